Background: an optimization exercise with open tools, aiming at small area, a short achievable clock period and few clock cycles. Do not read the settings as production practice.
Function was checked by simulation only, so behaviour that the tests miss may differ from the original.
The runs stand in the order in which they began. Some may have run side by side, so a run need not build on the results above it, and the first need not be the original design.
Some runs may be left out. An edit can pass the tests and still lose a function that they never use.

$ cat flow/run.sh
#!/bin/bash
# synth_recipe.tcl (not shown) runs the flow's synth.tcl, then flattens the netlist and writes it again
# the make line also repeats each setting of config.mk as NAME=value (left out here)
make -C /OpenROAD-flow-scripts/flow DESIGN_CONFIG=/design/flow/config.mk WORK_HOME=/design/flow/orfs CLKGATE_MAP_FILE= SYNTH_SCRIPT=/design/flow/synth_recipe.tcl finish
$ cat flow/config.mk
export PLATFORM = sky130hd
export DESIGN_NAME = f84_transition_probabilities
export DESIGN_NICKNAME = f84_transition_probabilities
export VERILOG_FILES = /design/flow/design.v
export SDC_FILE = /design/flow/constraint.sdc
export NUM_CORES = 8
export LEC_CHECK = 0
export CAP_MARGIN = 20
export CORE_MARGIN = 2
export CORE_UTILIZATION = 40
export SLEW_MARGIN = 20
$ cat flow/constraint.sdc
create_clock -name core_clock -period 14.0 [get_ports {i_clk}]
set_input_delay 2.8000 -clock core_clock [delete_from_list [all_inputs] [get_ports {i_clk}]]
set_output_delay 2.8000 -clock core_clock [all_outputs]
set_load 0.01 [all_outputs]
$ cat flow/design.v
package f84tp_pkg;
    localparam int FRAC_BITS   = 24;
    localparam int VALUE_WIDTH = 32;
    localparam int FREQ_W      = 25;
    localparam int WORD_W      = 32;
    localparam int EXP_SHIFT   = 62 - FRAC_BITS;
    localparam int SER_TERMS   = 21;
    localparam int NUM_POW     = 6;
    localparam logic [63:0] QF_ONE  = 64'd1 << FRAC_BITS;
    localparam logic [63:0] Q62_ONE = 64'd1 << 62;
    localparam logic signed [63:0] S64_MAX = {1'b0, {63{1'b1}}};
    localparam logic signed [63:0] S64_MIN = {1'b1, 63'd0};
    localparam logic signed [63:0] VAL_MAX = (64'sd1 <<< (VALUE_WIDTH - 1)) - 64'sd1;
    localparam logic signed [63:0] VAL_MIN = -VAL_MAX - 64'sd1;
    localparam logic [1:0] OP_PROB = 2'd0;
    localparam logic [1:0] OP_D1   = 2'd1;
    localparam logic [1:0] OP_D2   = 2'd2;
    localparam logic [2:0] CFG_FREQ_A = 3'd0;
    localparam logic [2:0] CFG_FREQ_C = 3'd1;
    localparam logic [2:0] CFG_FREQ_G = 3'd2;
    localparam logic [2:0] CFG_FREQ_T = 3'd3;
    localparam logic [2:0] CFG_KAPPA  = 3'd4;
    localparam logic [2:0] CFG_RATE   = 3'd5;
    localparam logic [2:0] CFG_PUR    = 3'd6;
    localparam logic [2:0] CFG_PYR    = 3'd7;
    typedef struct packed {
        logic [1:0]        op;
        logic              null_op;
        logic              whole;
        logic [1:0]        row_sel;
        logic [1:0]        col_sel;
        logic [WORD_W-1:0] distance;
    } t_item;
    localparam int ITEM_W = 2 + 1 + 1 + 2 + 2 + WORD_W;
    typedef struct packed {
        logic [FREQ_W-1:0] freq_a;
        logic [FREQ_W-1:0] freq_c;
        logic [FREQ_W-1:0] freq_g;
        logic [FREQ_W-1:0] freq_t;
        logic [WORD_W-1:0] kappa;
        logic [WORD_W-1:0] rate;
        logic [FREQ_W-1:0] pur;
        logic [FREQ_W-1:0] pyr;
    } t_cfg;
    typedef struct packed {
        logic [1:0]             row;
        logic [1:0]             col;
        logic [VALUE_WIDTH-1:0] value;
        logic                   last;
    } t_result;
    localparam int RESULT_W = 2 + 2 + VALUE_WIDTH + 1;
    typedef struct packed {
        logic               start;
        logic               s62;
        logic signed [63:0] a;
        logic signed [63:0] b;
    } t_mul_req;
    function automatic logic [63:0] f_mag(input logic signed [63:0] a);
        f_mag = a[63] ? 64'(-a) : 64'(a);
    endfunction
    function automatic logic signed [63:0] f_sneg(input logic signed [63:0] a);
        f_sneg = (a == S64_MIN) ? S64_MAX : -a;
    endfunction
    function automatic logic signed [63:0] f_sadd(input logic signed [63:0] a,
                                                  input logic signed [63:0] b);
        logic signed [64:0] s;
        s = 65'(a) + 65'(b);
        if (s[64] != s[63]) f_sadd = s[64] ? S64_MIN : S64_MAX;
        else                f_sadd = s[63:0];
    endfunction
    function automatic logic [VALUE_WIDTH-1:0] f_clamp(input logic signed [63:0] v);
        logic signed [63:0] c;
        c = v;
        if (v > VAL_MAX) c = VAL_MAX;
        if (v < VAL_MIN) c = VAL_MIN;
        f_clamp = c[VALUE_WIDTH-1:0];
    endfunction
endpackage
module f84tp_front (
    input  logic              i_clk,
    input  logic              i_rst_n,
    input  logic              i_push,
    output logic              o_full,
    input  logic [1:0]        i_op,
    input  logic              i_whole_matrix,
    input  logic [1:0]        i_row_sel,
    input  logic [1:0]        i_col_sel,
    input  logic [f84tp_pkg::WORD_W-1:0] i_distance,
    output f84tp_pkg::t_item             o_item,
    output logic              o_valid,
    input  logic              i_take
);
    logic [f84tp_pkg::ITEM_W-1:0] r_q [2];
    logic       r_wp, r_rp;
    logic [1:0] r_cnt;
    logic       wr, rd;
    f84tp_pkg::t_item      in_item;
    always_comb begin
        in_item.op       = i_op;
        in_item.null_op  = (i_op != f84tp_pkg::OP_PROB) && (i_op != f84tp_pkg::OP_D1) && (i_op != f84tp_pkg::OP_D2);
        in_item.whole    = i_whole_matrix;
        in_item.row_sel  = i_row_sel;
        in_item.col_sel  = i_col_sel;
        in_item.distance = i_distance;
    end
    assign o_full  = (r_cnt == 2'd2);
    assign o_valid = (r_cnt != 2'd0);
    assign o_item  = r_q[r_rp];
    assign wr      = i_push && !o_full;
    assign rd      = i_take && o_valid;
    always_ff @(posedge i_clk) begin
        if (wr) r_q[r_wp] <= in_item;
    end
    always_ff @(posedge i_clk) begin
        if (!i_rst_n) begin
            r_wp  <= 1'b0;
            r_rp  <= 1'b0;
            r_cnt <= 2'd0;
        end else begin
            if (wr) r_wp <= !r_wp;
            if (rd) r_rp <= !r_rp;
            r_cnt <= r_cnt + 2'(wr) - 2'(rd);
        end
    end
endmodule
module f84tp_mul (
    input  logic               i_clk,
    input  logic               i_rst_n,
    input  f84tp_pkg::t_mul_req           i_req,
    output logic signed [63:0] o_res,
    output logic               o_done
);
    logic [63:0]  r_am, r_bm;
    logic         r_neg, r_s62, r_busy;
    logic [127:0] r_acc;
    logic [2:0]   r_cnt;
    logic [31:0]  a_half, b_half;
    logic [63:0]  part;
    logic [127:0] part_sh, rsum, q;
    logic signed [63:0] res;
    always_comb begin
        a_half = r_cnt[1] ? r_am[63:32] : r_am[31:0];
        b_half = r_cnt[0] ? r_bm[63:32] : r_bm[31:0];
        part   = 64'(a_half) * 64'(b_half);
        case (r_cnt[1:0])
            2'd0:    part_sh = {64'd0, part};
            2'd3:    part_sh = {part, 64'd0};
            default: part_sh = {32'd0, part, 32'd0};
        endcase
    end
    always_comb begin
        rsum = r_acc + (r_s62 ? (128'd1 << 61) : (128'd1 << (f84tp_pkg::FRAC_BITS - 1)));
        q    = r_s62 ? (rsum >> 62) : (rsum >> f84tp_pkg::FRAC_BITS);
        if (r_neg) res = (|q[127:63]) ? f84tp_pkg::S64_MIN : -$signed(q[63:0]);
        else       res = (|q[127:63]) ? f84tp_pkg::S64_MAX : $signed(q[63:0]);
    end
    always_ff @(posedge i_clk) begin
        if (i_req.start) begin
            r_am  <= f84tp_pkg::f_mag(i_req.a);
            r_bm  <= f84tp_pkg::f_mag(i_req.b);
            r_neg <= i_req.a[63] ^ i_req.b[63];
            r_s62 <= i_req.s62;
            r_acc <= '0;
        end else if (r_busy && r_cnt != 3'd4) begin
            r_acc <= r_acc + part_sh;
        end
        if (r_busy && r_cnt == 3'd4) o_res <= res;
    end
    always_ff @(posedge i_clk) begin
        if (!i_rst_n) begin
            r_busy <= 1'b0;
            r_cnt  <= 3'd0;
            o_done <= 1'b0;
        end else begin
            o_done <= 1'b0;
            if (i_req.start) begin
                r_busy <= 1'b1;
                r_cnt  <= 3'd0;
            end else if (r_busy) begin
                if (r_cnt == 3'd4) begin
                    r_busy <= 1'b0;
                    o_done <= 1'b1;
                end else begin
                    r_cnt <= r_cnt + 3'd1;
                end
            end
        end
    end
endmodule
module f84tp_div (
    input  logic              i_clk,
    input  logic              i_rst_n,
    input  logic              i_start,
    input  logic [63:0]       i_num,
    input  logic [f84tp_pkg::FREQ_W-1:0] i_den,
    output logic [63:0]       o_quo,
    output logic              o_done
);
    logic [63:0]       r_num;
    logic [f84tp_pkg::FREQ_W-1:0] r_rem, r_den;
    logic [3:0]        r_cnt;
    logic              r_busy;
    logic [63:0]       n_num, n_quo;
    logic [f84tp_pkg::FREQ_W-1:0] n_rem;
    logic [f84tp_pkg::FREQ_W:0]   rem2;
    always_comb begin
        n_num = r_num;
        n_quo = o_quo;
        n_rem = r_rem;
        rem2  = '0;
        for (int s = 0; s < 4; s++) begin
            rem2  = {n_rem, n_num[63]};
            n_num = {n_num[62:0], 1'b0};
            if (rem2 >= {1'b0, r_den}) begin
                n_rem = f84tp_pkg::FREQ_W'(rem2 - {1'b0, r_den});
                n_quo = {n_quo[62:0], 1'b1};
            end else begin
                n_rem = rem2[f84tp_pkg::FREQ_W-1:0];
                n_quo = {n_quo[62:0], 1'b0};
            end
        end
    end
    always_ff @(posedge i_clk) begin
        if (i_start) begin
            r_num <= i_num;
            r_den <= (i_den == '0) ? f84tp_pkg::FREQ_W'(1) : i_den;
            r_rem <= '0;
            o_quo <= '0;
        end else if (r_busy) begin
            r_num <= n_num;
            r_rem <= n_rem;
            o_quo <= n_quo;
        end
    end
    always_ff @(posedge i_clk) begin
        if (!i_rst_n) begin
            r_busy <= 1'b0;
            r_cnt  <= 4'd0;
            o_done <= 1'b0;
        end else begin
            o_done <= 1'b0;
            if (i_start) begin
                r_busy <= 1'b1;
                r_cnt  <= 4'd0;
            end else if (r_busy) begin
                r_cnt <= r_cnt + 4'd1;
                if (r_cnt == 4'd15) begin
                    r_busy <= 1'b0;
                    o_done <= 1'b1;
                end
            end
        end
    end
endmodule
module f84tp_core (
    input  logic    i_clk,
    input  logic    i_rst_n,
    input  f84tp_pkg::t_item   i_item,
    input  logic    i_item_valid,
    output logic    o_item_pop,
    input  f84tp_pkg::t_cfg    i_cfg,
    output f84tp_pkg::t_result o_result,
    output logic    o_empty,
    input  logic    i_pop
);
    localparam logic [3:0] ST_IDLE  = 4'd0;
    localparam logic [3:0] ST_INIT  = 4'd1;
    localparam logic [3:0] ST_SER_M = 4'd2;
    localparam logic [3:0] ST_SER_D = 4'd3;
    localparam logic [3:0] ST_PSQ   = 4'd4;
    localparam logic [3:0] ST_LEN   = 4'd5;
    localparam logic [3:0] ST_EXP   = 4'd6;
    localparam logic [3:0] ST_EXP_P = 4'd7;
    localparam logic [3:0] ST_LEN2  = 4'd8;
    localparam logic [3:0] ST_R2    = 4'd9;
    localparam logic [3:0] ST_K2SQ  = 4'd10;
    localparam logic [3:0] ST_DIV   = 4'd11;
    localparam logic [3:0] ST_ENT   = 4'd12;
    localparam logic [3:0] ST_EMIT  = 4'd13;
    localparam logic [1:0] CTX_INIT = 2'd0;
    localparam logic [1:0] CTX_E1   = 2'd1;
    localparam logic [1:0] CTX_E2   = 2'd2;
    localparam logic [1:0] DST_A = 2'd0;
    localparam logic [1:0] DST_T = 2'd1;
    localparam logic [1:0] DST_V = 2'd2;
    logic [3:0]  r_state;
    logic [1:0]  r_ctx;
    logic        r_busy, r_pw_ok;
    logic [63:0] r_pw [f84tp_pkg::NUM_POW];
    logic [2:0]  r_b, r_dk;
    logic [63:0] r_term, r_sum, r_xq, r_arg, r_l;
    logic [4:0]  r_n;
    logic [5:0]  r_ip;
    logic signed [63:0] r_e1, r_e2, r_r2, r_k2sq, r_qa, r_qb, r_a, r_t, r_v;
    logic signed [63:0] r_qp [4];
    f84tp_pkg::t_item       r_item;
    logic [3:0]  r_k;
    logic [2:0]  r_ms;
    logic [f84tp_pkg::RESULT_W-1:0] r_oq [2];
    logic       r_owp, r_orp;
    logic [1:0] r_ocnt;
    logic       oq_push, oq_pop;
    f84tp_pkg::t_result    out_res;
    f84tp_pkg::t_mul_req           m_req;
    logic signed [63:0] m_res;
    logic               m_done;
    logic               d_go, d_done;
    logic [63:0]        d_num, d_quo;
    logic [f84tp_pkg::FREQ_W-1:0]  d_den;
    logic [63:0] k2, pw_b, ser_sum, exp_res;
    logic        ip_bit, ser_end;
    logic [1:0]         e_i, e_j, e_cidx;
    logic               e_diff, e_same_ij, e_nomul, e_fin, e_neg, e_last;
    logic [1:0]         e_dst;
    logic [f84tp_pkg::FREQ_W-1:0]  e_freq;
    logic signed [63:0] e_pj, e_qos, e_c, e_ma, e_mb, e_val, e_r, e_k;
    logic [1:0]         op;
    f84tp_mul u_mul (
        .i_clk   (i_clk),
        .i_rst_n (i_rst_n),
        .i_req   (m_req),
        .o_res   (m_res),
        .o_done  (m_done)
    );
    f84tp_div u_div (
        .i_clk   (i_clk),
        .i_rst_n (i_rst_n),
        .i_start (d_go),
        .i_num   (d_num),
        .i_den   (d_den),
        .o_quo   (d_quo),
        .o_done  (d_done)
    );
    always_comb begin
        k2      = 64'(i_cfg.kappa) + f84tp_pkg::QF_ONE;
        pw_b    = r_pw[r_b];
        ip_bit  = (r_b != 3'd6) && r_ip[r_b];
        ser_sum = r_n[0] ? ((r_sum >= d_quo) ? r_sum - d_quo : 64'd0) : r_sum + d_quo;
        ser_end = (r_n == 5'(f84tp_pkg::SER_TERMS));
        exp_res = (r_sum + (64'd1 << (f84tp_pkg::EXP_SHIFT - 1))) >> f84tp_pkg::EXP_SHIFT;
    end
    always_comb begin
        op        = r_item.op;
        e_i       = r_item.whole ? r_k[3:2] : r_item.row_sel;
        e_j       = r_item.whole ? r_k[1:0] : r_item.col_sel;
        e_last    = !r_item.whole || (&r_k);
        e_diff    = e_i[0] ^ e_j[0];
        e_same_ij = (e_i == e_j);
        case (e_j)
            2'd0:    e_freq = i_cfg.freq_a;
            2'd1:    e_freq = i_cfg.freq_c;
            2'd2:    e_freq = i_cfg.freq_g;
            default: e_freq = i_cfg.freq_t;
        endcase
        e_pj   = $signed(64'(e_freq));
        e_qos  = e_i[0] ? r_qb : r_qa;
        e_cidx = e_same_ij ? (e_j ^ 2'd2) : e_j;
        e_c    = e_same_ij ? r_qp[e_cidx] : f84tp_pkg::f_sneg(r_qp[e_cidx]);
        e_r    = (op == f84tp_pkg::OP_D1) ? $signed(64'(i_cfg.rate)) : r_r2;
        e_k    = (op == f84tp_pkg::OP_D1) ? $signed(k2) : r_k2sq;
        e_nomul = 1'b0;
        e_val   = '0;
        e_fin   = 1'b0;
        e_neg   = 1'b0;
        e_dst   = DST_T;
        e_ma    = '0;
        e_mb    = '0;
        if (r_item.null_op) begin
            e_nomul = 1'b1;
            e_fin   = 1'b1;
        end else if (e_diff) begin
            if (r_ms == 3'd0) begin
                e_ma = e_pj;
                if (op == f84tp_pkg::OP_PROB) begin
                    e_mb  = $signed(f84tp_pkg::QF_ONE) - r_e1;
                    e_dst = DST_V;
                    e_fin = 1'b1;
                end else begin
                    e_mb  = r_e1;
                    e_dst = DST_A;
                end
            end else begin
                e_ma  = e_r;
                e_mb  = r_a;
                e_dst = DST_V;
                e_fin = 1'b1;
                e_neg = (op == f84tp_pkg::OP_D2);
            end
        end else begin
            case (r_ms)
                3'd0: begin
                    e_ma  = e_pj;
                    e_mb  = e_qos;
                    e_dst = DST_T;
                end
                3'd1: begin
                    e_ma  = r_t;
                    e_mb  = r_e1;
                    e_dst = DST_A;
                end
                3'd2: begin
                    e_ma  = e_c;
                    e_mb  = (op == f84tp_pkg::OP_PROB) ? r_e2 : e_k;
                    e_dst = DST_T;
                end
                3'd3: begin
                    if (op == f84tp_pkg::OP_PROB) begin
                        e_nomul = 1'b1;
                        e_fin   = 1'b1;
                        e_val   = f84tp_pkg::f_sadd(f84tp_pkg::f_sadd(e_pj, r_a), r_t);
                    end else begin
                        e_ma  = r_t;
                        e_mb  = r_e2;
                        e_dst = DST_T;
                    end
                end
                default: begin
                    e_ma  = e_r;
                    e_mb  = (op == f84tp_pkg::OP_D1) ? f84tp_pkg::f_sadd(f84tp_pkg::f_sneg(r_a), f84tp_pkg::f_sneg(r_t))
                                          : f84tp_pkg::f_sadd(r_a, r_t);
                    e_dst = DST_V;
                    e_fin = 1'b1;
                end
            endcase
        end
    end
    always_comb begin
        m_req = '0;
        d_go  = 1'b0;
        d_num = '0;
        d_den = '0;
        case (r_state)
            ST_SER_M: begin
                m_req.a = r_term; m_req.b = r_xq; m_req.s62 = 1'b1;
                m_req.start = !r_busy;
            end
            ST_SER_D: begin
                d_num = r_term; d_den = f84tp_pkg::FREQ_W'(r_n); d_go = !r_busy;
            end
            ST_PSQ: begin
                m_req.a = pw_b; m_req.b = pw_b; m_req.s62 = 1'b1;
                m_req.start = !r_busy;
            end
            ST_EXP_P: begin
                m_req.a = r_sum; m_req.b = pw_b; m_req.s62 = 1'b1;
                m_req.start = !r_busy && ip_bit;
            end
            ST_LEN: begin
                m_req.a = 64'(i_cfg.rate); m_req.b = 64'(r_item.distance);
                m_req.start = !r_busy;
            end
            ST_LEN2: begin
                m_req.a = k2; m_req.b = r_l; m_req.start = !r_busy;
            end
            ST_R2: begin
                m_req.a = 64'(i_cfg.rate); m_req.b = 64'(i_cfg.rate);
                m_req.start = !r_busy;
            end
            ST_K2SQ: begin
                m_req.a = k2; m_req.b = k2; m_req.start = !r_busy;
            end
            ST_DIV: begin
                d_go = !r_busy;
                case (r_dk)
                    3'd0: begin d_num = {15'd0, i_cfg.pyr, 24'd0}; d_den = i_cfg.pur; end
                    3'd1: begin d_num = {15'd0, i_cfg.pur, 24'd0}; d_den = i_cfg.pyr; end
                    3'd2: begin d_num = {15'd0, i_cfg.freq_a, 24'd0}; d_den = i_cfg.pur; end
                    3'd3: begin d_num = {15'd0, i_cfg.freq_c, 24'd0}; d_den = i_cfg.pyr; end
                    3'd4: begin d_num = {15'd0, i_cfg.freq_g, 24'd0}; d_den = i_cfg.pur; end
                    default: begin d_num = {15'd0, i_cfg.freq_t, 24'd0}; d_den = i_cfg.pyr; end
                endcase
            end
            ST_ENT: begin
                m_req.a = e_ma; m_req.b = e_mb; m_req.start = !r_busy && !e_nomul;
            end
            default: ;
        endcase
    end
    assign o_item_pop = (r_state == ST_IDLE) && r_pw_ok && i_item_valid;
    always_comb begin
        out_res.row   = e_i;
        out_res.col   = e_j;
        out_res.value = f84tp_pkg::f_clamp(r_v);
        out_res.last  = e_last;
    end
    assign oq_push  = (r_state == ST_EMIT) && (r_ocnt != 2'd2);
    assign oq_pop   = i_pop && !o_empty;
    assign o_empty  = (r_ocnt == 2'd0);
    assign o_result = r_oq[r_orp];
    always_ff @(posedge i_clk) begin
        if (oq_push) r_oq[r_owp] <= out_res;
    end
    always_ff @(posedge i_clk) begin
        case (r_state)
            ST_IDLE: if (o_item_pop) r_item <= i_item;
            ST_INIT: begin
                r_xq <= f84tp_pkg::Q62_ONE; r_term <= f84tp_pkg::Q62_ONE; r_sum <= f84tp_pkg::Q62_ONE; r_n <= 5'd1;
            end
            ST_SER_M: if (m_done) r_term <= m_res;
            ST_SER_D: if (d_done) begin
                r_term <= d_quo;
                if (ser_end) begin
                    if (r_ctx == CTX_INIT) r_pw[0] <= ser_sum;
                    else                   r_sum <= ser_sum;
                    r_b <= 3'd0;
                end else begin
                    r_sum <= ser_sum;
                    r_n   <= r_n + 5'd1;
                end
            end
            ST_PSQ: if (m_done) begin
                r_pw[r_b + 3'd1] <= m_res;
                r_b <= r_b + 3'd1;
            end
            ST_LEN: if (m_done) begin
                r_l <= m_res; r_arg <= m_res;
            end
            ST_LEN2: if (m_done) r_arg <= m_res;
            ST_EXP: begin
                if (|r_arg[63:30]) begin
                    if (r_ctx == CTX_E1) r_e1 <= '0;
                    else                 r_e2 <= '0;
                end
                r_ip   <= r_arg[29:24];
                r_xq   <= {2'd0, r_arg[23:0], 38'd0};
                r_term <= f84tp_pkg::Q62_ONE;
                r_sum  <= f84tp_pkg::Q62_ONE;
                r_n    <= 5'd1;
            end
            ST_EXP_P: begin
                if (r_b == 3'd6) begin
                    if (r_ctx == CTX_E1) r_e1 <= $signed(exp_res);
                    else                 r_e2 <= $signed(exp_res);
                end else if (!ip_bit) begin
                    r_b <= r_b + 3'd1;
                end else if (m_done) begin
                    r_sum <= m_res;
                    r_b   <= r_b + 3'd1;
                end
            end
            ST_R2: if (m_done) r_r2 <= m_res;
            ST_K2SQ: if (m_done) begin
                r_k2sq <= m_res; r_dk <= 3'd0;
            end
            ST_DIV: if (d_done) begin
                case (r_dk)
                    3'd0:    r_qa <= $signed(d_quo);
                    3'd1:    r_qb <= $signed(d_quo);
                    default: r_qp[2'(r_dk - 3'd2)] <= $signed(d_quo);
                endcase
                r_dk <= r_dk + 3'd1;
                if (r_dk == 3'd5) begin
                    r_k <= 4'd0; r_ms <= 3'd0;
                end
            end
            ST_ENT: begin
                if (e_nomul) begin
                    r_v <= e_val;
                end else if (m_done) begin
                    case (e_dst)
                        DST_A:   r_a <= m_res;
                        DST_T:   r_t <= m_res;
                        default: r_v <= e_neg ? f84tp_pkg::f_sneg(m_res) : m_res;
                    endcase
                    if (!e_fin) r_ms <= r_ms + 3'd1;
                end
            end
            ST_EMIT: if (oq_push) begin
                r_k <= r_k + 4'd1; r_ms <= 3'd0;
            end
            default: ;
        endcase
    end
    always_ff @(posedge i_clk) begin
        if (!i_rst_n) begin
            r_state <= ST_IDLE;
            r_ctx   <= CTX_INIT;
            r_busy  <= 1'b0;
            r_pw_ok <= 1'b0;
            r_owp   <= 1'b0;
            r_orp   <= 1'b0;
            r_ocnt  <= 2'd0;
        end else begin
            if (m_req.start || d_go)  r_busy <= 1'b1;
            else if (m_done || d_done) r_busy <= 1'b0;
            if (oq_push) r_owp <= !r_owp;
            if (oq_pop)  r_orp <= !r_orp;
            r_ocnt <= r_ocnt + 2'(oq_push) - 2'(oq_pop);
            case (r_state)
                ST_IDLE: begin
                    if (!r_pw_ok) begin
                        r_state <= ST_INIT;
                        r_ctx   <= CTX_INIT;
                    end else if (o_item_pop) begin
                        r_state <= ST_LEN;
                    end
                end
                ST_INIT:  r_state <= ST_SER_M;
                ST_SER_M: if (m_done) r_state <= ST_SER_D;
                ST_SER_D: if (d_done) begin
                    if (!ser_end)              r_state <= ST_SER_M;
                    else if (r_ctx == CTX_INIT) r_state <= ST_PSQ;
                    else                       r_state <= ST_EXP_P;
                end
                ST_PSQ: if (m_done && r_b == 3'd4) begin
                    r_pw_ok <= 1'b1;
                    r_state <= ST_IDLE;
                end
                ST_LEN: if (m_done) begin
                    r_ctx   <= CTX_E1;
                    r_state <= ST_EXP;
                end
                ST_EXP: begin
                    if (|r_arg[63:30]) r_state <= (r_ctx == CTX_E1) ? ST_LEN2 : ST_R2;
                    else               r_state <= ST_SER_M;
                end
                ST_EXP_P: if (r_b == 3'd6) begin
                    r_state <= (r_ctx == CTX_E1) ? ST_LEN2 : ST_R2;
                end
                ST_LEN2: if (m_done) begin
                    r_ctx   <= CTX_E2;
                    r_state <= ST_EXP;
                end
                ST_R2:   if (m_done) r_state <= ST_K2SQ;
                ST_K2SQ: if (m_done) r_state <= ST_DIV;
                ST_DIV:  if (d_done && r_dk == 3'd5) r_state <= ST_ENT;
                ST_ENT:  if (e_nomul || (m_done && e_fin)) r_state <= ST_EMIT;
                ST_EMIT: if (oq_push) r_state <= e_last ? ST_IDLE : ST_ENT;
                default: r_state <= ST_IDLE;
            endcase
        end
    end
endmodule
module f84_transition_probabilities (
    input  logic                   i_clk,
    input  logic                   i_rst_n,
    input  logic                   push,
    output logic                   full,
    input  logic [1:0]             i_op,
    input  logic                   i_whole_matrix,
    input  logic [1:0]             i_row_sel,
    input  logic [1:0]             i_col_sel,
    input  logic [f84tp_pkg::WORD_W-1:0]      i_distance,
    output logic                   empty,
    input  logic                   pop,
    output logic [1:0]             o_row,
    output logic [1:0]             o_col,
    output logic [f84tp_pkg::VALUE_WIDTH-1:0] o_value,
    output logic                   o_last,
    input  logic                   i_cfg_valid,
    output logic                   o_cfg_ready,
    input  logic [2:0]             i_cfg_index,
    input  logic [f84tp_pkg::WORD_W-1:0]      i_cfg_data
);
    f84tp_pkg::t_cfg    r_cfg;
    f84tp_pkg::t_item   item;
    logic    item_valid, item_pop;
    f84tp_pkg::t_result res;
    assign o_cfg_ready = 1'b1;
    always_ff @(posedge i_clk) begin
        if (!i_rst_n) begin
            r_cfg.freq_a <= f84tp_pkg::FREQ_W'(4194304);
            r_cfg.freq_c <= f84tp_pkg::FREQ_W'(4194304);
            r_cfg.freq_g <= f84tp_pkg::FREQ_W'(4194304);
            r_cfg.freq_t <= f84tp_pkg::FREQ_W'(4194304);
            r_cfg.kappa  <= f84tp_pkg::WORD_W'(16777216);
            r_cfg.rate   <= f84tp_pkg::WORD_W'(16777216);
            r_cfg.pur    <= f84tp_pkg::FREQ_W'(8388608);
            r_cfg.pyr    <= f84tp_pkg::FREQ_W'(8388608);
        end else if (i_cfg_valid && o_cfg_ready) begin
            case (i_cfg_index)
                f84tp_pkg::CFG_FREQ_A: r_cfg.freq_a <= i_cfg_data[f84tp_pkg::FREQ_W-1:0];
                f84tp_pkg::CFG_FREQ_C: r_cfg.freq_c <= i_cfg_data[f84tp_pkg::FREQ_W-1:0];
                f84tp_pkg::CFG_FREQ_G: r_cfg.freq_g <= i_cfg_data[f84tp_pkg::FREQ_W-1:0];
                f84tp_pkg::CFG_FREQ_T: r_cfg.freq_t <= i_cfg_data[f84tp_pkg::FREQ_W-1:0];
                f84tp_pkg::CFG_KAPPA:  r_cfg.kappa  <= i_cfg_data;
                f84tp_pkg::CFG_RATE:   r_cfg.rate   <= i_cfg_data;
                f84tp_pkg::CFG_PUR:    r_cfg.pur    <= i_cfg_data[f84tp_pkg::FREQ_W-1:0];
                f84tp_pkg::CFG_PYR:    r_cfg.pyr    <= i_cfg_data[f84tp_pkg::FREQ_W-1:0];
                default: ;
            endcase
        end
    end
    f84tp_front u_front (
        .i_clk          (i_clk),
        .i_rst_n        (i_rst_n),
        .i_push         (push),
        .o_full         (full),
        .i_op           (i_op),
        .i_whole_matrix (i_whole_matrix),
        .i_row_sel      (i_row_sel),
        .i_col_sel      (i_col_sel),
        .i_distance     (i_distance),
        .o_item         (item),
        .o_valid        (item_valid),
        .i_take         (item_pop)
    );
    f84tp_core u_core (
        .i_clk        (i_clk),
        .i_rst_n      (i_rst_n),
        .i_item       (item),
        .i_item_valid (item_valid),
        .o_item_pop   (item_pop),
        .i_cfg        (r_cfg),
        .o_result     (res),
        .o_empty      (empty),
        .i_pop        (pop)
    );
    assign o_row   = res.row;
    assign o_col   = res.col;
    assign o_value = res.value;
    assign o_last  = res.last;
endmodule
==> key figures, run 1 <==
Route
  – Initial DRC Count: 25500
  – Total Routed Length: 942000 um
  – Routed vias/inst: 6.31
  – Average wire per standard cell: 36.4 um
  – Vias: 163000
  – Residual DRC: 0
  – DR pass1 iterations: 13
  – Post-route ant nets: 0

Synthesis
  – Mapped cell area: 181000 um2
  – Top cell type by total area after synthesis: edfxtp_1
  – Synth top area cells: edfxtp_1 32%, fa_1 10%, ha_1 6.0%
  – Share of the synthesized area in the top cell type: 0.318
  – Post-synth EDFFs: 1922
  – Asr flop ratio synth: 0
  – Mapped Cells: 19200
  – Register area share after synthesis: 0.369
  – Ys Warns: 5
  – Synthesis-stage register bit count: 2384
  – Mean area per synthesized cell: 9.46 um2
  – Net Count, Synth: 21000
  – Netlist cell types: 137
  – Dominant synthesized flop cell: edfxtp_1

CTS
  – Worst skew pair latency: 1020 ps
  – Root buffer cell: clkbuf_16
  – Clk sinks: 2384
  – TritonCTS Buffers: 288
  – Bufs on Longest Clock Path: 4
  – Hold Buf Count CTS: 0
  – CTS H-tree depth: 5
  – CTS tree: built
  – Clock transition at the registers of the reported paths: 60 ps

STA
  – Final Skew: 121 ps
  – Maximum clock rate: 73.9 MHz
  – Endpoints failing setup: 0
  – Worst-margin pin slew: 1370 ps
  – Worst rel slew slack: 0.0756
  – Slew Viols, Final: 0
  – Final period util: 0.967
  – Worst setup margin: 461 ps
  – Final hold viol count: 0
  – Period minus WS final: 13540 ps

Floorplanning
  – Initial Utilization: 0.401
  – I/O pins: 119
  – # rows: 247
  – Full die area: 459000 um2
  – Die width: 677 um
  – Core ar.: 452000 um2
  – Die H: 677 um

Hold path
  – Worst hold-check path type: reg2reg

Run status
  – Status: complete, no violations

Layout
  – Most frequent cells in the layout: 2462 x nand2_1, 1922 x edfxtp_1, 1851 x nor2_1, 1228 x inv_1, 1214 x a21oi_1
  – Final Util: 0.454
  – Non-filler cells, final: 25900
  – Most common cell after layout, fill and taps aside: nand2_1
  – Syn-to-layout area delta: 13.1%
  – Layout cell share with drive strength beyond 1: 0.113
  – Nets: 21400
  – Final instance area: 205000 um2
  – Filler instances: 43100

Global routing
  – Overflow after GRT: 0
  – Initial antenna violation count: 165
  – First-pass GRT wire length: 1260000 um
  – Vias in the first global route: 150000
  – Largest net degree at the start of global routing: 126
  – Gr usage total: 0.396

Critical path
  – Reg2Reg Setup Slack: 460 ps
  – Most used cell, CP: fa_1
  – Buf+Inv Stages, Crit Path: 10
  – Slowest stage delay, CP: 610 ps
  – Worst path arrival time: 14360 ps
  – Crit path kind: reg2reg
  – Crit start category: register
  – Critical path capture point type: register
  – Crit path required time: 14820 ps
  – Crit-path slowest cell: fa_1
  – Cell family with most CP delay: compound AO/OA/AOI/OAI gates
  – Critical path peak fanout: 12

Placement
  – Dpl cell area: 195000 um2
  – GP Congestion: 1.10
  – Place WS: -64.8 ps
  – Dpl cells: 25200
  – IO buf count: 117
  – Hpwl dp: 749000 um

Run
  – MaxCap Viol Count: 0
logic make-up (layout without fill, tap and decap cells):
family / Yosys count / in the layout / share of synthesized area
xor+xnor: 1000 / 1000 / 0.0483
mux: 764 / 764 / 0.0501
flops: 2384 / 2384 / 0.369
simple gates: 6236 / 6236 / 0.154
other cells: 1 / 148 / 0.0000207
buf+inv: 2354 / 2920 / 0.0502
compound gates: 4654 / 4654 / 0.167
fa+ha+maj: 1788 / 1788 / 0.161
final timing paths:
kind / startpoint / end / cells past startpoint
worst max register to register: u_core.u_mul.r_cnt[1] / u_core.u_mul.r_acc[126] / 52
worst max-delay path: u_core.u_mul.r_cnt[1] / u_core.u_mul.r_acc[126] / 52
worst min register to register: u_core.r_arg[24] / u_core.r_ip[0] / 0
worst min-delay path: u_core.r_arg[24] / u_core.r_ip[0] / 0
Yosys cell counts (78+ instances only):
cell type and number:
dfxtp_1 462, o31ai_1 113, nor3_1 296, and3_1 132, nor2b_1 109, and2_1 166, buf_1 108, nand4_1 163
o21a_1 98, mux2_2 221, fa_1 907, a31oi_1 230, inv_1 1230, nand2_1 2471, ha_1 877, mux2i_1 447
nor4_1 137, nand2b_1 117, o21bai_1 141, a221oi_1 96, o211ai_1 139, a211oi_1 114, a21o_1 338, edfxtp_1 1922
nor2_1 1881, or3_1 99, a21oi_1 1228, a22o_1 163, xnor2_1 582, xor2_1 418, clkbuf_1 901, a222oi_1 78
nand3_1 380, mux4_2 90, o21ai_0 1045, a21boi_0 245
sequential cells by signal (all words and copies together) (netlist names), 74 cells and up, named ones only:
register	count
r_cfg	214
u_core.u_mul.r_acc	128
u_core.r_qp	256
u_core.r_pw	384
u_core.r_oq	74
u_front.r_q	80
routing by layer:
metal,track usage,up-vias,routed length (um)
met5,0.00562,-,1280
met4,0.221,54,62400
met3,0.151,1834,130000
met2,0.545,10600,375000
met1,0.531,81500,373000
li1,-,69200,-
worst register-to-register path: cells and delay by family (launching register included):
family	cells	cell delay, ps
and+or+nand+nor	5	390
DFF	1	450
buffers and inverters	10	1530
xor gates and xnor gates	1	160
AOI/OAI and AO/OA	25	5840
muxes	1	300
adders and majority gates	10	4770
metrics by stage:
stage	TNS (ps)	hold WS (ps)
6_report	0	411
4_1_cts	0	411
3_3_place_gp	-8220	404
5_1_grt	-11.0	419
3_5_place_dp	-108	405
2_1_floorplan	0	400
layout make-up:
class                      instances  area, um2  area share
antenna                          147        368     0.00179
sequential                      2384      67000       0.327
clock inverter                   164       1630     0.00794
clock buffer                     360       7740      0.0377
timing repair buffer            1157       9400      0.0458
tap                             5976       7480      0.0364
inverter                        1239       4670      0.0227
multi-input combinational      14400     107000       0.521
timing repair:
action | 4_1_cts | 5_1_grt
setup endpoints to repair | 26 | 58
pin swaps | 0 | 6
setup buffers | 0 | 8
hold endpoints to repair | 0 | 0
gates resized for setup | 2 | 33
gates cloned | 0 | 0
Testbench counts, summed over its fixed seeds: cycles 469,778.
Power of run 1 is left out: the tool's default activity adds up to more than one toggle a clock period on the data nets, which glitch-free logic cannot reach.
==> inputs of run 2 (changes only) <==
==> flow/design.v (replaced) <==
package f84tp_pkg;
    localparam int FREQ_W = 25;
    localparam int WORD_W = 32;
    localparam logic [63:0] PW0 = 64'h178b56362cef37c7;
    localparam logic [63:0] PW1 = 64'h08a95551dfc0e5d0;
    localparam logic [63:0] PW2 = 64'h012c155b8213cf48;
    localparam logic [63:0] PW3 = 64'h00057f08410409eb;
    localparam logic [63:0] PW4 = 64'h00000078d56eebba;
    localparam logic [63:0] MAG_MAXP = 64'h7fff_ffff_ffff_ffff;
    localparam logic [63:0] MAG_MAXN = 64'h8000_0000_0000_0000;
    function automatic logic [64:0] f_sadd(input logic sa, input logic [63:0] ma,
                                           input logic sb, input logic [63:0] mb);
        logic [64:0] x;
        logic [63:0] nd;
        logic [64:0] r;
        if (sa == sb) x = {1'b0, ma} + {1'b0, mb};
        else          x = {1'b0, ma} + {1'b0, ~mb} + 65'd1;
        nd = ~x[63:0] + 64'd1;
        if (sa == sb) begin
            if (sa) r = {1'b1, (x > {1'b0, MAG_MAXN}) ? MAG_MAXN : x[63:0]};
            else    r = {1'b0, (x > {1'b0, MAG_MAXP}) ? MAG_MAXP : x[63:0]};
        end else if (x[64]) begin
            r = {sa, x[63:0]};           
        end else begin
            r = {sb, nd};                
        end
        f_sadd = r;
    endfunction
    function automatic logic [64:0] f_sneg(input logic s, input logic [63:0] m);
        if (s && m[63]) f_sneg = {1'b0, MAG_MAXP};
        else            f_sneg = {~s, m};
    endfunction
    function automatic logic [31:0] f_clamp(input logic s, input logic [63:0] m);
        logic big;
        big = |m[63:31];
        if (!s) f_clamp = big ? 32'h7fff_ffff : m[31:0];
        else    f_clamp = big ? 32'h8000_0000 : 32'(-m[31:0]);
    endfunction
endpackage
module f84tp_front (
    input  logic        i_clk,
    input  logic        i_rst_n,
    input  logic        i_push,
    output logic        o_full,
    input  logic [1:0]  i_op,
    input  logic        i_whole_matrix,
    input  logic [1:0]  i_row_sel,
    input  logic [1:0]  i_col_sel,
    input  logic [31:0] i_distance,
    output logic [1:0]  o_op,
    output logic        o_whole,
    output logic [1:0]  o_row,
    output logic [1:0]  o_col,
    output logic [31:0] o_dist,
    input  logic        i_take
);
    always_ff @(posedge i_clk) begin
        if (i_push && !o_full) begin
            o_op    <= i_op;
            o_whole <= i_whole_matrix;
            o_row   <= i_row_sel;
            o_col   <= i_col_sel;
            o_dist  <= i_distance;
        end
    end
    always_ff @(posedge i_clk) begin
        if (!i_rst_n)                o_full <= 1'b0;
        else if (i_push && !o_full)  o_full <= 1'b1;
        else if (i_take)             o_full <= 1'b0;
    end
endmodule
module f84tp_mul (
    input  logic [63:0] i_a,
    input  logic [31:0] i_b,
    input  logic        i_c,
    input  logic [64:0] i_k,
    output logic [96:0] o_p
);
    localparam int ND = 17;
    function automatic logic [96:0] f_sext();
        logic [96:0] s;
        s = '0;
        for (int i = 0; i < ND; i++) s = s - (97'd1 << (65 + 2 * i));
        f_sext = s;
    endfunction
    localparam logic [96:0] SEXT = f_sext();
    logic [34:0] bx;
    logic [96:0] row [ND];
    logic [96:0] crow, krow;
    logic [ND-1:0] neg;
    assign bx = {2'b00, i_b, 1'b0};
    always_comb begin
        for (int i = 0; i < ND; i++) begin
            logic [2:0]  d;
            logic [64:0] m;
            logic        one, two;
            d   = bx[2*i +: 3];
            one = d[1] ^ d[0];
            two = (d == 3'b011) || (d == 3'b100);
            neg[i] = d[2] && !(d[1] && d[0]);
            m   = one ? {1'b0, i_a} : (two ? {i_a, 1'b0} : 65'd0);
            m   = m ^ {65{neg[i]}};
            row[i] = 97'({~neg[i], m}) << (2 * i);
            if (i > 0) row[i][2 * i - 2] = neg[i - 1];
        end
        crow = i_c ? 97'(i_b) : 97'd0;
        krow = 97'(i_k);
    end
    always_comb begin
        o_p = crow + krow + SEXT;
        for (int i = 0; i < ND; i++) o_p = o_p + row[i];
    end
endmodule
module f84tp_sdiv1 (
    input  logic [66:0] i_x,
    input  logic [10:0] i_mo,
    output logic [71:0] o_y
);
    logic [71:0] s, c, a, b, t;
    logic [71:0] y0;
    function automatic logic [71:0] shr(input logic [71:0] v, input logic [10:0] mo,
                                        input int st);
        shr = ({72{mo[1]}}          & (v >> (2 << st)))  |
              ({72{mo[2] | mo[7]}}  & (v >> (4 << st)))  |
              ({72{mo[3]}}          & (v >> (3 << st)))  |
              ({72{mo[4] | mo[10]}} & (v >> (6 << st)))  |
              ({72{mo[5]}}          & (v >> (10 << st))) |
              ({72{mo[6]}}          & (v >> (12 << st))) |
              ({72{mo[8]}}          & (v >> (8 << st)))  |
              ({72{mo[9]}}          & (v >> (18 << st)));
    endfunction
    always_comb begin
        y0 = {i_x, 5'd0};
        s  = y0;
        c  = shr(y0, i_mo, 0);
        for (int i = 1; i < 4; i++) begin
            a = shr(s, i_mo, i);
            b = shr(c, i_mo, i);
            t = s ^ c ^ a;
            c = ((s & c) | (s & a) | (c & a)) << 1;
            s = t;
            t = s ^ c ^ b;
            c = ((s & c) | (s & b) | (c & b)) << 1;
            s = t;
        end
        o_y = s + c;
    end
endmodule
module f84tp_sdiv2 (
    input  logic [71:0] i_y,
    input  logic [10:0] i_xlo,
    input  logic [3:0]  i_mc,
    input  logic [10:0] i_mo,
    output logic [61:0] o_q,
    output logic        o_c
);
    logic [71:0] s, c, a, b, t, y;
    logic [3:0]  p;
    logic        plus;
    logic [10:0] d, r, q11;
    function automatic logic [71:0] shr(input logic [71:0] v, input logic [10:0] mo,
                                        input int st);
        shr = ({72{mo[1]}}          & (v >> (2 << st)))  |
              ({72{mo[2] | mo[7]}}  & (v >> (4 << st)))  |
              ({72{mo[3]}}          & (v >> (3 << st)))  |
              ({72{mo[4] | mo[10]}} & (v >> (6 << st)))  |
              ({72{mo[5]}}          & (v >> (10 << st))) |
              ({72{mo[6]}}          & (v >> (12 << st))) |
              ({72{mo[8]}}          & (v >> (8 << st)))  |
              ({72{mo[9]}}          & (v >> (18 << st)));
    endfunction
    function automatic logic [71:0] shp(input logic [71:0] v, input logic [10:0] mo);
        shp = ({72{mo[2]}} & (v >> 2)) | ({72{mo[4]}} & (v >> 3)) |
              ({72{mo[5]}} & (v >> 5)) | ({72{mo[6]}} & (v >> 6)) |
              ({72{mo[8]}} & (v >> 4)) | ({72{mo[9]}} & (v >> 9));
    endfunction
    always_comb begin
        case (i_mc)
            4'd1:    begin p = 4'd2; plus = 1'b0; end
            4'd2:    begin p = 4'd2; plus = 1'b1; end
            4'd3:    begin p = 4'd3; plus = 1'b0; end
            4'd4:    begin p = 4'd3; plus = 1'b1; end
            4'd5:    begin p = 4'd5; plus = 1'b1; end
            4'd6:    begin p = 4'd6; plus = 1'b1; end
            4'd7:    begin p = 4'd4; plus = 1'b0; end
            4'd8:    begin p = 4'd4; plus = 1'b1; end
            4'd9:    begin p = 4'd9; plus = 1'b1; end
            4'd10:   begin p = 4'd6; plus = 1'b0; end
            default: begin p = 4'd0; plus = 1'b0; end
        endcase
        s = i_y;
        c = shr(i_y, i_mo, 4);
        a = shr(s, i_mo, 5);
        b = shr(c, i_mo, 5);
        t = s ^ c ^ a;
        c = ((s & c) | (s & a) | (c & a)) << 1;
        s = t;
        t = s ^ c ^ b;
        c = ((s & c) | (s & b) | (c & b)) << 1;
        s = t;
        if (plus) begin
            a = ~shp(s, i_mo);
            b = ~shp(c, i_mo);
            t = s ^ c ^ a;
            c = (((s & c) | (s & a) | (c & a)) << 1) | 72'd1;
            s = t;
            t = s ^ c ^ b;
            c = (((s & c) | (s & b) | (c & b)) << 1) | 72'd1;
            s = t;
        end
        y = s + c;
        o_q = ({62{i_mo[1] | i_mo[2]}}  & 62'(y >> 7))  |
              ({62{i_mo[3] | i_mo[4]}}  & 62'(y >> 8))  |
              ({62{i_mo[5]}}            & 62'(y >> 10)) |
              ({62{i_mo[6] | i_mo[10]}} & 62'(y >> 11)) |
              ({62{i_mo[7] | i_mo[8]}}  & 62'(y >> 9))  |
              ({62{i_mo[9]}}            & 62'(y >> 14)) |
              ({62{i_mo[0]}}            & 62'(i_y >> 5));
        q11 = o_q[10:0];
        d   = plus ? ((11'd1 << p) + 11'd1) : ((11'd1 << p) - 11'd1);
        r   = plus ? (i_xlo - (q11 << p) - q11) : (i_xlo - (q11 << p) + q11);
        o_c = (i_mc != 4'd0) && (r >= d);
    end
endmodule
module f84tp_gdiv (
    input  logic                          i_clk,
    input  logic                          i_rst_n,
    input  logic                          i_start,
    input  logic [f84tp_pkg::FREQ_W-1:0]  i_a,
    input  logic [f84tp_pkg::FREQ_W-1:0]  i_b,
    output logic [49:0]                   o_q,
    output logic                          o_busy
);
    logic [25:0] r_rem;
    logic [24:0] r_den;
    logic [4:0]  r_cnt;
    logic [49:0] n_q;
    logic [25:0] n_rem;
    always_comb begin
        logic [26:0] t, d;
        n_q   = o_q;
        n_rem = r_rem;
        for (int s = 0; s < 2; s++) begin
            t = {n_rem, n_q[49]};
            n_q = {n_q[48:0], 1'b0};
            d = t - {2'b00, r_den};
            if (!d[26]) begin
                n_rem  = d[25:0];
                n_q[0] = 1'b1;
            end else begin
                n_rem = t[25:0];
            end
        end
    end
    always_ff @(posedge i_clk) begin
        if (i_start) begin
            o_q    <= {1'd0, i_a, 24'd0};
            r_rem  <= '0;
            r_den  <= (i_b == '0) ? 25'd1 : i_b;
            r_cnt  <= 5'd0;
        end else if (o_busy) begin
            o_q   <= n_q;
            r_rem <= n_rem;
            r_cnt <= r_cnt + 5'd1;
        end
    end
    always_ff @(posedge i_clk) begin
        if (!i_rst_n)                      o_busy <= 1'b0;
        else if (i_start)                  o_busy <= 1'b1;
        else if (o_busy && r_cnt == 5'd24) o_busy <= 1'b0;
    end
endmodule
module f84tp_core (
    input  logic        i_clk,
    input  logic        i_rst_n,
    input  logic        i_rq_valid,
    input  logic [1:0]  i_rq_op,
    input  logic        i_rq_whole,
    input  logic [1:0]  i_rq_row,
    input  logic [1:0]  i_rq_col,
    input  logic [31:0] i_rq_dist,
    output logic        o_rq_take,
    input  logic        i_cfg_wr,
    input  logic [24:0] i_pi0, i_pi1, i_pi2, i_pi3,
    input  logic [31:0] i_kappa,
    input  logic [31:0] i_rate,
    input  logic [24:0] i_pur,
    input  logic [24:0] i_pyr,
    output logic        o_empty,
    input  logic        i_pop,
    output logic [1:0]  o_row,
    output logic [1:0]  o_col,
    output logic [31:0] o_value,
    output logic        o_last
);
    localparam logic [2:0] PH_IDLE = 3'd0, PH_LW = 3'd2, PH_A2 = 3'd3,
                           PH_EXP = 3'd4, PH_ENT = 3'd5;
    localparam logic [1:0] CH_IDLE = 2'd0, CH_RUN = 2'd1, CH_POW = 2'd2, CH_DONE = 2'd3;
    localparam logic [3:0] AS_RATE = 4'd0, AS_K2 = 4'd1, AS_CQ0 = 4'd2, AS_CQ1 = 4'd3,
                           AS_CS0 = 4'd4, AS_CS1 = 4'd5, AS_PQ = 4'd6, AS_Q = 4'd7,
                           AS_PI = 4'd8, AS_BC = 4'd9, AS_T = 4'd10, AS_ZERO = 4'd11;
    localparam logic [3:0] BS_DIST = 4'd0, BS_L = 4'd1, BS_PW = 4'd2, BS_E1 = 4'd3,
                           BS_E2 = 4'd4, BS_OME1 = 4'd5, BS_RATE = 4'd6, BS_R2 = 4'd7,
                           BS_K2 = 4'd8, BS_K2SQ = 4'd9, BS_PI = 4'd10, BS_ZERO = 4'd11;
    localparam logic [4:0] WA_NONE = 5'd0, WA_L = 5'd1, WA_A2 = 5'd2, WA_POW = 5'd3,
                           WA_PQ = 5'd4, WA_R2 = 5'd5, WA_K2SQ = 5'd6,
                           WA_T = 5'd7,         
                           WA_ADDPJ = 5'd8,     
                           WA_OUTADD = 5'd9,    
                           WA_NEGADD = 5'd10,   
                           WA_ADD = 5'd11,      
                           WA_OUT = 5'd12,      
                           WA_BRAW = 5'd13,     
                           WA_B = 5'd14,        
                           WA_BNEG = 5'd15,     
                           WA_EMIT = 5'd16,     
                           WA_ZERO = 5'd17,     
                           WA_OUTNEG = 5'd18,   
                           WA_NADD2 = 5'd19;    
    logic [2:0]  r_ph;
    logic [1:0]  r_rot;
    logic [1:0]  r_op;
    logic        r_whole, r_single_between;
    logic [1:0]  r_srow, r_scol;
    logic        r_ent;
    logic [1:0]  q_op;
    logic        q_whole, q_sb;
    logic [1:0]  q_srow, q_scol;
    logic [24:0] q_e1, q_e2, q_ome1;
    logic [64:0] r_t [4];              
    logic [1:0]  ch_st [2];
    logic [4:0]  ch_n  [2];
    logic [23:0] ch_f  [2];
    logic [28:0] ch_fa [2];
    logic [4:0]  ch_ip [2];
    logic [2:0]  ch_b  [2];
    logic        ch_pp [2];
    logic        ch_vb [2];
    logic        ch_cc [2];
    logic [64:0] r_cq  [2];
    logic [64:0] r_cs  [2];
    logic [24:0] r_e   [2];
    logic [24:0] r_ome1;               
    logic [28:0] r_l;
    logic        r_lbig;
    logic [49:0] r_pq [4];
    logic [48:0] r_q  [4];
    logic [40:0] r_r2;
    logic [40:0] r_k2sq;
    logic [3:0]  dv_k;
    logic        dv_ok, dv_go, dv_wait;
    logic [32:0] r_bc [4];     
    logic [2:0]  e_row;    
    logic [3:0]  e_k;
    logic        e_pass;
    logic [72:0] r_acc;
    logic        acc_busy;
    logic [96:0] r_pr;
    logic        p_ser, p_gen;
    logic        p_ch;
    logic [3:0]  p_mc;
    logic [10:0] p_mo, d_mo;      
    logic [4:0]  p_so;            
    logic [2:0]  p_s;
    logic        p_pass, p_wide, p_q62, p_sign, p_out;
    logic [4:0]  p_act;
    logic [1:0]  p_t, p_u, p_j;
    logic [1:0]  p_orow, p_ocol;
    logic        p_olast, p_pe;
    logic [1:0]  p_pej;
    logic        d_v, d_ch, d_tz;
    logic [3:0]  d_mc;
    logic [10:0] d_xlo;
    logic [71:0] d_y1;
    logic [37:0] oq [4];
    logic [1:0]  oq_wp, oq_rp;
    logic [2:0]  oq_cnt;
    logic        m_v, m_ser, m_gen, m_ch, m_out;
    logic [3:0]  m_as, m_bs;
    logic [1:0]  m_aj;
    logic        m_sa, m_q62, m_pass, m_wide;
    logic [4:0]  m_act;
    logic [1:0]  m_t, m_u, m_j;
    logic [1:0]  m_orow, m_ocol;
    logic        m_olast, m_pe;
    logic [1:0]  m_pej;
    logic        su_v, su_c;           
    logic [31:0] m_b;                  
    logic [4:0]  m_ka;                 
    logic [11:0] m_asel;               
    logic        ch_tz [2];            
    logic [32:0] k2;
    logic [24:0] pi_a [4];
    assign k2 = {1'b0, i_kappa} + 33'h100_0000;
    assign pi_a[0] = i_pi0;
    assign pi_a[1] = i_pi1;
    assign pi_a[2] = i_pi2;
    assign pi_a[3] = i_pi3;
    function automatic logic [2:0] f_ns(input logic [4:0] n);
        logic [2:0] s;
        if (n[0])                s = 3'd0;
        else if (n[1])           s = 3'd1;
        else if (n[2])           s = 3'd2;
        else if (n[3])           s = 3'd3;
        else                     s = 3'd4;
        f_ns = s;
    endfunction
    function automatic logic [3:0] f_nmc(input logic [4:0] n);
        logic [4:0] m;
        logic [3:0] mc;
        m = n >> f_ns(n);
        case (m)
            5'd3:    mc = 4'd1;
            5'd5:    mc = 4'd2;
            5'd7:    mc = 4'd3;
            5'd9:    mc = 4'd4;
            5'd11:   mc = 4'd5;
            5'd13:   mc = 4'd6;
            5'd15:   mc = 4'd7;
            5'd17:   mc = 4'd8;
            5'd19:   mc = 4'd9;
            5'd21:   mc = 4'd10;
            default: mc = 4'd0;
        endcase
        f_nmc = mc;
    endfunction
    function automatic logic [4:0] f_mca(input logic [3:0] mc);
        case (mc)
            4'd5, 4'd10: f_mca = 5'd3;
            4'd6:        f_mca = 5'd5;
            4'd9:        f_mca = 5'd27;
            default:     f_mca = 5'd1;
        endcase
    endfunction
    function automatic logic [4:0] f84tp_mul_a(input logic [4:0] n);
        f84tp_mul_a = f_mca(f_nmc(n));
    endfunction
    function automatic logic [28:0] f_fa(input logic [23:0] f, input logic [4:0] n);
        logic [28:0] x;
        x = {5'd0, f};
        case (f_mca(f_nmc(n)))
            5'd3:    f_fa = x + (x << 1);
            5'd5:    f_fa = x + (x << 2);
            5'd27:   f_fa = (x << 5) - (x << 2) - x;
            default: f_fa = x;
        endcase
    endfunction
    typedef struct packed {
        logic       v;       
        logic       mul;     
        logic       out;     
        logic [3:0] as_;
        logic [1:0] aj;
        logic       sa;
        logic [3:0] bs_;
        logic [4:0] act;
        logic [1:0] t;
        logic [1:0] u;
        logic [1:0] j;
        logic [1:0] orow;
        logic [1:0] ocol;
        logic       olast;
        logic       pe;      
        logic [1:0] pej;
        logic       fin;     
    } t_uop;
    function automatic logic [2:0] f_cq(input logic [1:0] i, input logic [1:0] jj);
        f_cq = (i == jj) ? {1'b0, jj ^ 2'd2} : {1'b1, jj};
    endfunction
    function automatic t_uop f_wstep(input logic [1:0] op, input logic [2:0] kind,
                                     input logic [1:0] i, input logic [1:0] jj,
                                     input logic [1:0] t, input logic [1:0] u);
        t_uop x;
        logic [2:0] cq;
        x = '0;
        cq = f_cq(i, jj);
        x.v = 1'b1; x.mul = 1'b1;
        x.t = t; x.u = u; x.j = jj;
        x.orow = i; x.ocol = jj; x.olast = (i == 2'd3) && (jj == 2'd3);
        case (kind)
            3'd0: begin x.as_ = AS_PQ; x.aj = jj; x.bs_ = BS_E1; x.act = WA_ADDPJ; end
            3'd1: begin x.as_ = AS_Q; x.aj = cq[1:0]; x.sa = cq[2]; x.bs_ = BS_E2;
                        x.act = WA_OUTADD; x.out = 1'b1; end
            3'd2: begin x.as_ = AS_Q; x.aj = cq[1:0]; x.sa = cq[2];
                        x.bs_ = (op == 2'd1) ? BS_K2 : BS_K2SQ; x.act = WA_T; x.t = u; end
            3'd3: begin x.as_ = AS_T; x.aj = u; x.bs_ = BS_E2; x.act = WA_T;
                        x.t = u; end
            3'd4: begin x.as_ = AS_PQ; x.aj = jj; x.bs_ = BS_E1;
                        x.act = (op == 2'd1) ? WA_NEGADD : WA_ADD; end
            default: begin x.as_ = AS_T; x.aj = t;
                        x.bs_ = (op == 2'd1) ? BS_RATE : BS_R2; x.act = WA_OUT; x.out = 1'b1; end
        endcase
        f_wstep = x;
    endfunction
    function automatic t_uop f_emit(input logic [1:0] i, input logic [1:0] jj);
        t_uop x;
        x = '0;
        x.v = 1'b1; x.out = 1'b1; x.act = WA_EMIT; x.j = jj;
        x.orow = i; x.ocol = jj; x.olast = (i == 2'd3) && (jj == 2'd3);
        f_emit = x;
    endfunction
    function automatic t_uop f_pe(input t_uop x0, input logic [1:0] i, input logic [1:0] jj);
        t_uop x;
        x = x0;
        x.pe = 1'b1; x.pej = jj; x.out = 1'b1;
        x.orow = i; x.ocol = jj; x.olast = (i == 2'd3) && (jj == 2'd3);
        f_pe = x;
    endfunction
    t_uop uop;
    always_comb begin
        logic [1:0] i, ja, jb;
        uop = '0;
        i  = e_row[1:0];
        ja = {1'b0, i[0]};
        jb = {1'b1, i[0]};
        if (q_op == 2'd3) begin
            uop.v = 1'b1; uop.out = 1'b1; uop.act = WA_ZERO;
            uop.orow = q_whole ? e_k[3:2] : q_srow;
            uop.ocol = q_whole ? e_k[1:0] : q_scol;
            uop.olast = !q_whole || (&e_k);
            uop.fin = uop.olast;
        end else if (!q_whole) begin
            i = q_srow;
            if (q_sb) begin
                if (q_op == 2'd0) begin
                    uop.v = 1'b1; uop.mul = 1'b1; uop.out = 1'b1;
                    uop.as_ = AS_PI; uop.aj = q_scol; uop.bs_ = BS_OME1; uop.act = WA_OUT;
                    uop.fin = 1'b1;
                end else if (e_k == 4'd0) begin
                    uop.v = 1'b1; uop.mul = 1'b1;
                    uop.as_ = AS_PI; uop.aj = q_scol; uop.bs_ = BS_E1; uop.act = WA_T;
                    uop.t = 2'd0;
                end else if (e_k == 4'd1) begin
                    uop.v = 1'b1;    
                end else begin
                    uop.v = 1'b1; uop.mul = 1'b1; uop.out = 1'b1;
                    uop.as_ = AS_T; uop.aj = 2'd0; uop.bs_ = (q_op == 2'd1) ? BS_RATE : BS_R2;
                    uop.act = (q_op == 2'd1) ? WA_OUT : WA_OUTNEG;
                    uop.fin = 1'b1;
                end
            end else if (q_op == 2'd0) begin
                uop = f_wstep(q_op, (e_k == 4'd0) ? 3'd0 : 3'd1, i, q_scol, 2'd0, 2'd2);
                uop.fin = (e_k != 4'd0);
            end else begin
                case (e_k)
                    4'd0: uop = f_wstep(q_op, 3'd2, i, q_scol, 2'd0, 2'd2);
                    4'd1: uop.v = 1'b1;
                    4'd2: uop = f_wstep(q_op, 3'd3, i, q_scol, 2'd0, 2'd2);
                    4'd3: uop = f_wstep(q_op, 3'd4, i, q_scol, 2'd0, 2'd2);
                    4'd4: uop.v = 1'b1;
                    default: begin
                        uop = f_wstep(q_op, 3'd5, i, q_scol, 2'd0, 2'd2);
                        uop.fin = 1'b1;
                    end
                endcase
            end
            uop.orow = q_srow; uop.ocol = q_scol; uop.olast = 1'b1;
        end else if (e_row == 3'd4) begin
            uop.v = 1'b1; uop.mul = 1'b1;
            uop.as_ = AS_PI; uop.aj = e_k[1:0]; uop.j = e_k[1:0];
            if (q_op == 2'd0) begin
                uop.bs_ = BS_OME1; uop.act = WA_B;
            end else if (!e_k[2]) begin
                uop.bs_ = BS_E1; uop.act = WA_BRAW;
            end else begin
                uop.as_ = AS_BC;
                uop.bs_ = (q_op == 2'd1) ? BS_RATE : BS_R2;
                uop.act = (q_op == 2'd1) ? WA_B : WA_BNEG;
            end
        end else if (q_op == 2'd0) begin
            case (e_k)
                4'd0: begin
                    uop = f_wstep(q_op, 3'd0, i, ja, 2'd0, 2'd2);
                    if (i[0]) uop = f_pe(uop, i - 2'd1, 2'd3);
                end
                4'd1: begin
                    uop = f_wstep(q_op, 3'd0, i, jb, 2'd1, 2'd3);
                    if (i[0]) uop = f_pe(uop, i, 2'd0);
                end
                4'd2: uop = f_wstep(q_op, 3'd1, i, ja, 2'd0, 2'd2);
                4'd3: uop = f_emit(i, i[0] ? 2'd2 : 2'd1);
                default: uop = f_wstep(q_op, 3'd1, i, jb, 2'd1, 2'd3);
            endcase
            uop.fin = (i == 2'd3) && (e_k == 4'd4);
        end else if (q_op == 2'd1) begin
            case (e_k)
                4'd0: begin
                    uop = f_wstep(q_op, 3'd2, i, ja, 2'd0, 2'd2);
                    if (i[0]) uop = f_pe(uop, i - 2'd1, 2'd3);
                end
                4'd1: uop = i[0] ? f_emit(i, 2'd0) : '0;
                4'd2: uop = f_wstep(q_op, 3'd3, i, ja, 2'd0, 2'd2);
                4'd3: uop = f_wstep(q_op, 3'd4, i, ja, 2'd0, 2'd2);
                4'd4: begin
                    uop = f_wstep(q_op, 3'd4, i, jb, 2'd1, 2'd2);
                    uop.act = WA_NADD2;
                end
                4'd5: uop = f_wstep(q_op, 3'd5, i, ja, 2'd0, 2'd2);
                4'd6: uop = f_emit(i, i[0] ? 2'd2 : 2'd1);
                default: uop = f_wstep(q_op, 3'd5, i, jb, 2'd1, 2'd3);
            endcase
            uop.v = 1'b1;
            uop.fin = (i == 2'd3) && (e_k == 4'd7);
        end else begin
            case (e_k)
                4'd0: begin
                    uop = f_wstep(q_op, 3'd2, i, ja, 2'd0, 2'd2);
                    if (i[0]) uop = f_pe(uop, i - 2'd1, 2'd3);
                end
                4'd1: begin
                    uop = f_wstep(q_op, 3'd2, i, jb, 2'd1, 2'd3);
                    if (i[0]) uop = f_pe(uop, i, 2'd0);
                end
                4'd2: uop = f_wstep(q_op, 3'd3, i, ja, 2'd0, 2'd2);
                4'd3: uop = f_wstep(q_op, 3'd3, i, jb, 2'd1, 2'd3);
                4'd4: uop = f_wstep(q_op, 3'd4, i, ja, 2'd0, 2'd2);
                4'd5: uop = f_wstep(q_op, 3'd4, i, jb, 2'd1, 2'd3);
                4'd6: uop = f_wstep(q_op, 3'd5, i, ja, 2'd0, 2'd2);
                4'd7: uop = f_emit(i, i[0] ? 2'd2 : 2'd1);
                default: uop = f_wstep(q_op, 3'd5, i, jb, 2'd1, 2'd3);
            endcase
            uop.fin = (i == 2'd3) && (e_k == 4'd8);
        end
    end
    logic [3:0] e_klast;
    always_comb begin
        if (q_op == 2'd3)        e_klast = q_whole ? 4'd15 : 4'd0;
        else if (!q_whole)       e_klast = 4'd15;    
        else if (e_row == 3'd4)  e_klast = (q_op == 2'd0) ? 4'd3 : 4'd7;
        else                     e_klast = (q_op == 2'd0) ? 4'd4 : (q_op == 2'd1) ? 4'd7 : 4'd8;
    end
    logic        i_v, i_ser, i_gen;        
    logic        i_ch;                     
    logic [3:0]  i_as, i_bs;
    logic [1:0]  i_aj;
    logic        i_sa, i_q62, i_pass, i_wide;
    logic [2:0]  i_pwb;
    logic [4:0]  i_act;
    logic [1:0]  i_t, i_u, i_j;
    logic [1:0]  i_orow, i_ocol;
    logic        i_olast;
    logic        i_isout;
    logic        i_pe;
    logic [1:0]  i_pej;
    logic        g_l, g_a2, g_pow0, g_pow1, g_dv, g_ent;
    logic        hand;      
    assign hand = (r_ph == PH_EXP) && (ch_st[0] == CH_DONE) && (ch_st[1] == CH_DONE) &&
                  dv_ok && !r_ent;
    logic [1:0]  rot_n;
    logic        own0, own1, term0, term1, run0, run1, slot_free;
    logic        tzn0, tzn1;
    logic        out_ok;
    logic        dv_mulphase;
    logic        u_wide;
    assign rot_n = (r_rot == 2'd2) ? 2'd0 : r_rot + 2'd1;
    assign own0  = (rot_n == 2'd0) && (ch_st[0] == CH_RUN);
    assign own1  = (rot_n == 2'd1) && (ch_st[1] == CH_RUN);
    assign tzn0  = (d_v && !d_ch) ? d_tz : ch_tz[0];
    assign tzn1  = (d_v &&  d_ch) ? d_tz : ch_tz[1];
    assign term0 = own0 && (tzn0 || ch_n[0] == 5'd22);
    assign term1 = own1 && (tzn1 || ch_n[1] == 5'd22);
    assign run0  = own0 && !term0;
    assign run1  = own1 && !term1;
    assign slot_free = !run0 && !run1;
    assign out_ok = ({1'b0, oq_cnt} + {3'd0, m_v && m_out} + {3'd0, p_out}) < 4'd4;
    logic vfree0, vfree1;
    assign vfree0 = !ch_vb[0] || (p_gen && p_act == WA_POW && p_pass && !p_t[0]);
    assign vfree1 = !ch_vb[1] || (p_gen && p_act == WA_POW && p_pass &&  p_t[0]);
    logic pow_want0, pow_want1;
    assign pow_want0 = (ch_st[0] == CH_POW) && (ch_b[0] != 3'd5) && ch_ip[0][ch_b[0]] &&
                       (ch_pp[0] || (!acc_busy && vfree0));
    assign pow_want1 = (ch_st[1] == CH_POW) && (ch_b[1] != 3'd5) && ch_ip[1][ch_b[1]] &&
                       (ch_pp[1] || (!acc_busy && vfree1));
    assign dv_mulphase = dv_go && (dv_k >= 4'd6) && (dv_k <= 4'd11);
    function automatic logic f_bwide(input logic [3:0] bs);
        case (bs)
            BS_PW:   f_bwide = 1'b1;
            BS_R2:   f_bwide = |r_r2[40:32];
            BS_K2:   f_bwide = k2[32];
            BS_K2SQ: f_bwide = |r_k2sq[40:32];
            default: f_bwide = 1'b0;
        endcase
    endfunction
    assign u_wide = uop.mul && f_bwide(uop.bs_);
    always_comb begin
        i_v = 1'b0; i_ser = 1'b0; i_gen = 1'b0; i_ch = 1'b0;
        i_as = AS_ZERO; i_bs = BS_ZERO; i_aj = 2'd0; i_sa = 1'b0; i_q62 = 1'b0;
        i_pass = 1'b0; i_wide = 1'b0; i_pwb = 3'd0; i_act = WA_NONE; i_t = 2'd0; i_u = 2'd0;
        i_j = 2'd0; i_orow = 2'd0; i_ocol = 2'd0; i_olast = 1'b0; i_isout = 1'b0; i_pe = 1'b0; i_pej = 2'd0;
        g_l = 1'b0; g_a2 = 1'b0; g_pow0 = 1'b0; g_pow1 = 1'b0; g_dv = 1'b0; g_ent = 1'b0;
        if (run0) begin
            i_v = 1'b1; i_ser = 1'b1; i_ch = 1'b0;
        end else if (run1) begin
            i_v = 1'b1; i_ser = 1'b1; i_ch = 1'b1;
        end else if (r_ph == PH_IDLE && i_rq_valid) begin
            g_l = 1'b1; i_v = (i_rq_op != 2'd3); i_gen = 1'b1;
            i_as = AS_RATE; i_bs = BS_DIST; i_act = WA_L;
        end else if (r_ph == PH_A2 && !r_single_between) begin
            g_a2 = 1'b1; i_v = 1'b1; i_gen = 1'b1;
            i_as = AS_K2; i_bs = BS_L; i_act = WA_A2;
        end else if (pow_want0) begin
            g_pow0 = 1'b1; i_v = 1'b1; i_gen = 1'b1; i_q62 = 1'b1; i_wide = 1'b1;
            i_as = AS_CS0; i_bs = BS_PW; i_pwb = ch_b[0]; i_pass = ch_pp[0];
            i_act = WA_POW; i_t = 2'd0;
        end else if (pow_want1) begin
            g_pow1 = 1'b1; i_v = 1'b1; i_gen = 1'b1; i_q62 = 1'b1; i_wide = 1'b1;
            i_as = AS_CS1; i_bs = BS_PW; i_pwb = ch_b[1]; i_pass = ch_pp[1];
            i_act = WA_POW; i_t = 2'd1;
        end else if (r_ent && uop.v && !(uop.out && !out_ok) && !(u_wide && !e_pass && acc_busy)) begin
            begin
                g_ent = 1'b1; i_v = uop.mul || uop.out; i_gen = 1'b1;
                i_as = uop.as_; i_aj = uop.aj; i_sa = uop.sa; i_bs = uop.bs_;
                i_act = uop.act; i_t = uop.t; i_u = uop.u; i_j = uop.j;
                i_orow = uop.orow; i_ocol = uop.ocol; i_olast = uop.olast;
                i_pass = e_pass; i_wide = u_wide; i_isout = uop.out;
                i_pe = uop.pe; i_pej = uop.pej;
            end
        end else if (dv_mulphase && (dv_wait || !acc_busy)) begin
            g_dv = 1'b1; i_v = 1'b1; i_gen = 1'b1;
            case (dv_k)
                4'd6:  begin i_as = AS_PQ; i_aj = 2'd0; i_bs = BS_PI; i_j = 2'd2; i_act = WA_PQ; end
                4'd7:  begin i_as = AS_PQ; i_aj = 2'd0; i_bs = BS_PI; i_j = 2'd0; i_act = WA_PQ; end
                4'd8:  begin i_as = AS_PQ; i_aj = 2'd1; i_bs = BS_PI; i_j = 2'd3; i_act = WA_PQ; end
                4'd9:  begin i_as = AS_PQ; i_aj = 2'd1; i_bs = BS_PI; i_j = 2'd1; i_act = WA_PQ; end
                4'd10: begin i_as = AS_RATE; i_bs = BS_RATE; i_act = WA_R2; end
                default: begin i_as = AS_K2; i_bs = BS_K2; i_act = WA_K2SQ; i_pass = dv_wait;
                               i_wide = k2[32]; end
            endcase
        end
    end
    logic [63:0] a_val;
    logic        a_sgn;
    logic [31:0] b_val;
    logic        b_c;
    logic [64:0] k_val;
    logic [63:0] pw_sel;
    logic [3:0]  m_mc;
    logic [2:0]  m_s;
    assign m_mc = f_nmc(ch_n[m_ch]);
    assign m_s  = f_ns(ch_n[m_ch]);
    always_comb begin
        a_val = ({64{m_asel[0]}} & 64'(i_rate)) |
                ({64{m_asel[1]}} & 64'(k2)) |
                ({64{m_asel[2]}} & r_cq[0][63:0]) |
                ({64{m_asel[3]}} & r_cq[1][63:0]) |
                ({64{m_asel[4]}} & r_cs[0][63:0]) |
                ({64{m_asel[5]}} & r_cs[1][63:0]) |
                ({64{m_asel[6]}} & 64'(r_pq[m_aj])) |
                ({64{m_asel[7]}} & 64'(r_q[m_aj])) |
                ({64{m_asel[8]}} & 64'(pi_a[m_aj])) |
                ({64{m_asel[9]}} & 64'(r_bc[m_aj][31:0])) |
                ({64{m_asel[10]}} & r_t[m_aj][63:0]);
        a_sgn = (m_asel[2] & r_cq[0][64]) | (m_asel[3] & r_cq[1][64]) |
                (m_asel[4] & r_cs[0][64]) | (m_asel[5] & r_cs[1][64]) |
                (m_asel[7] & m_sa) | (m_asel[10] & r_t[m_aj][64]);
    end
    logic [63:0] i_bfull;
    logic [31:0] i_b;
    always_comb begin
        case (i_pwb)
            3'd0:    pw_sel = f84tp_pkg::PW0;
            3'd1:    pw_sel = f84tp_pkg::PW1;
            3'd2:    pw_sel = f84tp_pkg::PW2;
            3'd3:    pw_sel = f84tp_pkg::PW3;
            default: pw_sel = f84tp_pkg::PW4;
        endcase
        case (i_bs)
            BS_DIST: i_bfull = 64'(i_rq_dist);
            BS_L:    i_bfull = (p_gen && p_act == WA_L) ? 64'(r_pr[52:24]) : 64'(r_l);
            BS_PW:   i_bfull = pw_sel;
            BS_E1:   i_bfull = 64'(q_e1);
            BS_E2:   i_bfull = 64'(q_e2);
            BS_OME1: i_bfull = 64'(q_ome1);
            BS_RATE: i_bfull = 64'(i_rate);
            BS_R2:   i_bfull = 64'(r_r2);
            BS_K2:   i_bfull = 64'(k2);
            BS_K2SQ: i_bfull = 64'(r_k2sq);
            BS_PI:   i_bfull = 64'(pi_a[i_j]);
            default: i_bfull = 64'd0;
        endcase
        if (i_ser) i_b = 32'(ch_fa[i_ch]);
        else       i_b = i_pass ? i_bfull[63:32] : i_bfull[31:0];
    end
    always_comb begin
        b_val = m_b;
        b_c   = m_ser && ch_cc[m_ch];
        if (m_ser)       k_val = 65'(m_ka) << 23;
        else if (m_pass) k_val = (p_gen && p_wide && !p_pass) ? 65'(r_pr[96:32]) : 65'(r_acc[72:8]);
        else             k_val = m_q62 ? (65'd1 << 61) : (65'd1 << 23);
    end
    logic [96:0] m_prod;
    f84tp_mul u_mul (
        .i_a (a_val),
        .i_b (b_val),
        .i_c (b_c),
        .i_k (k_val),
        .o_p (m_prod)
    );
    logic [66:0] x_sh;
    logic [71:0] y1_w;
    logic [61:0] d2_q;
    logic        d2_c;
    always_comb begin
        x_sh = ({67{p_so[0]}} & r_pr[90:24]) | ({67{p_so[1]}} & r_pr[91:25]) |
               ({67{p_so[2]}} & r_pr[92:26]) | ({67{p_so[3]}} & r_pr[93:27]) |
               ({67{p_so[4]}} & r_pr[94:28]);
    end
    f84tp_sdiv1 u_sd1 (
        .i_x  (x_sh),
        .i_mo (p_mo),
        .o_y  (y1_w)
    );
    f84tp_sdiv2 u_sd2 (
        .i_y   (d_y1),
        .i_xlo (d_xlo),
        .i_mc  (d_mc),
        .i_mo  (d_mo),
        .o_q   (d2_q),
        .o_c   (d2_c)
    );
    logic x_lt_d;
    always_comb begin
        logic [9:0] dd;
        case (p_mc)
            4'd1:  dd = 10'd3;   4'd2: dd = 10'd5;   4'd3: dd = 10'd7;   4'd4: dd = 10'd9;
            4'd5:  dd = 10'd33;  4'd6: dd = 10'd65;  4'd7: dd = 10'd15;  4'd8: dd = 10'd17;
            4'd9:  dd = 10'd513; 4'd10: dd = 10'd63; default: dd = 10'd1;
        endcase
        x_lt_d = (x_sh[66:10] == 57'd0) && (x_sh[9:0] < dd);
    end
    logic [104:0] w_tot;      
    logic         w_big;      
    logic [63:0]  w_mag;      
    logic         w_s;
    logic [64:0]  w_r;        
    logic [64:0]  w_tu, w_tt;
    logic [64:0]  w_sum, w_x, w_y, w_add;
    logic [32:0]  w_outv;     
    logic [63:0]  w_q62;
    always_comb begin
        if (p_pass) w_tot = {r_pr, r_acc[7:0]};
        else        w_tot = 105'(r_pr[96:24]);
        w_big = |w_tot[104:63];
        w_s   = p_sign;
        if (w_s) w_mag = w_big ? f84tp_pkg::MAG_MAXN : w_tot[63:0];
        else     w_mag = w_big ? f84tp_pkg::MAG_MAXP : w_tot[63:0];
        w_r   = {w_s, w_mag};
        w_q62 = 64'(w_tot >> 38);
        w_tt = r_t[p_t];
        w_tu = r_t[p_u];
        w_y = (p_act == WA_NEGADD || p_act == WA_NADD2) ? f84tp_pkg::f_sneg(w_s, w_mag) : w_r;
        case (p_act)
            WA_ADDPJ:  w_x = {1'b0, 64'(pi_a[p_j])};
            WA_OUTADD: w_x = w_tt;
            WA_NEGADD: w_x = f84tp_pkg::f_sneg(w_tu[64], w_tu[63:0]);
            default:   w_x = w_tu;
        endcase
        w_add = f84tp_pkg::f_sadd(w_x[64], w_x[63:0], w_y[64], w_y[63:0]);
        case (p_act)
            WA_ADDPJ, WA_OUTADD, WA_NEGADD, WA_ADD, WA_NADD2: w_sum = w_add;
            WA_BNEG, WA_OUTNEG: w_sum = f84tp_pkg::f_sneg(w_s, w_mag);
            default:   w_sum = w_r;
        endcase
        w_outv = {w_sum[64], (|w_sum[63:31]) ? (w_sum[64] ? 32'h8000_0000 : 32'h7fff_ffff)
                                             : w_sum[31:0]};
    end
    logic        oq_push;
    logic [37:0] oq_din;
    logic        w_live;
    assign w_live = p_gen && !(p_wide && !p_pass);    
    always_comb begin
        oq_push = 1'b0;
        oq_din  = {p_orow, p_ocol, w_outv, p_olast};
        if (w_live) begin
            case (p_act)
                WA_OUT, WA_OUTADD, WA_OUTNEG: oq_push = 1'b1;
                WA_EMIT: begin oq_push = 1'b1; oq_din = {p_orow, p_ocol, r_bc[p_j], p_olast}; end
                WA_ZERO: begin oq_push = 1'b1; oq_din = {p_orow, p_ocol, 33'd0, p_olast}; end
                default: if (p_pe) begin
                    oq_push = 1'b1; oq_din = {p_orow, p_ocol, r_bc[p_pej], p_olast};
                end
            endcase
        end
    end
    logic        gd_start, gd_busy, gd_busy_b;
    logic [24:0] gd_a, gd_b, gd_a2, gd_b2;
    logic [49:0] gd_q, gd_q2;
    f84tp_gdiv u_gdiv (
        .i_clk   (i_clk),
        .i_rst_n (i_rst_n),
        .i_start (gd_start),
        .i_a     (gd_a),
        .i_b     (gd_b),
        .o_q     (gd_q),
        .o_busy  (gd_busy)
    );
    f84tp_gdiv u_gdiv2 (
        .i_clk   (i_clk),
        .i_rst_n (i_rst_n),
        .i_start (gd_start),
        .i_a     (gd_a2),
        .i_b     (gd_b2),
        .o_q     (gd_q2),
        .o_busy  (gd_busy_b)
    );
    always_comb begin
        gd_b  = i_pur;
        gd_b2 = i_pyr;
        case (dv_k)
            4'd0:    begin gd_a = i_pyr; gd_a2 = i_pur; end
            4'd1:    begin gd_a = i_pi0; gd_a2 = i_pi1; end
            default: begin gd_a = i_pi2; gd_a2 = i_pi3; end
        endcase
        gd_start = dv_go && (dv_k <= 4'd2) && !dv_wait;
    end
    logic [24:0] e_rnd [2];
    assign e_rnd[0] = r_cs[0][62:38] + 25'(r_cs[0][37]);
    assign e_rnd[1] = r_cs[1][62:38] + 25'(r_cs[1][37]);
    logic        su_sub;
    logic [64:0] su_x, su_res;
    always_comb begin
        su_sub = !ch_n[su_c][0];
        su_x   = {1'b0, r_cs[su_c][63:0]} +
                 (su_sub ? {1'b1, ~r_cq[su_c][63:0]} : {1'b0, r_cq[su_c][63:0]}) +
                 65'(su_sub ? !ch_cc[su_c] : ch_cc[su_c]);
        if (su_sub) su_res = {1'b0, su_x[64] ? 64'd0 : su_x[63:0]};
        else        su_res = {1'b0, su_x[63:0]};
    end
    assign o_rq_take = g_l;
    always_ff @(posedge i_clk) begin
        if (!i_rst_n) begin
            r_ph     <= PH_IDLE;
            r_rot    <= 2'd0;
            ch_st[0] <= CH_IDLE;
            ch_st[1] <= CH_IDLE;
            ch_pp[0] <= 1'b0;
            ch_pp[1] <= 1'b0;
            ch_vb[0] <= 1'b0;
            ch_vb[1] <= 1'b0;
            acc_busy <= 1'b0;
            m_v      <= 1'b0;
            r_ent    <= 1'b0;
            m_ser    <= 1'b0;
            m_gen    <= 1'b0;
            m_out    <= 1'b0;
            su_v     <= 1'b0;
            p_ser    <= 1'b0;
            p_gen    <= 1'b0;
            p_out    <= 1'b0;
            d_v      <= 1'b0;
            dv_k     <= 4'd0;
            dv_ok    <= 1'b0;
            dv_go    <= 1'b1;
            dv_wait  <= 1'b0;
            e_pass   <= 1'b0;
            oq_wp    <= 2'd0;
            oq_rp    <= 2'd0;
            oq_cnt   <= 3'd0;
        end else begin
            r_rot <= rot_n;
            m_v   <= i_v;
            m_ser <= i_v && i_ser;
            m_gen <= i_v && i_gen;
            m_out <= i_v && i_isout && !(i_wide && !i_pass);
            su_v  <= own0 || own1;
            su_c  <= own1;
            p_ser <= m_v && m_ser;
            p_gen <= m_v && m_gen;
            p_out <= m_v && m_out;
            d_v   <= p_ser;
            case (r_ph)
                PH_IDLE: if (g_l) r_ph <= (i_rq_op == 2'd3) ? PH_EXP : PH_LW;
                PH_LW:   r_ph <= PH_A2;      
                PH_A2: begin
                    if (r_single_between) begin
                        r_ph     <= PH_EXP;
                    end else if (g_a2) begin
                        r_ph     <= PH_EXP;
                    end
                end
                PH_EXP: if (hand) r_ph <= PH_IDLE;
                default: r_ph <= PH_IDLE;
            endcase
            for (int c = 0; c < 2; c++) begin
                if ((c == 0) ? term0 : term1) begin
                    ch_st[c] <= CH_POW;
                    ch_b[c]  <= 3'd0;
                end
                if (m_v && m_ser && m_ch == c[0]) begin
                    ch_n[c]  <= ch_n[c] + 5'd1;
                    ch_fa[c] <= f_fa(ch_f[c], ch_n[c] + 5'd1);
                end
                if (ch_st[c] == CH_POW) begin
                    if (ch_b[c] == 3'd5) begin
                        if (!ch_vb[c]) ch_st[c] <= CH_DONE;
                    end else if (!ch_ip[c][ch_b[c]]) begin
                        ch_b[c] <= ch_b[c] + 3'd1;
                    end else if ((c == 0) ? g_pow0 : g_pow1) begin
                        if (!ch_pp[c]) begin
                            ch_pp[c] <= 1'b1;
                        end else begin
                            ch_pp[c] <= 1'b0;
                            ch_vb[c] <= 1'b1;
                            ch_b[c]  <= ch_b[c] + 3'd1;
                        end
                    end
                end
                if (p_gen && p_act == WA_POW && p_pass && p_t[0] == c[0]) ch_vb[c] <= 1'b0;
            end
            if (g_l && i_rq_op == 2'd3) begin
                ch_st[0] <= CH_DONE;
                ch_st[1] <= CH_DONE;
            end
            if (p_gen && p_act == WA_L) begin
                ch_st[0] <= (|w_tot[104:29]) ? CH_DONE : CH_RUN;
                ch_st[1] <= ((|w_tot[104:29]) || r_single_between) ? CH_DONE : CH_IDLE;
                ch_n[0]  <= 5'd2;
                ch_fa[0] <= {5'd0, w_tot[23:0]};
            end
            if (p_gen && p_act == WA_A2 && !r_lbig) begin
                ch_st[1] <= (|w_tot[104:29]) ? CH_DONE : CH_RUN;
                ch_n[1]  <= 5'd2;
                ch_fa[1] <= {5'd0, w_tot[23:0]};
            end
            if (i_cfg_wr)                              acc_busy <= 1'b0;
            else if (i_v && i_gen && !i_pass && i_wide) acc_busy <= 1'b1;
            else if (i_v && i_gen && i_pass)            acc_busy <= 1'b0;
            if (hand) r_ent <= 1'b1;
            else if (g_ent && uop.fin && !(u_wide && !e_pass)) r_ent <= 1'b0;
            if (hand) begin
                e_row  <= 3'd4;
                e_k    <= 4'd0;
                e_pass <= 1'b0;
            end
            if (g_ent) begin
                if (u_wide && !e_pass) begin
                    e_pass <= 1'b1;
                end else begin
                    e_pass <= 1'b0;
                    if (e_k == e_klast && q_whole && q_op != 2'd3) begin
                        e_k   <= 4'd0;
                        e_row <= (e_row == 3'd4) ? 3'd0 : e_row + 3'd1;
                    end else begin
                        e_k <= e_k + 4'd1;
                    end
                end
            end
            if (i_cfg_wr) begin
                dv_k    <= 4'd0;
                dv_ok   <= 1'b0;
                dv_go   <= 1'b1;
                dv_wait <= 1'b0;
            end else if (dv_go) begin
                if (dv_k <= 4'd5) begin
                    if (!dv_wait) dv_wait <= 1'b1;           
                    else if (!gd_busy) begin                   
                        dv_wait <= 1'b0;
                        dv_k    <= (dv_k == 4'd2) ? 4'd6 : dv_k + 4'd1;
                    end
                end else if (dv_k <= 4'd11) begin
                    if (g_dv) begin
                        if (dv_k == 4'd11 && k2[32] && !dv_wait) dv_wait <= 1'b1;
                        else begin
                            dv_wait <= 1'b0;
                            dv_k    <= dv_k + 4'd1;
                        end
                    end
                end else if (dv_k != 4'd14) begin
                    dv_k <= dv_k + 4'd1;                       
                end else begin
                    dv_ok <= 1'b1;
                    dv_go <= 1'b0;
                end
            end
            if (oq_push) oq_wp <= oq_wp + 2'd1;
            if (i_pop && oq_cnt != 3'd0) oq_rp <= oq_rp + 2'd1;
            oq_cnt <= oq_cnt + 3'(oq_push) - 3'(i_pop && oq_cnt != 3'd0);
        end
    end
    always_ff @(posedge i_clk) begin
        if (hand) begin
            q_op    <= r_op;
            q_whole <= r_whole;
            q_srow  <= r_srow;
            q_scol  <= r_scol;
            q_sb    <= r_single_between;
            q_e1    <= r_e[0];
            q_e2    <= r_e[1];
            q_ome1  <= r_ome1;
        end
        if (g_l) begin
            r_op    <= i_rq_op;
            r_whole <= i_rq_whole;
            r_srow  <= i_rq_row;
            r_scol  <= i_rq_col;
            r_single_between <= !i_rq_whole && (i_rq_row[0] ^ i_rq_col[0]);
        end
        m_ch    <= i_ch;
        m_as    <= i_as;
        m_b     <= i_b;
        m_ka    <= f84tp_mul_a(ch_n[i_ch]);
        for (int q = 0; q < 12; q++) m_asel[q] <= 1'b0;
        if (i_ser) m_asel[i_ch ? 3 : 2] <= 1'b1;
        else if (i_as <= AS_T) m_asel[i_as] <= 1'b1;
        m_bs    <= i_bs;
        m_aj    <= i_aj;
        m_sa    <= i_sa;
        m_q62   <= i_q62;
        m_pass  <= i_pass;
        m_wide  <= i_wide;
        m_act   <= i_act;
        m_t     <= i_t;
        m_u     <= i_u;
        m_j     <= i_j;
        m_orow  <= i_orow;
        m_ocol  <= i_ocol;
        m_olast <= i_olast;
        m_pe    <= i_pe;
        m_pej   <= i_pej;
        if (m_v) begin
            r_pr    <= m_prod;
            p_ch    <= m_ch;
            p_mc    <= m_mc;
            p_mo    <= 11'd1 << m_mc;
            p_so    <= 5'd1 << m_s;
            p_s     <= m_s;
            p_pass  <= m_pass;
            p_wide  <= m_wide;
            p_q62   <= m_q62;
            p_sign  <= a_sgn;
            p_act   <= m_act;
            p_t     <= m_t;
            p_u     <= m_u;
            p_j     <= m_j;
            p_orow  <= m_orow;
            p_ocol  <= m_ocol;
            p_olast <= m_olast;
            p_pe    <= m_pe;
            p_pej   <= m_pej;
        end
        if (p_ser) begin
            d_y1  <= y1_w;
            d_xlo <= x_sh[10:0];
            d_tz  <= x_lt_d;
            d_mc  <= p_mc;
            d_mo  <= p_mo;
            d_ch  <= p_ch;
        end
        if (p_gen && p_wide && !p_pass) r_acc <= r_pr[96:24];
        for (int c = 0; c < 2; c++) begin
            if (d_v && d_ch == c[0]) begin
                r_cq[c]  <= {1'b0, 2'b00, d2_q};
                ch_cc[c] <= d2_c;
                ch_tz[c] <= d_tz;
            end
            if (su_v && su_c == c[0]) r_cs[c] <= su_res;
            if (ch_st[c] == CH_POW && ch_b[c] == 3'd5 && !ch_vb[c])
                r_e[c] <= e_rnd[c];
        end
        if (ch_st[0] == CH_POW && ch_b[0] == 3'd5 && !ch_vb[0])
            r_ome1 <= 25'h100_0000 - e_rnd[0];
        if (p_gen && p_act == WA_L) begin
            r_l    <= w_tot[28:0];
            r_lbig <= |w_tot[104:29];
            ch_f[0]  <= w_tot[23:0];
            ch_ip[0] <= w_tot[28:24];
            r_cq[0]  <= {1'b0, 2'b00, w_tot[23:0], 38'd0};
            ch_cc[0] <= 1'b0;
            ch_tz[0] <= (w_tot[23:0] == 24'd0);
            r_cs[0]  <= {1'b0, 64'd1 << 62};
            if (|w_tot[104:29]) begin
                r_e[0] <= 25'd0;
                r_e[1] <= 25'd0;
                r_ome1 <= 25'h100_0000;
            end
        end
        if (p_gen && p_act == WA_A2 && !r_lbig) begin
            ch_f[1]  <= w_tot[23:0];
            ch_ip[1] <= w_tot[28:24];
            r_cq[1]  <= {1'b0, 2'b00, w_tot[23:0], 38'd0};
            ch_cc[1] <= 1'b0;
            ch_tz[1] <= (w_tot[23:0] == 24'd0);
            r_cs[1]  <= {1'b0, 64'd1 << 62};
            if (|w_tot[104:29]) r_e[1] <= 25'd0;
        end
        if (w_live) begin
            case (p_act)
                WA_POW: r_cs[p_t[0]] <= {1'b0, w_q62};
                WA_PQ:  r_pq[p_j] <= w_mag[49:0];
                WA_R2:  r_r2 <= w_mag[40:0];
                WA_K2SQ: r_k2sq <= w_mag[40:0];
                WA_T, WA_ADDPJ, WA_NEGADD, WA_ADD, WA_NADD2: r_t[p_t] <= w_sum;
                WA_BRAW: r_bc[p_j] <= {1'b0, w_mag[31:0]};
                WA_B, WA_BNEG: r_bc[p_j] <= w_outv;
                default: ;
            endcase
        end
        if (dv_go && dv_wait && dv_k <= 4'd5 && !gd_busy && !i_cfg_wr) begin
            case (dv_k)
                4'd0: begin r_pq[0] <= {1'b0, gd_q[48:0]}; r_pq[1] <= {1'b0, gd_q2[48:0]}; end
                4'd1: begin r_q[0]  <= gd_q[48:0];          r_q[1]  <= gd_q2[48:0]; end
                default: begin r_q[2] <= gd_q[48:0];        r_q[3]  <= gd_q2[48:0]; end
            endcase
        end
        if (oq_push) oq[oq_wp] <= oq_din;
    end
    assign o_empty = (oq_cnt == 3'd0);
    logic [37:0] oq_head;
    assign oq_head = oq[oq_rp];
    assign o_row   = oq_head[37:36];
    assign o_col   = oq_head[35:34];
    assign o_value = oq_head[33] ? 32'(-oq_head[32:1]) : oq_head[32:1];
    assign o_last  = oq_head[0];
endmodule
module f84_transition_probabilities (
    input  logic                   i_clk,
    input  logic                   i_rst_n,
    input  logic                   push,
    output logic                   full,
    input  logic [1:0]             i_op,
    input  logic                   i_whole_matrix,
    input  logic [1:0]             i_row_sel,
    input  logic [1:0]             i_col_sel,
    input  logic [f84tp_pkg::WORD_W-1:0]      i_distance,
    output logic                   empty,
    input  logic                   pop,
    output logic [1:0]             o_row,
    output logic [1:0]             o_col,
    output logic [31:0]            o_value,
    output logic                   o_last,
    input  logic                   i_cfg_valid,
    output logic                   o_cfg_ready,
    input  logic [2:0]             i_cfg_index,
    input  logic [f84tp_pkg::WORD_W-1:0]      i_cfg_data
);
    logic [24:0] r_pi0, r_pi1, r_pi2, r_pi3, r_pur, r_pyr;
    logic [31:0] r_kappa, r_rate;
    logic        cfg_wr;
    logic [1:0]  rq_op, rq_row, rq_col;
    logic        rq_whole, rq_take;
    logic [31:0] rq_dist;
    assign o_cfg_ready = 1'b1;
    assign cfg_wr = i_cfg_valid;
    always_ff @(posedge i_clk) begin
        if (!i_rst_n) begin
            r_pi0   <= 25'h040_0000;
            r_pi1   <= 25'h040_0000;
            r_pi2   <= 25'h040_0000;
            r_pi3   <= 25'h040_0000;
            r_kappa <= 32'h0100_0000;
            r_rate  <= 32'h0100_0000;
            r_pur   <= 25'h080_0000;
            r_pyr   <= 25'h080_0000;
        end else if (i_cfg_valid) begin
            case (i_cfg_index)
                3'd0: r_pi0   <= i_cfg_data[24:0];
                3'd1: r_pi1   <= i_cfg_data[24:0];
                3'd2: r_pi2   <= i_cfg_data[24:0];
                3'd3: r_pi3   <= i_cfg_data[24:0];
                3'd4: r_kappa <= i_cfg_data;
                3'd5: r_rate  <= i_cfg_data;
                3'd6: r_pur   <= i_cfg_data[24:0];
                default: r_pyr <= i_cfg_data[24:0];
            endcase
        end
    end
    f84tp_front u_front (
        .i_clk          (i_clk),
        .i_rst_n        (i_rst_n),
        .i_push         (push),
        .o_full         (full),
        .i_op           (i_op),
        .i_whole_matrix (i_whole_matrix),
        .i_row_sel      (i_row_sel),
        .i_col_sel      (i_col_sel),
        .i_distance     (i_distance),
        .o_op           (rq_op),
        .o_whole        (rq_whole),
        .o_row          (rq_row),
        .o_col          (rq_col),
        .o_dist         (rq_dist),
        .i_take         (rq_take)
    );
    f84tp_core u_core (
        .i_clk      (i_clk),
        .i_rst_n    (i_rst_n),
        .i_rq_valid (full),
        .i_rq_op    (rq_op),
        .i_rq_whole (rq_whole),
        .i_rq_row   (rq_row),
        .i_rq_col   (rq_col),
        .i_rq_dist  (rq_dist),
        .o_rq_take  (rq_take),
        .i_cfg_wr   (cfg_wr),
        .i_pi0      (r_pi0),
        .i_pi1      (r_pi1),
        .i_pi2      (r_pi2),
        .i_pi3      (r_pi3),
        .i_kappa    (r_kappa),
        .i_rate     (r_rate),
        .i_pur      (r_pur),
        .i_pyr      (r_pyr),
        .o_empty    (empty),
        .i_pop      (pop),
        .o_row      (o_row),
        .o_col      (o_col),
        .o_value    (o_value),
        .o_last     (o_last)
    );
endmodule
--- a/flow/config.mk
+++ b/flow/config.mk
@@ -10,2 +10,3 @@
 export CORE_UTILIZATION = 40
+export SETUP_SLACK_MARGIN = 4
 export SLEW_MARGIN = 20
==> run 2 against run 1 <==
Still clean on timing, DRC and antenna. Final area increased by 32%. Critical path depth down 15. Clock skew down 5.2 ps. Critical path type unchanged. Largest cell class unchanged.
==> key figures, run 2 <==
Run status
  – Status: complete, no violations (unchanged)

Synthesis
  – Ys Warns: 23 (was 5)
  – Share of the synthesized area in the top cell type: 0.238 (was 0.318)
  – Register area share after synthesis: 0.290 (was 0.369)
  – Synthesis-stage register bit count: 2497 (was 2384)
  – Dominant synthesized flop cell: edfxtp_1 (unchanged)
  – Synth cell count leaders: 2237 x nand2_1, 1940 x a22oi_1, 1880 x edfxtp_1 (was 2471 x nand2_1, 1922 x edfxtp_1, 1881 x nor2_1)
  – Asr flop ratio synth: 0 (unchanged)
  – Top cell type by total area after synthesis: edfxtp_1 (unchanged)
  – Mapped Cells: 24400 (was 19200)
  – Mapped cell area: 237000 um2 (was 181000 um2)
  – Synth top area cells: edfxtp_1 24%, fa_1 13%, ha_1 6.5% (was edfxtp_1 32%, fa_1 10%, ha_1 6.0%)
  – Net Count, Synth: 27300 (was 21000)
  – Post-synth EDFFs: 1880 (was 1922)
  – Netlist cell types: 114 (was 137)
  – Top-count cell post-synth: nand2_1 (unchanged)
  – Mean area per synthesized cell: 9.70 um2 (was 9.46 um2)

Critical path
  – Crit path kind: reg2reg (unchanged)
  – Critical path capture point type: register (unchanged)
  – Worst path arrival time: 11490 ps (was 14360 ps)
  – Most used cell, CP: fa_1 (unchanged)
  – Crit path required time: 14680 ps (was 14820 ps)
  – Crit-path slowest cell: fa_1 (unchanged)
  – Crit start category: register (unchanged)
  – Slowest stage delay, CP: 600 ps (was 610 ps)
  – Critical path peak fanout: 6 (was 12)

Route
  – Residual DRC: 0 (unchanged)
  – Total Routed Length: 1150000 um (was 942000 um)
  – Initial DRC Count: 38500 (was 25500)
  – Vias: 220000 (was 163000)
  – Average wire per standard cell: 35.4 um (was 36.4 um)
  – DR pass1 iterations: 17 (was 13)
  – Post-route ant nets: 0 (unchanged)
  – Routed vias/inst: 6.79 (was 6.31)

Placement
  – Dpl cell area: 247000 um2 (was 195000 um2)
  – GP Congestion: 1.04 (was 1.10)
  – Hpwl dp: 816000 um (was 749000 um)
  – IO buf count: 117 (unchanged)
  – Place WS: 1550 ps (was -64.8 ps)

STA
  – Slew Viols, Final: 0 (unchanged)
  – Worst rel slew slack: 0.0817 (was 0.0756)
  – RSZ-0062 raised after global routing: true
  – Final period util: 0.773 (was 0.967)
  – Final hold viol count: 0 (unchanged)
  – Worst setup margin: 3180 ps (was 461 ps)
  – Final Skew: 116 ps (was 121 ps)
  – Worst-margin pin slew: 1340 ps (was 1370 ps)
  – Maximum clock rate: 92.5 MHz (was 73.9 MHz)
  – Worst hold slack: 406 ps (was 411 ps)
  – Period minus WS final: 10820 ps (was 13540 ps)
  – TNS Setup: 0 ps (unchanged)
  – Endpoints failing setup: 0 (unchanged)

CTS
  – CTS H-tree depth: 5 (unchanged)
  – Hold Buf Count CTS: 0 (unchanged)
  – CTS tree: built (unchanged)
  – Clock transition at the registers of the reported paths: 60 ps (about the same)
  – Bufs on Longest Clock Path: 4 (unchanged)
  – TritonCTS Buffers: 277 (was 288)
  – Worst skew pair latency: 1050 ps (was 1020 ps)
  – Clk sinks: 2497 (was 2384)
  – Root buffer cell: clkbuf_16 (unchanged)

Layout
  – Area of the multi-input gates: 159000 um2 (was 107000 um2)
  – Max reg flops: 260 (was 384)
  – Syn-to-layout area delta: 13.9% (was 13.1%)
  – Largest Register: u_core.r_t (was u_core.r_pw)
  – FF+latch area: 68900 um2 (was 67000 um2)
  – Layout cell share with drive strength beyond 1: 0.153 (was 0.113)
  – Filler instances: 55500 (was 43100)
  – Final instance area: 270000 um2 (was 205000 um2)
  – Nets: 27200 (was 21400)
  – Most frequent cells in the layout: 2163 x nand2_1, 1880 x edfxtp_1, 1831 x a22oi_1, 1813 x inv_1, 1433 x fa_1 (was 2462 x nand2_1, 1922 x edfxtp_1, 1851 x nor2_1, 1228 x inv_1, 1214 x a21oi_1)
  – Top flop regs: u_core.r_t (260), u_core.r_pq (200), u_core.r_q (196) (was u_core.r_pw (384), u_core.r_qp (256), r_cfg (214))
  – Most common cell after layout, fill and taps aside: nand2_1 (unchanged)

Hold path
  – Worst hold-check path type: reg2reg (unchanged)

Floorplanning
  – Die H: 774 um (was 677 um)
  – Initial Utilization: 0.402 (was 0.401)
  – Full die area: 599000 um2 (was 459000 um2)
  – Core ar.: 590000 um2 (was 452000 um2)
  – # rows: 282 (was 247)
  – Die width: 774 um (was 677 um)
  – I/O pins: 119 (unchanged)

Global routing
  – Vias in the first global route: 208000 (was 150000)
  – First-pass GRT wire length: 1600000 um (was 1260000 um)
  – Gr usage total: 0.366 (was 0.396)
  – Largest net degree at the start of global routing: 152 (was 126)
  – Initial antenna violation count: 115 (was 165)
  – Overflow after GRT: 0 (unchanged)

Run
  – MaxCap Viol Count: 0 (unchanged)
[run 2: cell types whose count changed after synthesis, sizes merged, moves of 155 or more]
cell	before	now
clkbuf	928	1748
a22oi	74	1940
fa	907	1538
ha	877	1235
a222oi	78	408
xnor2	582	1426
a22o	163	348
inv	1234	1839
nand2	2472	2237
nor2	1888	1087
a221oi	99	293
dfxtp	462	617
mux4	90	472
[run 2: cells by family (layout without fill, tap and decap cells)]
logic type	after synthesis	after routing	synth area share
compound gates	7103	7103	0.213
xor+xnor	1767	1767	0.0655
fa+ha+maj	2773	2773	0.195
buf+inv	3912	4026	0.0629
flops	2497	2497	0.290
mux	1035	1035	0.0693
other cells	1	82	0.0000158
simple gates	5349	5369	0.104
[run 2: layer usage]
metal | track usage | up-vias | part of all wire
li1 | - | 89900 | -
met2 | 0.522 | 17400 | 0.41
met1 | 0.448 | 109000 | 0.35
met4 | 0.286 | 64 | 0.10
met5 | 0.00136 | - | 0.00045
met3 | 0.133 | 4287 | 0.14
[run 2: area by class of cell]
class | count | share of cell area
Antenna cell | 81 | 0.000751
Clock buffer | 344 | 0.0281
Clock inverter | 163 | 0.00663
Inverter | 1847 | 0.0257
Multi-Input combinational cell | 18000 | 0.590
Sequential cell | 2497 | 0.255
Tap cell | 7810 | 0.0362
Timing Repair Buffer | 1672 | 0.0571
[run 2: timing repair]
| item | 4_1_cts | 5_1_grt |
|---|---|---|
| pin swaps | 384 | 217 |
| setup endpoints to repair | 524 | 371 |
| setup buffers | 646 | 148 |
| cloned | 34 | 7 |
| gates resized for setup | 765 | 334 |
[run 2: worst max-delay path: cells and delay by family, from the launching register on]
kind                       cells  cell delay, ps
adders and majority gates      7            3410
and+or+nand+nor               10            2260
xor gates and xnor gates       1              90
buffers and inverters          4             760
DFF                            1             560
AOI/OAI and AO/OA             15            3440
[run 2: final timing paths]
kind                      to            start  slack (ps)  depth (start not counted)
max reg2reg  u_core.d_y1[66]  u_core.r_pr[69]        3180                         37
max          u_core.d_y1[66]  u_core.r_pr[69]        3180                         37
min reg2reg  u_core.p_act[0]  u_core.m_act[0]         410                          0
min          u_core.p_act[0]  u_core.m_act[0]         410                          0
[run 2: through the flow]
step                       util  std cells
after global routing      0.458      32400
after CTS                 0.452      32200
final                     0.458      32500
after detailed placement  0.419      31000
after floorplan               -      24400
after global placement    0.419      31000
Testbench counts for the RTL of run 2, summed over its fixed seeds: cycles 24,103.
Power of run 2 is left out for the same reason.
==> inputs of run 3 (changes only) <==
--- a/flow/design.v
+++ b/flow/design.v
@@ -12,15 +12,15 @@
                                            input logic sb, input logic [63:0] mb);
-        logic [64:0] x;
-        logic [63:0] nd;
+        logic [64:0] x, d1;
+        logic [63:0] d2;
         logic [64:0] r;
-        if (sa == sb) x = {1'b0, ma} + {1'b0, mb};
-        else          x = {1'b0, ma} + {1'b0, ~mb} + 65'd1;
-        nd = ~x[63:0] + 64'd1;
+        x  = {1'b0, ma} + {1'b0, mb};
+        d1 = {1'b0, ma} - {1'b0, mb};
+        d2 = mb - ma;
         if (sa == sb) begin
-            if (sa) r = {1'b1, (x > {1'b0, MAG_MAXN}) ? MAG_MAXN : x[63:0]};
-            else    r = {1'b0, (x > {1'b0, MAG_MAXP}) ? MAG_MAXP : x[63:0]};
-        end else if (x[64]) begin
-            r = {sa, x[63:0]};           
+            if (sa) r = {1'b1, (x[64] || (x[63] && |x[62:0])) ? MAG_MAXN : x[63:0]};
+            else    r = {1'b0, (x[64] || x[63]) ? MAG_MAXP : x[63:0]};
+        end else if (!d1[64]) begin
+            r = {sa, d1[63:0]};          
         end else begin
-            r = {sb, nd};                
+            r = {sb, d2};                
         end
@@ -114,33 +114,38 @@
 module f84tp_sdiv1 (
-    input  logic [66:0] i_x,
+    input  logic [62:0] i_x,
     input  logic [10:0] i_mo,
-    output logic [71:0] o_y
+    output logic [67:0] o_y
 );
-    logic [71:0] s, c, a, b, t;
-    logic [71:0] y0;
-    function automatic logic [71:0] shr(input logic [71:0] v, input logic [10:0] mo,
-                                        input int st);
-        shr = ({72{mo[1]}}          & (v >> (2 << st)))  |
-              ({72{mo[2] | mo[7]}}  & (v >> (4 << st)))  |
-              ({72{mo[3]}}          & (v >> (3 << st)))  |
-              ({72{mo[4] | mo[10]}} & (v >> (6 << st)))  |
-              ({72{mo[5]}}          & (v >> (10 << st))) |
-              ({72{mo[6]}}          & (v >> (12 << st))) |
-              ({72{mo[8]}}          & (v >> (8 << st)))  |
-              ({72{mo[9]}}          & (v >> (18 << st)));
-    endfunction
+    logic [67:0] s, c, a, b, t, y0;
     always_comb begin
         y0 = {i_x, 5'd0};
-        s  = y0;
-        c  = shr(y0, i_mo, 0);
-        for (int i = 1; i < 4; i++) begin
-            a = shr(s, i_mo, i);
-            b = shr(c, i_mo, i);
-            t = s ^ c ^ a;
-            c = ((s & c) | (s & a) | (c & a)) << 1;
-            s = t;
-            t = s ^ c ^ b;
-            c = ((s & c) | (s & b) | (c & b)) << 1;
-            s = t;
-        end
+        s = y0;
+        c = ({68{i_mo[1]}} & (y0 >> 2))  | ({68{i_mo[2] | i_mo[7]}} & (y0 >> 4)) |
+            ({68{i_mo[3]}} & (y0 >> 3))  | ({68{i_mo[4] | i_mo[10]}} & (y0 >> 6)) |
+            ({68{i_mo[5]}} & (y0 >> 10)) | ({68{i_mo[6]}} & (y0 >> 12)) |
+            ({68{i_mo[8]}} & (y0 >> 8))  | ({68{i_mo[9]}} & (y0 >> 18));
+        a = ({68{i_mo[1]}} & (s >> 4))  | ({68{i_mo[2] | i_mo[7]}} & (s >> 8)) |
+            ({68{i_mo[3]}} & (s >> 6))  | ({68{i_mo[4] | i_mo[10]}} & (s >> 12)) |
+            ({68{i_mo[5]}} & (s >> 20)) | ({68{i_mo[6]}} & (s >> 24)) |
+            ({68{i_mo[8]}} & (s >> 16));
+        b = ({68{i_mo[1]}} & (c >> 4))  | ({68{i_mo[2] | i_mo[7]}} & (c >> 8)) |
+            ({68{i_mo[3]}} & (c >> 6))  | ({68{i_mo[4] | i_mo[10]}} & (c >> 12)) |
+            ({68{i_mo[5]}} & (c >> 20)) | ({68{i_mo[6]}} & (c >> 24)) |
+            ({68{i_mo[8]}} & (c >> 16));
+        t = s ^ c ^ a;
+        c = ((s & c) | (s & a) | (c & a)) << 1;
+        s = t;
+        t = s ^ c ^ b;
+        c = ((s & c) | (s & b) | (c & b)) << 1;
+        s = t;
+        a = ({68{i_mo[1]}} & (s >> 8))  | ({68{i_mo[2] | i_mo[7]}} & (s >> 16)) |
+            ({68{i_mo[3]}} & (s >> 12)) | ({68{i_mo[4]}} & (s >> 24));
+        b = ({68{i_mo[1]}} & (c >> 8))  | ({68{i_mo[2] | i_mo[7]}} & (c >> 16)) |
+            ({68{i_mo[3]}} & (c >> 12)) | ({68{i_mo[4]}} & (c >> 24));
+        t = s ^ c ^ a;
+        c = ((s & c) | (s & a) | (c & a)) << 1;
+        s = t;
+        t = s ^ c ^ b;
+        c = ((s & c) | (s & b) | (c & b)) << 1;
+        s = t;
         o_y = s + c;
@@ -149,3 +154,3 @@
 module f84tp_sdiv2 (
-    input  logic [71:0] i_y,
+    input  logic [67:0] i_y,
     input  logic [10:0] i_xlo,
@@ -156,22 +161,6 @@
 );
-    logic [71:0] s, c, a, b, t, y;
+    logic [67:0] s, c, a, b, t, y;
     logic [3:0]  p;
     logic        plus;
-    logic [10:0] d, r, q11;
-    function automatic logic [71:0] shr(input logic [71:0] v, input logic [10:0] mo,
-                                        input int st);
-        shr = ({72{mo[1]}}          & (v >> (2 << st)))  |
-              ({72{mo[2] | mo[7]}}  & (v >> (4 << st)))  |
-              ({72{mo[3]}}          & (v >> (3 << st)))  |
-              ({72{mo[4] | mo[10]}} & (v >> (6 << st)))  |
-              ({72{mo[5]}}          & (v >> (10 << st))) |
-              ({72{mo[6]}}          & (v >> (12 << st))) |
-              ({72{mo[8]}}          & (v >> (8 << st)))  |
-              ({72{mo[9]}}          & (v >> (18 << st)));
-    endfunction
-    function automatic logic [71:0] shp(input logic [71:0] v, input logic [10:0] mo);
-        shp = ({72{mo[2]}} & (v >> 2)) | ({72{mo[4]}} & (v >> 3)) |
-              ({72{mo[5]}} & (v >> 5)) | ({72{mo[6]}} & (v >> 6)) |
-              ({72{mo[8]}} & (v >> 4)) | ({72{mo[9]}} & (v >> 9));
-    endfunction
+    logic [10:0] d, r, q11, qs;
     always_comb begin
@@ -191,5 +180,6 @@
         s = i_y;
-        c = shr(i_y, i_mo, 4);
-        a = shr(s, i_mo, 5);
-        b = shr(c, i_mo, 5);
+        c = ({68{i_mo[1]}} & (i_y >> 16)) | ({68{i_mo[2]}} & (i_y >> 32)) |
+            ({68{i_mo[3]}} & (i_y >> 24));
+        a = ({68{i_mo[1]}} & (s >> 32)) | ({68{i_mo[3]}} & (s >> 48));
+        b = ({68{i_mo[1]}} & (c >> 32)) | ({68{i_mo[3]}} & (c >> 48));
         t = s ^ c ^ a;
@@ -201,9 +191,13 @@
         if (plus) begin
-            a = ~shp(s, i_mo);
-            b = ~shp(c, i_mo);
+            a = ~(({68{i_mo[2]}} & (s >> 2)) | ({68{i_mo[4]}} & (s >> 3)) |
+                  ({68{i_mo[5]}} & (s >> 5)) | ({68{i_mo[6]}} & (s >> 6)) |
+                  ({68{i_mo[8]}} & (s >> 4)) | ({68{i_mo[9]}} & (s >> 9)));
+            b = ~(({68{i_mo[2]}} & (c >> 2)) | ({68{i_mo[4]}} & (c >> 3)) |
+                  ({68{i_mo[5]}} & (c >> 5)) | ({68{i_mo[6]}} & (c >> 6)) |
+                  ({68{i_mo[8]}} & (c >> 4)) | ({68{i_mo[9]}} & (c >> 9)));
             t = s ^ c ^ a;
-            c = (((s & c) | (s & a) | (c & a)) << 1) | 72'd1;
+            c = (((s & c) | (s & a) | (c & a)) << 1) | 68'd1;
             s = t;
             t = s ^ c ^ b;
-            c = (((s & c) | (s & b) | (c & b)) << 1) | 72'd1;
+            c = (((s & c) | (s & b) | (c & b)) << 1) | 68'd1;
             s = t;
@@ -219,5 +213,11 @@
         q11 = o_q[10:0];
-        d   = plus ? ((11'd1 << p) + 11'd1) : ((11'd1 << p) - 11'd1);
-        r   = plus ? (i_xlo - (q11 << p) - q11) : (i_xlo - (q11 << p) + q11);
-        o_c = (i_mc != 4'd0) && (r >= d);
+        qs  = ({11{i_mo[1] | i_mo[2]}}  & (q11 << 2)) | ({11{i_mo[3] | i_mo[4]}} & (q11 << 3)) |
+              ({11{i_mo[5]}}            & (q11 << 5)) | ({11{i_mo[6] | i_mo[10]}} & (q11 << 6)) |
+              ({11{i_mo[7] | i_mo[8]}}  & (q11 << 4)) | ({11{i_mo[9]}} & (q11 << 9));
+        r   = i_xlo - qs + (plus ? -q11 : q11);
+        d   = ({11{i_mo[1]}} & 11'd3)  | ({11{i_mo[2]}} & 11'd5)   | ({11{i_mo[3]}} & 11'd7) |
+              ({11{i_mo[4]}} & 11'd9)  | ({11{i_mo[5]}} & 11'd33)  | ({11{i_mo[6]}} & 11'd65) |
+              ({11{i_mo[7]}} & 11'd15) | ({11{i_mo[8]}} & 11'd17)  | ({11{i_mo[9]}} & 11'd513) |
+              ({11{i_mo[10]}} & 11'd63);
+        o_c = !i_mo[0] && (r >= d);
     end
@@ -234,3 +234,4 @@
     logic [25:0] r_rem;
-    logic [24:0] r_den;
+    logic [24:0] r_den;       
+    assign r_den = (i_b == '0) ? 25'd1 : i_b;
     logic [4:0]  r_cnt;
@@ -238,17 +239,22 @@
     logic [25:0] n_rem;
+    logic [26:0] den3;
+    assign den3 = {2'b00, r_den} + {1'b0, r_den, 1'b0};
     always_comb begin
-        logic [26:0] t, d;
-        n_q   = o_q;
-        n_rem = r_rem;
-        for (int s = 0; s < 2; s++) begin
-            t = {n_rem, n_q[49]};
-            n_q = {n_q[48:0], 1'b0};
-            d = t - {2'b00, r_den};
-            if (!d[26]) begin
-                n_rem  = d[25:0];
-                n_q[0] = 1'b1;
-            end else begin
-                n_rem = t[25:0];
-            end
+        logic [27:0] t;
+        logic [28:0] d1, d2, d3;
+        logic [25:0] rm;
+        rm  = r_rem;
+        n_q = o_q;
+        for (int k = 0; k < 1; k++) begin
+            t  = {rm, n_q[49:48]};
+            d1 = {1'b0, t} - {4'b0, r_den};
+            d2 = {1'b0, t} - {3'b0, r_den, 1'b0};
+            d3 = {1'b0, t} - {2'b0, den3};
+            n_q = {n_q[47:0], 2'b00};
+            if (!d3[28])      begin rm = d3[25:0]; n_q[1:0] = 2'd3; end
+            else if (!d2[28]) begin rm = d2[25:0]; n_q[1:0] = 2'd2; end
+            else if (!d1[28]) begin rm = d1[25:0]; n_q[1:0] = 2'd1; end
+            else              begin rm = t[25:0];  n_q[1:0] = 2'd0; end
         end
+        n_rem = rm;
     end
@@ -258,3 +264,2 @@
             r_rem  <= '0;
-            r_den  <= (i_b == '0) ? 25'd1 : i_b;
             r_cnt  <= 5'd0;
@@ -295,4 +300,2 @@
 );
-    localparam logic [2:0] PH_IDLE = 3'd0, PH_LW = 3'd2, PH_A2 = 3'd3,
-                           PH_EXP = 3'd4, PH_ENT = 3'd5;
     localparam logic [1:0] CH_IDLE = 2'd0, CH_RUN = 2'd1, CH_POW = 2'd2, CH_DONE = 2'd3;
@@ -319,7 +322,3 @@
                            WA_NADD2 = 5'd19;    
-    logic [2:0]  r_ph;
     logic [1:0]  r_rot;
-    logic [1:0]  r_op;
-    logic        r_whole, r_single_between;
-    logic [1:0]  r_srow, r_scol;
     logic        r_ent;
@@ -345,2 +344,7 @@
     logic        r_lbig;
+    logic        ev [2];
+    logic        l_pend, a2_pend, a2_fl, l_sb;
+    logic [8:0]  rif [2];              
+    logic        rif_wp, rif_rp;
+    logic [1:0]  rif_cnt;
     logic [49:0] r_pq [4];
@@ -373,3 +377,3 @@
     logic [10:0] d_xlo;
-    logic [71:0] d_y1;
+    logic [67:0] d_y1;
     logic [37:0] oq [4];
@@ -389,3 +393,3 @@
     logic [4:0]  m_ka;                 
-    logic [11:0] m_asel;               
+    logic [25:0] m_asel;               
     logic        ch_tz [2];            
@@ -646,4 +650,11 @@
     logic        hand;      
-    assign hand = (r_ph == PH_EXP) && (ch_st[0] == CH_DONE) && (ch_st[1] == CH_DONE) &&
-                  dv_ok && !r_ent;
+    logic [8:0]  rif_h;
+    logic        ch_free0, ch_free1, l_ok, a2_ok;
+    assign rif_h = rif[rif_rp];
+    assign hand = (rif_cnt != 2'd0) && dv_ok && !r_ent && (rif_h[8] || (ev[0] && ev[1]));
+    assign ch_free0 = (ch_st[0] == CH_IDLE || ch_st[0] == CH_DONE) && !l_pend;
+    assign ch_free1 = (ch_st[1] == CH_IDLE || ch_st[1] == CH_DONE) && !a2_fl;
+    assign l_ok  = i_rq_valid && (rif_cnt != 2'd2) &&
+                   ((i_rq_op == 2'd3) || (ch_free0 && !a2_pend && !a2_fl));
+    assign a2_ok = a2_pend && ch_free1;
     logic [1:0]  rot_n;
@@ -669,6 +680,8 @@
     logic pow_want0, pow_want1;
+    logic p1_block;
+    assign p1_block = m_v && m_gen && m_wide && !m_pass;
     assign pow_want0 = (ch_st[0] == CH_POW) && (ch_b[0] != 3'd5) && ch_ip[0][ch_b[0]] &&
-                       (ch_pp[0] || (!acc_busy && vfree0));
+                       ((ch_pp[0] && !p1_block) || (!ch_pp[0] && !acc_busy && vfree0));
     assign pow_want1 = (ch_st[1] == CH_POW) && (ch_b[1] != 3'd5) && ch_ip[1][ch_b[1]] &&
-                       (ch_pp[1] || (!acc_busy && vfree1));
+                       ((ch_pp[1] && !p1_block) || (!ch_pp[1] && !acc_busy && vfree1));
     assign dv_mulphase = dv_go && (dv_k >= 4'd6) && (dv_k <= 4'd11);
@@ -694,6 +707,6 @@
             i_v = 1'b1; i_ser = 1'b1; i_ch = 1'b1;
-        end else if (r_ph == PH_IDLE && i_rq_valid) begin
+        end else if (l_ok) begin
             g_l = 1'b1; i_v = (i_rq_op != 2'd3); i_gen = 1'b1;
             i_as = AS_RATE; i_bs = BS_DIST; i_act = WA_L;
-        end else if (r_ph == PH_A2 && !r_single_between) begin
+        end else if (a2_ok) begin
             g_a2 = 1'b1; i_v = 1'b1; i_gen = 1'b1;
@@ -708,3 +721,4 @@
             i_act = WA_POW; i_t = 2'd1;
-        end else if (r_ent && uop.v && !(uop.out && !out_ok) && !(u_wide && !e_pass && acc_busy)) begin
+        end else if (r_ent && uop.v && !(uop.out && !out_ok) && !(u_wide && !e_pass && acc_busy) &&
+                     !(u_wide && e_pass && p1_block)) begin
             begin
@@ -717,3 +731,3 @@
             end
-        end else if (dv_mulphase && (dv_wait || !acc_busy)) begin
+        end else if (dv_mulphase && ((dv_wait && !p1_block) || (!dv_wait && !acc_busy))) begin
             g_dv = 1'b1; i_v = 1'b1; i_gen = 1'b1;
@@ -746,11 +760,14 @@
                 ({64{m_asel[4]}} & r_cs[0][63:0]) |
-                ({64{m_asel[5]}} & r_cs[1][63:0]) |
-                ({64{m_asel[6]}} & 64'(r_pq[m_aj])) |
-                ({64{m_asel[7]}} & 64'(r_q[m_aj])) |
-                ({64{m_asel[8]}} & 64'(pi_a[m_aj])) |
-                ({64{m_asel[9]}} & 64'(r_bc[m_aj][31:0])) |
-                ({64{m_asel[10]}} & r_t[m_aj][63:0]);
+                ({64{m_asel[5]}} & r_cs[1][63:0]);
         a_sgn = (m_asel[2] & r_cq[0][64]) | (m_asel[3] & r_cq[1][64]) |
                 (m_asel[4] & r_cs[0][64]) | (m_asel[5] & r_cs[1][64]) |
-                (m_asel[7] & m_sa) | (m_asel[10] & r_t[m_aj][64]);
+                (|m_asel[13:10] & m_sa);
+        for (int q = 0; q < 4; q++) begin
+            a_val = a_val | ({64{m_asel[6 + q]}}  & 64'(r_pq[q])) |
+                            ({64{m_asel[10 + q]}} & 64'(r_q[q])) |
+                            ({64{m_asel[14 + q]}} & 64'(pi_a[q])) |
+                            ({64{m_asel[18 + q]}} & 64'(r_bc[q][31:0])) |
+                            ({64{m_asel[22 + q]}} & r_t[q][63:0]);
+            a_sgn = a_sgn | (m_asel[22 + q] & r_t[q][64]);
+        end
     end
@@ -787,3 +804,3 @@
         if (m_ser)       k_val = 65'(m_ka) << 23;
-        else if (m_pass) k_val = (p_gen && p_wide && !p_pass) ? 65'(r_pr[96:32]) : 65'(r_acc[72:8]);
+        else if (m_pass) k_val = 65'(r_acc[72:8]);
         else             k_val = m_q62 ? (65'd1 << 61) : (65'd1 << 23);
@@ -799,3 +816,3 @@
     logic [66:0] x_sh;
-    logic [71:0] y1_w;
+    logic [67:0] y1_w;
     logic [61:0] d2_q;
@@ -808,3 +825,3 @@
     f84tp_sdiv1 u_sd1 (
-        .i_x  (x_sh),
+        .i_x  (x_sh[62:0]),
         .i_mo (p_mo),
@@ -838,2 +855,4 @@
     logic [32:0]  w_outv;     
+    logic [32:0]  w_bv;
+    logic [64:0]  w_bneg;
     logic [63:0]  w_q62;
@@ -865,2 +884,5 @@
                                              : w_sum[31:0]};
+        w_bneg = (p_act == WA_BNEG) ? f84tp_pkg::f_sneg(w_s, w_mag) : w_r;
+        w_bv   = {w_bneg[64], (|w_bneg[63:31]) ? (w_bneg[64] ? 32'h8000_0000 : 32'h7fff_ffff)
+                                               : w_bneg[31:0]};
     end
@@ -931,3 +953,10 @@
         if (!i_rst_n) begin
-            r_ph     <= PH_IDLE;
+            l_pend   <= 1'b0;
+            a2_pend  <= 1'b0;
+            a2_fl    <= 1'b0;
+            rif_wp   <= 1'b0;
+            rif_rp   <= 1'b0;
+            rif_cnt  <= 2'd0;
+            ev[0]    <= 1'b0;
+            ev[1]    <= 1'b0;
             r_rot    <= 2'd0;
@@ -970,15 +999,11 @@
             d_v   <= p_ser;
-            case (r_ph)
-                PH_IDLE: if (g_l) r_ph <= (i_rq_op == 2'd3) ? PH_EXP : PH_LW;
-                PH_LW:   r_ph <= PH_A2;      
-                PH_A2: begin
-                    if (r_single_between) begin
-                        r_ph     <= PH_EXP;
-                    end else if (g_a2) begin
-                        r_ph     <= PH_EXP;
-                    end
-                end
-                PH_EXP: if (hand) r_ph <= PH_IDLE;
-                default: r_ph <= PH_IDLE;
-            endcase
+            if (g_l && i_rq_op != 2'd3) l_pend <= 1'b1;
+            else if (p_gen && p_act == WA_L) l_pend <= 1'b0;
+            if (p_gen && p_act == WA_L) a2_pend <= 1'b1;
+            else if (g_a2) a2_pend <= 1'b0;
+            if (g_a2) a2_fl <= 1'b1;
+            else if (p_gen && p_act == WA_A2) a2_fl <= 1'b0;
+            if (g_l) rif_wp <= !rif_wp;
+            if (hand) rif_rp <= !rif_rp;
+            rif_cnt <= rif_cnt + 2'(g_l) - 2'(hand);
             for (int c = 0; c < 2; c++) begin
@@ -994,3 +1019,6 @@
                     if (ch_b[c] == 3'd5) begin
-                        if (!ch_vb[c]) ch_st[c] <= CH_DONE;
+                        if (!ch_vb[c] && !ev[c]) begin
+                            ch_st[c] <= CH_DONE;
+                            ev[c]    <= 1'b1;
+                        end
                     end else if (!ch_ip[c][ch_b[c]]) begin
@@ -1009,9 +1037,9 @@
             end
-            if (g_l && i_rq_op == 2'd3) begin
-                ch_st[0] <= CH_DONE;
-                ch_st[1] <= CH_DONE;
+            if (hand && !rif_h[8]) begin
+                ev[0] <= 1'b0;
+                ev[1] <= 1'b0;
             end
             if (p_gen && p_act == WA_L) begin
-                ch_st[0] <= (|w_tot[104:29]) ? CH_DONE : CH_RUN;
-                ch_st[1] <= ((|w_tot[104:29]) || r_single_between) ? CH_DONE : CH_IDLE;
+                ch_st[0] <= (|w_tot[104:29]) ? CH_POW : CH_RUN;
+                ch_b[0]  <= 3'd5;
                 ch_n[0]  <= 5'd2;
@@ -1019,4 +1047,5 @@
             end
-            if (p_gen && p_act == WA_A2 && !r_lbig) begin
-                ch_st[1] <= (|w_tot[104:29]) ? CH_DONE : CH_RUN;
+            if (p_gen && p_act == WA_A2) begin
+                ch_st[1] <= (r_lbig || l_sb || (|w_tot[104:29])) ? CH_POW : CH_RUN;
+                ch_b[1]  <= 3'd5;
                 ch_n[1]  <= 5'd2;
@@ -1081,7 +1110,7 @@
         if (hand) begin
-            q_op    <= r_op;
-            q_whole <= r_whole;
-            q_srow  <= r_srow;
-            q_scol  <= r_scol;
-            q_sb    <= r_single_between;
+            q_op    <= rif_h[8] ? 2'd3 : rif_h[6:5];
+            q_whole <= rif_h[4];
+            q_srow  <= rif_h[3:2];
+            q_scol  <= rif_h[1:0];
+            q_sb    <= !rif_h[4] && (rif_h[2] ^ rif_h[0]);
             q_e1    <= r_e[0];
@@ -1091,7 +1120,4 @@
         if (g_l) begin
-            r_op    <= i_rq_op;
-            r_whole <= i_rq_whole;
-            r_srow  <= i_rq_row;
-            r_scol  <= i_rq_col;
-            r_single_between <= !i_rq_whole && (i_rq_row[0] ^ i_rq_col[0]);
+            rif[rif_wp] <= {i_rq_op == 2'd3, 1'b0, i_rq_op, i_rq_whole, i_rq_row, i_rq_col};
+            if (i_rq_op != 2'd3) l_sb <= !i_rq_whole && (i_rq_row[0] ^ i_rq_col[0]);
         end
@@ -1101,5 +1127,10 @@
         m_ka    <= f84tp_mul_a(ch_n[i_ch]);
-        for (int q = 0; q < 12; q++) m_asel[q] <= 1'b0;
-        if (i_ser) m_asel[i_ch ? 3 : 2] <= 1'b1;
-        else if (i_as <= AS_T) m_asel[i_as] <= 1'b1;
+        m_asel <= '0;
+        if (i_ser)                 m_asel[i_ch ? 3 : 2] <= 1'b1;
+        else if (i_as <= AS_CS1)   m_asel[i_as] <= 1'b1;
+        else if (i_as == AS_PQ)    m_asel[6 + i_aj] <= 1'b1;
+        else if (i_as == AS_Q)     m_asel[10 + i_aj] <= 1'b1;
+        else if (i_as == AS_PI)    m_asel[14 + i_aj] <= 1'b1;
+        else if (i_as == AS_BC)    m_asel[18 + i_aj] <= 1'b1;
+        else if (i_as == AS_T)     m_asel[22 + i_aj] <= 1'b1;
         m_bs    <= i_bs;
@@ -1119,3 +1150,3 @@
         m_pej   <= i_pej;
-        if (m_v) begin
+        begin
             r_pr    <= m_prod;
@@ -1140,3 +1171,3 @@
         end
-        if (p_ser) begin
+        begin
             d_y1  <= y1_w;
@@ -1156,6 +1187,6 @@
             if (su_v && su_c == c[0]) r_cs[c] <= su_res;
-            if (ch_st[c] == CH_POW && ch_b[c] == 3'd5 && !ch_vb[c])
+            if (ch_st[c] == CH_POW && ch_b[c] == 3'd5 && !ch_vb[c] && !ev[c])
                 r_e[c] <= e_rnd[c];
         end
-        if (ch_st[0] == CH_POW && ch_b[0] == 3'd5 && !ch_vb[0])
+        if (ch_st[0] == CH_POW && ch_b[0] == 3'd5 && !ch_vb[0] && !ev[0])
             r_ome1 <= 25'h100_0000 - e_rnd[0];
@@ -1169,10 +1200,5 @@
             ch_tz[0] <= (w_tot[23:0] == 24'd0);
-            r_cs[0]  <= {1'b0, 64'd1 << 62};
-            if (|w_tot[104:29]) begin
-                r_e[0] <= 25'd0;
-                r_e[1] <= 25'd0;
-                r_ome1 <= 25'h100_0000;
-            end
+            r_cs[0]  <= (|w_tot[104:29]) ? 65'd0 : {1'b0, 64'd1 << 62};
         end
-        if (p_gen && p_act == WA_A2 && !r_lbig) begin
+        if (p_gen && p_act == WA_A2) begin
             ch_f[1]  <= w_tot[23:0];
@@ -1182,4 +1208,3 @@
             ch_tz[1] <= (w_tot[23:0] == 24'd0);
-            r_cs[1]  <= {1'b0, 64'd1 << 62};
-            if (|w_tot[104:29]) r_e[1] <= 25'd0;
+            r_cs[1]  <= (r_lbig || l_sb || (|w_tot[104:29])) ? 65'd0 : {1'b0, 64'd1 << 62};
         end
@@ -1193,3 +1218,3 @@
                 WA_BRAW: r_bc[p_j] <= {1'b0, w_mag[31:0]};
-                WA_B, WA_BNEG: r_bc[p_j] <= w_outv;
+                WA_B, WA_BNEG: r_bc[p_j] <= w_bv;
                 default: ;
@@ -1197,3 +1222,3 @@
         end
-        if (dv_go && dv_wait && dv_k <= 4'd5 && !gd_busy && !i_cfg_wr) begin
+        if (dv_go && dv_wait && dv_k <= 4'd5 && !gd_busy) begin
             case (dv_k)
--- a/flow/config.mk
+++ b/flow/config.mk
@@ -9,4 +9,5 @@
 export CORE_MARGIN = 2
-export CORE_UTILIZATION = 40
-export SETUP_SLACK_MARGIN = 4
+export CORE_UTILIZATION = 30
+export PLACE_DENSITY = 0.5
+export SETUP_SLACK_MARGIN = 5
 export SLEW_MARGIN = 20
==> run 3 against run 2 <==
Hold slack got worse by 190 ps. Fmax increased by 11%. Largest cell class unchanged. Sequential share of layout area down 0.62 points. Routed wire length up 13%. Final area down 1.6%. Still clean on timing, DRC and antenna. Critical path depth fell by 1. Critical endpoint is now u_core.r_pr[85]. First-iteration DRC count fell by 7.0%. Clock skew increased by 45 ps. Worst setup slack gained 1100 ps.
==> key figures, run 3 <==
Critical path
  – Crit-path slowest cell: o211ai_1 (was fa_1)
  – Crit start category: register (unchanged)
  – Slowest stage delay, CP: 690 ps (was 600 ps)
  – Crit path required time: 14890 ps (was 14680 ps)
  – Worst path arrival time: 10630 ps (was 11490 ps)
  – Crit path kind: reg2reg (unchanged)
  – Buf+Inv Stages, Crit Path: 8 (was 4)
  – Reg2Reg Setup Slack: 4260 ps (was 3180 ps)
  – Cell family with most CP delay: adder cells (was compound AO/OA/AOI/OAI gates)
  – Crit path from: u_core.m_asel[1] (was u_core.r_pr[69])
  – R2R Path Start: u_core.m_asel[1] (was u_core.r_pr[69])
  – Critical path capture point type: register (unchanged)
  – Most used cell, CP: fa_1 (unchanged)
  – Critical path peak fanout: 12 (was 6)

STA
  – Worst-margin pin slew: 1440 ps (was 1340 ps)
  – Final Skew: 161 ps (was 116 ps)
  – Worst hold slack: 216 ps (was 406 ps)
  – TNS Setup: 0 ps (unchanged)
  – Period minus WS final: 9740 ps (was 10820 ps)
  – Final hold viol count: 0 (unchanged)
  – Final period util: 0.696 (was 0.773)
  – Maximum clock rate: 103 MHz (was 92.5 MHz)
  – Slew Viols, Final: 0 (unchanged)
  – RSZ-0062 raised after global routing: true (unchanged)
  – Endpoints failing setup: 0 (unchanged)
  – Worst rel slew slack: 0.0339 (was 0.0817)

Route
  – DR pass1 iterations: 15 (was 17)
  – Residual DRC: 0 (unchanged)
  – Post-route ant nets: 0 (unchanged)
  – Total Routed Length: 1300000 um (was 1150000 um)
  – Routed vias/inst: 6.31 (was 6.79)
  – Initial DRC Count: 35800 (was 38500)
  – Average wire per standard cell: 37.2 um (was 35.4 um)
  – Vias: 220000 (about the same)

Synthesis
  – Synthesis-stage register bit count: 2455 (was 2497)
  – Post-synth EDFFs: 1673 (was 1880)
  – Share of the synthesized area in the top cell type: 0.220 (was 0.238)
  – Ys Warns: 24 (was 23)
  – Mean area per synthesized cell: 9.44 um2 (was 9.70 um2)
  – Asr flop ratio synth: 0 (unchanged)
  – Net Count, Synth: 27100 (was 27300)
  – Synth cell count leaders: 2272 x nand2_1, 1852 x inv_1, 1772 x a22oi_1 (was 2237 x nand2_1, 1940 x a22oi_1, 1880 x edfxtp_1)
  – Dominant synthesized flop cell: edfxtp_1 (unchanged)
  – Synth top area cells: edfxtp_1 22%, fa_1 13%, dfxtp_1 6.8% (was edfxtp_1 24%, fa_1 13%, ha_1 6.5%)
  – Mapped cell area: 229000 um2 (was 237000 um2)
  – Mapped Cells: 24200 (was 24400)
  – Netlist cell types: 109 (was 114)
  – Top cell type by total area after synthesis: edfxtp_1 (unchanged)
  – Register area share after synthesis: 0.288 (was 0.290)
  – Top-count cell post-synth: nand2_1 (unchanged)

Hold path
  – HP Start: u_core.m_t[1] (was u_core.m_act[0])
  – Worst hold-check path type: reg2reg (unchanged)

CTS
  – Worst skew pair latency: 1090 ps (was 1050 ps)
  – CTS H-tree depth: 5 (unchanged)
  – Clk sinks: 2455 (was 2497)
  – Clock transition at the registers of the reported paths: 70 ps (was 60 ps)
  – Bufs on Longest Clock Path: 4 (unchanged)
  – CTS tree: built (unchanged)
  – Root buffer cell: clkbuf_16 (unchanged)
  – Hold Buf Count CTS: 0 (unchanged)
  – TritonCTS Buffers: 292 (was 277)

Floorplanning
  – Die H: 877 um (was 774 um)
  – # rows: 320 (was 282)
  – Initial Utilization: 0.301 (was 0.402)
  – Full die area: 770000 um2 (was 599000 um2)
  – I/O pins: 119 (unchanged)
  – Core ar.: 760000 um2 (was 590000 um2)
  – Die width: 877 um (was 774 um)

Global routing
  – Largest net degree at the start of global routing: 182 (was 152)
  – Overflow after GRT: 0 (unchanged)
  – First-pass GRT wire length: 1740000 um (was 1600000 um)
  – Vias in the first global route: 204000 (was 208000)
  – Gr usage total: 0.319 (was 0.366)
  – Initial antenna violation count: 195 (was 115)

Run status
  – Status: complete, no violations (unchanged)

Layout
  – Final Util: 0.350 (was 0.458)
  – Most common cell after layout, fill and taps aside: nand2_1 (unchanged)
  – Top flop regs: u_core.r_t (260), u_core.r_pq (200), u_core.r_q (196) (unchanged)
  – FF+latch area: 66100 um2 (was 68900 um2)
  – Nets: 27100 (was 27200)
  – Max reg flops: 260 (unchanged)
  – Layout cell share with drive strength beyond 1: 0.144 (was 0.153)
  – Largest Register: u_core.r_t (unchanged)
  – Area of the multi-input gates: 155000 um2 (was 159000 um2)
  – Syn-to-layout area delta: 16.1% (was 13.9%)
  – Final instance area: 266000 um2 (was 270000 um2)
  – Most frequent cells in the layout: 2204 x nand2_1, 1812 x inv_1, 1673 x edfxtp_1, 1669 x a22oi_1, 1469 x fa_1 (was 2163 x nand2_1, 1880 x edfxtp_1, 1831 x a22oi_1, 1813 x inv_1, 1433 x fa_1)
  – Filler instances: 77100 (was 55500)

Run
  – MaxCap Viol Count: 0 (unchanged)

Placement
  – Hpwl dp: 947000 um (was 816000 um)
  – GP Congestion: 1.05 (was 1.04)
  – IO buf count: 117 (unchanged)
  – Dpl cell area: 243000 um2 (was 247000 um2)
-- run 3: layout make-up --
| class | instances | share of cell area |
|---|---|---|
| Tap cell | 10100 | 0.0478 |
| Antenna cell | 235 | 0.00221 |
| Clock buffer | 376 | 0.0301 |
| Sequential cell | 2455 | 0.249 |
| Timing Repair Buffer | 1608 | 0.0555 |
| Inverter | 1873 | 0.0267 |
| Multi-Input combinational cell | 18000 | 0.583 |
| Clock inverter | 157 | 0.00581 |
-- run 3: per-layer routing --
layer / GRT usage / up-vias / wire length (um)
met5: 0.00523 / - / 1380
li1: - / 88900 / -
met2: 0.460 / 16400 / 533000
met4: 0.215 / 62 / 112000
met3: 0.105 / 3451 / 165000
met1: 0.403 / 111000 / 487000
-- run 3: metrics by stage --
| stage | instances | setup slack, ps |
|---|---|---|
| 6_report | 34800 | 4260 |
| 5_1_grt | 34800 | 3910 |
| 4_1_cts | 34400 | 4380 |
| 3_5_place_dp | 33400 | 2260 |
| 3_3_place_gp | 33400 | 2150 |
| 2_1_floorplan | 24200 | 4890 |
-- run 3: repair_timing --
item	in CTS	in global routing
gates cloned	25	13
setup buffers	414	213
endpoints found under the setup margin	555	459
resized for setup	819	569
pin swaps	326	330
-- run 3: kinds of logic after synthesis --
logic type | count (synthesis) | share of synthesized area
compound gates | 7240 | 0.224
xor+xnor | 1811 | 0.0694
fa+ha+maj | 2786 | 0.203
buf+inv | 3782 | 0.0627
flops | 2455 | 0.288
mux | 747 | 0.0447
other cells | 1 | 0.0000164
simple gates | 5408 | 0.109
-- run 3: final timing paths --
path,endpoint,cells after the start
worst min-delay path,u_core.p_t[1],0
worst min register to register,u_core.p_t[1],0
worst max register to register,u_core.r_pr[85],36
worst max-delay path,u_core.r_pr[85],36
-- run 3: worst register-to-register path: cells and delay by family (launching register included) --
family / cells / cell delay [ps]
AND/OR/NAND/NOR: 7 / 1430
flip-flops: 1 / 480
adder cells (fa/ha/maj): 7 / 3080
AO/OA/AOI/OAI: 12 / 2900
buffers and inverters: 8 / 1420
XOR/XNOR: 2 / 280
Testbench counts for the RTL of run 3, summed over its fixed seeds: cycles 22,204.
Power of run 3 is not shown: the default activity estimate is doubtful for this run.
==> inputs of run 4 (changes only) <==
--- a/flow/config.mk
+++ b/flow/config.mk
@@ -11,3 +11,3 @@
 export PLACE_DENSITY = 0.5
-export SETUP_SLACK_MARGIN = 5
+export SETUP_SLACK_MARGIN = 4
 export SLEW_MARGIN = 20
==> run 4 against run 3 <==
Critical endpoint is now u_core.oq[1][4]. Sequential cell count is the same. First-iteration DRC count grew 1.7%. Still clean. Area after synthesis is the same.
==> key figures, run 4 <==
Placement
  – GP Congestion: 1.07 (was 1.05)
  – IO buf count: 117 (unchanged)
  – Dpl cells: 33400 (about the same)
  – Hpwl dp: 955000 um (was 947000 um)

Critical path
  – Reg2Reg Setup Slack: 3910 ps (was 4260 ps)
  – Most used cell, CP: a21oi_1 (was fa_1)
  – Crit start category: register (unchanged)
  – R2R Path End: u_core.oq[1][4] (was u_core.r_pr[85])
  – Crit path kind: reg2reg (unchanged)
  – R2R Path Start: u_core.r_pr[87] (was u_core.m_asel[1])
  – Crit-path slowest cell: o221ai_2 (was o211ai_1)
  – Worst-case reg-to-reg path depth: 28 (was 36)
  – Worst path arrival time: 10990 ps (was 10630 ps)
  – Critical path peak fanout: 36 (was 12)
  – Slowest stage delay, CP: 790 ps (was 690 ps)
  – Crit path required time: 14900 ps (was 14890 ps)
  – Critical path capture point type: register (unchanged)

STA
  – Endpoints failing setup: 0 (unchanged)
  – Period minus WS final: 10090 ps (was 9740 ps)
  – Maximum clock rate: 99.1 MHz (was 103 MHz)
  – TNS Setup: 0 ps (unchanged)
  – RSZ-0062 raised after global routing: true (unchanged)
  – Worst-margin pin slew: 1440 ps (about the same)
  – Final hold viol count: 0 (unchanged)
  – Worst rel slew slack: 0.0419 (was 0.0339)
  – Slew Viols, Final: 0 (unchanged)
  – Final Skew: 156 ps (was 161 ps)
  – Final period util: 0.721 (was 0.696)

Synthesis
  – Synth top area cells: edfxtp_1 22%, fa_1 13%, dfxtp_1 6.8% (unchanged)
  – Synth cell count leaders: 2272 x nand2_1, 1852 x inv_1, 1772 x a22oi_1 (unchanged)
  – Netlist cell types: 109 (unchanged)
  – Asr flop ratio synth: 0 (unchanged)
  – Register area share after synthesis: 0.288 (unchanged)
  – Mapped cell area: 229000 um2 (unchanged)
  – Top-count cell post-synth: nand2_1 (unchanged)
  – Share of the synthesized area in the top cell type: 0.220 (unchanged)
  – Net Count, Synth: 27100 (unchanged)
  – Dominant synthesized flop cell: edfxtp_1 (unchanged)
  – Top cell type by total area after synthesis: edfxtp_1 (unchanged)
  – Ys Warns: 24 (unchanged)
  – Post-synth EDFFs: 1673 (unchanged)
  – Mean area per synthesized cell: 9.44 um2 (unchanged)
  – Synthesis-stage register bit count: 2455 (unchanged)
  – Mapped Cells: 24200 (unchanged)

Layout
  – Syn-to-layout area delta: 12.9% (was 16.1%)
  – Most common cell after layout, fill and taps aside: nand2_1 (unchanged)
  – Largest Register: u_core.r_t (unchanged)
  – Layout cell share with drive strength beyond 1: 0.112 (was 0.144)
  – Top flop regs: u_core.r_t (260), u_core.r_pq (200), u_core.r_q (196) (unchanged)
  – Nets: 26700 (was 27100)
  – Non-filler cells, final: 34500 (was 34800)
  – Most frequent cells in the layout: 2220 x nand2_1, 1831 x inv_1, 1741 x a22oi_1, 1673 x edfxtp_1, 1518 x fa_1 (was 2204 x nand2_1, 1812 x inv_1, 1673 x edfxtp_1, 1669 x a22oi_1, 1469 x fa_1)
  – Max reg flops: 260 (unchanged)

Global routing
  – Overflow after GRT: 0 (unchanged)
  – Gr usage total: 0.315 (was 0.319)
  – Initial antenna violation count: 205 (was 195)
  – First-pass GRT wire length: 1720000 um (was 1740000 um)
  – Routing usage on met2: 0.459 (was 0.460)
  – Global routing's busiest layer: met2 (unchanged)
  – M3 GR Usage: 0.0980 (was 0.105)
  – Vias in the first global route: 202000 (was 204000)
  – Largest net degree at the start of global routing: 153 (was 182)
  – Grt met1 use: 0.402 (was 0.403)

Floorplanning
  – Die H: 877 um (unchanged)
  – Full die area: 770000 um2 (unchanged)
  – Die width: 877 um (unchanged)
  – Initial Utilization: 0.301 (unchanged)
  – I/O pins: 119 (unchanged)
  – # rows: 320 (unchanged)
  – Core ar.: 760000 um2 (unchanged)

Route
  – Post-route ant nets: 0 (unchanged)
  – Residual DRC: 0 (unchanged)
  – DR pass1 iterations: 13 (was 15)
  – Vias: 217000 (was 220000)
  – Routed vias/inst: 6.30 (was 6.31)
  – Average wire per standard cell: 37.0 um (was 37.2 um)
  – Initial DRC Count: 36400 (was 35800)
  – Total Routed Length: 1280000 um (was 1300000 um)

Hold path
  – WHS Endpoint: u_core.p_act[0] (was u_core.p_t[1])
  – Hold path cells: 0 (unchanged)
  – HP Start: u_core.m_act[0] (was u_core.m_t[1])
  – Worst hold-check path type: reg2reg (unchanged)

CTS
  – Clock transition at the registers of the reported paths: 60 ps (was 70 ps)
  – CTS H-tree depth: 5 (unchanged)
  – Worst skew pair latency: 1060 ps (was 1090 ps)
  – Root buffer cell: clkbuf_16 (unchanged)
  – CTS tree: built (unchanged)
  – Bufs on Longest Clock Path: 4 (unchanged)
  – Clk sinks: 2455 (unchanged)
  – TritonCTS Buffers: 295 (was 292)

Run status
  – Status: complete, no violations (unchanged)

Run
  – MaxCap Viol Count: 0 (unchanged)
run 4: worst max-delay path: cells and delay by family (launching register included):
family | cells | cell delay, ps
xor+xnor | 1 | 360
flops | 1 | 400
fa+ha+maj | 1 | 590
compound gates | 10 | 3430
buf+inv | 6 | 1820
simple gates | 10 | 3270
run 4: cells by family (layout without fill, tap and decap cells):
group / count (synthesis) / in the layout / synth area share
other: 1 / 246 / 0.0000164
AO/OA/AOI/OAI: 7240 / 7240 / 0.224
buffers and inverters: 3782 / 3644 / 0.0627
flip-flops: 2455 / 2455 / 0.288
multiplexers: 747 / 747 / 0.0447
XOR/XNOR: 1811 / 1811 / 0.0694
AND/OR/NAND/NOR: 5408 / 5413 / 0.109
adder cells (fa/ha/maj): 2786 / 2786 / 0.203
run 4: final cells by class:
type | count | area [um2]
multi-input combinational | 18000 | 152000
tap | 10100 | 12700
sequential | 2455 | 66100
fill | 77600 | 501000
clock buffer | 392 | 8190
inverter | 1873 | 7080
clock inverter | 142 | 1290
timing repair buffer | 1237 | 10600
antenna | 245 | 613
run 4: routing by layer:
metal  wire length (um)  part of all wire
met5                757           0.00059
met4             103000             0.080
met3             157000              0.12
met2             532000              0.42
met1             484000              0.38
run 4: worst max path at each step:
stage	startpoint	end	slack [ps]	depth (start not counted)
final	u_core.r_pr[87]	u_core.oq[1][4]	3910	28
after floorplan	u_core.d_mo[2]	u_core.ch_cc[1]	4010	43
after global routing	u_core.d_mo[1]	u_core.ch_cc[0]	3920	39
after detailed placement	u_core.p_pass	u_core.oq[0][18]	1350	29
after global placement	u_core.p_pass	u_core.oq[0][28]	1300	29
after CTS	u_core.r_pr[87]	u_core.oq[1][30]	3940	32
run 4: per-stage QoR:
| step | hold WS (ps) | worst slack, ps | utilization | area [um2] |
|---|---|---|---|---|
| final | 210 | 3910 | 0.340 | 258000 |
| after floorplan | 310 | 4010 | - | 229000 |
| after detailed placement | 312 | 1350 | 0.320 | 243000 |
| after global placement | 312 | 1300 | 0.320 | 243000 |
| after CTS | 227 | 3940 | 0.337 | 256000 |
| after global routing | 241 | 3920 | 0.340 | 258000 |
run 4: what timing repair did:
item / in CTS / in global routing
gates cloned: 8 / 5
setup endpoints to repair: 480 / 329
setup buffers: 164 / 86
hold buffers: 0 / 0
pin swaps: 84 / 120
gates resized for setup: 339 / 266
Power of run 4 is not shown: the default activity estimate is doubtful for this run.
==> inputs of run 5 (changes only) <==
--- a/flow/design.v
+++ b/flow/design.v
@@ -182,24 +182,16 @@
             ({68{i_mo[3]}} & (i_y >> 24));
-        a = ({68{i_mo[1]}} & (s >> 32)) | ({68{i_mo[3]}} & (s >> 48));
-        b = ({68{i_mo[1]}} & (c >> 32)) | ({68{i_mo[3]}} & (c >> 48));
+        a = ({68{i_mo[1]}} & (s >> 32)) | ({68{i_mo[3]}} & (s >> 48)) |
+            ({68{plus}} & ~(({68{i_mo[2]}} & (s >> 2)) | ({68{i_mo[4]}} & (s >> 3)) |
+                            ({68{i_mo[5]}} & (s >> 5)) | ({68{i_mo[6]}} & (s >> 6)) |
+                            ({68{i_mo[8]}} & (s >> 4)) | ({68{i_mo[9]}} & (s >> 9))));
+        b = ({68{i_mo[1]}} & (c >> 32)) | ({68{i_mo[3]}} & (c >> 48)) |
+            ({68{plus}} & ~(({68{i_mo[2]}} & (c >> 2)) | ({68{i_mo[4]}} & (c >> 3)) |
+                            ({68{i_mo[5]}} & (c >> 5)) | ({68{i_mo[6]}} & (c >> 6)) |
+                            ({68{i_mo[8]}} & (c >> 4)) | ({68{i_mo[9]}} & (c >> 9))));
         t = s ^ c ^ a;
-        c = ((s & c) | (s & a) | (c & a)) << 1;
+        c = (((s & c) | (s & a) | (c & a)) << 1) | 68'(plus);
         s = t;
         t = s ^ c ^ b;
-        c = ((s & c) | (s & b) | (c & b)) << 1;
+        c = (((s & c) | (s & b) | (c & b)) << 1) | 68'(plus);
         s = t;
-        if (plus) begin
-            a = ~(({68{i_mo[2]}} & (s >> 2)) | ({68{i_mo[4]}} & (s >> 3)) |
-                  ({68{i_mo[5]}} & (s >> 5)) | ({68{i_mo[6]}} & (s >> 6)) |
-                  ({68{i_mo[8]}} & (s >> 4)) | ({68{i_mo[9]}} & (s >> 9)));
-            b = ~(({68{i_mo[2]}} & (c >> 2)) | ({68{i_mo[4]}} & (c >> 3)) |
-                  ({68{i_mo[5]}} & (c >> 5)) | ({68{i_mo[6]}} & (c >> 6)) |
-                  ({68{i_mo[8]}} & (c >> 4)) | ({68{i_mo[9]}} & (c >> 9)));
-            t = s ^ c ^ a;
-            c = (((s & c) | (s & a) | (c & a)) << 1) | 68'd1;
-            s = t;
-            t = s ^ c ^ b;
-            c = (((s & c) | (s & b) | (c & b)) << 1) | 68'd1;
-            s = t;
-        end
         y = s + c;
@@ -213,11 +205,17 @@
         q11 = o_q[10:0];
-        qs  = ({11{i_mo[1] | i_mo[2]}}  & (q11 << 2)) | ({11{i_mo[3] | i_mo[4]}} & (q11 << 3)) |
-              ({11{i_mo[5]}}            & (q11 << 5)) | ({11{i_mo[6] | i_mo[10]}} & (q11 << 6)) |
-              ({11{i_mo[7] | i_mo[8]}}  & (q11 << 4)) | ({11{i_mo[9]}} & (q11 << 9));
-        r   = i_xlo - qs + (plus ? -q11 : q11);
-        d   = ({11{i_mo[1]}} & 11'd3)  | ({11{i_mo[2]}} & 11'd5)   | ({11{i_mo[3]}} & 11'd7) |
-              ({11{i_mo[4]}} & 11'd9)  | ({11{i_mo[5]}} & 11'd33)  | ({11{i_mo[6]}} & 11'd65) |
-              ({11{i_mo[7]}} & 11'd15) | ({11{i_mo[8]}} & 11'd17)  | ({11{i_mo[9]}} & 11'd513) |
-              ({11{i_mo[10]}} & 11'd63);
-        o_c = !i_mo[0] && (r >= d);
+        qs  = 11'(y >> 5) & ~(({11{i_mo[1] | i_mo[2]}}  & 11'h003) | ({11{i_mo[3] | i_mo[4]}} & 11'h007) |
+                              ({11{i_mo[5]}}            & 11'h01f) | ({11{i_mo[6] | i_mo[10]}} & 11'h03f) |
+                              ({11{i_mo[7] | i_mo[8]}}  & 11'h00f) | ({11{i_mo[9]}} & 11'h1ff));
+        d   = ({11{i_mo[1]}} & 11'd2046) |
+              ({11{i_mo[2]}} & 11'd2045) |
+              ({11{i_mo[3]}} & 11'd2042) |
+              ({11{i_mo[4]}} & 11'd2041) |
+              ({11{i_mo[5]}} & 11'd2017) |
+              ({11{i_mo[6]}} & 11'd1985) |
+              ({11{i_mo[7]}} & 11'd2034) |
+              ({11{i_mo[8]}} & 11'd2033) |
+              ({11{i_mo[9]}} & 11'd1537) |
+              ({11{i_mo[10]}} & 11'd1986);
+        r   = i_xlo + ~qs + (plus ? ~q11 : q11) + d;
+        o_c = !i_mo[0] && !r[10];
     end
@@ -393,3 +391,4 @@
     logic [4:0]  m_ka;                 
-    logic [25:0] m_asel;               
+    logic [8:0]  m_asel;               
+    logic [63:0] m_astat;              
     logic        ch_tz [2];            
@@ -755,18 +754,12 @@
     always_comb begin
-        a_val = ({64{m_asel[0]}} & 64'(i_rate)) |
-                ({64{m_asel[1]}} & 64'(k2)) |
-                ({64{m_asel[2]}} & r_cq[0][63:0]) |
-                ({64{m_asel[3]}} & r_cq[1][63:0]) |
-                ({64{m_asel[4]}} & r_cs[0][63:0]) |
-                ({64{m_asel[5]}} & r_cs[1][63:0]);
-        a_sgn = (m_asel[2] & r_cq[0][64]) | (m_asel[3] & r_cq[1][64]) |
-                (m_asel[4] & r_cs[0][64]) | (m_asel[5] & r_cs[1][64]) |
-                (|m_asel[13:10] & m_sa);
+        a_val = ({64{m_asel[0]}} & m_astat) |
+                ({64{m_asel[1]}} & r_cq[0][63:0]) |
+                ({64{m_asel[2]}} & r_cq[1][63:0]) |
+                ({64{m_asel[3]}} & r_cs[0][63:0]) |
+                ({64{m_asel[4]}} & r_cs[1][63:0]);
+        a_sgn = (m_asel[0] & m_sa) | (m_asel[1] & r_cq[0][64]) | (m_asel[2] & r_cq[1][64]) |
+                (m_asel[3] & r_cs[0][64]) | (m_asel[4] & r_cs[1][64]);
         for (int q = 0; q < 4; q++) begin
-            a_val = a_val | ({64{m_asel[6 + q]}}  & 64'(r_pq[q])) |
-                            ({64{m_asel[10 + q]}} & 64'(r_q[q])) |
-                            ({64{m_asel[14 + q]}} & 64'(pi_a[q])) |
-                            ({64{m_asel[18 + q]}} & 64'(r_bc[q][31:0])) |
-                            ({64{m_asel[22 + q]}} & r_t[q][63:0]);
-            a_sgn = a_sgn | (m_asel[22 + q] & r_t[q][64]);
+            a_val = a_val | ({64{m_asel[5 + q]}} & r_t[q][63:0]);
+            a_sgn = a_sgn | (m_asel[5 + q] & r_t[q][64]);
         end
@@ -1128,9 +1121,17 @@
         m_asel <= '0;
-        if (i_ser)                 m_asel[i_ch ? 3 : 2] <= 1'b1;
-        else if (i_as <= AS_CS1)   m_asel[i_as] <= 1'b1;
-        else if (i_as == AS_PQ)    m_asel[6 + i_aj] <= 1'b1;
-        else if (i_as == AS_Q)     m_asel[10 + i_aj] <= 1'b1;
-        else if (i_as == AS_PI)    m_asel[14 + i_aj] <= 1'b1;
-        else if (i_as == AS_BC)    m_asel[18 + i_aj] <= 1'b1;
-        else if (i_as == AS_T)     m_asel[22 + i_aj] <= 1'b1;
+        if (i_ser)                 m_asel[i_ch ? 2 : 1] <= 1'b1;
+        else if (i_as == AS_CQ0)   m_asel[1] <= 1'b1;
+        else if (i_as == AS_CQ1)   m_asel[2] <= 1'b1;
+        else if (i_as == AS_CS0)   m_asel[3] <= 1'b1;
+        else if (i_as == AS_CS1)   m_asel[4] <= 1'b1;
+        else if (i_as == AS_T)     m_asel[5 + i_aj] <= 1'b1;
+        else if (i_as != AS_ZERO)  m_asel[0] <= 1'b1;
+        case (i_as)
+            AS_RATE: m_astat <= 64'(i_rate);
+            AS_K2:   m_astat <= 64'(k2);
+            AS_PQ:   m_astat <= 64'(r_pq[i_aj]);
+            AS_Q:    m_astat <= 64'(r_q[i_aj]);
+            AS_PI:   m_astat <= 64'(pi_a[i_aj]);
+            default: m_astat <= 64'(r_bc[i_aj][31:0]);
+        endcase
         m_bs    <= i_bs;
--- a/flow/config.mk
+++ b/flow/config.mk
@@ -11,3 +11,3 @@
 export PLACE_DENSITY = 0.5
-export SETUP_SLACK_MARGIN = 4
+export SETUP_SLACK_MARGIN = 5
 export SLEW_MARGIN = 20
==> run 5 against run 4 <==
Still clean. Sequential share of layout area decreased by 0.51 points. Final area increased by 3.2%. Non-clock buffer count increased by 352. Area after synthesis decreased by 0.44%. Die area decreased by 0.44%. Count of clock-buffer cells in the layout increased by 40. First-iteration DRC count decreased by 1.9%. Global-route usage decreased by 0.095 points. Critical endpoint is now u_core.r_pr[90]. Largest cell class unchanged.
==> key figures, run 5 <==
Floorplanning
  – Full die area: 766000 um2 (was 770000 um2)
  – # rows: 320 (unchanged)
  – Initial Utilization: 0.301 (about the same)
  – Die H: 875 um (was 877 um)
  – Core ar.: 758000 um2 (was 760000 um2)
  – Die width: 875 um (was 877 um)
  – I/O pins: 119 (unchanged)

Layout
  – Syn-to-layout area delta: 17.0% (was 12.9%)
  – Filler instances: 76900 (was 77600)
  – Area of the multi-input gates: 154000 um2 (was 152000 um2)
  – Top flop regs: u_core.r_t (260), u_core.r_pq (200), u_core.r_q (196) (unchanged)
  – Largest Register: u_core.r_t (unchanged)
  – Most common cell after layout, fill and taps aside: nand2_1 (unchanged)
  – Layout cell share with drive strength beyond 1: 0.146 (was 0.112)
  – Max reg flops: 260 (unchanged)
  – Nets: 26900 (was 26700)
  – FF+latch area: 66900 um2 (was 66100 um2)
  – Most frequent cells in the layout: 2653 x nand2_1, 1778 x inv_1, 1673 x edfxtp_1, 1592 x a22oi_1, 1450 x fa_1 (was 2220 x nand2_1, 1831 x inv_1, 1741 x a22oi_1, 1673 x edfxtp_1, 1518 x fa_1)

Placement
  – Hpwl dp: 923000 um (was 955000 um)
  – GP Congestion: 1.02 (was 1.07)
  – IO buf count: 117 (unchanged)

Route
  – Residual DRC: 0 (unchanged)
  – Total Routed Length: 1270000 um (was 1280000 um)
  – Post-route ant nets: 0 (unchanged)
  – Vias: 215000 (was 217000)
  – Routed vias/inst: 6.20 (was 6.30)
  – Initial DRC Count: 35700 (was 36400)
  – Average wire per standard cell: 36.6 um (was 37.0 um)
  – DR pass1 iterations: 15 (was 13)

Critical path
  – Critical path peak fanout: 9 (was 36)
  – Worst path arrival time: 10450 ps (was 10990 ps)
  – Crit start category: register (unchanged)
  – Crit-path slowest cell: a222oi_1 (was o221ai_2)
  – Slowest stage delay, CP: 870 ps (was 790 ps)
  – Most used cell, CP: fa_1 (was a21oi_1)
  – Critical path capture point type: register (unchanged)
  – Crit path required time: 14890 ps (was 14900 ps)
  – Crit path kind: reg2reg (unchanged)

Synthesis
  – Mapped cell area: 228000 um2 (was 229000 um2)
  – Ys Warns: 24 (unchanged)
  – Netlist cell types: 112 (was 109)
  – Synth cell count leaders: 2716 x nand2_1, 1798 x inv_1, 1673 x edfxtp_1 (was 2272 x nand2_1, 1852 x inv_1, 1772 x a22oi_1)
  – Mean area per synthesized cell: 9.42 um2 (was 9.44 um2)
  – Share of the synthesized area in the top cell type: 0.221 (was 0.220)
  – Synth top area cells: edfxtp_1 22%, fa_1 13%, dfxtp_1 7.2% (was edfxtp_1 22%, fa_1 13%, dfxtp_1 6.8%)
  – Mapped Cells: 24200 (about the same)
  – Post-synth EDFFs: 1673 (unchanged)
  – Synthesis-stage register bit count: 2488 (was 2455)
  – Net Count, Synth: 26900 (was 27100)
  – Top-count cell post-synth: nand2_1 (unchanged)
  – Asr flop ratio synth: 0 (unchanged)
  – Dominant synthesized flop cell: edfxtp_1 (unchanged)
  – Top cell type by total area after synthesis: edfxtp_1 (unchanged)
  – Register area share after synthesis: 0.292 (was 0.288)

CTS
  – Worst skew pair latency: 1030 ps (was 1060 ps)
  – Bufs on Longest Clock Path: 4 (unchanged)
  – CTS tree: built (unchanged)
  – TritonCTS Buffers: 298 (was 295)
  – Hold Buf Count CTS: 0 (unchanged)
  – Clk sinks: 2488 (was 2455)
  – Clock transition at the registers of the reported paths: 60 ps (about the same)
  – CTS H-tree depth: 5 (unchanged)
  – Root buffer cell: clkbuf_16 (unchanged)

STA
  – RSZ-0062 raised after global routing: true (unchanged)
  – Worst-margin pin slew: 1400 ps (was 1440 ps)
  – Final Skew: 108 ps (was 156 ps)
  – Final hold viol count: 0 (unchanged)
  – TNS Setup: 0 ps (unchanged)
  – Period minus WS final: 9560 ps (was 10090 ps)
  – Final period util: 0.683 (was 0.721)
  – Endpoints failing setup: 0 (unchanged)
  – Maximum clock rate: 105 MHz (was 99.1 MHz)
  – Slew Viols, Final: 0 (unchanged)
  – Worst rel slew slack: 0.0634 (was 0.0419)

Global routing
  – Gr usage total: 0.314 (was 0.315)
  – Overflow after GRT: 0 (unchanged)
  – Largest net degree at the start of global routing: 179 (was 153)
  – First-pass GRT wire length: 1700000 um (was 1720000 um)
  – Vias in the first global route: 202000 (about the same)
  – Initial antenna violation count: 183 (was 205)

Hold path
  – Worst hold-check path type: reg2reg (unchanged)

Run status
  – Status: complete, no violations (unchanged)

Run
  – MaxCap Viol Count: 0 (unchanged)
-- run 5: changes by cell type in the layout (fill, tap and decap cells not counted), moves of 139 or more --
cell      previous run  this run
o21ai_0           1021       882
a22oi_1           1741      1592
xor2_1             580       727
nand2_1           2220      2653
xnor2_1           1209       992
ha_1              1187      1040
a221oi_1           370       192
nor2_1            1052       825
a22o_1             351       167
-- run 5: routing by layer --
metal  share of wire  global-route usage  wire length (um)
met5         0.00039             0.00211               492
met2            0.41               0.447            514000
met3            0.13               0.105            161000
met1            0.38               0.398            476000
met4           0.091               0.226            115000
-- run 5: kinds of logic after synthesis --
group | after synthesis | synth area share
buffers and inverters | 3784 | 0.0629
muxes | 743 | 0.0486
AOI/OAI and AO/OA | 6929 | 0.215
other | 1 | 0.0000165
DFF | 2488 | 0.292
adders and majority gates | 2677 | 0.197
and+or+nand+nor | 5784 | 0.117
xor gates and xnor gates | 1761 | 0.0677
-- run 5: final timing paths --
kind,startpoint,endpoint,slack [ps],depth (start not counted)
worst max-delay path,u_core.m_asel[1],u_core.r_pr[90],4440,37
worst min-delay path,u_core.m_olast,u_core.p_olast,320,0
worst max register to register,u_core.m_asel[1],u_core.r_pr[90],4440,37
worst min register to register,u_core.m_olast,u_core.p_olast,320,0
-- run 5: repair_timing --
action | in CTS | in global routing
resized for setup | 992 | 555
setup buffers | 416 | 252
endpoints found under the hold margin | 0 | 0
pin swaps | 283 | 382
gates cloned | 22 | 23
endpoints found under the setup margin | 536 | 239
-- run 5: final cells by class --
cell class	instances	share of cell area
diodes	142	0.00133
inverters	1824	0.0260
clock buffers	432	0.0321
multi-input cells	17900	0.578
repair buffers	1589	0.0587
flip-flops and latches	2488	0.251
well taps	10100	0.0476
clock inverters	121	0.00527
-- run 5: worst max-delay path: cells and delay by family (launching register included) --
kind / cells / cell delay (ps)
AO/OA/AOI/OAI: 19 / 3990
buffers and inverters: 8 / 1300
XOR/XNOR: 2 / 350
flip-flops: 1 / 390
AND/OR/NAND/NOR: 1 / 90
adder cells (fa/ha/maj): 7 / 3280
-- run 5: through the flow --
step                 util  instances  area, um2  hold WS, ps  setup WS [ps]
floorplan               -      24200     228000          310           5090
global placement    0.319      33200     242000          310           1020
detailed placement  0.319      33200     242000          312           1430
CTS                 0.344      34200     261000          318           4650
global route        0.351      34600     266000          329           4380
finish              0.352      34600     266000          324           4440
Testbench counts for the RTL of run 5, summed over its fixed seeds: cycles 22,204.
Power of run 5 is not shown: the default activity estimate is doubtful for this run.
==> inputs of run 6 (changes only) <==
--- a/flow/design.v
+++ b/flow/design.v
@@ -74,2 +74,5 @@
     input  logic [31:0] i_b,
+    input  logic [16:0] i_one,
+    input  logic [16:0] i_two,
+    input  logic [16:0] i_neg,
     input  logic        i_c,
@@ -86,3 +89,2 @@
     localparam logic [96:0] SEXT = f_sext();
-    logic [34:0] bx;
     logic [96:0] row [ND];
@@ -90,13 +92,7 @@
     logic [ND-1:0] neg;
-    assign bx = {2'b00, i_b, 1'b0};
     always_comb begin
         for (int i = 0; i < ND; i++) begin
-            logic [2:0]  d;
             logic [64:0] m;
-            logic        one, two;
-            d   = bx[2*i +: 3];
-            one = d[1] ^ d[0];
-            two = (d == 3'b011) || (d == 3'b100);
-            neg[i] = d[2] && !(d[1] && d[0]);
-            m   = one ? {1'b0, i_a} : (two ? {i_a, 1'b0} : 65'd0);
+            neg[i] = i_neg[i];
+            m   = i_one[i] ? {1'b0, i_a} : (i_two[i] ? {i_a, 1'b0} : 65'd0);
             m   = m ^ {65{neg[i]}};
@@ -113,2 +109,20 @@
 endmodule
+module f84tp_booth (
+    input  logic [31:0] i_b,
+    output logic [16:0] o_one,
+    output logic [16:0] o_two,
+    output logic [16:0] o_neg
+);
+    logic [34:0] bx;
+    assign bx = {2'b00, i_b, 1'b0};
+    always_comb begin
+        for (int i = 0; i < 17; i++) begin
+            logic [2:0] d;
+            d = bx[2*i +: 3];
+            o_one[i] = d[1] ^ d[0];
+            o_two[i] = (d == 3'b011) || (d == 3'b100);
+            o_neg[i] = d[2] && !(d[1] && d[0]);
+        end
+    end
+endmodule
 module f84tp_sdiv1 (
@@ -319,3 +333,4 @@
                            WA_OUTNEG = 5'd18,   
-                           WA_NADD2 = 5'd19;    
+                           WA_NADD2 = 5'd19,    
+                           WA_SUB2 = 5'd20;     
     logic [1:0]  r_rot;
@@ -511,2 +526,4 @@
     endfunction
+    logic safe2;
+    assign safe2 = ~|{r_q[0][48:45], r_q[1][48:45], r_q[2][48:45], r_q[3][48:45]};
     t_uop uop;
@@ -587,3 +604,3 @@
             uop.fin = (i == 2'd3) && (e_k == 4'd4);
-        end else if (q_op == 2'd1) begin
+        end else if (q_op == 2'd1 || safe2) begin
             case (e_k)
@@ -598,3 +615,3 @@
                     uop = f_wstep(q_op, 3'd4, i, jb, 2'd1, 2'd2);
-                    uop.act = WA_NADD2;
+                    uop.act = (q_op == 2'd1) ? WA_NADD2 : WA_SUB2;
                 end
@@ -632,3 +649,3 @@
         else if (e_row == 3'd4)  e_klast = (q_op == 2'd0) ? 4'd3 : 4'd7;
-        else                     e_klast = (q_op == 2'd0) ? 4'd4 : (q_op == 2'd1) ? 4'd7 : 4'd8;
+        else                     e_klast = (q_op == 2'd0) ? 4'd4 : (q_op == 2'd1 || safe2) ? 4'd7 : 4'd8;
     end
@@ -801,5 +818,15 @@
     logic [96:0] m_prod;
+    logic [16:0] i_bone, i_btwo, i_bneg, m_bone, m_btwo, m_bneg;
+    f84tp_booth u_booth (
+        .i_b   (i_b),
+        .o_one (i_bone),
+        .o_two (i_btwo),
+        .o_neg (i_bneg)
+    );
     f84tp_mul u_mul (
-        .i_a (a_val),
-        .i_b (b_val),
+        .i_a   (a_val),
+        .i_b   (b_val),
+        .i_one (m_bone),
+        .i_two (m_btwo),
+        .i_neg (m_bneg),
         .i_c (b_c),
@@ -866,3 +893,3 @@
             WA_OUTADD: w_x = w_tt;
-            WA_NEGADD: w_x = f84tp_pkg::f_sneg(w_tu[64], w_tu[63:0]);
+            WA_NEGADD, WA_SUB2: w_x = f84tp_pkg::f_sneg(w_tu[64], w_tu[63:0]);
             default:   w_x = w_tu;
@@ -871,3 +898,3 @@
         case (p_act)
-            WA_ADDPJ, WA_OUTADD, WA_NEGADD, WA_ADD, WA_NADD2: w_sum = w_add;
+            WA_ADDPJ, WA_OUTADD, WA_NEGADD, WA_ADD, WA_NADD2, WA_SUB2: w_sum = w_add;
             WA_BNEG, WA_OUTNEG: w_sum = f84tp_pkg::f_sneg(w_s, w_mag);
@@ -1119,2 +1146,5 @@
         m_b     <= i_b;
+        m_bone  <= i_bone;
+        m_btwo  <= i_btwo;
+        m_bneg  <= i_bneg;
         m_ka    <= f84tp_mul_a(ch_n[i_ch]);
@@ -1217,3 +1247,3 @@
                 WA_K2SQ: r_k2sq <= w_mag[40:0];
-                WA_T, WA_ADDPJ, WA_NEGADD, WA_ADD, WA_NADD2: r_t[p_t] <= w_sum;
+                WA_T, WA_ADDPJ, WA_NEGADD, WA_ADD, WA_NADD2, WA_SUB2: r_t[p_t] <= w_sum;
                 WA_BRAW: r_bc[p_j] <= {1'b0, w_mag[31:0]};
==> run 6 against run 5 <==
Still clean. Register-to-register slack better by 210 ps. Hold slack lost 13 ps. Cell count down 0.81%. Die area increased by 1.2%. Routed wire length rose by 2.8%.
==> key figures, run 6 <==
Synthesis
  – Post-synth EDFFs: 1673 (unchanged)
  – Ys Warns: 25 (was 24)
  – Mean area per synthesized cell: 9.57 um2 (was 9.42 um2)
  – Share of the synthesized area in the top cell type: 0.218 (was 0.221)
  – Mapped Cells: 24100 (was 24200)
  – Asr flop ratio synth: 0 (unchanged)
  – Dominant synthesized flop cell: edfxtp_1 (unchanged)
  – Top cell type by total area after synthesis: edfxtp_1 (unchanged)
  – Synth top area cells: edfxtp_1 22%, fa_1 13%, dfxtp_1 7.5% (was edfxtp_1 22%, fa_1 13%, dfxtp_1 7.2%)
  – Register area share after synthesis: 0.293 (was 0.292)
  – Top-count cell post-synth: nand2_1 (unchanged)
  – Netlist cell types: 118 (was 112)
  – Net Count, Synth: 26900 (about the same)
  – Mapped cell area: 231000 um2 (was 228000 um2)
  – Synth cell count leaders: 2288 x nand2_1, 1835 x inv_1, 1673 x edfxtp_1 (was 2716 x nand2_1, 1798 x inv_1, 1673 x edfxtp_1)
  – Synthesis-stage register bit count: 2534 (was 2488)

Route
  – Initial DRC Count: 34700 (was 35700)
  – Average wire per standard cell: 37.9 um (was 36.6 um)
  – Post-route ant nets: 0 (unchanged)
  – Vias: 215000 (about the same)
  – DR pass1 iterations: 14 (was 15)
  – Routed vias/inst: 6.24 (was 6.20)
  – Residual DRC: 0 (unchanged)
  – Total Routed Length: 1300000 um (was 1270000 um)

Critical path
  – Worst-case reg-to-reg path depth: 29 (was 37)
  – CP Depth: 29 (was 37)
  – Crit start category: register (unchanged)
  – Cell family with most CP delay: compound AO/OA/AOI/OAI gates (unchanged)
  – Crit path to: u_core.r_pr[68] (was u_core.r_pr[90])
  – Buf+Inv Stages, Crit Path: 3 (was 8)
  – Crit path from: u_core.r_cs[0][41] (was u_core.m_asel[1])
  – Critical path capture point type: register (unchanged)
  – Crit path kind: reg2reg (unchanged)
  – R2R Path End: u_core.r_pr[68] (was u_core.r_pr[90])
  – Critical path peak fanout: 3 (was 9)
  – Crit-path slowest cell: a222oi_1 (unchanged)
  – Worst path arrival time: 10200 ps (was 10450 ps)
  – Crit path required time: 14850 ps (was 14890 ps)
  – R2R Path Start: u_core.r_cs[0][41] (was u_core.m_asel[1])
  – Reg2Reg Setup Slack: 4650 ps (was 4440 ps)
  – Slowest stage delay, CP: 1220 ps (was 870 ps)

Layout
  – Most common cell after layout, fill and taps aside: nand2_1 (unchanged)
  – Final Util: 0.345 (was 0.352)
  – Top flop regs: u_core.r_t (260), u_core.r_pq (200), u_core.r_q (196) (unchanged)
  – Max reg flops: 260 (unchanged)
  – Nets: 26600 (was 26900)
  – Layout cell share with drive strength beyond 1: 0.137 (was 0.146)
  – Area of the multi-input gates: 154000 um2 (about the same)
  – Filler instances: 78100 (was 76900)
  – Syn-to-layout area delta: 14.7% (was 17.0%)
  – Most frequent cells in the layout: 2240 x nand2_1, 1820 x inv_1, 1673 x edfxtp_1, 1601 x a22oi_1, 1457 x fa_1 (was 2653 x nand2_1, 1778 x inv_1, 1673 x edfxtp_1, 1592 x a22oi_1, 1450 x fa_1)
  – FF+latch area: 67800 um2 (was 66900 um2)
  – Largest Register: u_core.r_t (unchanged)

Global routing
  – Initial antenna violation count: 228 (was 183)
  – Gr usage total: 0.321 (was 0.314)
  – Vias in the first global route: 204000 (was 202000)
  – First-pass GRT wire length: 1750000 um (was 1700000 um)
  – Overflow after GRT: 0 (unchanged)
  – Largest net degree at the start of global routing: 146 (was 179)

STA
  – Worst rel slew slack: 0.0679 (was 0.0634)
  – Maximum clock rate: 107 MHz (was 105 MHz)
  – RSZ-0062 raised after global routing: true (unchanged)
  – Final Skew: 156 ps (was 108 ps)
  – TNS Setup: 0 ps (unchanged)
  – Slew Viols, Final: 0 (unchanged)
  – Final period util: 0.668 (was 0.683)
  – Endpoints failing setup: 0 (unchanged)
  – Worst-margin pin slew: 1400 ps (about the same)
  – Worst setup margin: 4650 ps (was 4440 ps)
  – Period minus WS final: 9350 ps (was 9560 ps)
  – Final hold viol count: 0 (unchanged)

Floorplanning
  – # rows: 322 (was 320)
  – I/O pins: 119 (unchanged)
  – Initial Utilization: 0.300 (was 0.301)
  – Die width: 881 um (was 875 um)
  – Core ar.: 767000 um2 (was 758000 um2)
  – Die H: 881 um (was 875 um)
  – Full die area: 776000 um2 (was 766000 um2)

Run
  – MaxCap Viol Count: 0 (unchanged)

Placement
  – IO buf count: 117 (unchanged)
  – Place WS: 2270 ps (was 1430 ps)
  – GP Congestion: 1.04 (was 1.02)
  – Hpwl dp: 979000 um (was 923000 um)

CTS
  – CTS tree: built (unchanged)
  – Root buffer cell: clkbuf_16 (unchanged)
  – TritonCTS Buffers: 307 (was 298)
  – Worst skew pair latency: 1100 ps (was 1030 ps)
  – Clock transition at the registers of the reported paths: 60 ps (about the same)
  – Clk sinks: 2534 (was 2488)
  – CTS H-tree depth: 5 (unchanged)
  – Hold Buf Count CTS: 0 (unchanged)
  – Bufs on Longest Clock Path: 4 (unchanged)

Run status
  – Status: complete, no violations (unchanged)

Hold path
  – Worst hold-check path type: reg2reg (unchanged)
-- run 6: routing by layer --
| layer | track usage | up-vias | part of all wire |
|---|---|---|---|
| met5 | 0 | - | 0.00069 |
| met4 | 0.220 | 88 | 0.088 |
| met3 | 0.0968 | 3059 | 0.12 |
| met2 | 0.464 | 14400 | 0.41 |
| met1 | 0.410 | 109000 | 0.38 |
| li1 | - | 87600 | - |
-- run 6: worst min path at each step --
| stage | startpoint | to | depth (start not counted) |
|---|---|---|---|
| 2_1_floorplan | u_core.m_u[0] | register | 0 |
| 3_3_place_gp | u_core.p_ch | u_core.d_ch | 0 |
| 3_5_place_dp | u_core.m_j[1] | u_core.p_j[1] | 0 |
| 4_1_cts | u_core.p_ch | u_core.d_ch | 0 |
| 5_1_grt | u_core.p_ch | u_core.d_ch | 0 |
| 6_report | u_core.p_ch | u_core.d_ch | 0 |
-- run 6: area by class of cell --
class,instances,share of cell area
Multi-Input combinational cell,17800,0.582
Antenna cell,92,0.000870
Sequential cell,2534,0.256
Inverter,1849,0.0263
Clock inverter,141,0.00681
Clock buffer,427,0.0328
Tap cell,10200,0.0483
Timing Repair Buffer,1346,0.0470
-- run 6: kinds of logic after synthesis --
family          synth area share
xor+xnor                  0.0678
simple gates               0.113
compound gates             0.210
flops                      0.293
buf+inv                   0.0628
other cells            0.0000163
mux                       0.0594
fa+ha+maj                  0.194
-- run 6: metrics by stage --
step / hold WS [ps] / cells / area [um2]
after global placement: 310 / 33200 / 244000
after floorplan: 310 / 24100 / 231000
after CTS: 324 / 34100 / 260000
after global routing: 329 / 34300 / 264000
after detailed placement: 312 / 33200 / 244000
final: 311 / 34400 / 265000
-- run 6: what timing repair did --
action                                  in CTS  in global routing
gates cloned                                16                 12
setup buffers                              293                165
pin swaps                                  174                248
endpoints found under the setup margin     556                269
resized for setup                          598                466
Testbench counts for the RTL of run 6, summed over its fixed seeds: cycles 21,924.
Power of run 6 is not shown: the default activity estimate is doubtful for this run.
==> inputs of run 7 (changes only) <==
--- a/flow/config.mk
+++ b/flow/config.mk
@@ -11,3 +11,3 @@
 export PLACE_DENSITY = 0.5
-export SETUP_SLACK_MARGIN = 5
+export SETUP_SLACK_MARGIN = 4
 export SLEW_MARGIN = 20
==> run 7 against run 6 <==
Still clean on timing, DRC and antenna. Register-to-register slack got worse by 640 ps. Cell count fell by 0.84%. Count of clock-buffer cells in the layout did not move. Core utilization fell by 0.86 points. Clock skew fell by 9.5 ps. Hold slack improved by 8.7 ps. Area after synthesis did not move. Via count fell by 0.82%.
==> key figures, run 7 <==
Floorplanning
  – # rows: 322 (unchanged)
  – Full die area: 776000 um2 (unchanged)
  – I/O pins: 119 (unchanged)
  – Die H: 881 um (unchanged)
  – Initial Utilization: 0.300 (unchanged)
  – Die width: 881 um (unchanged)
  – Core ar.: 767000 um2 (unchanged)

CTS
  – Worst skew pair latency: 1090 ps (was 1100 ps)
  – Clock transition at the registers of the reported paths: 60 ps (about the same)
  – CTS tree: built (unchanged)
  – CTS H-tree depth: 5 (unchanged)
  – Clk sinks: 2534 (unchanged)
  – Root buffer cell: clkbuf_16 (unchanged)
  – TritonCTS Buffers: 307 (unchanged)
  – Bufs on Longest Clock Path: 4 (unchanged)

Synthesis
  – Mean area per synthesized cell: 9.57 um2 (unchanged)
  – Synthesis-stage register bit count: 2534 (unchanged)
  – Ys Warns: 25 (unchanged)
  – Net Count, Synth: 26900 (unchanged)
  – Synth cell count leaders: 2288 x nand2_1, 1835 x inv_1, 1673 x edfxtp_1 (unchanged)
  – Synth top area cells: edfxtp_1 22%, fa_1 13%, dfxtp_1 7.5% (unchanged)
  – Register area share after synthesis: 0.293 (unchanged)
  – Netlist cell types: 118 (unchanged)
  – Asr flop ratio synth: 0 (unchanged)
  – Share of the synthesized area in the top cell type: 0.218 (unchanged)
  – Post-synth EDFFs: 1673 (unchanged)
  – Dominant synthesized flop cell: edfxtp_1 (unchanged)
  – Mapped cell area: 231000 um2 (unchanged)
  – Mapped Cells: 24100 (unchanged)
  – Top-count cell post-synth: nand2_1 (unchanged)
  – Top cell type by total area after synthesis: edfxtp_1 (unchanged)

Hold path
  – Worst hold-check path type: reg2reg (unchanged)

Layout
  – Non-filler cells, final: 34100 (was 34400)
  – Most common cell after layout, fill and taps aside: nand2_1 (unchanged)
  – Max reg flops: 260 (unchanged)
  – Nets: 26200 (was 26600)
  – Layout cell share with drive strength beyond 1: 0.107 (was 0.137)
  – Syn-to-layout area delta: 11.9% (was 14.7%)
  – Largest Register: u_core.r_t (unchanged)
  – Most frequent cells in the layout: 2257 x nand2_1, 1825 x inv_1, 1673 x edfxtp_1, 1641 x a22oi_1, 1501 x fa_1 (was 2240 x nand2_1, 1820 x inv_1, 1673 x edfxtp_1, 1601 x a22oi_1, 1457 x fa_1)
  – Top flop regs: u_core.r_t (260), u_core.r_pq (200), u_core.r_q (196) (unchanged)

Run status
  – Status: complete, no violations (unchanged)

STA
  – Endpoints failing setup: 0 (unchanged)
  – Maximum clock rate: 100 MHz (was 107 MHz)
  – TNS Setup: 0 ps (unchanged)
  – Final Skew: 146 ps (was 156 ps)
  – RSZ-0062 raised after global routing: true (unchanged)
  – Worst-margin pin slew: 1460 ps (was 1400 ps)
  – Final period util: 0.714 (was 0.668)
  – Slew Viols, Final: 0 (unchanged)
  – Worst rel slew slack: 0.0226 (was 0.0679)
  – Period minus WS final: 9990 ps (was 9350 ps)
  – Final hold viol count: 0 (unchanged)

Global routing
  – Overflow after GRT: 0 (unchanged)
  – Largest net degree at the start of global routing: 146 (unchanged)
  – First-pass GRT wire length: 1740000 um (was 1750000 um)
  – Vias in the first global route: 202000 (was 204000)
  – Gr usage total: 0.317 (was 0.321)
  – Initial antenna violation count: 228 (unchanged)

Placement
  – IO buf count: 117 (unchanged)
  – GP Congestion: 1.04 (unchanged)
  – Hpwl dp: 979000 um (unchanged)
  – Dpl cells: 33200 (unchanged)

Critical path
  – Reg2Reg Setup Slack: 4010 ps (was 4650 ps)
  – Crit start category: register (unchanged)
  – Crit path required time: 14810 ps (was 14850 ps)
  – Critical path capture point type: register (unchanged)
  – Slowest stage delay, CP: 1200 ps (was 1220 ps)
  – Critical path peak fanout: 33 (was 3)
  – Crit-path slowest cell: a222oi_1 (unchanged)
  – Worst path arrival time: 10800 ps (was 10200 ps)
  – Crit path kind: reg2reg (unchanged)

Route
  – Average wire per standard cell: 37.7 um (was 37.9 um)
  – Residual DRC: 0 (unchanged)
  – Vias: 213000 (was 215000)
  – DR pass1 iterations: 14 (unchanged)
  – Post-route ant nets: 0 (unchanged)
  – Total Routed Length: 1280000 um (was 1300000 um)
  – Routed vias/inst: 6.25 (was 6.24)
  – Initial DRC Count: 34700 (about the same)

Run
  – MaxCap Viol Count: 0 (unchanged)
run 7: cell counts after synthesis:
No cell type changed its count.
run 7: through the flow:
stage	hold WS (ps)	util	cell area [um2]	worst slack, ps
finish	320	0.336	258000	4010
global placement	310	0.318	244000	2230
detailed placement	312	0.318	244000	2270
CTS	324	0.334	257000	4020
global route	329	0.336	258000	3860
floorplan	310	-	231000	5410
run 7: kinds of logic (layout without fill, tap and decap cells):
group	Yosys count	count (layout)	synth area share
compound gates	6838	6838	0.210
simple gates	5603	5610	0.113
other cells	1	116	0.0000163
flops	2534	2534	0.293
xor+xnor	1785	1785	0.0678
fa+ha+maj	2676	2676	0.194
mux	855	855	0.0594
buf+inv	3805	3453	0.0628
run 7: repair_timing:
item / 4_1_cts / 5_1_grt
setup endpoints to repair: 433 / 226
cloned: 6 / 2
setup buffers: 111 / 54
pin swaps: 50 / 36
hold endpoints to repair: 0 / 0
hold buffers: 0 / 0
resized for setup: 166 / 134
run 7: final timing paths:
check	start	to	depth (start not counted)
min	u_core.p_ch	u_core.d_ch	0
min reg2reg	u_core.p_ch	u_core.d_ch	0
max reg2reg	u_core.m_asel[4]	u_core.r_pr[82]	29
max	u_core.m_asel[4]	u_core.r_pr[82]	29
run 7: cell type report:
| class | instances | area (um2) |
|---|---|---|
| Antenna cell | 115 | 288 |
| Clock buffer | 427 | 8690 |
| Clock inverter | 141 | 1800 |
| Fill cell | 78600 | 510000 |
| Inverter | 1849 | 6950 |
| Multi-Input combinational cell | 17800 | 151000 |
| Sequential cell | 2534 | 67700 |
| Tap cell | 10200 | 12800 |
| Timing Repair Buffer | 1036 | 8640 |
run 7: critical path: cells and delay by family, from the launching register on:
| family | cells | cell delay, ps |
|---|---|---|
| DFF | 1 | 470 |
| buffers and inverters | 4 | 760 |
| and+or+nand+nor | 2 | 260 |
| AOI/OAI and AO/OA | 14 | 4080 |
| adders and majority gates | 7 | 3300 |
| xor gates and xnor gates | 2 | 790 |
run 7: layer usage:
layer	up-vias	routed length, um	global-route usage
met5	-	568	0
met1	109000	495000	0.409
li1	87000	-	-
met4	78	106000	0.213
met2	14000	534000	0.461
met3	2819	148000	0.0922
Power of run 7 is not shown: the default activity estimate is doubtful for this run.
==> inputs of run 8 (changes only) <==
--- a/flow/config.mk
+++ b/flow/config.mk
@@ -7,3 +7,3 @@
 export LEC_CHECK = 0
-export CAP_MARGIN = 20
+export CAP_MARGIN = 30
 export CORE_MARGIN = 2
@@ -11,3 +11,3 @@
 export PLACE_DENSITY = 0.5
-export SETUP_SLACK_MARGIN = 4
-export SLEW_MARGIN = 20
+export SETUP_SLACK_MARGIN = 5
+export SLEW_MARGIN = 30
==> run 8 against run 7 <==
Still clean. Final area is 3.4% higher. Non-clock buffer count is 397 higher. Cell count is 1.1% higher. Critical path type unchanged. Largest cell class unchanged.
==> key figures, run 8 <==
CTS
  – CTS tree: built (unchanged)
  – Bufs on Longest Clock Path: 4 (unchanged)
  – TritonCTS Buffers: 311 (was 307)
  – Clk sinks: 2534 (unchanged)
  – CTS H-tree depth: 5 (unchanged)
  – Clock transition at the registers of the reported paths: 60 ps (about the same)
  – Root buffer cell: clkbuf_16 (unchanged)
  – Worst skew pair latency: 1090 ps (about the same)
  – Hold Buf Count CTS: 0 (unchanged)

STA
  – Worst hold slack: 324 ps (was 320 ps)
  – Slew Viols, Final: 0 (unchanged)
  – TNS Setup: 0 ps (unchanged)
  – Final Skew: 136 ps (was 146 ps)
  – Maximum clock rate: 109 MHz (was 100 MHz)
  – Period minus WS final: 9200 ps (was 9990 ps)
  – Worst-margin pin slew: 1350 ps (was 1460 ps)
  – Final period util: 0.657 (was 0.714)
  – RSZ-0062 raised after global routing: true (unchanged)
  – Endpoints failing setup: 0 (unchanged)
  – Final hold viol count: 0 (unchanged)
  – Worst rel slew slack: 0.0967 (was 0.0226)

Route
  – DR pass1 iterations: 13 (was 14)
  – Routed vias/inst: 6.26 (was 6.25)
  – Residual DRC: 0 (unchanged)
  – Post-route ant nets: 0 (unchanged)
  – Average wire per standard cell: 37.9 um (was 37.7 um)
  – Initial DRC Count: 35800 (was 34700)
  – Vias: 216000 (was 213000)
  – Total Routed Length: 1310000 um (was 1280000 um)

Critical path
  – Critical path peak fanout: 12 (was 33)
  – Worst-case reg-to-reg path depth: 35 (was 29)
  – Reg2Reg Setup Slack: 4800 ps (was 4010 ps)
  – Crit path kind: reg2reg (unchanged)
  – R2R Path End: u_core.r_pr[84] (was u_core.r_pr[82])
  – Slowest stage delay, CP: 1050 ps (was 1200 ps)
  – Worst path arrival time: 10040 ps (was 10800 ps)
  – Crit start category: register (unchanged)
  – Critical path capture point type: register (unchanged)
  – Crit path required time: 14840 ps (was 14810 ps)
  – R2R Path Start: u_core.m_asel[3] (was u_core.m_asel[4])
  – Crit-path slowest cell: a222oi_1 (unchanged)

Layout
  – Largest Register: u_core.r_t (unchanged)
  – Most common cell after layout, fill and taps aside: nand2_1 (unchanged)
  – Most frequent cells in the layout: 2241 x nand2_1, 1820 x inv_1, 1673 x edfxtp_1, 1554 x a22oi_1, 1458 x fa_1 (was 2257 x nand2_1, 1825 x inv_1, 1673 x edfxtp_1, 1641 x a22oi_1, 1501 x fa_1)
  – Syn-to-layout area delta: 15.7% (was 11.9%)
  – Layout cell share with drive strength beyond 1: 0.144 (was 0.107)
  – Top flop regs: u_core.r_t (260), u_core.r_pq (200), u_core.r_q (196) (unchanged)
  – Max reg flops: 260 (unchanged)
  – Nets: 26700 (was 26200)

Global routing
  – Largest net degree at the start of global routing: 146 (unchanged)
  – Initial antenna violation count: 208 (was 228)
  – Vias in the first global route: 204000 (was 202000)
  – Overflow after GRT: 0 (unchanged)
  – First-pass GRT wire length: 1750000 um (was 1740000 um)
  – Gr usage total: 0.321 (was 0.317)

Synthesis
  – Asr flop ratio synth: 0 (unchanged)
  – Mapped Cells: 24100 (unchanged)
  – Synthesis-stage register bit count: 2534 (unchanged)
  – Mapped cell area: 231000 um2 (unchanged)
  – Mean area per synthesized cell: 9.57 um2 (unchanged)
  – Netlist cell types: 118 (unchanged)
  – Post-synth EDFFs: 1673 (unchanged)
  – Top cell type by total area after synthesis: edfxtp_1 (unchanged)
  – Dominant synthesized flop cell: edfxtp_1 (unchanged)
  – Share of the synthesized area in the top cell type: 0.218 (unchanged)
  – Ys Warns: 25 (unchanged)
  – Register area share after synthesis: 0.293 (unchanged)
  – Synth cell count leaders: 2288 x nand2_1, 1835 x inv_1, 1673 x edfxtp_1 (unchanged)
  – Net Count, Synth: 26900 (unchanged)
  – Synth top area cells: edfxtp_1 22%, fa_1 13%, dfxtp_1 7.5% (unchanged)
  – Top-count cell post-synth: nand2_1 (unchanged)

Floorplanning
  – I/O pins: 119 (unchanged)
  – Initial Utilization: 0.300 (unchanged)
  – Full die area: 776000 um2 (unchanged)
  – Core ar.: 767000 um2 (unchanged)
  – Die H: 881 um (unchanged)
  – Die width: 881 um (unchanged)
  – # rows: 322 (unchanged)

Placement
  – Hpwl dp: 980000 um (was 979000 um)
  – GP Congestion: 1.04 (unchanged)
  – IO buf count: 117 (unchanged)

Run status
  – Status: complete, no violations (unchanged)

Hold path
  – Worst hold-check path type: reg2reg (unchanged)
  – Hold path cells: 0 (unchanged)
  – HP Start: u_core.m_u[1] (was u_core.p_ch)

Run
  – MaxCap Viol Count: 0 (unchanged)
[run 8: worst max path at each step]
stage,from,to,slack (ps),cells past startpoint
after global routing,u_core.m_asel[8],u_core.r_pr[95],4690,36
final,u_core.m_asel[3],u_core.r_pr[84],4800,35
after detailed placement,u_core.r_pr[71],u_core.oq[0][9],2210,31
after floorplan,u_core.m_asel[6],u_core.r_pr[95],5410,36
after global placement,u_core.r_pr[77],u_core.oq[0][9],2230,32
after CTS,u_core.m_asel[4],u_core.r_pr[95],4870,34
[run 8: worst max-delay path: cells and delay by family, from the launching register on]
family                     cells  cell delay, ps
and+or+nand+nor                4             350
buffers and inverters          7             850
adders and majority gates      7            3380
AOI/OAI and AO/OA             15            3660
DFF                            1             420
xor gates and xnor gates       2             310
[run 8: cells by family after synthesis]
group | synth area share
AO/OA/AOI/OAI | 0.210
AND/OR/NAND/NOR | 0.113
buffers and inverters | 0.0628
adder cells (fa/ha/maj) | 0.194
flip-flops | 0.293
XOR/XNOR | 0.0678
multiplexers | 0.0594
other | 0.0000163
[run 8: final cells by class]
cell class,instances,area (um2)
multi-input combinational,17800,155000
clock inverter,143,1610
fill,78200,501000
tap,10200,12800
timing repair buffer,1433,14100
clock buffer,436,8790
antenna,94,235
inverter,1849,6960
sequential,2534,67800
[run 8: metal layers]
layer | global-route usage | vias up | part of all wire
li1 | - | 87800 | -
met1 | 0.413 | 110000 | 0.38
met2 | 0.470 | 14700 | 0.42
met3 | 0.0915 | 2941 | 0.12
met4 | 0.211 | 80 | 0.084
met5 | 0 | - | 0.00057
[run 8: what timing repair did]
action,in CTS,in global routing
resized for setup,677,519
setup buffers,307,203
pin swaps,220,312
cloned,22,17
setup endpoints to repair,505,291
[run 8: through the flow]
stage	instance area [um2]	instances	setup WS (ps)	util
3_3_place_gp	244000	33200	2230	0.318
4_1_cts	262000	34100	4870	0.341
5_1_grt	267000	34400	4690	0.347
3_5_place_dp	245000	33200	2210	0.319
2_1_floorplan	231000	24100	5410	-
6_report	267000	34500	4800	0.348
Power of run 8 is not shown: the default activity estimate is doubtful for this run.
==> inputs of run 9 (changes only) <==
--- a/flow/config.mk
+++ b/flow/config.mk
@@ -7,7 +7,7 @@
 export LEC_CHECK = 0
-export CAP_MARGIN = 30
+export CAP_MARGIN = 20
 export CORE_MARGIN = 2
-export CORE_UTILIZATION = 30
-export PLACE_DENSITY = 0.5
+export CORE_UTILIZATION = 25
+export PLACE_DENSITY = 0.45
 export SETUP_SLACK_MARGIN = 5
-export SLEW_MARGIN = 30
+export SLEW_MARGIN = 20
==> run 9 against run 8 <==
Still clean on timing, DRC and antenna. Hold slack lost 15 ps. Sequential share of layout area down 0.14 points. Synthesized cell count did not move. Count of clock-buffer cells in the layout is 27 lower. First-iteration DRC count is 8.1% lower. Die area rose by 20%. Fmax down 2.6%. Highest routed layer unchanged.
==> key figures, run 9 <==
Run status
  – Status: complete, no violations (unchanged)

Synthesis
  – Mean area per synthesized cell: 9.57 um2 (unchanged)
  – Netlist cell types: 118 (unchanged)
  – Post-synth EDFFs: 1673 (unchanged)
  – Net Count, Synth: 26900 (unchanged)
  – Synthesis-stage register bit count: 2534 (unchanged)
  – Register area share after synthesis: 0.293 (unchanged)
  – Share of the synthesized area in the top cell type: 0.218 (unchanged)
  – Asr flop ratio synth: 0 (unchanged)
  – Top-count cell post-synth: nand2_1 (unchanged)
  – Mapped Cells: 24100 (unchanged)
  – Mapped cell area: 231000 um2 (unchanged)
  – Synth top area cells: edfxtp_1 22%, fa_1 13%, dfxtp_1 7.5% (unchanged)
  – Top cell type by total area after synthesis: edfxtp_1 (unchanged)
  – Synth cell count leaders: 2288 x nand2_1, 1835 x inv_1, 1673 x edfxtp_1 (unchanged)
  – Dominant synthesized flop cell: edfxtp_1 (unchanged)
  – Ys Warns: 25 (unchanged)

Layout
  – Nets: 26600 (was 26700)
  – Layout cell share with drive strength beyond 1: 0.144 (about the same)
  – Final Util: 0.292 (was 0.348)
  – Max reg flops: 260 (unchanged)
  – Largest Register: u_core.r_t (unchanged)
  – Filler instances: 96100 (was 78200)
  – Syn-to-layout area delta: 16.4% (was 15.7%)
  – Top flop regs: u_core.r_t (260), u_core.r_pq (200), u_core.r_q (196) (unchanged)
  – Most frequent cells in the layout: 2211 x nand2_1, 1812 x inv_1, 1673 x edfxtp_1, 1579 x a22oi_1, 1447 x fa_1 (was 2241 x nand2_1, 1820 x inv_1, 1673 x edfxtp_1, 1554 x a22oi_1, 1458 x fa_1)
  – Most common cell after layout, fill and taps aside: nand2_1 (unchanged)

CTS
  – CTS H-tree depth: 5 (unchanged)
  – Bufs on Longest Clock Path: 4 (unchanged)
  – CTS tree: built (unchanged)
  – TritonCTS Buffers: 313 (was 311)
  – Worst skew pair latency: 1110 ps (was 1090 ps)
  – Root buffer cell: clkbuf_16 (unchanged)
  – Clk sinks: 2534 (unchanged)
  – Clock transition at the registers of the reported paths: 60 ps (about the same)

STA
  – RSZ-0062 raised after global routing: true (unchanged)
  – Worst-margin pin slew: 1400 ps (was 1350 ps)
  – Maximum clock rate: 106 MHz (was 109 MHz)
  – Endpoints failing setup: 0 (unchanged)
  – Final Skew: 146 ps (was 136 ps)
  – TNS Setup: 0 ps (unchanged)
  – Final hold viol count: 0 (unchanged)
  – Final period util: 0.675 (was 0.657)
  – Slew Viols, Final: 0 (unchanged)
  – Worst rel slew slack: 0.0689 (was 0.0967)
  – Period minus WS final: 9440 ps (was 9200 ps)

Critical path
  – Critical path peak fanout: 5 (was 12)
  – Reg2Reg Setup Slack: 4560 ps (was 4800 ps)
  – Most used cell, CP: fa_1
  – Slowest stage delay, CP: 1140 ps (was 1050 ps)
  – R2R Path Start: u_core.m_asel[1] (was u_core.m_asel[3])
  – Crit path required time: 14900 ps (was 14840 ps)
  – Worst path arrival time: 10340 ps (was 10040 ps)
  – Crit path kind: reg2reg (unchanged)
  – R2R Path End: u_core.r_pr[96] (was u_core.r_pr[84])
  – Crit-path slowest cell: a222oi_1 (unchanged)
  – Crit start category: register (unchanged)
  – Worst-case reg-to-reg path depth: 33 (was 35)
  – Critical path capture point type: register (unchanged)

Floorplanning
  – I/O pins: 119 (unchanged)
  – Core ar.: 919000 um2 (was 767000 um2)
  – # rows: 352 (was 322)
  – Die width: 964 um (was 881 um)
  – Full die area: 930000 um2 (was 776000 um2)
  – Initial Utilization: 0.251 (was 0.300)
  – Die H: 964 um (was 881 um)

Route
  – Post-route ant nets: 0 (unchanged)
  – Residual DRC: 0 (unchanged)
  – Average wire per standard cell: 35.2 um (was 37.9 um)
  – Vias: 214000 (was 216000)
  – Total Routed Length: 1280000 um (was 1310000 um)
  – DR pass1 iterations: 14 (was 13)
  – Routed vias/inst: 5.88 (was 6.26)
  – Initial DRC Count: 32900 (was 35800)

Hold path
  – WHS Endpoint: u_core.p_act[0]
  – Worst hold-check path type: reg2reg (unchanged)
  – Hold path cells: 0 (unchanged)
  – HP Start: u_core.m_act[0] (was u_core.m_u[1])

Global routing
  – Vias in the first global route: 204000 (about the same)
  – Largest net degree at the start of global routing: 166 (was 146)
  – Overflow after GRT: 0 (unchanged)
  – Gr usage total: 0.262 (was 0.321)
  – First-pass GRT wire length: 1730000 um (was 1750000 um)
  – Initial antenna violation count: 172 (was 208)

Run
  – MaxCap Viol Count: 0 (unchanged)

Placement
  – IO buf count: 117 (unchanged)
  – Hpwl dp: 951000 um (was 980000 um)
  – GP Congestion: 1.03 (was 1.04)
==> run 9: worst max-delay path: cells and delay by family (launching register included) <==
family                     cells  cell delay (ps)
adders and majority gates      7             3280
DFF                            1              390
buffers and inverters          8             1130
xor gates and xnor gates       2              330
and+or+nand+nor                5              690
AOI/OAI and AO/OA             11             3460
==> run 9: how the worst max path moves through the flow <==
| stage | from | to | slack [ps] | depth (start not counted) |
|---|---|---|---|---|
| floorplan | u_core.m_asel[6] | u_core.r_pr[95] | 5410 | 36 |
| global placement | u_core.m_asel[7] | u_core.r_pr[95] | 1930 | 32 |
| detailed placement | u_core.m_asel[7] | u_core.r_pr[95] | 1960 | 33 |
| CTS | u_core.m_asel[1] | u_core.r_pr[96] | 4820 | 33 |
| global route | u_core.m_asel[7] | u_core.r_pr[96] | 4670 | 32 |
| finish | u_core.m_asel[1] | u_core.r_pr[96] | 4560 | 33 |
==> run 9: area by class of cell <==
type / count / area, um2 / share of cell area
antenna: 69 / 173 / 0.000644
clock buffer: 409 / 8640 / 0.0322
clock inverter: 174 / 1860 / 0.00692
inverter: 1849 / 6990 / 0.0260
multi-input combinational: 17800 / 154000 / 0.576
sequential: 2534 / 67800 / 0.253
tap: 12200 / 15300 / 0.0570
timing repair buffer: 1400 / 13100 / 0.0489
==> run 9: metal layers <==
metal / GRT usage / up-vias / share of wire
met5: 0 / - / 0.00030
met4: 0.136 / 62 / 0.065
met3: 0.0702 / 2705 / 0.11
met2: 0.390 / 13800 / 0.42
met1: 0.348 / 110000 / 0.40
li1: - / 87600 / -
==> run 9: cells by family after synthesis <==
kind of cell,Yosys count,synth area share
simple gates,5603,0.113
fa+ha+maj,2676,0.194
mux,855,0.0594
flops,2534,0.293
xor+xnor,1785,0.0678
other cells,1,0.0000163
buf+inv,3805,0.0628
compound gates,6838,0.210
==> run 9: per-stage QoR <==
stage | worst slack (ps) | hold slack (ps) | std cells | area (um2)
CTS | 4820 | 305 | 36200 | 264000
detailed placement | 1960 | 312 | 35200 | 246000
global route | 4670 | 314 | 36400 | 268000
floorplan | 5410 | 310 | 24100 | 231000
finish | 4560 | 309 | 36400 | 268000
global placement | 1930 | 311 | 35200 | 246000
==> run 9: timing repair <==
action | in CTS | in global routing
hold endpoints to repair | 0 | 0
setup endpoints to repair | 550 | 367
setup buffers | 376 | 165
hold buffers | 0 | 0
resized for setup | 672 | 555
gates cloned | 13 | 10
pin swaps | 252 | 344
Power of run 9 is not shown: the default activity estimate is doubtful for this run.
==> inputs of run 10 (changes only) <==
--- a/flow/config.mk
+++ b/flow/config.mk
@@ -7,3 +7,3 @@
 export LEC_CHECK = 0
-export CAP_MARGIN = 20
+export CAP_MARGIN = 30
 export CORE_MARGIN = 2
@@ -12,2 +12,2 @@
 export SETUP_SLACK_MARGIN = 5
-export SLEW_MARGIN = 20
+export SLEW_MARGIN = 30
==> run 10 against run 9 <==
Area after synthesis unchanged. Hold slack improved by 1.9 ps. Critical path depth decreased by 1. Sequential cell count unchanged. Final area decreased by 0.13%.
==> key figures, run 10 <==
STA
  – Final hold viol count: 0 (unchanged)
  – Slew Viols, Final: 0 (unchanged)
  – Period minus WS final: 9300 ps (was 9440 ps)
  – TNS Setup: 0 ps (unchanged)
  – Worst setup margin: 4700 ps (was 4560 ps)
  – Worst rel slew slack: 0.235 (was 0.0689)
  – Final period util: 0.664 (was 0.675)
  – RSZ-0062 raised after global routing: true (unchanged)
  – Final Skew: 119 ps (was 146 ps)
  – Endpoints failing setup: 0 (unchanged)
  – Maximum clock rate: 108 MHz (was 106 MHz)
  – Worst-margin pin slew: 1150 ps (was 1400 ps)

Placement
  – Hpwl dp: 953000 um (was 951000 um)
  – GP Congestion: 1.03 (unchanged)
  – Place WS: 1980 ps (was 1960 ps)
  – Dpl cells: 35200 (about the same)
  – IO buf count: 117 (unchanged)

Synthesis
  – Ys Warns: 25 (unchanged)
  – Register area share after synthesis: 0.293 (unchanged)
  – Mapped Cells: 24100 (unchanged)
  – Dominant synthesized flop cell: edfxtp_1 (unchanged)
  – Netlist cell types: 118 (unchanged)
  – Synth cell count leaders: 2288 x nand2_1, 1835 x inv_1, 1673 x edfxtp_1 (unchanged)
  – Post-synth EDFFs: 1673 (unchanged)
  – Top-count cell post-synth: nand2_1 (unchanged)
  – Top cell type by total area after synthesis: edfxtp_1 (unchanged)
  – Mapped cell area: 231000 um2 (unchanged)
  – Synth top area cells: edfxtp_1 22%, fa_1 13%, dfxtp_1 7.5% (unchanged)
  – Share of the synthesized area in the top cell type: 0.218 (unchanged)
  – Asr flop ratio synth: 0 (unchanged)
  – Synthesis-stage register bit count: 2534 (unchanged)
  – Mean area per synthesized cell: 9.57 um2 (unchanged)
  – Net Count, Synth: 26900 (unchanged)

Layout
  – Syn-to-layout area delta: 16.2% (was 16.4%)
  – Largest Register: u_core.r_t (unchanged)
  – Filler instances: 96300 (was 96100)
  – Layout cell share with drive strength beyond 1: 0.142 (was 0.144)
  – Max reg flops: 260 (unchanged)
  – Final Util: 0.292 (about the same)
  – Non-filler cells, final: 36400 (about the same)
  – Most common cell after layout, fill and taps aside: nand2_1 (unchanged)
  – Most frequent cells in the layout: 2219 x nand2_1, 1816 x inv_1, 1673 x edfxtp_1, 1612 x a22oi_1, 1450 x fa_1 (was 2211 x nand2_1, 1812 x inv_1, 1673 x edfxtp_1, 1579 x a22oi_1, 1447 x fa_1)
  – Nets: 26600 (about the same)
  – Top flop regs: u_core.r_t (260), u_core.r_pq (200), u_core.r_q (196) (unchanged)

Floorplanning
  – Full die area: 930000 um2 (unchanged)
  – Die width: 964 um (unchanged)
  – Initial Utilization: 0.251 (unchanged)
  – Die H: 964 um (unchanged)
  – Core ar.: 919000 um2 (unchanged)
  – I/O pins: 119 (unchanged)
  – # rows: 352 (unchanged)

Global routing
  – First-pass GRT wire length: 1740000 um (was 1730000 um)
  – Gr usage total: 0.263 (was 0.262)
  – Overflow after GRT: 0 (unchanged)
  – Largest net degree at the start of global routing: 166 (unchanged)
  – Initial antenna violation count: 176 (was 172)
  – Vias in the first global route: 204000 (about the same)

Critical path
  – Crit path required time: 14950 ps (was 14900 ps)
  – Most used cell, CP: fa_1 (unchanged)
  – Critical path capture point type: register (unchanged)
  – Crit-path slowest cell: a222oi_1 (unchanged)
  – Crit start category: register (unchanged)
  – Worst path arrival time: 10260 ps (was 10340 ps)
  – Slowest stage delay, CP: 830 ps (was 1140 ps)
  – Critical path peak fanout: 14 (was 5)
  – Crit path kind: reg2reg (unchanged)

CTS
  – Root buffer cell: clkbuf_16 (unchanged)
  – Clock transition at the registers of the reported paths: 60 ps (about the same)
  – TritonCTS Buffers: 316 (was 313)
  – Hold Buf Count CTS: 0 (unchanged)
  – Clk sinks: 2534 (unchanged)
  – CTS tree: built (unchanged)
  – CTS H-tree depth: 5 (unchanged)
  – Worst skew pair latency: 1100 ps (was 1110 ps)
  – Bufs on Longest Clock Path: 4 (unchanged)

Route
  – Vias: 214000 (about the same)
  – Average wire per standard cell: 35.2 um (about the same)
  – Initial DRC Count: 32600 (was 32900)
  – Total Routed Length: 1280000 um (about the same)
  – Routed vias/inst: 5.88 (about the same)
  – DR pass1 iterations: 13 (was 14)
  – Post-route ant nets: 0 (unchanged)
  – Residual DRC: 0 (unchanged)

Hold path
  – Worst hold-check path type: reg2reg (unchanged)

Run status
  – Status: complete, no violations (unchanged)

Run
  – MaxCap Viol Count: 0 (unchanged)
-- run 10: area by class of cell --
type,instances,area (um2),area share
Multi-Input combinational cell,17800,154000,0.575
Sequential cell,2534,67800,0.253
Tap cell,12200,15300,0.0570
Timing Repair Buffer,1396,13000,0.0486
Clock buffer,432,8830,0.0329
Inverter,1849,6970,0.0260
Clock inverter,154,1700,0.00633
Antenna cell,95,238,0.000887
-- run 10: worst max-delay path: cells and delay by family, from the launching register on --
family / cells / cell delay, ps
fa+ha+maj: 7 / 3410
xor+xnor: 2 / 350
buf+inv: 7 / 1110
flops: 1 / 370
compound gates: 13 / 3460
simple gates: 3 / 470
-- run 10: timing repair --
item | 4_1_cts | 5_1_grt
setup endpoints to repair | 527 | 303
gates cloned | 16 | 4
pin swaps | 289 | 257
gates resized for setup | 686 | 389
setup buffers | 387 | 123
-- run 10: cells by family after synthesis --
family                     after synthesis  synth area share
muxes                                  855            0.0594
xor gates and xnor gates              1785            0.0678
and+or+nand+nor                       5603             0.113
DFF                                   2534             0.293
buffers and inverters                 3805            0.0628
adders and majority gates             2676             0.194
AOI/OAI and AO/OA                     6838             0.210
other                                    1         0.0000163
-- run 10: per-stage QoR --
stage               area [um2]  hold slack [ps]
floorplan               231000              310
global placement        246000              311
detailed placement      247000              312
CTS                     265000              302
global route            268000              305
finish                  268000              311
-- run 10: final timing paths --
path | endpoint | cells after the start | start | slack (ps)
worst max register to register | u_core.r_pr[68] | 32 | u_core.m_asel[2] | 4700
worst min-delay path | u_core.p_j[1] | 0 | u_core.m_j[1] | 310
worst min register to register | u_core.p_j[1] | 0 | u_core.m_j[1] | 310
worst max-delay path | u_core.r_pr[68] | 32 | u_core.m_asel[2] | 4700
-- run 10: metal layers --
metal  wire length, um  track usage
met2            539000        0.390
met5               606            0
met4             84900        0.138
met3            145000       0.0734
met1            512000        0.348
Power of run 10 is not shown: the default activity estimate is doubtful for this run.

-- re-timing with driven ports --
How much do the figures lean on ideal ports? The routed layouts below were timed once more, with nothing changed but the port constraints. Step 1, drivers: a clkbuf_16 drives i_clk and a buf_2 each remaining input, both assumed. Step 2 adds t to the input delays and takes it off the output delays; t is the mean of the earliest and latest rising clock arrival at the registers after step 1. Input paths then give back, and output paths get back, about the clock's delay inside the block. Slacks: ideal / step 1 / step 2; pairs: ideal / step 1.
run	t, ns	slack for setup (ns)	hold WS [ns]
run 1	1.075	0.461 / 0.461 / 0.461	0.411 / 0.411 / 0.411
run 2	1.117	3.184 / 3.184 / 3.184	0.406 / 0.406 / 0.406
run 3	1.165	4.261 / 4.261 / 4.261	0.216 / 0.216 / 0.216
run 4	1.143	3.910 / 3.910 / 3.910	0.210 / 0.210 / 0.210
run 5	1.111	4.436 / 4.436 / 4.436	0.324 / 0.324 / 0.324
run 6	1.143	4.648 / 4.648 / 4.648	0.311 / 0.311 / 0.311
run 7	1.147	4.008 / 4.008 / 4.008	0.320 / 0.320 / 0.320
run 8	1.147	4.799 / 4.799 / 4.799	0.324 / 0.324 / 0.324
run 9	1.172	4.556 / 4.556 / 4.556	0.309 / 0.309 / 0.309
run 10	1.163	4.699 / 4.699 / 4.699	0.311 / 0.311 / 0.311
After both steps every run listed still meets setup and hold.
